This design comes from an exercise in tuning for small area, a short achievable clock period and few clock cycles per item on the open sky130 flow, not from production work.
At most, simulation tests tie the RTL to the original design; equivalence was not proved.
Runs are listed by start time; runs that overlapped did not see each other's results, and the first one shown may already differ from the original design.
The series may have gaps, and a smaller design here may also do less where the tests do not look.
Only the layout flow was run in runs 1, 2, 4, 10, 16, 17 and 22; the RTL was not checked for function there.
Power figures rest on the tool's default switching activity, not on a simulated workload.

File: design/flow/design.v
`default_nettype none
package dtip_pkg;
	localparam logic [3:0] C_MINUS = 4'b1010;
	localparam logic [3:0] C_PLUS  = 4'b1011;
	localparam logic [3:0] C_E     = 4'b1100;
	localparam logic [3:0] C_OTHER = 4'b1111;
	localparam logic [2:0] PH_SIGN       = 3'd0;
	localparam logic [2:0] PH_DIGITS     = 3'd1;
	localparam logic [2:0] PH_EXP_SIGN   = 3'd2;
	localparam logic [2:0] PH_EXP_DIGITS = 3'd3;
	localparam logic [2:0] PH_STOP       = 3'd4;
endpackage
`default_nettype wire
`default_nettype none
module decimal_text_to_int_parser (
	input  wire logic  clk,
	input  wire logic  arst_n,
	input  wire logic  cfg_we,
	input  wire logic  cfg_wdata,
	input  wire logic        in_valid,
	output logic             in_ready,
	input  wire logic [7:0]  in_char,
	input  wire logic        in_last,
	output logic             out_valid,
	input  wire logic        out_ready,
	output logic [31:0]      out_value
);
	logic       av_q, bv_q;      
	logic       al_q, bl_q;
	logic [3:0] ac_q, bc_q;
	logic       rdy_q;
	logic [3:0] in_code;
	logic       accept;
	always_comb begin
		if (in_char[7:4] == 4'h3 && in_char[3:0] <= 4'd9)
			in_code = in_char[3:0];
		else if (in_char == 8'h2D)
			in_code = dtip_pkg::C_MINUS;
		else if (in_char == 8'h2B)
			in_code = dtip_pkg::C_PLUS;
		else if (in_char == 8'h45)
			in_code = dtip_pkg::C_E;
		else
			in_code = dtip_pkg::C_OTHER;
	end
	assign in_ready = rdy_q;
	assign accept   = in_valid && rdy_q;
	logic        exp_en_q;
	logic        fresh_q;    
	logic [2:0]  phase_q;
	logic        neg_q;
	logic        sat_q;
	logic        zero_q;
	logic [3:0]  exp_q;      
	logic        eneg_q;
	logic [3:0]  nsig_q;     
	logic [31:0] mag_q;      
	logic        scale_q;
	logic [1:0]  chunk_q;
	logic [3:0]  rem_q;
	logic        ov_q;
	logic        take;
	logic [2:0]  phase_e;
	logic        neg_e, sat_e, eneg_e;
	logic [3:0]  exp_e, nsig_e;
	assign phase_e = fresh_q ? dtip_pkg::PH_SIGN : phase_q;
	assign neg_e   = neg_q  && !fresh_q;
	assign sat_e   = sat_q  && !fresh_q;
	assign eneg_e  = eneg_q && !fresh_q;
	assign exp_e   = exp_q  & {4{!fresh_q}};
	assign nsig_e  = nsig_q & {4{!fresh_q}};
	logic        is_dig, is_minus, is_plus, is_e;
	logic [3:0]  dg;
	logic [30:0] mag_eff;
	logic [34:0] m;
	logic        m_ovf;
	logic [7:0]  e_x10;
	logic [2:0]  phase_nx;
	logic        neg_nx, sat_nx, eneg_nx;
	logic [3:0]  exp_nx, nsig_nx;
	logic        mag_we;
	logic        take_mant, take_exp;
	assign is_dig   = !(ac_q[3] && (ac_q[2] || ac_q[1]));
	assign is_minus = (ac_q == dtip_pkg::C_MINUS);
	assign is_plus  = (ac_q == dtip_pkg::C_PLUS);
	assign is_e     = (ac_q == dtip_pkg::C_E);
	assign dg       = scale_q ? 4'd0 : ac_q;
	assign mag_eff = mag_q[30:0] & {31{scale_q || (nsig_e != 4'd0)}};
	assign m       = {1'b0, mag_eff, 3'b000} + {3'b000, mag_eff, 1'b0} + {31'd0, dg};
	assign m_ovf   = |m[34:31];
	assign e_x10   = {1'b0, exp_e, 3'b000} + {3'b000, exp_e, 1'b0} + {4'd0, ac_q};
	assign take = av_q && !scale_q && (!ov_q || out_ready);
	assign take_mant = ((phase_e == dtip_pkg::PH_SIGN) && !is_minus && !is_plus) ||
		(phase_e == dtip_pkg::PH_DIGITS);
	assign take_exp  = ((phase_e == dtip_pkg::PH_EXP_SIGN) && !is_minus && !is_plus) ||
		(phase_e == dtip_pkg::PH_EXP_DIGITS);
	always_comb begin
		phase_nx = phase_e;
		neg_nx   = neg_e;
		sat_nx   = sat_e;
		exp_nx   = exp_e;
		eneg_nx  = eneg_e;
		nsig_nx  = nsig_e;
		mag_we   = 1'b0;
		if (phase_e == dtip_pkg::PH_SIGN && is_minus) begin
			neg_nx = !neg_e;
		end else if (phase_e == dtip_pkg::PH_EXP_SIGN && is_minus) begin
			eneg_nx  = 1'b1;
			phase_nx = dtip_pkg::PH_EXP_DIGITS;
		end else if (phase_e == dtip_pkg::PH_EXP_SIGN && is_plus) begin
			phase_nx = dtip_pkg::PH_EXP_DIGITS;
		end else if (take_mant) begin
			if (is_dig) begin
				if (m_ovf) begin
					sat_nx   = 1'b1;
					phase_nx = dtip_pkg::PH_STOP;
				end else begin
					mag_we   = 1'b1;
					phase_nx = dtip_pkg::PH_DIGITS;
					if (nsig_e != 4'd0 || ac_q != 4'd0)
						nsig_nx = nsig_e + 4'd1;
				end
			end else if (is_e && exp_en_q && !al_q) begin
				phase_nx = dtip_pkg::PH_EXP_SIGN;
			end else begin
				phase_nx = dtip_pkg::PH_STOP;
			end
		end else if (take_exp) begin
			if (is_dig) begin
				phase_nx = dtip_pkg::PH_EXP_DIGITS;
				exp_nx   = (e_x10 > 8'd10) ? 4'd10 : e_x10[3:0];
			end else begin
				phase_nx = dtip_pkg::PH_STOP;
			end
		end
	end
	logic       d_sat, d_zero, d_scale;
	logic [4:0] sum_ne;
	assign sum_ne  = {1'b0, nsig_nx} + {1'b0, exp_nx};
	assign d_sat   = sat_nx || (!eneg_nx && exp_nx != 4'd0 && nsig_nx != 4'd0 && sum_ne >= 5'd11);
	assign d_zero  = !sat_nx && (nsig_nx == 4'd0 || (exp_nx != 4'd0 && eneg_nx && exp_nx >= nsig_nx));
	assign d_scale = !sat_nx && exp_nx != 4'd0 && nsig_nx != 4'd0 &&
		(eneg_nx ? (exp_nx < nsig_nx) : (sum_ne <= 5'd10));
	logic [7:0] dq;
	logic [3:0] dr;
	always_comb begin
		logic q;
		dr = (chunk_q == 2'd0) ? 4'd0 : rem_q;
		for (int i = 7; i >= 0; i--) begin
			q     = dr[3] || (dr[2] && (dr[1] || dr[0]));
			dq[i] = q;
			dr    = {q ? (dr[3] && dr[0]) : dr[2],
				q ? (dr[3] ? !dr[0] : (dr[1] && dr[0])) : dr[1],
				dr[0] ^ q,
				mag_q[24 + i]};
		end
	end
	always_comb begin
		logic any;
		any = 1'b0;
		for (int i = 0; i < 31; i++) begin
			out_value[i] = sat_q ? !neg_q : ((mag_q[i] && !zero_q) ^ (neg_q && any));
			any          = any || (mag_q[i] && !zero_q);
		end
		out_value[31] = neg_q && (sat_q || any);
	end
	assign out_valid = ov_q;
	logic scale_end;
	assign scale_end = scale_q && (eneg_q ? (chunk_q == 2'd3 && exp_q == 4'd1) :
		(m_ovf || exp_q == 4'd1));
	always_ff @(posedge clk or negedge arst_n) begin
		if (!arst_n) begin
			av_q     <= 1'b0;
			bv_q     <= 1'b0;
			rdy_q    <= 1'b1;
			exp_en_q <= 1'b0;
			fresh_q  <= 1'b1;
			scale_q  <= 1'b0;
			ov_q     <= 1'b0;
		end else begin
			if (take) begin
				av_q  <= bv_q || accept;
				bv_q  <= bv_q && accept;
				rdy_q <= 1'b1;
			end else begin
				av_q  <= av_q || accept;
				bv_q  <= bv_q || (av_q && accept);
				rdy_q <= !(av_q && (bv_q || accept));
			end
			if (cfg_we)
				exp_en_q <= cfg_wdata;
			if (take) begin
				fresh_q <= al_q;
				if (al_q) begin
					scale_q <= d_scale;
				end
			end else if (scale_end) begin
				scale_q <= 1'b0;
			end
			ov_q <= (take && al_q && !d_scale) || scale_end || (ov_q && !out_ready);
		end
	end
	always_ff @(posedge clk) begin
		if (take && bv_q) begin
			ac_q <= bc_q;
			al_q <= bl_q;
		end else if (take || !av_q) begin
			ac_q <= in_code;
			al_q <= in_last;
		end
		if (accept) begin
			bc_q <= in_code;
			bl_q <= in_last;
		end
		if (take) begin
			phase_q <= phase_nx;
			neg_q   <= neg_nx;
			sat_q   <= al_q ? d_sat : sat_nx;
			zero_q  <= d_zero;
			eneg_q  <= eneg_nx;
			exp_q   <= exp_nx;
			nsig_q  <= nsig_nx;
			chunk_q <= 2'd0;
			if (mag_we)
				mag_q <= {1'b0, m[30:0]};
		end else if (scale_q) begin
			if (!eneg_q) begin
				mag_q <= {1'b0, m[30:0]};
				exp_q <= exp_q - 4'd1;
				if (m_ovf)
					sat_q <= 1'b1;
			end else begin
				mag_q   <= {mag_q[23:0], dq};
				rem_q   <= dr;
				chunk_q <= chunk_q + 2'd1;
				if (chunk_q == 2'd3)
					exp_q <= exp_q - 4'd1;
			end
		end
	end
endmodule
`default_nettype wire
File: design/flow/run.sh
#!/bin/bash
# synth_recipe.tcl (not shown) runs the flow's synth.tcl, then flattens the netlist and writes it again
# the make line also repeats each setting of config.mk as NAME=value (left out here)
make -C /OpenROAD-flow-scripts/flow DESIGN_CONFIG=/design/flow/config.mk WORK_HOME=/design/flow/orfs CLKGATE_MAP_FILE= SYNTH_SCRIPT=/design/flow/synth_recipe.tcl finish
File: design/flow/config.mk
export PLATFORM = sky130hd
export DESIGN_NAME = decimal_text_to_int_parser
export DESIGN_NICKNAME = decimal_text_to_int_parser
export VERILOG_FILES = /design/flow/design.v
export SDC_FILE = /design/flow/constraint.sdc
export NUM_CORES = 4
export LEC_CHECK = 0
export CAP_MARGIN = 20
export CORE_MARGIN = 2
export CORE_UTILIZATION = 40
export SLEW_MARGIN = 20
File: design/flow/constraint.sdc
create_clock -name core_clock -period 10.0 [get_ports {clk}]
set_input_delay 2.0000 -clock core_clock [delete_from_list [all_inputs] [get_ports {clk}]]
set_output_delay 2.0000 -clock core_clock [all_outputs]
set_load 0.01 [all_outputs]
==> results of run 1 <==
==> layout make-up <==
| type | count | area (um2) | area share [%] |
|---|---|---|---|
| Multi-Input combinational cell | 871 | 5980 | 63.8 |
| Sequential cell | 70 | 2050 | 21.9 |
| Timing Repair Buffer | 57 | 548 | 5.85 |
| Tap cell | 275 | 344 | 3.67 |
| Clock buffer | 10 | 229 | 2.44 |
| Inverter | 40 | 150 | 1.60 |
| Clock inverter | 6 | 70.1 | 0.747 |
==> cells in the mapped netlist, types with 9 or more instances <==
master / count
a211oi_1: 18
a21o_1: 16
a21oi_1: 90
a31oi_1: 9
and2_1: 37
and3_1: 9
clkbuf_1: 39
edfxtp_1: 61
ha_1: 83
inv_1: 38
mux2i_1: 10
nand2_1: 86
nand2b_1: 12
nand3_1: 14
nand4_1: 11
nor2_1: 94
nor2b_1: 17
nor3_1: 27
o211ai_1: 10
o21a_1: 15
o21ai_0: 89
o31ai_1: 11
or2_2: 10
or3_1: 10
xnor2_1: 22
xor2_1: 27
==> layer usage <==
| layer | wire length (um) | share of wire [%] |
|---|---|---|
| met1 | 12300 | 51 |
| met2 | 10500 | 43 |
| met3 | 1130 | 4.7 |
| met4 | 295 | 1.2 |
| met5 | 0 | 0 |
==> through the flow <==
step           worst slack [ns]  hold WS [ns]  cell area (um2)
6_report                   2.24         0.481             9370
5_1_grt                    1.41         0.516             9370
4_1_cts                    2.32         0.490             9370
3_5_place_dp               2.36         0.481             9070
3_3_place_gp               2.52         0.472             9070
2_1_floorplan              3.26         0.440             8430
==> state kept, by name, summed over array words and instances, names as in the netlist, 2 cells and up <==
name and count:
mag_q 32, ac_q 4, exp_q 4, nsig_q 4
bc_q 4, chunk_q 2, phase_q 3, rem_q 4
==> cell families (layout without fill, tap and decap cells) <==
group,Yosys count,in the layout,share of synthesized area (%)
xor+xnor,50,50,5.42
simple gates,368,368,22.2
flops,70,70,24.3
compound gates,346,346,27.5
mux,17,17,2.12
fa+ha+maj,90,90,13.6
buf+inv,94,113,4.74
==> worst register-to-register path, delay by kind of cell (launching register included) <==
family          cells  cell delay, ns
simple gates        9            2.58
buf+inv             1            0.32
fa+ha+maj           5            1.46
xor+xnor            3            0.47
flops               1            0.68
compound gates     10            2.11
==> worst max path at each step <==
stage | from | end | slack (ns) | cells after the start
floorplan | fresh_q | mag_q[0] | 3.26 | 19
global placement | fresh_q | ov_q | 2.52 | 28
detailed placement | fresh_q | ov_q | 2.36 | 28
CTS | fresh_q | ov_q | 2.32 | 28
global route | fresh_q | ov_q | 1.41 | 28
finish | fresh_q | ov_q | 2.24 | 28
==> flow_summary.toml, run 1 <==
[global_routing]
grt_usage_pct = 22.0
grt_busiest_layer = "met1"
met2_usage_pct = 33.2
grt_pass1_vias = 7291
gr-usage-met3_pct = 2.23
grt_max_degree = 40
gr-total-overflow = 0
grt_pass1_wl_um = 39000
grtUsageMet1_pct = 33.4
antenna_found_initial = 0

[logic_synthesis]
postSynthAreaPerCell_um2 = 8.14
syn_nets = 1137
synth_seq_cells = 70
synth_area_leaders = "edfxtp_1 22%, ha_1 12%, a21oi_1 5.3%"
yosysSeqAreaShare_pct = 24.3
synth_edf_count = 61
yosys_warnings = 1
syn_area_um2 = 8430
yosysUniqueCellTypes = 96
synth_area_leader_cell = "edfxtp_1"
async_flop_share_pct = 10.0
synthFlopType = "edfxtp_1"
synth_top_area_share_pct = 21.7
syn_inst = 1035

[clock_tree]
root_buffer = "clkbuf_16"
ctsResizeCount = 0
h-tree-depth = 3
cts_buffers = 9
clock_sinks = 70
clkLatencyLatePin_ns = 0.35
clock_path_buffers = 2
cts_tree = "done"
ctsHoldBuffers = 0
clk_pin_slew_ns = 0.07
cts_setup_buffers = 0

[placement]
numPlacedInstances = 1313
gp_congestion = 0.934
dp_hpwl_um = 18300
port_buffers = 48

[sta]
hold_violations = 0
tightest_slew_ns = 0.958
drv_slew = 0
tns_ns = 0
setup_viol = 0
max_slew_margin_pct = 36.2
fin_crit_ns = 7.76
clock_skew_ns = 0.00977
timing.fmax_ghz = 0.129
rsz0062_at_grt = "false"
period_share_pct = 77.6

[worst_setup_path]
critPathMaxFanout = 32
start_kind = "flop"
r2r_cells = 28
cp_slowest_stage_delay_ns = 0.68
cp.required_ns = 10.21
crit_path_end_kind = "flop"
rr_endpoint = "ov_q"
worst-path-buf-inv = 1
rr_startpoint = "fresh_q"
regToRegSetupSlack_ns = 2.24
slowest_stage = "dfstp_2"
cp_top_family = "simple AND/OR/NAND/NOR gates"
worstSetupPathType = "flop to flop"
cp.arrival_ns = 7.97

[detailed_routing]
drtIter0Drc = 645
num_vias = 7928
drt_first_pass_iters = 5
drt_drc_violations_left = 0
wl_um = 24200
via_per_inst = 5.97
antenna_left = 0
routedWlPerCell_um = 18.2

[floorplan]
initial_utilization_pct = 40.5
dieArea_um2 = 22200
num_io_pins = 49
core_um2 = 20800
fp.dieH_um = 149
rows = 53
fp.dieW_um = 149

[worst_hold_path]
hold_start = "chunk_q[1]"
hold_end = "chunk_q[1]"
min_delay_path_depth = 2
hold_class = "flop to flop"

[cells_and_area]
fillers = 2135
drive_above_1_share_pct = 6.64
final_common_cell = "nor2_1"
nNetsFinal = 1151
diodes = 0
final_cell_mix = "93 x nor2_1, 90 x a21oi_1, 88 x o21ai_0, 86 x nand2_1, 83 x ha_1"
synthToLayoutAreaGrowth_pct = 11.3
instances_no_fill = 1329
final_util_pct = 45.0

[flow_run]
maxCapViolCount = 0

[status]
status = "finished clean"
Power of run 1 is not shown: default switching activity piles up to over one toggle a cycle in this logic, so the estimate is an artifact.
==> run 2: changes to the inputs <==
--- a/design/flow/config.mk
+++ b/design/flow/config.mk
@@ -8,4 +8,5 @@
 export CAP_MARGIN = 20
 export CORE_MARGIN = 2
 export CORE_UTILIZATION = 40
+export SETUP_SLACK_MARGIN = 5
 export SLEW_MARGIN = 20
==> run 2 against run 1 <==
Compared with the run above: global-route usage rose by 1.5 points; register-to-register slack improved by 1.9 ns; maximum frequency rose by 33%; cell area rose by 9.7%; final cell count rose by 3.5%; first-iteration DRC count fell by 7.4%; clock skew fell by 0.0021 ns; flip-flop and latch count did not move; worst hold slack got worse by 0.0081 ns; sequential share of layout area fell by 1.9 points.
==> flow_summary.toml, run 2 <==
[status]
status = "finished clean"

[floorplan]
core_um2 = 20800
num_io_pins = 49
initial_utilization_pct = 40.5
dieArea_um2 = 22200
fp.dieW_um = 149
rows = 53
fp.dieH_um = 149

[worst_hold_path]
hold_end = "rdy_q"
min_delay_path_depth = 1
hold_class = "flop to flop"
hold_start = "bv_q"

[sta]
rsz0062_at_grt = "true"
fin_crit_ns = 5.83
setup_viol = 0
clock_skew_ns = 0.00771
max_slew_margin_pct = 33.8
drv_slew = 0
tns_ns = 0
hold_violations = 0
tightest_slew_ns = 0.991
period_share_pct = 58.3
timing.fmax_ghz = 0.172

[global_routing]
grt_usage_pct = 23.5
grt_pass1_vias = 7532
antenna_found_initial = 0
grt_pass1_wl_um = 41400
grt_max_degree = 40
gr-total-overflow = 0

[worst_setup_path]
worstSetupPathType = "flop to flop"
crit_path_end_kind = "flop"
critPathMaxFanout = 8
crit_top_cell = "o21ai_2"
rr_endpoint = "ov_q"
cp.required_ns = 10.21
cp_slowest_stage_delay_ns = 0.58
rr_startpoint = "fresh_q"
start_kind = "flop"
regToRegSetupSlack_ns = 4.17
cp.arrival_ns = 6.04
r2r_cells = 29
slowest_stage = "dfstp_2"

[logic_synthesis]
postSynthAreaPerCell_um2 = 8.14
synth_area_leader_cell = "edfxtp_1"
async_flop_share_pct = 10.0
yosys-top-cells-count = "94 x nor2_1, 90 x a21oi_1, 89 x o21ai_0"
synth_area_leaders = "edfxtp_1 22%, ha_1 12%, a21oi_1 5.3%"
synth_top_area_share_pct = 21.7
yosysUniqueCellTypes = 96
synth_edf_count = 61
synth_most_common_cell = "nor2_1"
syn_inst = 1035
synth_seq_cells = 70
yosys_warnings = 1
syn_nets = 1137
yosysSeqAreaShare_pct = 24.3
syn_area_um2 = 8430
synthFlopType = "edfxtp_1"

[placement]
gp_congestion = 0.924
port_buffers = 48
placed_area_um2 = 9300
dp_hpwl_um = 18500

[clock_tree]
root_buffer = "clkbuf_16"
clock_sinks = 70
clkLatencyLatePin_ns = 0.35
ctsHoldBuffers = 0
h-tree-depth = 3
clk_pin_slew_ns = 0.07
clock_path_buffers = 2
cts_tree = "done"
cts_buffers = 9

[cells_and_area]
stdcell_area_um2 = 10300
diodes = 0
nNetsFinal = 1197
final_common_cell = "nor2_1"
final_cell_mix = "90 x nor2_1, 82 x nand2_1, 82 x a21oi_1, 67 x o21ai_0, 66 x ha_1"
drive_above_1_share_pct = 18.7
synthToLayoutAreaGrowth_pct = 22.1
largest_reg_flops = 32
regMostFlops = "mag_q"
fillers = 2009

[detailed_routing]
drt_drc_violations_left = 0
via_per_inst = 5.97
num_vias = 8206
drt_first_pass_iters = 4
antenna_left = 0
routedWlPerCell_um = 19.1
wl_um = 26300
drtIter0Drc = 597

[flow_run]
maxCapViolCount = 0
## run 2: cell counts after synthesis
No cell type changed its count.
## run 2: logic make-up after synthesis
family | synth area share, %
xor gates and xnor gates | 5.42
AOI/OAI and AO/OA | 27.5
and+or+nand+nor | 22.2
buffers and inverters | 4.74
muxes | 2.12
DFF | 24.3
adders and majority gates | 13.6
## run 2: per-stage QoR
step / util (%) / std cells / hold slack (ns) / worst slack [ns]
global placement: 44.7 / 1311 / 0.454 / 3.81
finish: 49.4 / 1375 / 0.473 / 4.17
floorplan: - / 1035 / 0.440 / 4.52
detailed placement: 44.7 / 1311 / 0.462 / 3.69
CTS: 48.0 / 1354 / 0.472 / 4.29
global route: 49.4 / 1375 / 0.508 / 3.97
## run 2: worst max-delay path, delay by kind of cell, from the launching register on
kind	cells	cell delay, ns
buf+inv	3	0.28
xor+xnor	1	0.22
flops	1	0.58
fa+ha+maj	6	1.72
compound gates	11	1.81
simple gates	8	1.09
## run 2: worst max path at each step
stage | startpoint | end | slack [ns] | depth (start not counted)
2_1_floorplan | fresh_q | ov_q | 4.52 | 30
5_1_grt | fresh_q | ov_q | 3.97 | 29
4_1_cts | fresh_q | ov_q | 4.29 | 29
3_5_place_dp | fresh_q | ov_q | 3.69 | 28
3_3_place_gp | fresh_q | ov_q | 3.81 | 28
6_report | fresh_q | ov_q | 4.17 | 29
## run 2: timing repair
| item | CTS | global route |
|---|---|---|
| setup buffers | 25 | 20 |
| cloned | 2 | 1 |
| pin swaps | 30 | 20 |
| resized for setup | 59 | 52 |
| setup endpoints to repair | 64 | 54 |
## run 2: routing by layer
metal | vias up | global-route usage, % | wire length [um]
met5 | - | 0 | 0
met4 | 0 | 6.24 | 546
met3 | 34 | 3.12 | 1140
met2 | 227 | 37.0 | 11900
met1 | 3944 | 34.0 | 12800
li1 | 4001 | - | -
## run 2: cell type report
type	count	area [um2]	share of cell area (%)
Clock buffer	9	225	2.19
Clock inverter	7	62.6	0.608
Inverter	40	163	1.58
Multi-Input combinational cell	874	6570	63.9
Sequential cell	70	2050	19.9
Tap cell	275	344	3.34
Timing Repair Buffer	100	871	8.47
Power of run 2 is left out for the same reason.
==> run 3: changes to the inputs <==
--- a/design/flow/design.v
+++ b/design/flow/design.v
@@ -54,8 +54,11 @@
 	logic [3:0]  exp_q;      
 	logic        eneg_q;
 	logic [3:0]  nsig_q;     
+	logic        mval_q;     
 	logic [31:0] mag_q;      
 	logic        scale_q;
+	logic        dec_q;      
+	logic        all9_q;
 	logic [1:0]  chunk_q;
 	logic [3:0]  rem_q;
 	logic        ov_q;
@@ -70,38 +73,47 @@
 	assign exp_e   = exp_q  & {4{!fresh_q}};
 	assign nsig_e  = nsig_q & {4{!fresh_q}};
 	logic        is_dig, is_minus, is_plus, is_e;
-	logic [3:0]  dg;
-	logic [30:0] mag_eff;
-	logic [34:0] m;
-	logic        m_ovf;
-	logic [7:0]  e_x10;
-	logic [2:0]  phase_nx;
-	logic        neg_nx, sat_nx, eneg_nx;
-	logic [3:0]  exp_nx, nsig_nx;
-	logic        mag_we;
-	logic        take_mant, take_exp;
+	logic [3:0]  d;
+	assign d        = ac_q;
 	assign is_dig   = !(ac_q[3] && (ac_q[2] || ac_q[1]));
 	assign is_minus = (ac_q == dtip_pkg::C_MINUS);
 	assign is_plus  = (ac_q == dtip_pkg::C_PLUS);
 	assign is_e     = (ac_q == dtip_pkg::C_E);
-	assign dg       = scale_q ? 4'd0 : ac_q;
-	assign mag_eff = mag_q[30:0] & {31{scale_q || (nsig_e != 4'd0)}};
-	assign m       = {1'b0, mag_eff, 3'b000} + {3'b000, mag_eff, 1'b0} + {31'd0, dg};
-	assign m_ovf   = |m[34:31];
-	assign e_x10   = {1'b0, exp_e, 3'b000} + {3'b000, exp_e, 1'b0} + {4'd0, ac_q};
-	assign take = av_q && !scale_q && (!ov_q || out_ready);
+	logic [4:0]  dd;         
+	logic [30:0] x;
+	logic [34:0] m;
+	logic        eqk;        
+	logic        m_ovf;
+	always_comb begin
+		if (scale_q)
+			dd = neg_q ? 5'd9 : 5'd0;
+		else if (!neg_e)
+			dd = {1'b0, d};
+		else if (nsig_e == 4'd0)
+			dd = {1'b0, d} - 5'd1;
+		else
+			dd = {1'b0, d} + 5'd9;
+	end
+	assign x     = mag_q[30:0] & {31{mval_q}};
+	assign m     = {1'b0, x, 3'b000} + {3'b000, x, 1'b0} + {30'd0, dd};
+	assign eqk   = (mag_q[30:0] == 31'd214748363);
+	assign m_ovf = (|m[34:31]) || (neg_e && !scale_q && mval_q && eqk && d == 4'd8);
+	logic        take_mant, take_exp, mant_dig, exp_dig;
+	logic [2:0]  phase_nx;
+	logic        neg_nx, eneg_nx;
+	logic [3:0]  exp_nx, nsig_nx;
 	assign take_mant = ((phase_e == dtip_pkg::PH_SIGN) && !is_minus && !is_plus) ||
 		(phase_e == dtip_pkg::PH_DIGITS);
 	assign take_exp  = ((phase_e == dtip_pkg::PH_EXP_SIGN) && !is_minus && !is_plus) ||
 		(phase_e == dtip_pkg::PH_EXP_DIGITS);
+	assign mant_dig  = take_mant && is_dig;
+	assign exp_dig   = take_exp && is_dig;
 	always_comb begin
 		phase_nx = phase_e;
 		neg_nx   = neg_e;
-		sat_nx   = sat_e;
 		exp_nx   = exp_e;
 		eneg_nx  = eneg_e;
 		nsig_nx  = nsig_e;
-		mag_we   = 1'b0;
 		if (phase_e == dtip_pkg::PH_SIGN && is_minus) begin
 			neg_nx = !neg_e;
 		end else if (phase_e == dtip_pkg::PH_EXP_SIGN && is_minus) begin
@@ -111,15 +123,9 @@
 			phase_nx = dtip_pkg::PH_EXP_DIGITS;
 		end else if (take_mant) begin
 			if (is_dig) begin
-				if (m_ovf) begin
-					sat_nx   = 1'b1;
-					phase_nx = dtip_pkg::PH_STOP;
-				end else begin
-					mag_we   = 1'b1;
-					phase_nx = dtip_pkg::PH_DIGITS;
-					if (nsig_e != 4'd0 || ac_q != 4'd0)
-						nsig_nx = nsig_e + 4'd1;
-				end
+				phase_nx = dtip_pkg::PH_DIGITS;    
+				if (nsig_e != 4'd0 || d != 4'd0)
+					nsig_nx = nsig_e + 4'd1;
 			end else if (is_e && exp_en_q && !al_q) begin
 				phase_nx = dtip_pkg::PH_EXP_SIGN;
 			end else begin
@@ -128,19 +134,22 @@
 		end else if (take_exp) begin
 			if (is_dig) begin
 				phase_nx = dtip_pkg::PH_EXP_DIGITS;
-				exp_nx   = (e_x10 > 8'd10) ? 4'd10 : e_x10[3:0];
+				exp_nx   = (exp_e != 4'd0) ? 4'd10 : d;
 			end else begin
 				phase_nx = dtip_pkg::PH_STOP;
 			end
 		end
 	end
-	logic       d_sat, d_zero, d_scale;
+	logic [3:0] ef;
 	logic [4:0] sum_ne;
-	assign sum_ne  = {1'b0, nsig_nx} + {1'b0, exp_nx};
-	assign d_sat   = sat_nx || (!eneg_nx && exp_nx != 4'd0 && nsig_nx != 4'd0 && sum_ne >= 5'd11);
-	assign d_zero  = !sat_nx && (nsig_nx == 4'd0 || (exp_nx != 4'd0 && eneg_nx && exp_nx >= nsig_nx));
-	assign d_scale = !sat_nx && exp_nx != 4'd0 && nsig_nx != 4'd0 &&
-		(eneg_nx ? (exp_nx < nsig_nx) : (sum_ne <= 5'd10));
+	logic       d_scale, d_sat, d_zero;
+	assign ef     = exp_dig ? ((exp_e != 4'd0) ? 4'd10 : d) : exp_e;
+	assign sum_ne = {1'b0, nsig_e} + {1'b0, ef};
+	assign d_scale = !mant_dig && ef != 4'd0 && nsig_e != 4'd0 &&
+		(eneg_e ? (ef < nsig_e) : (sum_ne <= 5'd10));
+	assign d_sat   = (mant_dig && m_ovf) || sat_e ||
+		(!mant_dig && !eneg_e && ef != 4'd0 && nsig_e != 4'd0 && sum_ne >= 5'd11);
+	assign d_zero  = (nsig_nx == 4'd0) || (!mant_dig && eneg_e && ef != 4'd0 && ef >= nsig_e);
 	logic [7:0] dq;
 	logic [3:0] dr;
 	always_comb begin
@@ -155,19 +164,35 @@
 				mag_q[24 + i]};
 		end
 	end
-	always_comb begin
-		logic any;
-		any = 1'b0;
-		for (int i = 0; i < 31; i++) begin
-			out_value[i] = sat_q ? !neg_q : ((mag_q[i] && !zero_q) ^ (neg_q && any));
-			any          = any || (mag_q[i] && !zero_q);
-		end
-		out_value[31] = neg_q && (sat_q || any);
+	logic [7:0] wd;
+	always_comb begin
+		logic lz;
+		lz = ((chunk_q == 2'd3) || !(|mag_q[23:16])) && (chunk_q[1] || !(|mag_q[15:8])) &&
+			(chunk_q[1] || chunk_q[0] || !(|mag_q[7:0]));
+		for (int i = 0; i < 8; i++) begin
+			wd[i] = mag_q[24 + i] ^ lz;
+			lz    = lz && !mag_q[24 + i];
+		end
+	end
+	always_comb begin
+		for (int i = 0; i < 31; i++)
+			out_value[i] = sat_q ? !neg_q : (!zero_q && (mag_q[i] ^ neg_q));
+		out_value[31] = neg_q && (sat_q || !zero_q);
 	end
 	assign out_valid = ov_q;
-	logic scale_end;
-	assign scale_end = scale_q && (eneg_q ? (chunk_q == 2'd3 && exp_q == 4'd1) :
-		(m_ovf || exp_q == 4'd1));
+	logic last9, div_end, scale_end;
+	assign last9     = (dr == 4'd9);
+	assign div_end   = chunk_q == 2'd3 && exp_q == 4'd1;
+	assign scale_end = scale_q && (!eneg_q ? (m_ovf || exp_q == 4'd1) :
+		(chunk_q == 2'd3 && (dec_q || (exp_q == 4'd1 && !(neg_q && !(all9_q && last9))))));
+	logic take_last;
+	assign take      = av_q && !scale_q && (!ov_q || out_ready);
+	assign take_last = take && al_q;
+	logic scale_nx, fresh_nx;
+	logic [3:0] nsig_new;
+	assign scale_nx = take ? (al_q && d_scale) : (scale_q && !scale_end);
+	assign fresh_nx = take ? al_q : fresh_q;
+	assign nsig_new = take ? nsig_nx : nsig_q;
 	always_ff @(posedge clk or negedge arst_n) begin
 		if (!arst_n) begin
 			av_q     <= 1'b0;
@@ -177,6 +202,7 @@
 			fresh_q  <= 1'b1;
 			scale_q  <= 1'b0;
 			ov_q     <= 1'b0;
+			mval_q   <= 1'b0;
 		end else begin
 			if (take) begin
 				av_q  <= bv_q || accept;
@@ -189,15 +215,10 @@
 			end
 			if (cfg_we)
 				exp_en_q <= cfg_wdata;
-			if (take) begin
-				fresh_q <= al_q;
-				if (al_q) begin
-					scale_q <= d_scale;
-				end
-			end else if (scale_end) begin
-				scale_q <= 1'b0;
-			end
-			ov_q <= (take && al_q && !d_scale) || scale_end || (ov_q && !out_ready);
+			fresh_q <= fresh_nx;
+			scale_q <= scale_nx;
+			mval_q  <= scale_nx || (!fresh_nx && nsig_new != 4'd0);
+			ov_q    <= (take_last && !d_scale) || scale_end || (ov_q && !out_ready);
 		end
 	end
 	always_ff @(posedge clk) begin
@@ -213,15 +234,17 @@
 			bl_q <= in_last;
 		end
 		if (take) begin
-			phase_q <= phase_nx;
+			phase_q <= (mant_dig && m_ovf) ? dtip_pkg::PH_STOP : phase_nx;
 			neg_q   <= neg_nx;
-			sat_q   <= al_q ? d_sat : sat_nx;
+			sat_q   <= al_q ? d_sat : (sat_e || (mant_dig && m_ovf));
 			zero_q  <= d_zero;
 			eneg_q  <= eneg_nx;
-			exp_q   <= exp_nx;
+			exp_q   <= al_q ? ef : exp_nx;
 			nsig_q  <= nsig_nx;
 			chunk_q <= 2'd0;
-			if (mag_we)
+			dec_q   <= 1'b0;
+			all9_q  <= 1'b1;
+			if (mant_dig)
 				mag_q <= {1'b0, m[30:0]};
 		end else if (scale_q) begin
 			if (!eneg_q) begin
@@ -230,11 +253,15 @@
 				if (m_ovf)
 					sat_q <= 1'b1;
 			end else begin
-				mag_q   <= {mag_q[23:0], dq};
+				mag_q   <= {mag_q[23:0], dec_q ? wd : dq};
 				rem_q   <= dr;
 				chunk_q <= chunk_q + 2'd1;
-				if (chunk_q == 2'd3)
-					exp_q <= exp_q - 4'd1;
+				if (chunk_q == 2'd3 && !dec_q) begin
+					exp_q  <= exp_q - 4'd1;
+					all9_q <= all9_q && last9;
+					if (exp_q == 4'd1)
+						dec_q <= 1'b1;
+				end
 			end
 		end
 	end
==> run 3 against run 2 <==
Compared with the run above: core utilization down 2.2 points; routed wire length down 11%; clock-buffer cell count up 1; clock skew up 0.0046 ns; global-route usage down 0.86 points; die area down 5.7%; critical path depth down 8; final cell count down 7.2%; cell area down 11%; flip-flop and latch count up 3; register-to-register slack better by 0.92 ns.
==> flow_summary.toml, run 3 <==
[sta]
rsz0062_at_grt = "true"
period_share_pct = 49.1
hold_violations = 0
clock_skew_ns = 0.0123
timing.fmax_ghz = 0.204
max_slew_margin_pct = 36.7
fin_crit_ns = 4.91
tns_ns = 0
whs_ns = 0.486
tightest_slew_ns = 0.949
drv_slew = 0
setup_viol = 0

[power_and_ir_drop]
peakVddDrop_mv = 0.131
leakagePower_nw = 3.79
pwr_density_cell_nw_per_um2 = 245

[worst_setup_path]
crit_path_end_kind = "flop"
cp.required_ns = 10.09
cp.arrival_ns = 5.00
critPathMaxFanout = 5
r2r_cells = 21
start_kind = "flop"
worstSetupPathType = "flop to flop"

[logic_synthesis]
yosysUniqueCellTypes = 81
syn_inst = 983
synthFlopType = "edfxtp_1"
syn_nets = 1086
synth_edf_count = 57
yosys_warnings = 1
async_flop_share_pct = 11.0
synth_top_area_share_pct = 21.6
synth_area_leader_cell = "edfxtp_1"
yosysSeqAreaShare_pct = 26.2
synth_seq_cells = 73
syn_area_um2 = 7930
postSynthAreaPerCell_um2 = 8.07
yosys-top-cells-count = "104 x a21oi_1, 83 x ha_1, 79 x nand2_1, 79 x o21ai_0, 63 x nor2_1"
synth_most_common_cell = "a21oi_1"
synth_area_leaders = "edfxtp_1 22%, ha_1 13%, a21oi_1 6.6%"

[detailed_routing]
num_vias = 7608
via_per_inst = 5.96
drtIter0Drc = 548
antenna_left = 0
wl_um = 23500
routedWlPerCell_um = 18.4
drt_drc_violations_left = 0
drt_first_pass_iters = 5

[clock_tree]
clock_sinks = 73
root_buffer = "clkbuf_16"
cts_buffers = 9
cts_tree = "done"
clock_path_buffers = 2
clk_pin_slew_ns = 0.06
clkLatencyLatePin_ns = 0.35
h-tree-depth = 3

[global_routing]
gr-total-overflow = 0
antenna_found_initial = 0
grt_pass1_wl_um = 37300
grt_pass1_vias = 7048
grt_max_degree = 39
grt_usage_pct = 22.7

[cells_and_area]
synthToLayoutAreaGrowth_pct = 15.9
drive_above_1_share_pct = 8.70
fillers = 1942
nNetsFinal = 1109
largest_reg_flops = 32
instances_no_fill = 1276
regMostFlops = "mag_q"
final_cell_mix = "99 x a21oi_1, 79 x ha_1, 77 x nand2_1, 72 x o21ai_0, 62 x nor2_1"
diodes = 0
final_common_cell = "a21oi_1"
final_util_pct = 47.2

[worst_hold_path]
min_delay_path_depth = 1
hold_class = "flop to flop"

[floorplan]
num_io_pins = 49
rows = 51
fp.dieW_um = 145
core_um2 = 19500
initial_utilization_pct = 40.8
fp.dieH_um = 145
dieArea_um2 = 21000

[placement]
dp_hpwl_um = 16900
gp_congestion = 0.903
port_buffers = 48
numPlacedInstances = 1247

[flow_run]
maxCapViolCount = 0

[status]
status = "finished clean"
run 3: path summary, 6_finish.rpt:
path,slack (ns),endpoint,startpoint
worst max-delay path,5.09,mag_q[24],fresh_q
worst min-delay path,0.49,rdy_q,bv_q
worst max register to register,5.09,mag_q[24],fresh_q
worst min register to register,0.49,rdy_q,bv_q
max in group asynchronous,7.64,fresh_q,arst_n
min in group asynchronous,1.99,exp_en_q,arst_n
run 3: repair_timing:
item | 4_1_cts | 5_1_grt
pin swaps | 4 | 27
hold buffers | 0 | 0
resized for setup | 9 | 25
setup buffers | 6 | 7
setup endpoints to repair | 27 | 48
run 3: kinds of logic (layout without fill, tap and decap cells):
group / Yosys count / in the layout / share of synthesized area, %
buffers and inverters: 110 / 138 / 5.30
flip-flops: 73 / 73 / 26.2
adder cells (fa/ha/maj): 90 / 90 / 14.6
XOR/XNOR: 37 / 37 / 4.09
multiplexers: 14 / 14 / 1.92
AND/OR/NAND/NOR: 288 / 288 / 18.1
AO/OA/AOI/OAI: 371 / 371 / 29.8
run 3: critical path, stage by stage, from the launching register on:
cell and delay [ns]:
dfstp_4 0.65, nand2b_4 0.16, ha_4 0.12, and3_4 0.21
ha_4 0.20, a21o_1 0.18, a2111o_1 0.36, a21oi_1 0.14
a31oi_1 0.08, fa_1 0.56, inv_2 0.06, fa_2 0.34
a21o_1 0.18, a21oi_2 0.16, o21a_1 0.20, o21ai_2 0.10
a31o_4 0.24, o21a_1 0.19, o22a_1 0.17, a21oi_2 0.13
xor2_1 0.16, o21ai_1 0.07
run 3: power breakdown:
| part | leakage [nW] | internal (mW) | switching [mW] | total [mW] |
|---|---|---|---|---|
| Sequential | 0.676 | 0.480 | 0.160 | 0.640 |
| Combinational | 2.96 | 0.522 | 0.731 | 1.25 |
| Clock | 0.156 | 0.224 | 0.137 | 0.360 |
run 3: area by class of cell:
| class | count | area [um2] | area share, % |
|---|---|---|---|
| multi-input combinational | 800 | 5620 | 61.2 |
| sequential | 73 | 2080 | 22.6 |
| timing repair buffer | 67 | 627 | 6.82 |
| tap | 265 | 332 | 3.61 |
| clock buffer | 10 | 239 | 2.60 |
| inverter | 55 | 210 | 2.29 |
| clock inverter | 6 | 81.3 | 0.885 |
run 3: per-layer routing:
layer,global-route usage [%],routed length (um),up-vias
li1,-,-,3740
met3,4.51,1380,28
met2,34.1,10100,202
met5,0,0,-
met4,6.69,430,0
met1,32.8,11500,3638
run 3: through the flow:
stage	cell area (um2)	worst slack (ns)	power, mW
3_3_place_gp	8620	4.33	1.83
6_report	9190	5.09	2.25
4_1_cts	9020	5.00	2.23
2_1_floorplan	7990	5.01	1.41
5_1_grt	9190	4.85	2.42
3_5_place_dp	8620	4.18	1.84
Testbench counts for the RTL of run 3, summed over its fixed seeds: cycles 15,027, strings 2,400.
==> run 4: changes to the inputs <==
==> design/flow/design.v (replaced) <==
`default_nettype none
package dtip_pkg;
	localparam logic [3:0] C_MINUS = 4'b1010;
	localparam logic [3:0] C_PLUS  = 4'b1011;
	localparam logic [3:0] C_E     = 4'b1100;
	localparam logic [3:0] C_OTHER = 4'b1111;
	localparam logic [2:0] PH_SIGN       = 3'd0;
	localparam logic [2:0] PH_DIGITS     = 3'd1;
	localparam logic [2:0] PH_EXP_SIGN   = 3'd2;
	localparam logic [2:0] PH_EXP_DIGITS = 3'd3;
	localparam logic [2:0] PH_STOP       = 3'd4;
endpackage
`default_nettype wire
`default_nettype none
module decimal_text_to_int_parser (
	input  wire logic  clk,
	input  wire logic  arst_n,
	input  wire logic  cfg_we,
	input  wire logic  cfg_wdata,
	input  wire logic        in_valid,
	output logic             in_ready,
	input  wire logic [7:0]  in_char,
	input  wire logic        in_last,
	output logic             out_valid,
	input  wire logic        out_ready,
	output logic [31:0]      out_value
);
	logic       av_q, bv_q;      
	logic       al_q, bl_q;
	logic [3:0] ac_q, bc_q;
	logic       rdy_q;
	logic [3:0] in_code;
	logic       accept;
	always_comb begin
		if (in_char[7:4] == 4'h3 && in_char[3:0] <= 4'd9)
			in_code = in_char[3:0];
		else if (in_char == 8'h2D)
			in_code = dtip_pkg::C_MINUS;
		else if (in_char == 8'h2B)
			in_code = dtip_pkg::C_PLUS;
		else if (in_char == 8'h45)
			in_code = dtip_pkg::C_E;
		else
			in_code = dtip_pkg::C_OTHER;
	end
	assign in_ready = rdy_q;
	assign accept   = in_valid && rdy_q;
	logic        exp_en_q;
	logic        fresh_q;    
	logic [2:0]  phase_q;    
	logic        neg_q;
	logic        sat_q;
	logic [3:0]  exp_q;      
	logic        eneg_q;
	logic [3:0]  nsig_q;     
	logic        mval_q;     
	logic        negm_q;     
	logic [31:0] mag_q;      
	logic        scale_q;
	logic        dec_q;      
	logic        all9_q;
	logic        ov_q;
	logic        neg_e;
	assign neg_e = neg_q && !fresh_q;
	logic        is_dig, is_minus, is_plus, is_e;
	logic [3:0]  d;
	assign d        = ac_q;
	assign is_dig   = !(ac_q[3] && (ac_q[2] || ac_q[1]));
	assign is_minus = (ac_q == dtip_pkg::C_MINUS);
	assign is_plus  = (ac_q == dtip_pkg::C_PLUS);
	assign is_e     = (ac_q == dtip_pkg::C_E);
	logic [4:0]  dd;         
	logic [30:0] x;
	logic [29:0] t;          
	logic [30:0] m;          
	always_comb begin
		if (scale_q)
			dd = neg_q ? 5'd9 : 5'd0;
		else if (!negm_q)
			dd = {1'b0, d};
		else if (!mval_q)
			dd = {1'b0, d} - 5'd1;
		else
			dd = {1'b0, d} + 5'd9;
	end
	assign x = mag_q[30:0] & {31{mval_q}};
	always_comb begin
		logic [29:0] a, b, c, s, cy, g, p, gg, pp;
		a  = x[29:0];
		b  = {x[27:0], 2'b00};
		c  = {26'd0, dd[4:1]};
		s  = a ^ b ^ c;
		cy = {((a[28:0] & b[28:0]) | (a[28:0] & c[28:0]) | (b[28:0] & c[28:0])), 1'b0};
		g  = s & cy;
		p  = s ^ cy;
		gg = g;
		pp = p;
		for (int l = 0; (1 << l) < 30; l++) begin
			for (int i = 0; i < 30; i++) begin
				if (((i + 1) % (1 << (l + 1))) == 0) begin
					gg[i] = gg[i] | (pp[i] & gg[i - (1 << l)]);
					pp[i] = pp[i] & pp[i - (1 << l)];
				end
			end
		end
		for (int l = 4; l >= 1; l--) begin
			for (int i = 0; i < 30; i++) begin
				if (((i + 1) % (1 << l)) == (1 << (l - 1)) && i >= (1 << l)) begin
					gg[i] = gg[i] | (pp[i] & gg[i - (1 << (l - 1))]);
					pp[i] = pp[i] & pp[i - (1 << (l - 1))];
				end
			end
		end
		t = p ^ {gg[28:0], 1'b0};
	end
	assign m = {t, dd[0]};
	logic gt_k, eq_k, eq_k1, d_ge8, ovf_dig, ovf_scl;
	assign gt_k    = (x > 31'd214748364);
	assign eq_k    = (x == 31'd214748364);
	assign eq_k1   = (x == 31'd214748363);
	assign d_ge8   = d[3];
	assign ovf_scl = gt_k || (neg_q && eq_k);
	assign ovf_dig = gt_k || (negm_q ? (eq_k || (eq_k1 && d_ge8)) : (eq_k && d_ge8));
	logic        take_mant, take_exp, mant_dig, exp_dig, ovf;
	logic [2:0]  phase_nx;
	logic        neg_nx, eneg_nx;
	logic [3:0]  exp_nx, nsig_nx;
	assign take_mant = ((phase_q == dtip_pkg::PH_SIGN) && !is_minus && !is_plus) ||
		(phase_q == dtip_pkg::PH_DIGITS);
	assign take_exp  = ((phase_q == dtip_pkg::PH_EXP_SIGN) && !is_minus && !is_plus) ||
		(phase_q == dtip_pkg::PH_EXP_DIGITS);
	assign mant_dig  = take_mant && is_dig;
	assign exp_dig   = take_exp && is_dig;
	assign ovf       = mant_dig && ovf_dig;
	always_comb begin
		phase_nx = phase_q;
		neg_nx   = neg_e;
		exp_nx   = exp_q;
		eneg_nx  = eneg_q;
		nsig_nx  = nsig_q;
		if (phase_q == dtip_pkg::PH_SIGN && is_minus) begin
			neg_nx = !neg_e;
		end else if (phase_q == dtip_pkg::PH_EXP_SIGN && is_minus) begin
			eneg_nx  = 1'b1;
			phase_nx = dtip_pkg::PH_EXP_DIGITS;
		end else if (phase_q == dtip_pkg::PH_EXP_SIGN && is_plus) begin
			phase_nx = dtip_pkg::PH_EXP_DIGITS;
		end else if (take_mant) begin
			if (is_dig) begin
				phase_nx = ovf_dig ? dtip_pkg::PH_STOP : dtip_pkg::PH_DIGITS;
				if (nsig_q != 4'd0 || d != 4'd0)
					nsig_nx = nsig_q + 4'd1;
			end else if (is_e && exp_en_q && !al_q) begin
				phase_nx = dtip_pkg::PH_EXP_SIGN;
			end else begin
				phase_nx = dtip_pkg::PH_STOP;
			end
		end else if (take_exp) begin
			if (is_dig) begin
				phase_nx = dtip_pkg::PH_EXP_DIGITS;
				exp_nx   = (exp_q != 4'd0) ? 4'd10 : d;
			end else begin
				phase_nx = dtip_pkg::PH_STOP;
			end
		end
	end
	logic [3:0] ef;
	logic [4:0] sum_ne;
	logic       d_scale, d_sat, d_zero;
	assign ef      = exp_dig ? ((exp_q != 4'd0) ? 4'd10 : d) : exp_q;
	assign sum_ne  = {1'b0, nsig_q} + {1'b0, ef};
	assign d_scale = !mant_dig && ef != 4'd0 && nsig_q != 4'd0 &&
		(eneg_q ? (ef < nsig_q) : (sum_ne <= 5'd10));
	assign d_sat   = ovf || sat_q ||
		(!mant_dig && !eneg_q && ef != 4'd0 && nsig_q != 4'd0 && sum_ne >= 5'd11);
	assign d_zero  = (nsig_nx == 4'd0) || (!mant_dig && eneg_q && ef != 4'd0 && ef >= nsig_q);
	logic [1:0] chunk;
	logic [7:0] dq;
	logic [3:0] dr;
	assign chunk = phase_q[1:0];
	always_comb begin
		logic q;
		dr = (chunk == 2'd0) ? 4'd0 : nsig_q;
		for (int i = 7; i >= 0; i--) begin
			q     = dr[3] || (dr[2] && (dr[1] || dr[0]));
			dq[i] = q;
			dr    = {q ? (dr[3] && dr[0]) : dr[2],
				q ? (dr[3] ? !dr[0] : (dr[1] && dr[0])) : dr[1],
				dr[0] ^ q,
				mag_q[24 + i]};
		end
	end
	logic [7:0] wd;
	always_comb begin
		logic lz;
		lz = ((chunk == 2'd3) || !(|mag_q[23:16])) && (chunk[1] || !(|mag_q[15:8])) &&
			(chunk[1] || chunk[0] || !(|mag_q[7:0]));
		for (int i = 0; i < 8; i++) begin
			wd[i] = mag_q[24 + i] ^ lz;
			lz    = lz && !mag_q[24 + i];
		end
	end
	assign out_value = mag_q ^ {32{neg_q}};
	assign out_valid = ov_q;
	logic last9, scale_end, take, take_last;
	assign last9     = (dr == 4'd9);
	assign scale_end = scale_q && (!eneg_q ? (ovf_scl || exp_q == 4'd1) :
		(chunk == 2'd3 && (dec_q || (exp_q == 4'd1 && !(neg_q && !(all9_q && last9))))));
	assign take      = av_q && !scale_q && (!ov_q || out_ready);
	assign take_last = take && al_q;
	logic scale_nx, fresh_nx;
	assign scale_nx = take ? (al_q && d_scale) : (scale_q && !scale_end);
	assign fresh_nx = take ? al_q : fresh_q;
	always_ff @(posedge clk or negedge arst_n) begin
		if (!arst_n) begin
			av_q     <= 1'b0;
			bv_q     <= 1'b0;
			rdy_q    <= 1'b1;
			exp_en_q <= 1'b0;
			fresh_q  <= 1'b1;
			scale_q  <= 1'b0;
			ov_q     <= 1'b0;
			mval_q   <= 1'b0;
			negm_q   <= 1'b0;
			phase_q  <= dtip_pkg::PH_SIGN;
			sat_q    <= 1'b0;
			exp_q    <= 4'd0;
			eneg_q   <= 1'b0;
			nsig_q   <= 4'd0;
		end else begin
			if (take) begin
				av_q  <= bv_q || accept;
				bv_q  <= bv_q && accept;
				rdy_q <= 1'b1;
			end else begin
				av_q  <= av_q || accept;
				bv_q  <= bv_q || (av_q && accept);
				rdy_q <= !(av_q && (bv_q || accept));
			end
			if (cfg_we)
				exp_en_q <= cfg_wdata;
			fresh_q <= fresh_nx;
			scale_q <= scale_nx;
			ov_q    <= (take_last && !d_scale) || scale_end || (ov_q && !out_ready);
			if (take) begin
				mval_q <= !al_q && nsig_nx != 4'd0;
				negm_q <= !al_q && neg_nx;
				if (al_q) begin
					phase_q <= dtip_pkg::PH_SIGN;
					sat_q   <= 1'b0;
					nsig_q  <= 4'd0;
					if (d_scale) begin
						mval_q <= 1'b1;
						exp_q  <= ef;
						eneg_q <= eneg_q;
					end else begin
						exp_q  <= 4'd0;
						eneg_q <= 1'b0;
					end
				end else begin
					phase_q <= phase_nx;
					sat_q   <= sat_q || ovf;
					exp_q   <= exp_nx;
					eneg_q  <= eneg_nx;
					nsig_q  <= nsig_nx;
				end
			end else if (scale_q) begin
				if (scale_end) begin
					mval_q  <= 1'b0;
					phase_q <= dtip_pkg::PH_SIGN;
					exp_q   <= 4'd0;
					eneg_q  <= 1'b0;
					nsig_q  <= 4'd0;
				end else if (!eneg_q) begin
					exp_q <= exp_q - 4'd1;
				end else begin
					phase_q <= {1'b0, chunk + 2'd1};
					nsig_q  <= dr;
					if (chunk == 2'd3 && !dec_q)
						exp_q <= exp_q - 4'd1;
				end
			end
		end
	end
	always_ff @(posedge clk) begin
		if (take && bv_q) begin
			ac_q <= bc_q;
			al_q <= bl_q;
		end else if (take || !av_q) begin
			ac_q <= in_code;
			al_q <= in_last;
		end
		if (accept) begin
			bc_q <= in_code;
			bl_q <= in_last;
		end
		if (take) begin
			neg_q  <= neg_nx;
			dec_q  <= 1'b0;
			all9_q <= 1'b1;
			if (al_q && d_sat)
				mag_q <= {1'b0, {31{1'b1}}};
			else if (al_q && d_zero)
				mag_q <= {32{neg_nx}};
			else if (mant_dig)
				mag_q <= {1'b0, m};
		end else if (scale_q) begin
			if (!eneg_q) begin
				mag_q <= ovf_scl ? {1'b0, {31{1'b1}}} : {1'b0, m};
			end else begin
				mag_q <= {mag_q[23:0], dec_q ? wd : dq};
				if (chunk == 2'd3 && !dec_q) begin
					all9_q <= all9_q && last9;
					dec_q  <= (exp_q == 4'd1);
				end
			end
		end
	end
endmodule
`default_nettype wire
==> run 4 against run 3 <==
Compared with the run above: still clean; global-route usage decreased by 0.89 points; worst setup slack got worse by 0.29 ns; register-to-register slack got worse by 0.29 ns; cell area increased by 0.98%; first-iteration DRC count increased by 8.8%; area after synthesis increased by 0.33%; flip-flop and latch count decreased by 6; non-clock buffer count increased by 13.
==> flow_summary.toml, run 4 <==
[worst_setup_path]
worst-path-buf-inv = 3
cp.arrival_ns = 5.29
cp_num_cells = 27
crit_end = "mag_q[30]"
regToRegSetupSlack_ns = 4.80
cp_top_family = "compound AO/OA/AOI/OAI gates"
slowest_stage = "fa_1"
r2r_cells = 27
cp.required_ns = 10.10
rr_startpoint = "mval_q"
rr_endpoint = "mag_q[30]"
crit_top_cell = "a21o_1"
setup.worst_path.start = "mval_q"
start_kind = "flop"
crit_path_end_kind = "flop"
cp_slowest_stage_delay_ns = 0.52
worstSetupPathType = "flop to flop"
critPathMaxFanout = 4

[logic_synthesis]
async_flop_share_pct = 32.8
syn_inst = 944
synth_area_leader_cell = "edfxtp_1"
yosys_warnings = 1
yosys-top-cells-count = "86 x nor2_1, 80 x ha_1, 75 x nand2_1"
yosys.area_share.simple_pct = 19.3
synthAdderAreaFrac_pct = 17.5
synthFlopType = "edfxtp_1"
yosysSeqAreaShare_pct = 23.7
synth_comb_area_leader = "compound AO/OA/AOI/OAI gates"
synth_compound_area_share_pct = 24.9
synth_area_leaders = "edfxtp_1 16%, ha_1 13%, dfrtp_1 6.3%"
synth_xor_area_share_pct = 6.60
synth_edf_count = 43
syn_area_um2 = 7960
synth.mux.area_fraction_pct = 1.65
synth_top_area_share_pct = 16.2
syn_nets = 1057
postSynthAreaPerCell_um2 = 8.43
synth_most_common_cell = "nor2_1"
synth_seq_cells = 67
yosysUniqueCellTypes = 90

[detailed_routing]
wl_um = 23100
num_vias = 7278
drtIter0Drc = 596
antenna_left = 0
drt_drc_violations_left = 0
via_per_inst = 5.82
routedWlPerCell_um = 18.5
drt_first_pass_iters = 5

[sta]
hold_violations = 0
period_share_pct = 52.0
tightest_slew_ns = 1.09
drv_slew = 0
fin_crit_ns = 5.20
rsz0062_at_grt = "true"
setup_viol = 0
timing.fmax_ghz = 0.192
clock_skew_ns = 0.0108
tns_ns = 0
max_slew_margin_pct = 26.3

[floorplan]
core_um2 = 19500
fp.dieW_um = 145
initial_utilization_pct = 40.9
dieArea_um2 = 21000
rows = 51
fp.dieH_um = 145
num_io_pins = 49

[worst_hold_path]
hold_class = "flop to flop"
min_delay_path_depth = 2
hold_start = "fresh_q"

[flow_run]
maxCapViolCount = 0

[global_routing]
grt_max_degree = 37
grt_pass1_vias = 6862
antenna_found_initial = 0
grt_pass1_wl_um = 37100
gr-total-overflow = 0
grt_usage_pct = 21.8

[clock_tree]
ctsHoldBuffers = 0
clk_pin_slew_ns = 0.06
cts_tree = "done"
clock_sinks = 67
root_buffer = "clkbuf_16"
h-tree-depth = 3
clock_path_buffers = 2
cts_buffers = 9
clkLatencyLatePin_ns = 0.35

[cells_and_area]
fillers = 1901
final_cell_mix = "84 x nor2_1, 77 x ha_1, 75 x nand2_1, 64 x inv_1, 53 x a21oi_1"
largest_reg_flops = 32
regMostFlops = "mag_q"
synthToLayoutAreaGrowth_pct = 16.6
multi_input_area_um2 = 5730
nNetsFinal = 1093
diodes = 0
drive_above_1_share_pct = 12.3
final_common_cell = "nor2_1"
seq_area_um2 = 1890

[placement]
port_buffers = 48
dp_hpwl_um = 16600
gp_congestion = 0.877

[status]
status = "finished clean"
run 4: cells by family (layout without fill, tap and decap cells):
| group | after synthesis | count (layout) |
|---|---|---|
| multiplexers | 12 | 12 |
| flip-flops | 67 | 67 |
| adder cells (fa/ha/maj) | 101 | 101 |
| AO/OA/AOI/OAI | 277 | 277 |
| AND/OR/NAND/NOR | 306 | 306 |
| XOR/XNOR | 60 | 60 |
| buffers and inverters | 121 | 162 |
run 4: final cells by class:
type	count	area share, %
inverter	66	2.80
clock inverter	7	0.539
clock buffer	9	2.43
multi-input combinational	756	61.8
timing repair buffer	80	8.57
sequential	67	20.3
tap	265	3.57
run 4: what timing repair did:
item,4_1_cts,5_1_grt
endpoints found under the setup margin,27,27
gates resized for setup,17,17
setup buffers,16,8
cloned,1,0
pin swaps,25,21
run 4: how the worst min path moves through the flow:
stage | endpoint | slack [ns]
2_1_floorplan | fresh_q | 0.44
3_3_place_gp | fresh_q | 0.47
3_5_place_dp | rdy_q | 0.46
4_1_cts | fresh_q | 0.48
5_1_grt | fresh_q | 0.51
6_report | fresh_q | 0.47
run 4: worst reg2reg max path, cell delays in order, from the launching register on:
cell and delay, ns:
dfrtp_2 0.43, buf_12 0.15, clkinv_8 0.06, ha_4 0.19, a21o_1 0.16, a21oi_2 0.14, xor2_1 0.15, o21ai_1 0.08
fa_1 0.52, inv_2 0.05, ha_4 0.25, a21o_1 0.10, a21o_1 0.13, a21o_1 0.11, a21o_1 0.14, a21oi_2 0.07
o31a_1 0.34, o211ai_1 0.23, a31oi_2 0.14, nor2_1 0.16, a211oi_2 0.06, o21a_1 0.21, o21a_1 0.21, fa_2 0.33
xor2_1 0.17, xnor2_1 0.14, nor2_1 0.05, o22a_1 0.18
run 4: layer usage:
metal / share of wire, % / global-route usage [%]
met5: 0 / 0
met4: 1.3 / 4.95
met3: 5.1 / 2.36
met2: 48 / 36.1
met1: 46 / 30.6
run 4: per-stage QoR:
step / std cells / hold slack [ns] / instance area [um2] / worst slack, ns / util [%]
floorplan: 944 / 0.439 / 8040 / 5.00 / -
global placement: 1207 / 0.467 / 8630 / 4.40 / 44.3
detailed placement: 1209 / 0.462 / 8660 / 4.35 / 44.5
CTS: 1242 / 0.476 / 9160 / 4.74 / 47.1
global route: 1250 / 0.509 / 9280 / 4.54 / 47.7
finish: 1250 / 0.469 / 9280 / 4.80 / 47.7
Power of run 4 is not shown: the default activity estimate is doubtful for this run.
==> run 5: changes to the inputs <==
--- a/design/flow/design.v
+++ b/design/flow/design.v
@@ -83,36 +83,8 @@
 		else
 			dd = {1'b0, d} + 5'd9;
 	end
-	assign x = mag_q[30:0] & {31{mval_q}};
-	always_comb begin
-		logic [29:0] a, b, c, s, cy, g, p, gg, pp;
-		a  = x[29:0];
-		b  = {x[27:0], 2'b00};
-		c  = {26'd0, dd[4:1]};
-		s  = a ^ b ^ c;
-		cy = {((a[28:0] & b[28:0]) | (a[28:0] & c[28:0]) | (b[28:0] & c[28:0])), 1'b0};
-		g  = s & cy;
-		p  = s ^ cy;
-		gg = g;
-		pp = p;
-		for (int l = 0; (1 << l) < 30; l++) begin
-			for (int i = 0; i < 30; i++) begin
-				if (((i + 1) % (1 << (l + 1))) == 0) begin
-					gg[i] = gg[i] | (pp[i] & gg[i - (1 << l)]);
-					pp[i] = pp[i] & pp[i - (1 << l)];
-				end
-			end
-		end
-		for (int l = 4; l >= 1; l--) begin
-			for (int i = 0; i < 30; i++) begin
-				if (((i + 1) % (1 << l)) == (1 << (l - 1)) && i >= (1 << l)) begin
-					gg[i] = gg[i] | (pp[i] & gg[i - (1 << (l - 1))]);
-					pp[i] = pp[i] & pp[i - (1 << (l - 1))];
-				end
-			end
-		end
-		t = p ^ {gg[28:0], 1'b0};
-	end
+	assign x = mag_q[30:0];
+	assign t = x[29:0] + {x[27:0], 2'b00} + {26'd0, dd[4:1]};
 	assign m = {t, dd[0]};
 	logic gt_k, eq_k, eq_k1, d_ge8, ovf_dig, ovf_scl;
 	assign gt_k    = (x > 31'd214748364);
@@ -120,7 +92,7 @@
 	assign eq_k1   = (x == 31'd214748363);
 	assign d_ge8   = d[3];
 	assign ovf_scl = gt_k || (neg_q && eq_k);
-	assign ovf_dig = gt_k || (negm_q ? (eq_k || (eq_k1 && d_ge8)) : (eq_k && d_ge8));
+	assign ovf_dig = mval_q && (gt_k || (negm_q ? (eq_k || (eq_k1 && d_ge8)) : (eq_k && d_ge8)));
 	logic        take_mant, take_exp, mant_dig, exp_dig, ovf;
 	logic [2:0]  phase_nx;
 	logic        neg_nx, eneg_nx;
@@ -303,7 +275,7 @@
 			else if (al_q && d_zero)
 				mag_q <= {32{neg_nx}};
 			else if (mant_dig)
-				mag_q <= {1'b0, m};
+				mag_q <= mval_q ? {1'b0, m} : {27'd0, dd};
 		end else if (scale_q) begin
 			if (!eneg_q) begin
 				mag_q <= ovf_scl ? {1'b0, {31{1'b1}}} : {1'b0, m};
==> design/flow/flow/run.sh (new file) <==
#!/bin/bash
set -euo pipefail
MARGIN=$(cat flow/margin.txt)
sed "s/\"\\\${@:-finish}\"/SETUP_SLACK_MARGIN=${MARGIN} \"\${@:-finish}\"/" standard.sh > standard_margin.sh
grep -q "SETUP_SLACK_MARGIN=${MARGIN}" standard_margin.sh
bash standard_margin.sh > flow_make.log 2>&1
==> design/flow/flow/margin.txt (new file) <==
6.0
==> design/flow/standard.sh (new file) <==
#!/bin/bash
# synth_recipe.tcl (not shown) runs the flow's synth.tcl, then flattens the netlist and writes it again
# the make line also repeats each setting of config.mk as NAME=value (left out here)
make -C /OpenROAD-flow-scripts/flow DESIGN_CONFIG=/design/flow/config.mk WORK_HOME=/design/flow/orfs CLKGATE_MAP_FILE= SYNTH_SCRIPT=/design/flow/synth_recipe.tcl "${@:-finish}"
--- a/design/flow/config.mk
+++ b/design/flow/config.mk
@@ -8,5 +8,4 @@
 export CAP_MARGIN = 20
 export CORE_MARGIN = 2
 export CORE_UTILIZATION = 40
-export SETUP_SLACK_MARGIN = 5
 export SLEW_MARGIN = 20
removed: design/flow/run.sh
==> run 5 against run 4 <==
Compared with the run above: still clean on timing, DRC and antenna; flip-flop and latch count did not move; clock-buffer cell count grew 3; via count grew 3.0%; routed wire length up 4.2%; sequential share of layout area fell by 1.5 points; worst hold slack better by 0.013 ns; core utilization up 5.8 points; area after synthesis fell by 3.3%; synthesized cell count fell by 2.9%; final cell count rose by 0.88%; global-route usage rose by 1.2 points; critical endpoint unchanged.
==> flow_summary.toml, run 5 <==
[sta]
drv_slew = 0
timing.fmax_ghz = 0.217
clock_skew_ns = 0.00796
hold_violations = 0
period_share_pct = 46.0
tightest_slew_ns = 0.945
max_slew_margin_pct = 37.0
setup_viol = 0
rsz0062_at_grt = "true"
tns_ns = 0
fin_crit_ns = 4.60

[worst_setup_path]
cp_slowest_stage_delay_ns = 0.52
regToRegSetupSlack_ns = 5.40
rr_endpoint = "mag_q[30]"
start_kind = "flop"
critPathMaxFanout = 2
crit_path_end_kind = "flop"
cp_num_cells = 20
path_cells = "buf_6 -> ha_4 -> a21o_1 -> a21oi_2 -> xor2_1 -> mux2i_2 -> fa_1 -> inv_2 -> fa_2 -> a21o_1 -> a21oi_2 -> o21bai_1 -> a31oi_2 -> a21o_1 -> o21ai_2 -> a211o_1 -> a221oi_2 -> and4b_1 -> a21oi_2 -> a31oi_1"
cp_top_family = "compound AO/OA/AOI/OAI gates"
r2r_cells = 20
setup.worst_path.start = "ac_q[1]"
slowest_stage = "fa_1"
crit_end = "mag_q[30]"
cp.arrival_ns = 4.67
rr_startpoint = "ac_q[1]"
cp.required_ns = 10.07
worst-path-buf-inv = 2
worstSetupPathType = "flop to flop"

[detailed_routing]
routedWlPerCell_um = 19.1
drt_first_pass_iters = 5
antenna_left = 0
drt_drc_violations_left = 0
drtIter0Drc = 618
wl_um = 24000
num_vias = 7498
via_per_inst = 5.95

[cells_and_area]
final_cell_mix = "83 x nor2_1, 72 x ha_1, 65 x a21oi_1, 62 x nand2_1, 61 x buf_4"
largest_reg_flops = 32
synthToLayoutAreaGrowth_pct = 30.4
diodes = 0
final_common_cell = "nor2_1"
fillers = 1709
nNetsFinal = 1123
drive_above_1_share_pct = 25.9
regMostFlops = "mag_q"

[clock_tree]
cts_tree = "done"
clkLatencyLatePin_ns = 0.34
cts_buffers = 9
ctsHoldBuffers = 0
clk_pin_slew_ns = 0.06
clock_sinks = 67
clock_path_buffers = 2
h-tree-depth = 3
root_buffer = "clkbuf_16"

[logic_synthesis]
async_flop_share_pct = 32.8
synth_top_area_share_pct = 16.8
syn_area_um2 = 7700
yosysUniqueCellTypes = 95
synthFlopType = "edfxtp_1"
yosysSeqAreaShare_pct = 24.5
postSynthAreaPerCell_um2 = 8.39
syn_nets = 1018
synth_edf_count = 43
synth_most_common_cell = "a21oi_1"
yosys_warnings = 1
syn_inst = 917
synth_seq_cells = 67
synth_area_leaders = "edfxtp_1 17%, ha_1 13%, a21oi_1 6.6%"
synth_area_leader_cell = "edfxtp_1"
yosys-top-cells-count = "102 x a21oi_1, 88 x nor2_1, 81 x ha_1"

[floorplan]
dieArea_um2 = 20400
fp.dieW_um = 143
rows = 50
num_io_pins = 49
initial_utilization_pct = 41.0
fp.dieH_um = 143
core_um2 = 18800

[global_routing]
grt_max_degree = 36
gr-total-overflow = 0
antenna_found_initial = 0
grt_pass1_wl_um = 37600
grt_usage_pct = 23.0
grt_pass1_vias = 7045

[placement]
gp_congestion = 0.931
dp_hpwl_um = 15600
port_buffers = 48

[worst_hold_path]
min_delay_path_depth = 1
hold_class = "flop to flop"

[flow_run]
maxCapViolCount = 0

[status]
status = "finished clean"
[run 5: worst min path at each step]
stage          slack [ns]      end    start
2_1_floorplan        0.44  fresh_q  fresh_q
3_3_place_gp         0.46    rdy_q     bv_q
3_5_place_dp         0.46    rdy_q     bv_q
4_1_cts              0.48    rdy_q     bv_q
5_1_grt              0.51    rdy_q     bv_q
6_report             0.48    rdy_q     bv_q
[run 5: layout make-up]
| class | instances | area (um2) | share of cell area (%) |
|---|---|---|---|
| timing repair buffer | 128 | 1170 | 11.7 |
| inverter | 41 | 163 | 1.62 |
| tap | 234 | 293 | 2.92 |
| clock inverter | 4 | 77.6 | 0.773 |
| multi-input combinational | 775 | 6160 | 61.4 |
| clock buffer | 12 | 279 | 2.78 |
| sequential | 67 | 1890 | 18.8 |
[run 5: cells by family after synthesis]
kind of cell    Yosys count  share of synthesized area, %
flops                    67                          24.5
xor+xnor                 73                          8.83
mux                      17                          2.36
compound gates          289                          24.5
simple gates            301                          20.7
fa+ha+maj                87                          14.6
buf+inv                  83                          4.52
[run 5: repair_timing]
item | 4_1_cts | 5_1_grt
pin swaps | 52 | 45
resized for setup | 63 | 92
setup endpoints to repair | 83 | 89
setup buffers | 40 | 37
cloned | 7 | 1
[run 5: worst reg2reg max path, stage by stage (launching register included)]
cell and delay, ns:
edfxtp_1 0.40, buf_6 0.14, ha_4 0.22, a21o_1 0.16, a21oi_2 0.14, xor2_1 0.19, mux2i_2 0.12, fa_1 0.52
inv_2 0.05, fa_2 0.33, a21o_1 0.17, a21oi_2 0.16, o21bai_1 0.11, a31oi_2 0.26, a21o_1 0.23, o21ai_2 0.09
a211o_1 0.30, a221oi_2 0.29, and4b_1 0.24, a21oi_2 0.12, a31oi_1 0.09
[run 5: routing by layer]
layer  vias up  wire length (um)  global-route usage, %
met3        44              1490                   2.98
met2       271             11400                   37.4
met5         -                 0                      0
li1       3606                 -                      -
met4         0               437                   4.79
met1      3577             10700                   32.7
[run 5: stage by stage]
step	cell area, um2	setup slack [ns]	util, %	hold WS (ns)	instances
after global routing	10000	5.19	53.5	0.507	1261
after floorplan	7790	5.69	-	0.439	917
after global placement	8390	4.66	44.7	0.464	1160
final	10000	5.40	53.5	0.482	1261
after CTS	9360	5.44	49.9	0.475	1223
after detailed placement	8380	4.59	44.7	0.462	1160
Testbench counts for the RTL of run 5, summed over its fixed seeds: cycles 15,027, strings 2,400.
Power of run 5 is not shown: default switching activity piles up to over one toggle a cycle in this logic, so the estimate is an artifact.
==> run 6: changes to the inputs <==
==> design/flow/flow/margin.txt (replaced) <==
6.7
==> run 6 against run 5 <==
Compared with the run above: critical endpoint unchanged; worst hold slack better by 0.014 ns; non-clock buffer count up 73; maximum frequency decreased by 0.50%; clock skew down 0.0024 ns; worst setup slack worse by 0.023 ns; final cell count increased by 5.8%; area after synthesis unchanged; synthesized cell count stayed put; flip-flop and latch count stayed put; die area is the same; clock-buffer cell count shrank 2; still clean.
==> flow_summary.toml, run 6 <==
[cells_and_area]
nNetsFinal = 1196
final_common_cell = "buf_4"
synthToLayoutAreaGrowth_pct = 43.4
fillers = 1650
diodes = 0
regMostFlops = "mag_q"
instances_no_fill = 1334
largest_reg_flops = 32
drive_above_1_share_pct = 36.0
final_cell_mix = "88 x buf_4, 82 x nor2_1, 73 x ha_1, 71 x a21oi_1, 58 x nand2_1"

[sta]
hold_violations = 0
tightest_slew_ns = 1.08
clock_skew_ns = 0.00556
tns_ns = 0
timing.fmax_ghz = 0.216
rsz0062_at_grt = "true"
setup_viol = 0
fin_ws_ns = 5.38
fin_crit_ns = 4.62
period_share_pct = 46.2
drv_slew = 0
max_slew_margin_pct = 28.0

[global_routing]
grt_busiest_layer = "met2"
grt_usage_pct = 25.5
gr-usage-met3_pct = 4.09
grt_pass1_wl_um = 41100
antenna_found_initial = 0
met2_usage_pct = 42.0
grtUsageMet1_pct = 34.6
grt_pass1_vias = 7594
gr-total-overflow = 0
grt_max_degree = 27

[floorplan]
fp.dieH_um = 143
dieArea_um2 = 20400
num_io_pins = 49
fp.dieW_um = 143
rows = 50
core_um2 = 18800
initial_utilization_pct = 41.0

[clock_tree]
clock_sinks = 67
clk_pin_slew_ns = 0.06
clkLatencyLatePin_ns = 0.34
cts_tree = "done"
cts_buffers = 9
clock_path_buffers = 2
h-tree-depth = 3
root_buffer = "clkbuf_16"

[logic_synthesis]
yosysSeqAreaShare_pct = 24.5
yosys_warnings = 1
synth_area_leaders = "edfxtp_1 17%, ha_1 13%, a21oi_1 6.6%"
synth_area_leader_cell = "edfxtp_1"
syn_nets = 1018
syn_inst = 917
synth_edf_count = 43
syn_area_um2 = 7700
synth_top_area_share_pct = 16.8
postSynthAreaPerCell_um2 = 8.39
synth_seq_cells = 67
synthFlopType = "edfxtp_1"
yosysUniqueCellTypes = 95
async_flop_share_pct = 32.8
synth_most_common_cell = "a21oi_1"
yosys-top-cells-count = "102 x a21oi_1, 88 x nor2_1, 81 x ha_1"

[worst_setup_path]
rr_startpoint = "ac_q[1]"
r2r_cells = 20
critPathMaxFanout = 3
cp.arrival_ns = 4.71
start_kind = "flop"
regToRegSetupSlack_ns = 5.38
crit_path_end_kind = "flop"
cp.required_ns = 10.09
worstSetupPathType = "flop to flop"
rr_endpoint = "mag_q[30]"

[detailed_routing]
antenna_left = 0
wl_um = 26800
via_per_inst = 5.97
drt_first_pass_iters = 5
drt_drc_violations_left = 0
num_vias = 7968
routedWlPerCell_um = 20.1
drtIter0Drc = 729

[placement]
dp_hpwl_um = 15700
gp_congestion = 0.911
numPlacedInstances = 1160
place_ws_ns = 4.98
port_buffers = 48

[worst_hold_path]
hold_class = "flop to flop"
hold_start = "fresh_q"
hold_end = "fresh_q"
min_delay_path_depth = 2

[status]
status = "finished clean"

[flow_run]
maxCapViolCount = 0
-- run 6: area by class of cell --
type | count | area, um2 | share of cell area [%]
clock buffer | 10 | 229 | 2.07
clock inverter | 6 | 138 | 1.25
inverter | 41 | 164 | 1.48
multi-input combinational | 775 | 6470 | 58.6
sequential | 67 | 1890 | 17.2
tap | 234 | 293 | 2.65
timing repair buffer | 201 | 1850 | 16.7
-- run 6: worst max-delay path by stage --
stage,endpoint,from,cells past startpoint,slack [ns]
after global placement,mag_q[29],out_ready,9,5.03
after CTS,mag_q[30],ac_q[1],19,5.43
after detailed placement,mag_q[29],out_ready,9,4.98
after global routing,mag_q[30],ac_q[1],20,5.18
final,mag_q[30],ac_q[1],20,5.38
after floorplan,mag_q[30],mval_q,21,5.69
-- run 6: through the flow --
stage	hold WS, ns	util [%]	cell area [um2]
after global routing	0.503	58.8	11000
final	0.496	58.8	11000
after detailed placement	0.482	45.6	8550
after CTS	0.493	55.4	10400
after global placement	0.469	45.6	8550
after floorplan	0.439	-	8020
-- run 6: what timing repair did --
item	CTS	global route
pin swaps	72	48
setup buffers	114	31
resized for setup	261	88
gates cloned	12	1
hold buffers	0	0
endpoints found under the hold margin	0	0
setup endpoints to repair	120	113
-- run 6: kinds of logic (layout without fill, tap and decap cells) --
logic type	after synthesis	in the layout	share of synthesized area, %
flops	67	67	24.5
simple gates	301	309	20.7
buf+inv	83	258	4.52
fa+ha+maj	87	87	14.6
compound gates	289	289	24.5
mux	17	17	2.36
xor+xnor	73	73	8.83
-- run 6: routing by layer --
metal	vias to the layer above	routed length [um]
met3	59	1720
met2	314	12800
li1	3765	-
met4	0	683
met1	3830	11700
met5	-	0
-- run 6: worst max-delay path, cell delays in order (launching register included) --
cell      delay (ns)
edfxtp_1        0.39
buf_4           0.14
inv_2           0.03
fa_2            0.38
nor2b_2         0.16
nor3_2          0.06
xnor2_1         0.16
nor3b_2         0.28
fa_1            0.50
ha_4            0.23
a21o_1          0.18
a21oi_2         0.16
o21bai_2        0.10
a31oi_2         0.22
a21o_1          0.20
o21ai_2         0.09
a211o_1         0.34
a221oi_2        0.30
and4b_1         0.23
a21oi_1         0.12
a31oi_1         0.09
Power of run 6 is left out for the same reason.
==> run 7: changes to the inputs <==
==> design/flow/run.sh (new file) <==
#!/bin/bash
# synth_recipe.tcl (not shown) runs the flow's synth.tcl, then flattens the netlist and writes it again
# the make line also repeats each setting of config.mk as NAME=value (left out here)
make -C /OpenROAD-flow-scripts/flow DESIGN_CONFIG=/design/flow/config.mk WORK_HOME=/design/flow/orfs CLKGATE_MAP_FILE= SYNTH_SCRIPT=/design/flow/synth_recipe.tcl finish
--- a/design/flow/config.mk
+++ b/design/flow/config.mk
@@ -8,4 +8,5 @@
 export CAP_MARGIN = 20
 export CORE_MARGIN = 2
 export CORE_UTILIZATION = 40
+export SETUP_SLACK_MARGIN = 5
 export SLEW_MARGIN = 20
removed: design/flow/flow/run.sh
removed: design/flow/flow/margin.txt
removed: design/flow/standard.sh
==> run 7 against run 6 <==
Compared with the run above: register-to-register slack worse by 0.15 ns; critical endpoint is now mag_q[29]; area after synthesis is the same; die area is the same; flip-flop and latch count did not move; worst setup slack worse by 0.15 ns; still clean; synthesized cell count unchanged; cell area fell by 21%; critical path type unchanged; core utilization shrank 12 points; global-route usage decreased by 3.8 points; non-clock buffer count is 141 lower; final cell count is 11% lower.
==> flow_summary.toml, run 7 <==
[logic_synthesis]
synth_area_leaders = "edfxtp_1 17%, ha_1 13%, a21oi_1 6.6%"
synth_compound_area_share_pct = 24.5
yosysSeqAreaShare_pct = 24.5
yosysUniqueCellTypes = 95
synth_most_common_cell = "a21oi_1"
syn_inst = 917
async_flop_share_pct = 32.8
synth_top_area_share_pct = 16.8
synth.mux.area_fraction_pct = 2.36
synth_edf_count = 43
syn_area_um2 = 7700
postSynthAreaPerCell_um2 = 8.39
synth_area_leader_cell = "edfxtp_1"
syn_nets = 1018
synthFlopType = "edfxtp_1"
synth_xor_area_share_pct = 8.83
synth_comb_area_leader = "compound AO/OA/AOI/OAI gates"
yosys_warnings = 1
yosys.area_share.simple_pct = 20.7
synthAdderAreaFrac_pct = 14.6
yosys-top-cells-count = "102 x a21oi_1, 88 x nor2_1, 81 x ha_1"
synth_seq_cells = 67

[flow_run]
maxCapViolCount = 0

[worst_hold_path]
hold_end = "rdy_q"
min_delay_path_depth = 1
hold_start = "bv_q"
hold_class = "flop to flop"

[worst_setup_path]
cp.arrival_ns = 4.87
cp.required_ns = 10.09
path_cells = "inv_2 -> ha_1 -> a21o_1 -> a21oi_1 -> xor2_1 -> mux2i_1 -> fa_1 -> inv_1 -> ha_1 -> a21o_1 -> a21o_1 -> a2111oi_4 -> o21ai_0 -> a22oi_1 -> a21oi_1 -> a31oi_2 -> o21bai_1 -> a31oi_1 -> nand3_1 -> nor3b_1"
start_kind = "flop"
crit_top_cell = "a21o_1"
rr_endpoint = "mag_q[29]"
r2r_cells = 20
cp_slowest_stage_delay_ns = 0.53
cp_top_family = "compound AO/OA/AOI/OAI gates"
rr_startpoint = "mval_q"
critPathMaxFanout = 5
worstSetupPathType = "flop to flop"
slowest_stage = "fa_1"
crit_path_end_kind = "flop"
regToRegSetupSlack_ns = 5.22
worst-path-buf-inv = 2

[floorplan]
dieArea_um2 = 20400
core_um2 = 18800
num_io_pins = 49
fp.dieW_um = 143
rows = 50
initial_utilization_pct = 41.0
fp.dieH_um = 143

[status]
status = "finished clean"

[sta]
period_share_pct = 47.8
drv_slew = 0
hold_violations = 0
rsz0062_at_grt = "true"
setup_viol = 0
fin_crit_ns = 4.78
clock_skew_ns = 0.00396
tns_ns = 0
timing.fmax_ghz = 0.209
max_slew_margin_pct = 42.5
tightest_slew_ns = 0.859

[cells_and_area]
diodes = 0
drive_above_1_share_pct = 9.67
nNetsFinal = 1047
regMostFlops = "mag_q"
final_cell_mix = "101 x a21oi_1, 88 x nor2_1, 81 x ha_1, 66 x nand2_1, 48 x clkdlybuf4s50_1"
largest_reg_flops = 32
final_common_cell = "a21oi_1"
synthToLayoutAreaGrowth_pct = 13.8

[global_routing]
grt_usage_pct = 21.6
grt_pass1_vias = 6508
gr-total-overflow = 0
grt_max_degree = 36
antenna_found_initial = 0
grt_pass1_wl_um = 35200

[placement]
gp_congestion = 0.903
port_buffers = 48
dp_hpwl_um = 15400

[detailed_routing]
top_layer = "met4"
wl_met3_um = 967
via_per_inst = 5.86
num_vias = 6948
wl_um = 21300
drtIter0Drc = 493
wl_met1_um = 10300
routedWlPerCell_um = 18.0
drt_first_pass_iters = 5
antenna_left = 0
wl_met2_um = 9790
drt_drc_violations_left = 0

[clock_tree]
cts_tree = "done"
clk_pin_slew_ns = 0.06
cts_buffers = 9
clkLatencyLatePin_ns = 0.35
clock_sinks = 67
h-tree-depth = 3
clock_path_buffers = 2
root_buffer = "clkbuf_16"
-- run 7: area by class of cell --
cell class                 count  area, um2
sequential                    67       1890
timing repair buffer          60        571
multi-input combinational    767       5540
fill                        1865      10000
tap                          234        293
clock buffer                  10        229
clock inverter                 6       90.1
inverter                      41        154
-- run 7: cell families (layout without fill, tap and decap cells) --
kind of cell             after synthesis  after routing
AND/OR/NAND/NOR                      301            301
flip-flops                            67             67
buffers and inverters                 83            117
multiplexers                          17             17
XOR/XNOR                              73             73
adder cells (fa/ha/maj)               87             87
AO/OA/AOI/OAI                        289            289
-- run 7: worst max-delay path by stage --
| stage | start | to | depth (start not counted) |
|---|---|---|---|
| floorplan | mval_q | mag_q[30] | 21 |
| global placement | ac_q[0] | mag_q[29] | 18 |
| detailed placement | mval_q | mag_q[29] | 18 |
| CTS | ac_q[2] | mag_q[29] | 17 |
| global route | mval_q | mag_q[29] | 20 |
| finish | mval_q | mag_q[29] | 20 |
-- run 7: timing repair --
action / CTS / global route
gates resized for setup: 10 / 10
pin swaps: 2 / 6
setup buffers: 3 / 6
endpoints found under the setup margin: 23 / 56
hold buffers: 0 / 0
-- run 7: per-stage QoR --
step / instance area [um2] / cells / util [%] / setup WS [ns] / hold WS (ns)
CTS: 8670 / 1179 / 46.2 / 4.97 / 0.469
global placement: 8300 / 1160 / 44.2 / 4.40 / 0.463
floorplan: 7700 / 917 / - / 5.14 / 0.439
detailed placement: 8300 / 1160 / 44.2 / 4.30 / 0.456
global route: 8760 / 1185 / 46.7 / 4.88 / 0.494
finish: 8760 / 1185 / 46.7 / 5.22 / 0.464
-- run 7: per-layer routing --
metal	global-route usage, %	vias to the layer above
li1	-	3453
met1	31.4	3279
met2	34.2	198
met3	2.52	18
met4	5.58	0
met5	0	-
Power of run 7 is left out for the same reason.
==> run 8: changes to the inputs <==
--- a/design/flow/config.mk
+++ b/design/flow/config.mk
@@ -7,6 +7,7 @@
 export LEC_CHECK = 0
 export CAP_MARGIN = 20
 export CORE_MARGIN = 2
-export CORE_UTILIZATION = 40
+export CORE_UTILIZATION = 65
+export PLACE_DENSITY = 0.8
 export SETUP_SLACK_MARGIN = 5
 export SLEW_MARGIN = 20
==> run 8 against run 7 <==
Compared with the run above: worst hold slack got worse by 0.0013 ns; die area shrank 38%; flip-flop and latch count unchanged; clock-buffer cell count shrank 1; area after synthesis is the same; final cell count is 7.8% lower; cell area down 1.2%; critical endpoint unchanged; highest routed layer unchanged.
==> flow_summary.toml, run 8 <==
[status]
status = "finished clean"

[logic_synthesis]
syn_area_um2 = 7700
yosys.area_share.simple_pct = 20.7
synth_seq_cells = 67
synth_compound_area_share_pct = 24.5
syn_nets = 1018
synth_most_common_cell = "a21oi_1"
synth_xor_area_share_pct = 8.83
async_flop_share_pct = 32.8
synth_area_leader_cell = "edfxtp_1"
syn_inst = 917
yosysUniqueCellTypes = 95
synth.mux.area_fraction_pct = 2.36
yosysSeqAreaShare_pct = 24.5
synth_top_area_share_pct = 16.8
synth_edf_count = 43
synthFlopType = "edfxtp_1"
yosys_warnings = 1
synth_comb_area_leader = "compound AO/OA/AOI/OAI gates"
synth_area_leaders = "edfxtp_1 17%, ha_1 13%, a21oi_1 6.6%"
postSynthAreaPerCell_um2 = 8.39
synthAdderAreaFrac_pct = 14.6
yosys-top-cells-count = "102 x a21oi_1, 88 x nor2_1, 81 x ha_1"

[detailed_routing]
routedWlPerCell_um = 19.9
drtIter0Drc = 884
drt_drc_violations_left = 0
num_vias = 7344
wl_um = 21800
antenna_left = 0
drt_first_pass_iters = 8
via_per_inst = 6.72

[floorplan]
num_io_pins = 49
rows = 39
initial_utilization_pct = 67.1
fp.dieW_um = 113
dieArea_um2 = 12700
fp.dieH_um = 113
core_um2 = 11500

[clock_tree]
cts_tree = "done"
root_buffer = "clkbuf_16"
ctsHoldBuffers = 0
clkLatencyLatePin_ns = 0.34
clock_path_buffers = 2
clock_sinks = 67
clk_pin_slew_ns = 0.06
cts_buffers = 9
h-tree-depth = 3

[worst_setup_path]
path_cells = "ha_1 -> a21o_1 -> a21oi_1 -> xor2_1 -> mux2i_1 -> fa_1 -> inv_1 -> ha_1 -> a21o_1 -> a21o_1 -> a2111oi_4 -> o21ai_0 -> a22oi_2 -> a21oi_2 -> a31oi_2 -> o21bai_1 -> a31oi_1 -> nand3_1 -> nor3b_1"
slowest_stage = "fa_1"
worstSetupPathType = "flop to flop"
crit_end = "mag_q[29]"
critPathMaxFanout = 4
crit_top_cell = "a21o_1"
start_kind = "flop"
rr_endpoint = "mag_q[29]"
cp.required_ns = 10.09
rr_startpoint = "ac_q[1]"
r2r_cells = 19
regToRegSetupSlack_ns = 5.11
setup.worst_path.start = "ac_q[1]"
cp.arrival_ns = 4.98
cp_slowest_stage_delay_ns = 0.52
crit_path_end_kind = "flop"

[placement]
gp_congestion = 0.962
port_buffers = 48
dp_hpwl_um = 15700

[sta]
max_slew_margin_pct = 41.0
fin_crit_ns = 4.89
period_share_pct = 48.9
clock_skew_ns = 0.00876
tns_ns = 0
drv_slew = 0
timing.fmax_ghz = 0.204
setup_viol = 0
tightest_slew_ns = 0.881
rsz0062_at_grt = "true"
hold_violations = 0

[cells_and_area]
regMostFlops = "mag_q"
fillers = 826
drive_above_1_share_pct = 10.2
nNetsFinal = 1046
diodes = 0
synthToLayoutAreaGrowth_pct = 12.4
largest_reg_flops = 32
final_common_cell = "a21oi_1"
final_cell_mix = "99 x a21oi_1, 88 x nor2_1, 81 x ha_1, 66 x nand2_1, 47 x clkdlybuf4s50_1"

[global_routing]
grt_max_degree = 36
grt_pass1_wl_um = 35400
gr-total-overflow = 0
grt_pass1_vias = 7064
antenna_found_initial = 0
grt_usage_pct = 34.3

[flow_run]
maxCapViolCount = 0

[worst_hold_path]
hold_class = "flop to flop"
==> run 8: cell families after synthesis <==
family,count (synthesis)
DFF,67
AOI/OAI and AO/OA,289
and+or+nand+nor,301
buffers and inverters,83
muxes,17
xor gates and xnor gates,73
adders and majority gates,87
==> run 8: final cells by class <==
type	instances	area [um2]	share of cell area, %
multi-input combinational	767	5550	64.2
sequential	67	1890	21.8
timing repair buffer	59	558	6.45
clock buffer	9	225	2.60
tap	143	179	2.07
inverter	41	154	1.78
clock inverter	7	98.8	1.14
==> run 8: worst min path at each step <==
stage,cells after the start,slack [ns],startpoint,endpoint
final,2,0.46,fresh_q,fresh_q
after floorplan,2,0.44,fresh_q,fresh_q
after global routing,2,0.49,fresh_q,fresh_q
after CTS,2,0.46,fresh_q,fresh_q
after detailed placement,2,0.46,fresh_q,fresh_q
after global placement,2,0.45,fresh_q,fresh_q
==> run 8: timing repair <==
item / in CTS / in global routing
pin swaps: 3 / 7
endpoints found under the setup margin: 22 / 56
setup buffers: 5 / 4
resized for setup: 10 / 14
hold endpoints to repair: 0 / 0
==> run 8: routing by layer <==
layer | global-route usage [%] | vias up | wire, um
met5 | 0 | - | 0
met4 | 9.11 | 0 | 477
met3 | 5.20 | 49 | 1870
met2 | 57.1 | 408 | 10300
met1 | 47.2 | 3439 | 9100
li1 | - | 3448 | -
==> run 8: worst max-delay path, delay by kind of cell, from the launching register on <==
family | cells | cell delay, ns
XOR/XNOR | 1 | 0.16
AND/OR/NAND/NOR | 2 | 0.26
adder cells (fa/ha/maj) | 3 | 1.15
multiplexers | 1 | 0.12
buffers and inverters | 1 | 0.07
flip-flops | 1 | 0.45
AO/OA/AOI/OAI | 11 | 2.45
==> run 8: stage by stage <==
stage	hold slack (ns)	std cells	worst slack (ns)	utilization [%]	cell area, um2
2_1_floorplan	0.439	917	5.14	-	7700
3_3_place_gp	0.451	1068	4.48	71.3	8180
3_5_place_dp	0.458	1068	4.41	71.3	8180
4_1_cts	0.465	1089	4.97	74.7	8560
5_1_grt	0.489	1093	4.89	75.5	8650
6_report	0.463	1093	5.11	75.5	8650
Power of run 8 is left out for the same reason.
==> run 9: changes to the inputs <==
--- a/design/flow/config.mk
+++ b/design/flow/config.mk
@@ -5,9 +5,9 @@
 export SDC_FILE = /design/flow/constraint.sdc
 export NUM_CORES = 4
 export LEC_CHECK = 0
+export ABC_AREA = 1
 export CAP_MARGIN = 20
 export CORE_MARGIN = 2
-export CORE_UTILIZATION = 65
-export PLACE_DENSITY = 0.8
+export CORE_UTILIZATION = 40
 export SETUP_SLACK_MARGIN = 5
 export SLEW_MARGIN = 20
==> run 9 against run 8 <==
Compared with the run above: synthesized cell count rose by 6.9%; routed wire length decreased by 6.1%; clock-buffer cell count rose by 3; still clean; core utilization decreased by 26 points; critical endpoint unchanged.
==> flow_summary.toml, run 9 <==
[status]
status = "finished clean"

[clock_tree]
h-tree-depth = 3
clock_sinks = 67
clkLatencyLatePin_ns = 0.35
clk_pin_slew_ns = 0.06
cts_buffers = 9
cts_tree = "done"
root_buffer = "clkbuf_16"
clock_path_buffers = 2

[sta]
period_share_pct = 51.9
fin_crit_ns = 5.19
timing.fmax_ghz = 0.193
drv_slew = 0
fin_ws_ns = 4.81
hold_violations = 0
setup_viol = 0
clock_skew_ns = 0.0121
tightest_slew_ns = 0.861
rsz0062_at_grt = "true"
tns_ns = 0
max_slew_margin_pct = 42.6

[cells_and_area]
diodes = 0
final_common_cell = "nand2_1"
drive_above_1_share_pct = 16.7
largest_reg_flops = 32
fillers = 1792
final_cell_mix = "194 x nand2_1, 103 x inv_1, 76 x ha_1, 61 x a21oi_1, 60 x nor2_1"
synthToLayoutAreaGrowth_pct = 21.7
nNetsFinal = 1159
seq_area_um2 = 1890
regMostFlops = "mag_q"
multi_input_area_um2 = 5130

[detailed_routing]
drtIter0Drc = 591
num_vias = 7074
wl_um = 20400
routedWlPerCell_um = 15.8
drt_first_pass_iters = 6
antenna_left = 0
drt_drc_violations_left = 0
via_per_inst = 5.48

[logic_synthesis]
synthFlopType = "edfxtp_1"
syn_inst = 980
synth_area_leader_cell = "edfxtp_1"
synth_most_common_cell = "nand2_1"
syn_area_um2 = 7360
synth_seq_cells = 67
synth_area_leaders = "edfxtp_1 18%, ha_1 14%, nand2_1 10%"
synth_edf_count = 43
postSynthAreaPerCell_um2 = 7.51
syn_nets = 1081
yosysUniqueCellTypes = 50
synth_top_area_share_pct = 17.5
yosys_warnings = 1
yosys-top-cells-count = "200 x nand2_1, 109 x inv_1, 81 x ha_1"
async_flop_share_pct = 32.8
yosysSeqAreaShare_pct = 25.6

[worst_setup_path]
cp.arrival_ns = 5.25
rr_endpoint = "mag_q[29]"
slowest_stage = "fa_1"
rr_startpoint = "mval_q"
worstSetupPathType = "flop to flop"
start_kind = "flop"
cp.required_ns = 10.06
crit_path_end_kind = "flop"
cp_slowest_stage_delay_ns = 0.52
setup.worst_path.start = "mval_q"
crit_end = "mag_q[29]"
regToRegSetupSlack_ns = 4.81
r2r_cells = 31
critPathMaxFanout = 4

[flow_run]
maxCapViolCount = 0

[placement]
port_buffers = 48
place_ws_ns = 4.26
dp_hpwl_um = 14600
gp_congestion = 0.916

[global_routing]
grt_pass1_wl_um = 33000
grt_pass1_vias = 6528
grt_max_degree = 52
antenna_found_initial = 0
grt_usage_pct = 20.6
gr-total-overflow = 0

[floorplan]
dieArea_um2 = 19500
core_um2 = 18000
fp.dieW_um = 140
num_io_pins = 49
fp.dieH_um = 140
rows = 49
initial_utilization_pct = 40.9

[worst_hold_path]
hold_class = "flop to flop"
==> run 9: cell types whose count changed after synthesis, sizes merged, moves of 13 or more <==
cell	before	now
a21o	21	1
a21oi	102	68
a22oi	3	26
inv	38	120
nand2	68	223
nand2b	13	0
nand3	28	71
nor2	89	63
nor3	22	9
o22ai	12	25
xnor2	27	10
xor2	45	59
==> run 9: routing by layer <==
metal  GRT usage [%]  wire length (um)
met4            4.26               237
met3            3.23              1200
met2            32.0              9130
met5               0                 0
met1            30.4              9870
==> run 9: per-stage QoR <==
step / std cells / cell area, um2 / utilization (%) / hold WS [ns]
6_report: 1292 / 8960 / 49.7 / 0.482
5_1_grt: 1292 / 8960 / 49.7 / 0.493
4_1_cts: 1275 / 8650 / 48.0 / 0.479
3_5_place_dp: 1235 / 8070 / 44.8 / 0.464
3_3_place_gp: 1235 / 8070 / 44.8 / 0.459
2_1_floorplan: 980 / 7400 / - / 0.440
==> run 9: cell families (layout without fill, tap and decap cells) <==
group,Yosys count,count (layout),share of synthesized area (%)
AOI/OAI and AO/OA,213,213,17.9
xor gates and xnor gates,69,69,8.21
adders and majority gates,86,86,15.1
buffers and inverters,150,233,8.41
DFF,67,67,25.6
muxes,4,4,0.612
and+or+nand+nor,391,391,24.2
==> run 9: critical path, delay by kind of cell (launching register included) <==
family	cells	cell delay [ns]
AOI/OAI and AO/OA	15	1.97
xor gates and xnor gates	1	0.15
adders and majority gates	3	1.24
buffers and inverters	2	0.22
DFF	1	0.44
and+or+nand+nor	10	0.90
==> run 9: timing repair <==
item                       4_1_cts  5_1_grt
pin swaps                       22       28
setup buffers                   24       17
resized for setup               25       36
setup endpoints to repair        8       58
hold buffers                     0        0
==> run 9: how the worst min path moves through the flow <==
stage          slack (ns)      to  cells after the start    from
3_5_place_dp         0.46  all9_q                      2  all9_q
4_1_cts              0.48  all9_q                      2  all9_q
6_report             0.48   rdy_q                      1    bv_q
2_1_floorplan        0.44  all9_q                      2  all9_q
3_3_place_gp         0.46  all9_q                      2  all9_q
5_1_grt              0.49  all9_q                      2  all9_q
==> run 9: layout make-up <==
type	count	area share, %
Clock buffer	12	3.35
Clock inverter	4	0.377
Inverter	121	5.10
Multi-Input combinational cell	763	57.3
Sequential cell	67	21.1
Tap cell	229	3.20
Timing Repair Buffer	96	9.67
Power of run 9 is left out for the same reason.
==> run 10: changes to the inputs <==
--- a/design/flow/design.v
+++ b/design/flow/design.v
@@ -54,7 +54,9 @@
 	logic        eneg_q;
 	logic [3:0]  nsig_q;     
 	logic        mval_q;     
-	logic        negm_q;     
+	logic [1:0]  ddm_q;      
+	logic        negm;       
+	assign negm = ddm_q[1] ^ ddm_q[0];
 	logic [31:0] mag_q;      
 	logic        scale_q;
 	logic        dec_q;      
@@ -74,14 +76,12 @@
 	logic [29:0] t;          
 	logic [30:0] m;          
 	always_comb begin
-		if (scale_q)
-			dd = neg_q ? 5'd9 : 5'd0;
-		else if (!negm_q)
-			dd = {1'b0, d};
-		else if (!mval_q)
-			dd = {1'b0, d} - 5'd1;
-		else
-			dd = {1'b0, d} + 5'd9;
+		case (ddm_q)
+			2'd0:    dd = {1'b0, d};
+			2'd1:    dd = {1'b0, d - 4'd1};
+			2'd2:    dd = {1'b0, d} + 5'd9;
+			default: dd = neg_q ? 5'd9 : 5'd0;
+		endcase
 	end
 	assign x = mag_q[30:0];
 	assign t = x[29:0] + {x[27:0], 2'b00} + {26'd0, dd[4:1]};
@@ -92,7 +92,7 @@
 	assign eq_k1   = (x == 31'd214748363);
 	assign d_ge8   = d[3];
 	assign ovf_scl = gt_k || (neg_q && eq_k);
-	assign ovf_dig = mval_q && (gt_k || (negm_q ? (eq_k || (eq_k1 && d_ge8)) : (eq_k && d_ge8)));
+	assign ovf_dig = mval_q && (gt_k || (negm ? (eq_k || (eq_k1 && d_ge8)) : (eq_k && d_ge8)));
 	logic        take_mant, take_exp, mant_dig, exp_dig, ovf;
 	logic [2:0]  phase_nx;
 	logic        neg_nx, eneg_nx;
@@ -193,7 +193,7 @@
 			scale_q  <= 1'b0;
 			ov_q     <= 1'b0;
 			mval_q   <= 1'b0;
-			negm_q   <= 1'b0;
+			ddm_q    <= 2'd0;
 			phase_q  <= dtip_pkg::PH_SIGN;
 			sat_q    <= 1'b0;
 			exp_q    <= 4'd0;
@@ -216,7 +216,8 @@
 			ov_q    <= (take_last && !d_scale) || scale_end || (ov_q && !out_ready);
 			if (take) begin
 				mval_q <= !al_q && nsig_nx != 4'd0;
-				negm_q <= !al_q && neg_nx;
+				ddm_q  <= al_q ? (d_scale ? 2'd3 : 2'd0) :
+					(neg_nx ? ((nsig_nx != 4'd0) ? 2'd2 : 2'd1) : 2'd0);
 				if (al_q) begin
 					phase_q <= dtip_pkg::PH_SIGN;
 					sat_q   <= 1'b0;
@@ -239,6 +240,7 @@
 			end else if (scale_q) begin
 				if (scale_end) begin
 					mval_q  <= 1'b0;
+					ddm_q   <= 2'd0;
 					phase_q <= dtip_pkg::PH_SIGN;
 					exp_q   <= 4'd0;
 					eneg_q  <= 1'b0;
@@ -254,6 +256,27 @@
 			end
 		end
 	end
+	logic [31:0] mag_d;
+	logic        mag_we;
+	always_comb begin
+		if (scale_q) begin
+			if (eneg_q)
+				mag_d = {mag_q[23:0], dec_q ? wd : dq};
+			else
+				mag_d = ovf_scl ? {1'b0, {31{1'b1}}} : {1'b0, m};
+		end else if (al_q && d_sat) begin
+			mag_d = {1'b0, {31{1'b1}}};
+		end else if (al_q && d_zero) begin
+			mag_d = {32{neg_nx}};
+		end else begin
+			mag_d = mval_q ? {1'b0, m} : {27'd0, dd};
+		end
+	end
+	assign mag_we = scale_q || (take && (mant_dig || (al_q && (d_sat || d_zero))));
+	always_ff @(posedge clk) begin
+		if (mag_we)
+			mag_q <= mag_d;
+	end
 	always_ff @(posedge clk) begin
 		if (take && bv_q) begin
 			ac_q <= bc_q;
@@ -270,17 +293,8 @@
 			neg_q  <= neg_nx;
 			dec_q  <= 1'b0;
 			all9_q <= 1'b1;
-			if (al_q && d_sat)
-				mag_q <= {1'b0, {31{1'b1}}};
-			else if (al_q && d_zero)
-				mag_q <= {32{neg_nx}};
-			else if (mant_dig)
-				mag_q <= mval_q ? {1'b0, m} : {27'd0, dd};
 		end else if (scale_q) begin
-			if (!eneg_q) begin
-				mag_q <= ovf_scl ? {1'b0, {31{1'b1}}} : {1'b0, m};
-			end else begin
-				mag_q <= {mag_q[23:0], dec_q ? wd : dq};
+			if (eneg_q) begin
 				if (chunk == 2'd3 && !dec_q) begin
 					all9_q <= all9_q && last9;
 					dec_q  <= (exp_q == 4'd1);
--- a/design/flow/config.mk
+++ b/design/flow/config.mk
@@ -5,7 +5,6 @@
 export SDC_FILE = /design/flow/constraint.sdc
 export NUM_CORES = 4
 export LEC_CHECK = 0
-export ABC_AREA = 1
 export CAP_MARGIN = 20
 export CORE_MARGIN = 2
 export CORE_UTILIZATION = 40
==> run 10 against run 9 <==
Compared with the run above: routed wire length up 23%; synthesized cell count up 2.9%; via count up 14%; non-clock buffer count down 33; critical path depth down 12; sequential share of layout area down 0.70 points; global-route usage up 2.2 points; clock skew down 0.0041 ns; first-iteration DRC count up 23%; flip-flop and latch count up 1; final cell count up 1.2%; critical endpoint is now mag_q[30].
==> flow_summary.toml, run 10 <==
[sta]
max_slew_margin_pct = 25.4
hold_violations = 0
period_share_pct = 47.1
drv_slew = 0
tightest_slew_ns = 1.11
tns_ns = 0
whs_ns = 0.440
rsz0062_at_grt = "true"
setup_viol = 0
fin_ws_ns = 5.29
clock_skew_ns = 0.00803
timing.fmax_ghz = 0.212
fin_crit_ns = 4.71

[clock_tree]
clock_path_buffers = 2
cts_tree = "done"
root_buffer = "clkbuf_16"
cts_buffers = 9
clkLatencyLatePin_ns = 0.34
clock_sinks = 68
clk_pin_slew_ns = 0.06
h-tree-depth = 3

[logic_synthesis]
synth_area_leaders = "edfxtp_1 15%, ha_1 13%, dfrtp_1 6.3%"
yosys.area_share.simple_pct = 19.4
postSynthAreaPerCell_um2 = 8.29
synth_edf_count = 43
yosysSeqAreaShare_pct = 22.9
yosysUniqueCellTypes = 106
syn_nets = 1113
synth.mux.area_fraction_pct = 1.98
yosys-top-cells-count = "87 x nand2_1, 86 x ha_1, 82 x a21oi_1"
synthFlopType = "edfxtp_1"
syn_area_um2 = 8350
synth_most_common_cell = "nand2_1"
synth_seq_cells = 68
synth_area_leader_cell = "edfxtp_1"
syn_inst = 1008
synth_comb_area_leader = "compound AO/OA/AOI/OAI gates"
synth_top_area_share_pct = 15.5
synthAdderAreaFrac_pct = 14.0
async_flop_share_pct = 33.8
synth_compound_area_share_pct = 29.2
yosys_warnings = 1
synth_xor_area_share_pct = 7.11

[worst_setup_path]
start_kind = "flop"
cp.arrival_ns = 4.80
cp_top_family = "compound AO/OA/AOI/OAI gates"
crit_path_end_kind = "flop"
cp_slowest_stage_delay_ns = 0.46
slowest_stage = "or3b_2"
worst-path-buf-inv = 3
cp.required_ns = 10.09
worstSetupPathType = "flop to flop"
critPathMaxFanout = 7
path_cells = "inv_1 -> ha_1 -> nor2_1 -> o21ai_0 -> a21oi_1 -> nand2_1 -> nand2_1 -> o21ai_0 -> ha_1 -> a21oi_1 -> or3b_2 -> a311o_1 -> a41oi_1 -> o21ai_1 -> a211oi_4 -> buf_4 -> a21o_1 -> inv_1 -> o22a_1"

[floorplan]
num_io_pins = 49
fp.dieH_um = 149
rows = 52
initial_utilization_pct = 41.0
core_um2 = 20400
dieArea_um2 = 22100
fp.dieW_um = 149

[worst_hold_path]
hold_class = "flop to flop"

[global_routing]
grt_pass1_vias = 7457
antenna_found_initial = 0
grt_pass1_wl_um = 40400
gr-total-overflow = 0
grt_usage_pct = 22.8
grt_max_degree = 51

[cells_and_area]
regMostFlops = "mag_q"
final_util_pct = 46.1
fillers = 2017
final_common_cell = "nand2_1"
largest_reg_flops = 32
nNetsFinal = 1138
drive_above_1_share_pct = 8.57
final_cell_mix = "87 x nand2_1, 85 x ha_1, 80 x a21oi_1, 69 x nor2_1, 63 x o21ai_0"
synthToLayoutAreaGrowth_pct = 12.3
diodes = 0

[flow_run]
maxCapViolCount = 0

[detailed_routing]
wl_um = 25200
num_vias = 8076
routedWlPerCell_um = 19.3
drt_drc_violations_left = 0
drtIter0Drc = 726
via_per_inst = 6.17
antenna_left = 0
drt_first_pass_iters = 5

[placement]
gp_congestion = 0.917
dp_hpwl_um = 18300
place_ws_ns = 4.89
port_buffers = 48

[status]
status = "finished clean"
-- run 10: cell types whose count changed in the layout (fill, tap and decap cells not counted), moves of 24 or more --
cell	delta
nand2_1	-107
buf_4	-26
a211oi_1	+24
o21ai_0	+25
nand2_2	-24
inv_1	-65
-- run 10: logic make-up (layout without fill, tap and decap cells) --
kind of cell | count (synthesis) | count (layout)
buf+inv | 92 | 122
mux | 15 | 15
compound gates | 360 | 360
simple gates | 315 | 315
flops | 68 | 68
fa+ha+maj | 91 | 91
xor+xnor | 67 | 67
-- run 10: stage by stage --
stage / cell area, um2 / cells
2_1_floorplan: 8360 / 1008
3_3_place_gp: 8940 / 1284
3_5_place_dp: 8940 / 1284
4_1_cts: 9280 / 1301
5_1_grt: 9380 / 1308
6_report: 9380 / 1308
-- run 10: path summary, 6_finish.rpt --
path / from / to / slack (ns) / cells after the start
setup / recovery: ac_q[0] / mag_q[30] / 5.29 / 19
hold / removal: all9_q / all9_q / 0.44 / 2
setup reg to reg: ac_q[0] / mag_q[30] / 5.29 / 19
hold reg to reg: all9_q / all9_q / 0.44 / 2
max in group asynchronous: arst_n / fresh_q / 7.66 / 2
min in group asynchronous: arst_n / exp_q[2] / 2.03 / 2
-- run 10: layout make-up --
class                           count  area, um2  area share [%]
Multi-Input combinational cell    848       6040            64.4
Clock buffer                       11        233            2.48
Inverter                           43        161            1.72
Timing Repair Buffer               63        593            6.32
Sequential cell                    68       1910            20.4
Clock inverter                      5        100            1.07
Tap cell                          270        338            3.60
-- run 10: repair_timing --
item,CTS,global route
setup buffers,1,7
pin swaps,1,3
hold buffers,0,0
setup endpoints to repair,4,48
resized for setup,2,14
-- run 10: worst min-delay path: stages (launching register included) --
cell	delay, ns
dfxtp_1	0.31
nand2_1	0.05
nand2_1	0.04
-- run 10: metal layers --
metal	global-route usage, %	part of all wire, %	vias to the layer above
met5	0	0	-
met4	6.24	1.9	0
met3	3.80	6.3	39
met2	35.9	45	282
met1	32.3	46	3872
li1	-	-	3883
Power of run 10 is left out for the same reason.
==> run 11: changes to the inputs <==
==> design/flow/design.v: back to that of run 5 <==
--- a/design/flow/config.mk
+++ b/design/flow/config.mk
@@ -5,8 +5,8 @@
 export SDC_FILE = /design/flow/constraint.sdc
 export NUM_CORES = 4
 export LEC_CHECK = 0
-export CAP_MARGIN = 20
+export CAP_MARGIN = 0
 export CORE_MARGIN = 2
 export CORE_UTILIZATION = 40
 export SETUP_SLACK_MARGIN = 5
-export SLEW_MARGIN = 20
+export SLEW_MARGIN = 0
==> run 11 against run 10 <==
Compared with the run above: still clean on timing, DRC and antenna; core utilization grew 0.62 points; clock-buffer cell count shrank 1; register-to-register slack lost 0.06 ns; cell area shrank 6.6%; area after synthesis shrank 7.9%; critical path type unchanged; highest routed layer unchanged.
==> flow_summary.toml, run 11 <==
[sta]
max_slew_margin_pct = 42.5
tns_ns = 0
clock_skew_ns = 0.00396
timing.fmax_ghz = 0.209
fin_ws_ns = 5.22
setup_viol = 0
drv_slew = 0
period_share_pct = 47.8
rsz0062_at_grt = "true"
fin_crit_ns = 4.78
hold_violations = 0
tightest_slew_ns = 0.859

[placement]
dp_hpwl_um = 15400
port_buffers = 48
place_ws_ns = 4.30
placed_area_um2 = 8300
numPlacedInstances = 1160
gp_congestion = 0.903

[floorplan]
dieArea_um2 = 20400
fp.dieW_um = 143
num_io_pins = 49
rows = 50
initial_utilization_pct = 41.0
core_um2 = 18800
fp.dieH_um = 143

[cells_and_area]
fillers = 1865
final_cell_mix = "101 x a21oi_1, 88 x nor2_1, 81 x ha_1, 66 x nand2_1, 48 x clkdlybuf4s50_1"
drive_above_1_share_pct = 9.67
diodes = 0
synthToLayoutAreaGrowth_pct = 13.8
stdcell_area_um2 = 8760
largest_reg_flops = 32
final_common_cell = "a21oi_1"
nNetsFinal = 1047
instances_no_fill = 1185
regMostFlops = "mag_q"

[logic_synthesis]
syn_inst = 917
yosysUniqueCellTypes = 95
yosys-top-cells-count = "102 x a21oi_1, 88 x nor2_1, 81 x ha_1"
synth_edf_count = 43
yosysSeqAreaShare_pct = 24.5
syn_area_um2 = 7700
synth_area_leader_cell = "edfxtp_1"
syn_nets = 1018
synth_seq_cells = 67
synth_top_area_share_pct = 16.8
synth_most_common_cell = "a21oi_1"
postSynthAreaPerCell_um2 = 8.39
async_flop_share_pct = 32.8
yosys_warnings = 1
synthFlopType = "edfxtp_1"
synth_area_leaders = "edfxtp_1 17%, ha_1 13%, a21oi_1 6.6%"

[worst_setup_path]
cp_top_family = "compound AO/OA/AOI/OAI gates"
cp_slowest_stage_delay_ns = 0.53
worstSetupPathType = "flop to flop"
start_kind = "flop"
rr_startpoint = "mval_q"
critPathMaxFanout = 5
crit_top_cell = "a21o_1"
rr_endpoint = "mag_q[29]"
r2r_cells = 20
regToRegSetupSlack_ns = 5.22
crit_end = "mag_q[29]"
slowest_stage = "fa_1"
cp.arrival_ns = 4.87
setup.worst_path.start = "mval_q"
cp_num_cells = 20
path_cells = "inv_2 -> ha_1 -> a21o_1 -> a21oi_1 -> xor2_1 -> mux2i_1 -> fa_1 -> inv_1 -> ha_1 -> a21o_1 -> a21o_1 -> a2111oi_4 -> o21ai_0 -> a22oi_1 -> a21oi_1 -> a31oi_2 -> o21bai_1 -> a31oi_1 -> nand3_1 -> nor3b_1"
crit_path_end_kind = "flop"
worst-path-buf-inv = 2
cp.required_ns = 10.09

[detailed_routing]
drtIter0Drc = 493
drt_drc_violations_left = 0
wl_um = 21300
drt_first_pass_iters = 5
antenna_left = 0
num_vias = 6948
via_per_inst = 5.86
routedWlPerCell_um = 18.0

[clock_tree]
clk_pin_slew_ns = 0.06
clkLatencyLatePin_ns = 0.35
h-tree-depth = 3
cts_buffers = 9
root_buffer = "clkbuf_16"
ctsHoldBuffers = 0
clock_sinks = 67
clock_path_buffers = 2
cts_tree = "done"

[global_routing]
grt_usage_pct = 21.6
grt_pass1_vias = 6508
grt_max_degree = 36
grt_pass1_wl_um = 35200
antenna_found_initial = 0
gr-total-overflow = 0

[worst_hold_path]
hold_start = "bv_q"
hold_class = "flop to flop"

[status]
status = "finished clean"

[flow_run]
maxCapViolCount = 0
run 11: kinds of logic after synthesis:
kind of cell             count (synthesis)  share of synthesized area (%)
AND/OR/NAND/NOR                        301                           20.7
adder cells (fa/ha/maj)                 87                           14.6
XOR/XNOR                                73                           8.83
multiplexers                            17                           2.36
AO/OA/AOI/OAI                          289                           24.5
buffers and inverters                   83                           4.52
flip-flops                              67                           24.5
run 11: worst min-delay path by stage:
stage / slack, ns / cells past startpoint / endpoint
floorplan: 0.44 / 2 / fresh_q
global placement: 0.46 / 1 / rdy_q
detailed placement: 0.46 / 1 / rdy_q
CTS: 0.47 / 1 / rdy_q
global route: 0.49 / 2 / fresh_q
finish: 0.46 / 1 / rdy_q
run 11: final cells by class:
| cell class | count | area [um2] | area share [%] |
|---|---|---|---|
| multi-input combinational | 767 | 5540 | 63.2 |
| sequential | 67 | 1890 | 21.5 |
| timing repair buffer | 60 | 571 | 6.51 |
| tap | 234 | 293 | 3.34 |
| clock buffer | 10 | 229 | 2.61 |
| inverter | 41 | 154 | 1.76 |
| clock inverter | 6 | 90.1 | 1.03 |
run 11: layer usage:
layer	share of wire, %	wire (um)	vias to the layer above	GRT usage (%)
li1	-	-	3453	-
met1	48	10300	3279	31.4
met2	46	9790	198	34.2
met3	4.5	967	18	2.52
met4	1.2	252	0	5.58
met5	0	0	-	0
run 11: worst register-to-register path: stages, from the launching register on:
cell and delay [ns]:
dfrtp_2 0.43, inv_2 0.11, ha_1 0.23, a21o_1 0.17, a21oi_1 0.16, xor2_1 0.16, mux2i_1 0.12, fa_1 0.53
inv_1 0.07, ha_1 0.28, a21o_1 0.15, a21o_1 0.23, a2111oi_4 0.44, o21ai_0 0.21, a22oi_1 0.23, a21oi_1 0.18
a31oi_2 0.24, o21bai_1 0.11, a31oi_1 0.22, nand3_1 0.09, nor3b_1 0.16
run 11: timing repair:
action,4_1_cts,5_1_grt
setup endpoints to repair,23,56
setup buffers,3,6
gates resized for setup,10,10
pin swaps,2,6
gates cloned,0,0
run 11: metrics by stage:
step                      hold WS [ns]  util, %
after floorplan                  0.439        -
after detailed placement         0.456     44.2
after global routing             0.494     46.7
final                            0.464     46.7
after CTS                        0.469     46.2
after global placement           0.463     44.2
Testbench counts for the RTL of run 11, summed over its fixed seeds: cycles 15,027, strings 2,400.
Power of run 11 is left out for the same reason.
==> run 12: changes to the inputs <==
==> design/flow/flow/run.sh (new file) <==
#!/bin/bash
# Own flow: the standard layout, run by standard.sh unchanged (same synthesis, steps and
# settings from config.mk), except that the port buffers global placement inserts are
# sky130_fd_sc_hd__buf_1 rather than the delay cell buffer_ports picks by itself.
# make's full output goes to flow_make.log here; each ORFS step also logs under orfs/logs.
set -euo pipefail
export BUFFER_PORTS_ARGS="-buffer_cell sky130_fd_sc_hd__buf_1"
bash standard.sh > flow_make.log 2>&1
==> design/flow/standard.sh (new file) <==
#!/bin/bash
# synth_recipe.tcl (not shown) runs the flow's synth.tcl, then flattens the netlist and writes it again
# the make line also repeats each setting of config.mk as NAME=value (left out here)
make -C /OpenROAD-flow-scripts/flow DESIGN_CONFIG=/design/flow/config.mk WORK_HOME=/design/flow/orfs CLKGATE_MAP_FILE= SYNTH_SCRIPT=/design/flow/synth_recipe.tcl "${@:-finish}"
--- a/design/flow/config.mk
+++ b/design/flow/config.mk
@@ -5,8 +5,8 @@
 export SDC_FILE = /design/flow/constraint.sdc
 export NUM_CORES = 4
 export LEC_CHECK = 0
-export CAP_MARGIN = 0
+export CAP_MARGIN = 20
 export CORE_MARGIN = 2
 export CORE_UTILIZATION = 40
 export SETUP_SLACK_MARGIN = 5
-export SLEW_MARGIN = 0
+export SLEW_MARGIN = 20
removed: design/flow/run.sh
==> run 12 against run 11 <==
Compared with the run above: routed wire length up 1.6%; register-to-register slack better by 0.07 ns; maximum frequency grew 1.5%; sequential share of layout area increased by 0.75 points; area after synthesis did not move; synthesized cell count stayed put; clock-buffer cell count down 1; non-clock buffer count increased by 2; critical endpoint unchanged; largest cell class unchanged.
==> flow_summary.toml, run 12 <==
[placement]
gp_congestion = 0.949
numPlacedInstances = 1160
dp_hpwl_um = 15500
port_buffers = 48
placed_area_um2 = 8000

[sta]
rsz0062_at_grt = "false"
fin_crit_ns = 4.71
hold_violations = 0
period_share_pct = 47.1
setup_viol = 0
max_slew_margin_pct = 30.2
timing.fmax_ghz = 0.212
tightest_slew_ns = 1.04
drv_slew = 0
tns_ns = 0
clock_skew_ns = 0.00969

[logic_synthesis]
synth_most_common_cell = "a21oi_1"
postSynthAreaPerCell_um2 = 8.39
synthAdderAreaFrac_pct = 14.6
synth_comb_area_leader = "compound AO/OA/AOI/OAI gates"
synth_compound_area_share_pct = 24.5
synthFlopType = "edfxtp_1"
syn_nets = 1018
synth_xor_area_share_pct = 8.83
synth_top_area_share_pct = 16.8
synth.mux.area_fraction_pct = 2.36
yosys_warnings = 1
yosys.area_share.simple_pct = 20.7
yosysSeqAreaShare_pct = 24.5
synth_area_leader_cell = "edfxtp_1"
synth_edf_count = 43
syn_area_um2 = 7700
yosysUniqueCellTypes = 95
yosys-top-cells-count = "102 x a21oi_1, 88 x nor2_1, 81 x ha_1"
synth_seq_cells = 67
async_flop_share_pct = 32.8
synth_area_leaders = "edfxtp_1 17%, ha_1 13%, a21oi_1 6.6%"
syn_inst = 917

[detailed_routing]
drt_drc_violations_left = 0
num_vias = 7044
routedWlPerCell_um = 18.2
drtIter0Drc = 492
wl_um = 21700
drt_first_pass_iters = 6
via_per_inst = 5.93
antenna_left = 0

[global_routing]
gr-total-overflow = 0
grt_pass1_vias = 6611
antenna_found_initial = 0
grt_usage_pct = 21.4
grt_pass1_wl_um = 34900
grt_max_degree = 36

[floorplan]
num_io_pins = 49
core_um2 = 18800
fp.dieW_um = 143
dieArea_um2 = 20400
rows = 50
initial_utilization_pct = 41.0
fp.dieH_um = 143

[cells_and_area]
regMostFlops = "mag_q"
instances_no_fill = 1187
nNetsFinal = 1049
final_util_pct = 45.1
final_common_cell = "a21oi_1"
stdcell_area_um2 = 8460
final_cell_mix = "100 x a21oi_1, 88 x nor2_1, 81 x ha_1, 67 x nand2_1, 48 x buf_1"
drive_above_1_share_pct = 9.97
synthToLayoutAreaGrowth_pct = 9.96
diodes = 0
largest_reg_flops = 32

[clock_tree]
root_buffer = "clkbuf_16"
h-tree-depth = 3
clock_path_buffers = 2
clock_sinks = 67
ctsHoldBuffers = 0
cts_tree = "done"
clk_pin_slew_ns = 0.06
cts_buffers = 9
clkLatencyLatePin_ns = 0.35

[flow_run]
maxCapViolCount = 0

[status]
status = "finished clean"

[worst_setup_path]
start_kind = "flop"
worstSetupPathType = "flop to flop"
critPathMaxFanout = 9
cp.required_ns = 10.09
crit_path_end_kind = "flop"
cp.arrival_ns = 4.80

[worst_hold_path]
hold_class = "flop to flop"
## run 12: worst max-delay path, cell delays in order, from the launching register on
cell and delay [ns]:
dfrtp_2 0.41, buf_4 0.17, fa_1 0.40, nor2b_1 0.13
nor3_1 0.06, xnor2_1 0.16, nor3b_2 0.26, fa_1 0.48
ha_1 0.35, a21o_1 0.23, a2111oi_4 0.45, o21ai_1 0.17
a22oi_2 0.25, a21oi_2 0.12, a31oi_2 0.24, o21bai_1 0.12
a31oi_1 0.21, nand3_1 0.09, nor3b_1 0.15
## run 12: cell families (layout without fill, tap and decap cells)
group	Yosys count	after routing
xor gates and xnor gates	73	73
muxes	17	17
and+or+nand+nor	301	301
AOI/OAI and AO/OA	289	289
adders and majority gates	87	87
DFF	67	67
buffers and inverters	83	119
## run 12: area by class of cell
cell class	count	area, um2
sequential	67	1890
tap	234	293
multi-input combinational	767	5540
timing repair buffer	62	285
clock inverter	7	81.3
fill	1892	10300
inverter	41	154
clock buffer	9	225
## run 12: per-layer routing
| layer | vias up | share of wire (%) | wire length (um) | global-route usage (%) |
|---|---|---|---|---|
| li1 | 3465 | - | - | - |
| met1 | 3362 | 48 | 10400 | 31.0 |
| met2 | 192 | 45 | 9820 | 33.4 |
| met3 | 25 | 4.9 | 1060 | 2.58 |
| met4 | 0 | 1.7 | 359 | 6.25 |
| met5 | - | 0 | 0 | 0 |
## run 12: what timing repair did
item	in CTS	in global routing
resized for setup	10	11
pin swaps	2	6
setup buffers	3	8
setup endpoints to repair	23	55
## run 12: per-stage QoR
stage | hold slack, ns | worst slack (ns)
3_5_place_dp | 0.463 | 4.32
5_1_grt | 0.497 | 4.93
3_3_place_gp | 0.455 | 4.41
4_1_cts | 0.470 | 5.01
6_report | 0.465 | 5.29
2_1_floorplan | 0.439 | 5.14
## run 12: worst paths after layout
kind	startpoint	to	cells after the start	slack (ns)
worst max-delay path	mval_q	mag_q[29]	18	5.29
worst min-delay path	bv_q	rdy_q	1	0.47
worst max register to register	mval_q	mag_q[29]	18	5.29
worst min register to register	bv_q	rdy_q	1	0.47
max in group asynchronous	arst_n	rdy_q	2	8.07
min in group asynchronous	arst_n	nsig_q[0]	2	1.63
Power of run 12 is left out for the same reason.
==> run 13: changes to the inputs <==
==> design/flow/run.sh (new file) <==
#!/bin/bash
# synth_recipe.tcl (not shown) runs the flow's synth.tcl, then flattens the netlist and writes it again
# the make line also repeats each setting of config.mk as NAME=value (left out here)
make -C /OpenROAD-flow-scripts/flow DESIGN_CONFIG=/design/flow/config.mk WORK_HOME=/design/flow/orfs CLKGATE_MAP_FILE= SYNTH_SCRIPT=/design/flow/synth_recipe.tcl finish
--- a/design/flow/config.mk
+++ b/design/flow/config.mk
@@ -8,5 +8,6 @@
 export CAP_MARGIN = 20
 export CORE_MARGIN = 2
 export CORE_UTILIZATION = 40
+export CTS_BUF_LIST = sky130_fd_sc_hd__clkbuf_2 sky130_fd_sc_hd__clkbuf_4 sky130_fd_sc_hd__clkbuf_8
 export SETUP_SLACK_MARGIN = 5
 export SLEW_MARGIN = 20
removed: design/flow/flow/run.sh
removed: design/flow/standard.sh
==> run 13 against run 12 <==
Compared with the run above: clock skew is 0.0066 ns lower; worst setup slack worse by 0.085 ns; clock-buffer cell count is 1 higher; register-to-register slack worse by 0.08 ns; maximum frequency is 1.8% lower; critical path type unchanged; critical endpoint unchanged.
==> flow_summary.toml, run 13 <==
[status]
status = "finished clean"

[worst_hold_path]
hold_class = "flop to flop"
min_delay_path_depth = 1
hold_end = "rdy_q"
hold_start = "bv_q"

[sta]
hold_violations = 0
max_slew_margin_pct = 42.9
rsz0062_at_grt = "true"
tns_ns = 0
clock_skew_ns = 0.00306
fin_crit_ns = 4.79
timing.fmax_ghz = 0.209
tightest_slew_ns = 0.856
period_share_pct = 47.9
setup_viol = 0
drv_slew = 0

[detailed_routing]
drt_first_pass_iters = 5
antenna_left = 0
wl_um = 21300
drt_drc_violations_left = 0
num_vias = 6961
routedWlPerCell_um = 18.0
via_per_inst = 5.87
drtIter0Drc = 503

[floorplan]
num_io_pins = 49
core_um2 = 18800
rows = 50
fp.dieH_um = 143
initial_utilization_pct = 41.0
dieArea_um2 = 20400
fp.dieW_um = 143

[clock_tree]
cts_buffers = 9
h-tree-depth = 3
root_buffer = "clkbuf_8"
clock_sinks = 67
clkLatencyLatePin_ns = 0.37
ctsHoldBuffers = 0
cts_tree = "done"
clk_pin_slew_ns = 0.08
clock_path_buffers = 2

[cells_and_area]
final_common_cell = "a21oi_1"
instances_no_fill = 1185
drive_above_1_share_pct = 9.88
final_cell_mix = "100 x a21oi_1, 88 x nor2_1, 81 x ha_1, 66 x nand2_1, 48 x clkdlybuf4s50_1"
largest_reg_flops = 32
synthToLayoutAreaGrowth_pct = 12.6
nNetsFinal = 1047
diodes = 0
regMostFlops = "mag_q"

[logic_synthesis]
syn_area_um2 = 7700
yosysUniqueCellTypes = 95
async_flop_share_pct = 32.8
syn_inst = 917
synth_seq_cells = 67
postSynthAreaPerCell_um2 = 8.39
synth_area_leader_cell = "edfxtp_1"
yosys-top-cells-count = "102 x a21oi_1, 88 x nor2_1, 81 x ha_1"
synthFlopType = "edfxtp_1"
synth_edf_count = 43
synth_area_leaders = "edfxtp_1 17%, ha_1 13%, a21oi_1 6.6%"
synth_most_common_cell = "a21oi_1"
yosysSeqAreaShare_pct = 24.5
yosys_warnings = 1
synth_top_area_share_pct = 16.8
syn_nets = 1018

[worst_setup_path]
rr_startpoint = "mval_q"
cp.arrival_ns = 4.91
cp_slowest_stage_delay_ns = 0.53
start_kind = "flop"
worstSetupPathType = "flop to flop"
regToRegSetupSlack_ns = 5.21
rr_endpoint = "mag_q[29]"
crit_path_end_kind = "flop"
r2r_cells = 20
cp.required_ns = 10.12
path_cells = "inv_2 -> ha_1 -> a21o_1 -> a21oi_1 -> xor2_1 -> mux2i_1 -> fa_1 -> inv_1 -> ha_1 -> a21o_1 -> a21o_1 -> a2111oi_4 -> o21ai_0 -> a22oi_1 -> a21oi_1 -> a31oi_2 -> o21bai_1 -> a31oi_1 -> nand3_1 -> nor3b_1"
critPathMaxFanout = 5
crit_top_cell = "a21o_1"
slowest_stage = "fa_1"

[global_routing]
antenna_found_initial = 0
grt_pass1_wl_um = 35100
grt_max_degree = 36
grt_pass1_vias = 6498
grt_usage_pct = 21.5
gr-total-overflow = 0

[flow_run]
maxCapViolCount = 0

[placement]
numPlacedInstances = 1160
dp_hpwl_um = 15400
gp_congestion = 0.903
port_buffers = 48
==> run 13: cell counts after synthesis <==
Identical to the previous run, type by type.
==> run 13: critical path, delay by kind of cell (launching register included) <==
kind / cells / cell delay (ns)
AOI/OAI and AO/OA: 11 / 2.36
xor gates and xnor gates: 1 / 0.16
adders and majority gates: 3 / 1.04
buffers and inverters: 2 / 0.18
DFF: 1 / 0.44
muxes: 1 / 0.11
and+or+nand+nor: 2 / 0.25
==> run 13: cell families after synthesis <==
family / count (synthesis) / share of synthesized area, %
flip-flops: 67 / 24.5
AND/OR/NAND/NOR: 301 / 20.7
buffers and inverters: 83 / 4.52
multiplexers: 17 / 2.36
AO/OA/AOI/OAI: 289 / 24.5
adder cells (fa/ha/maj): 87 / 14.6
XOR/XNOR: 73 / 8.83
==> run 13: final cells by class <==
cell class,instances,area (um2)
Tap cell,234,293
Inverter,41,154
Clock inverter,6,90.1
Multi-Input combinational cell,767,5540
Sequential cell,67,1890
Timing Repair Buffer,60,571
Clock buffer,10,131
Fill cell,1877,10100
==> run 13: repair_timing <==
action                                  4_1_cts  5_1_grt
setup buffers                                 3        6
resized for setup                            10       11
endpoints found under the setup margin       23       56
pin swaps                                     2        6
==> run 13: stage by stage <==
stage	setup slack, ns	hold slack, ns	util (%)	cell area, um2
after floorplan	5.14	0.439	-	7700
after global placement	4.40	0.463	44.2	8300
after detailed placement	4.30	0.456	44.2	8300
after CTS	4.97	0.469	45.7	8570
after global routing	4.90	0.499	46.2	8670
final	5.21	0.467	46.2	8670
==> run 13: layer usage <==
metal	up-vias	routed length (um)	GRT usage [%]
met2	171	9750	33.8
met1	3318	10300	31.4
met5	-	0	0
met3	23	863	2.45
met4	0	316	5.63
li1	3449	-	-
==> run 13: worst max-delay path by stage <==
| stage | startpoint | endpoint | slack [ns] | depth (start not counted) |
|---|---|---|---|---|
| floorplan | mval_q | mag_q[30] | 5.14 | 21 |
| finish | mval_q | mag_q[29] | 5.21 | 20 |
| CTS | ac_q[2] | mag_q[29] | 4.97 | 17 |
| global route | mval_q | mag_q[29] | 4.90 | 20 |
| detailed placement | mval_q | mag_q[29] | 4.30 | 18 |
| global placement | ac_q[0] | mag_q[29] | 4.40 | 18 |
Power of run 13 is left out for the same reason.
==> run 14: changes to the inputs <==
==> design/flow/flow/run.sh (new file) <==
#!/bin/bash
# Own flow: the standard layout, run by standard.sh unchanged (same synthesis, steps and
# settings from config.mk), except that the port buffers global placement inserts are
# sky130_fd_sc_hd__buf_1 rather than the delay cell buffer_ports picks by itself.
# make's full output goes to flow_make.log here; each ORFS step also logs under orfs/logs.
set -euo pipefail
export BUFFER_PORTS_ARGS="-buffer_cell sky130_fd_sc_hd__buf_1"
bash standard.sh > flow_make.log 2>&1
==> design/flow/standard.sh (new file) <==
#!/bin/bash
# synth_recipe.tcl (not shown) runs the flow's synth.tcl, then flattens the netlist and writes it again
# the make line also repeats each setting of config.mk as NAME=value (left out here)
make -C /OpenROAD-flow-scripts/flow DESIGN_CONFIG=/design/flow/config.mk WORK_HOME=/design/flow/orfs CLKGATE_MAP_FILE= SYNTH_SCRIPT=/design/flow/synth_recipe.tcl "${@:-finish}"
--- a/design/flow/config.mk
+++ b/design/flow/config.mk
@@ -8,6 +8,8 @@
 export CAP_MARGIN = 20
 export CORE_MARGIN = 2
 export CORE_UTILIZATION = 40
-export CTS_BUF_LIST = sky130_fd_sc_hd__clkbuf_2 sky130_fd_sc_hd__clkbuf_4 sky130_fd_sc_hd__clkbuf_8
+export CTS_BUF_LIST = sky130_fd_sc_hd__clkbuf_4 sky130_fd_sc_hd__clkbuf_8
+export CTS_CLUSTER_DIAMETER = 200
+export CTS_CLUSTER_SIZE = 40
 export SETUP_SLACK_MARGIN = 5
 export SLEW_MARGIN = 20
removed: design/flow/run.sh
==> run 14 against run 13 <==
Compared with the run above: critical path depth shrank 1; final cell count up 0.17%; flip-flop and latch count is the same; core utilization decreased by 1.6 points; area after synthesis did not move; largest cell class unchanged; first-iteration DRC count is 7.0% lower; routed wire length increased by 1.4%.
==> flow_summary.toml, run 14 <==
[status]
status = "finished clean"

[logic_synthesis]
async_flop_share_pct = 32.8
yosysUniqueCellTypes = 95
synth_seq_cells = 67
synth_comb_area_leader = "compound AO/OA/AOI/OAI gates"
synth_area_leader_cell = "edfxtp_1"
yosys.area_share.simple_pct = 20.7
synth_area_leaders = "edfxtp_1 17%, ha_1 13%, a21oi_1 6.6%"
synthFlopType = "edfxtp_1"
syn_area_um2 = 7700
yosys_warnings = 1
yosysSeqAreaShare_pct = 24.5
synth_xor_area_share_pct = 8.83
synthAdderAreaFrac_pct = 14.6
syn_nets = 1018
synth_compound_area_share_pct = 24.5
postSynthAreaPerCell_um2 = 8.39
syn_inst = 917
synth_edf_count = 43
synth_most_common_cell = "a21oi_1"
yosys-top-cells-count = "102 x a21oi_1, 88 x nor2_1, 81 x ha_1"
synth.mux.area_fraction_pct = 2.36
synth_top_area_share_pct = 16.8

[worst_setup_path]
crit_path_end_kind = "flop"
start_kind = "flop"
critPathMaxFanout = 8
cp.required_ns = 10.13
cp.arrival_ns = 4.85
worstSetupPathType = "flop to flop"

[detailed_routing]
routedWlPerCell_um = 18.2
drt_drc_violations_left = 0
antenna_left = 0
drt_first_pass_iters = 5
num_vias = 7019
wl_um = 21600
via_per_inst = 5.91
drtIter0Drc = 468

[placement]
place_ws_ns = 4.32
dp_hpwl_um = 15500
gp_congestion = 0.949
port_buffers = 48

[floorplan]
initial_utilization_pct = 41.0
rows = 50
dieArea_um2 = 20400
fp.dieH_um = 143
fp.dieW_um = 143
core_um2 = 18800
num_io_pins = 49

[sta]
drv_slew = 0
rsz0062_at_grt = "false"
period_share_pct = 47.2
tns_ns = 0
setup_viol = 0
fin_ws_ns = 5.28
max_slew_margin_pct = 32.7
timing.fmax_ghz = 0.212
hold_violations = 0
tightest_slew_ns = 1.01
fin_crit_ns = 4.72
clock_skew_ns = 0.00965

[cells_and_area]
multi_input_area_um2 = 5540
final_cell_mix = "100 x a21oi_1, 88 x nor2_1, 81 x ha_1, 67 x nand2_1, 48 x buf_1"
fillers = 1895
seq_area_um2 = 1890
diodes = 0
synthToLayoutAreaGrowth_pct = 8.65
final_common_cell = "a21oi_1"
drive_above_1_share_pct = 9.97
regMostFlops = "mag_q"
final_util_pct = 44.6
largest_reg_flops = 32
nNetsFinal = 1049

[clock_tree]
cts_tree = "done"
clock_path_buffers = 2
clk_pin_slew_ns = 0.09
cts_buffers = 9
clkLatencyLatePin_ns = 0.38
root_buffer = "clkbuf_8"
h-tree-depth = 3
clock_sinks = 67

[worst_hold_path]
hold_class = "flop to flop"

[global_routing]
grt_usage_pct = 21.4
grt_max_degree = 36
antenna_found_initial = 0
gr-total-overflow = 0
grt_pass1_vias = 6625
grt_pass1_wl_um = 35000

[flow_run]
maxCapViolCount = 0
## run 14: changes by cell type in the layout (fill, tap and decap cells not counted), sizes merged
cell,before,now
inv,38,43
clkinv,6,3
clkdlybuf4s50,48,0
buf,12,62
clkbuf,10,9
bufinv,2,1
## run 14: worst paths after layout
check,depth (start not counted),from,slack (ns),end
hold / removal,1,bv_q,0.47,rdy_q
setup reg to reg,19,exp_q[0],5.28,mag_q[0]
setup / recovery,19,exp_q[0],5.28,mag_q[0]
min in group asynchronous,2,arst_n,1.59,nsig_q[0]
hold reg to reg,1,bv_q,0.47,rdy_q
max in group asynchronous,2,arst_n,8.12,rdy_q
## run 14: cell type report
class                           count  area share, %
Multi-Input combinational cell    767           66.2
Sequential cell                    67           22.5
Tap cell                          234           3.50
Clock inverter                      7          0.972
Inverter                           41           1.84
Clock buffer                        9           1.48
Timing Repair Buffer               62           3.41
## run 14: per-layer routing
layer	vias to the layer above	wire length [um]	global-route usage, %
li1	3447	-	-
met1	3368	10400	30.7
met2	179	9740	33.5
met3	25	1100	3.39
met4	0	330	5.73
met5	-	0	0
## run 14: critical path: stages (launching register included)
cell and delay [ns]:
dfrtp_1 0.44, inv_1 0.11, ha_1 0.16, or3b_2 0.51, nor2_1 0.19, mux2_2 0.22, ha_1 0.16, inv_1 0.06
fa_1 0.49, o22ai_1 0.06, a21oi_1 0.17, o31ai_1 0.10, a21oi_1 0.23, o31ai_1 0.13, a211oi_1 0.54, o21ai_4 0.17
buf_4 0.20, a21oi_1 0.19, nor4_1 0.09, or2_1 0.22
## run 14: stage by stage
step / area (um2) / hold WS (ns) / cells
floorplan: 7700 / 0.439 / 917
global route: 8360 / 0.502 / 1187
CTS: 8250 / 0.474 / 1179
detailed placement: 8000 / 0.463 / 1160
finish: 8360 / 0.468 / 1187
global placement: 8000 / 0.455 / 1160
## run 14: kinds of logic after synthesis
logic type | after synthesis
adder cells (fa/ha/maj) | 87
AO/OA/AOI/OAI | 289
buffers and inverters | 83
multiplexers | 17
flip-flops | 67
XOR/XNOR | 73
AND/OR/NAND/NOR | 301
## run 14: timing repair
item	in CTS	in global routing
setup buffers	3	8
pin swaps	2	6
resized for setup	10	11
gates cloned	0	0
hold buffers	0	0
hold endpoints to repair	0	0
endpoints found under the setup margin	23	55
Power of run 14 is left out for the same reason.
==> run 15: changes to the inputs <==
--- a/design/flow/config.mk
+++ b/design/flow/config.mk
@@ -8,8 +8,6 @@
 export CAP_MARGIN = 20
 export CORE_MARGIN = 2
 export CORE_UTILIZATION = 40
-export CTS_BUF_LIST = sky130_fd_sc_hd__clkbuf_4 sky130_fd_sc_hd__clkbuf_8
-export CTS_CLUSTER_DIAMETER = 200
-export CTS_CLUSTER_SIZE = 40
+export CTS_BUF_LIST = sky130_fd_sc_hd__clkbuf_2 sky130_fd_sc_hd__clkbuf_4 sky130_fd_sc_hd__clkbuf_8
 export SETUP_SLACK_MARGIN = 5
 export SLEW_MARGIN = 20
==> run 15 against run 14 <==
Compared with the run above: largest cell class unchanged; routed wire length stayed put; synthesized cell count is the same; critical path depth is the same; worst hold slack stayed put; worst setup slack unchanged.
==> flow_summary.toml, run 15 <==
[status]
status = "finished clean"

[sta]
clock_skew_ns = 0.00965
timing.fmax_ghz = 0.212
tightest_slew_ns = 1.01
tns_ns = 0
setup_viol = 0
max_slew_margin_pct = 32.7
period_share_pct = 47.2
rsz0062_at_grt = "false"
hold_violations = 0
drv_slew = 0
fin_crit_ns = 4.72

[clock_tree]
clk_pin_slew_ns = 0.09
cts_tree = "done"
cts_buffers = 9
clock_sinks = 67
clkLatencyLatePin_ns = 0.38
clock_path_buffers = 2
h-tree-depth = 3
root_buffer = "clkbuf_8"

[cells_and_area]
nNetsFinal = 1049
largest_reg_flops = 32
drive_above_1_share_pct = 9.97
final_common_cell = "a21oi_1"
synthToLayoutAreaGrowth_pct = 8.65
regMostFlops = "mag_q"
diodes = 0
final_cell_mix = "100 x a21oi_1, 88 x nor2_1, 81 x ha_1, 67 x nand2_1, 48 x buf_1"
final_util_pct = 44.6

[worst_setup_path]
rr_endpoint = "mag_q[0]"
rr_startpoint = "exp_q[0]"
regToRegSetupSlack_ns = 5.28
cp_top_family = "compound AO/OA/AOI/OAI gates"
worst-path-buf-inv = 3
crit_top_cell = "a21oi_1"
worstSetupPathType = "flop to flop"
cp.arrival_ns = 4.85
r2r_cells = 19
slowest_stage = "a211oi_1"
cp.required_ns = 10.13
crit_path_end_kind = "flop"
cp_slowest_stage_delay_ns = 0.54
start_kind = "flop"
critPathMaxFanout = 8
path_cells = "inv_1 -> ha_1 -> or3b_2 -> nor2_1 -> mux2_2 -> ha_1 -> inv_1 -> fa_1 -> o22ai_1 -> a21oi_1 -> o31ai_1 -> a21oi_1 -> o31ai_1 -> a211oi_1 -> o21ai_4 -> buf_4 -> a21oi_1 -> nor4_1 -> or2_1"

[worst_hold_path]
hold_start = "bv_q"
hold_end = "rdy_q"
hold_class = "flop to flop"
min_delay_path_depth = 1

[global_routing]
grt_usage_pct = 21.4
antenna_found_initial = 0
grt_pass1_vias = 6625
gr-total-overflow = 0
grt_max_degree = 36
grt_pass1_wl_um = 35000

[floorplan]
fp.dieH_um = 143
initial_utilization_pct = 41.0
fp.dieW_um = 143
rows = 50
core_um2 = 18800
num_io_pins = 49
dieArea_um2 = 20400

[logic_synthesis]
synth_most_common_cell = "a21oi_1"
yosys_warnings = 1
synth_top_area_share_pct = 16.8
yosysSeqAreaShare_pct = 24.5
async_flop_share_pct = 32.8
synth_edf_count = 43
synth_area_leader_cell = "edfxtp_1"
synth_seq_cells = 67
yosys-top-cells-count = "102 x a21oi_1, 88 x nor2_1, 81 x ha_1"
synthFlopType = "edfxtp_1"
yosysUniqueCellTypes = 95
synth_area_leaders = "edfxtp_1 17%, ha_1 13%, a21oi_1 6.6%"
postSynthAreaPerCell_um2 = 8.39
syn_inst = 917
syn_nets = 1018
syn_area_um2 = 7700

[flow_run]
maxCapViolCount = 0

[detailed_routing]
via_per_inst = 5.91
drtIter0Drc = 468
drt_drc_violations_left = 0
drt_first_pass_iters = 5
wl_um = 21600
routedWlPerCell_um = 18.2
antenna_left = 0
num_vias = 7019

[placement]
dp_hpwl_um = 15500
gp_congestion = 0.949
port_buffers = 48
run 15: stage by stage:
stage | hold WS, ns | setup slack [ns] | std cells | cell area (um2)
6_report | 0.468 | 5.28 | 1187 | 8360
5_1_grt | 0.502 | 4.97 | 1187 | 8360
4_1_cts | 0.474 | 5.01 | 1179 | 8250
3_5_place_dp | 0.463 | 4.32 | 1160 | 8000
3_3_place_gp | 0.455 | 4.41 | 1160 | 8000
2_1_floorplan | 0.439 | 5.14 | 917 | 7700
run 15: cell families (layout without fill, tap and decap cells):
family	after synthesis	after routing	share of synthesized area, %
DFF	67	67	24.5
and+or+nand+nor	301	301	20.7
xor gates and xnor gates	73	73	8.83
adders and majority gates	87	87	14.6
muxes	17	17	2.36
AOI/OAI and AO/OA	289	289	24.5
buffers and inverters	83	119	4.52
run 15: area by class of cell:
cell class	instances	area [um2]
well taps	234	293
flip-flops and latches	67	1890
fillers	1895	10400
repair buffers	62	285
clock buffers	9	124
inverters	41	154
multi-input cells	767	5540
clock inverters	7	81.3
run 15: routing by layer:
layer  GRT usage (%)  vias to the layer above  share of wire [%]  wire length, um
li1                -                     3447                  -                -
met1            30.7                     3368                 48            10400
met2            33.5                      179                 45             9740
met3            3.39                       25                5.1             1100
met4            5.73                        0                1.5              330
met5               0                        -                  0                0
run 15: what timing repair did:
| item | CTS | global route |
|---|---|---|
| hold buffers | 0 | 0 |
| setup endpoints to repair | 23 | 55 |
| setup buffers | 3 | 8 |
| pin swaps | 2 | 6 |
| resized for setup | 10 | 11 |
run 15: how the worst max path moves through the flow:
| stage | start | end | slack (ns) | cells past startpoint |
|---|---|---|---|---|
| 6_report | exp_q[0] | mag_q[0] | 5.28 | 19 |
| 5_1_grt | ac_q[1] | mag_q[29] | 4.97 | 19 |
| 4_1_cts | mval_q | mag_q[29] | 5.01 | 20 |
| 3_5_place_dp | mval_q | mag_q[29] | 4.32 | 18 |
| 3_3_place_gp | ac_q[0] | mag_q[29] | 4.41 | 18 |
| 2_1_floorplan | mval_q | mag_q[30] | 5.14 | 21 |
Power of run 15 is left out for the same reason.
==> run 16: changes to the inputs <==
--- a/design/flow/design.v
+++ b/design/flow/design.v
@@ -54,7 +54,9 @@
 	logic        eneg_q;
 	logic [3:0]  nsig_q;     
 	logic        mval_q;     
-	logic        negm_q;     
+	logic [1:0]  ddm_q;      
+	logic        negm;       
+	assign negm = ddm_q[1] ^ ddm_q[0];
 	logic [31:0] mag_q;      
 	logic        scale_q;
 	logic        dec_q;      
@@ -74,14 +76,33 @@
 	logic [29:0] t;          
 	logic [30:0] m;          
 	always_comb begin
-		if (scale_q)
-			dd = neg_q ? 5'd9 : 5'd0;
-		else if (!negm_q)
-			dd = {1'b0, d};
-		else if (!mval_q)
-			dd = {1'b0, d} - 5'd1;
-		else
-			dd = {1'b0, d} + 5'd9;
+		case ({ddm_q, d})
+			{2'd1, 4'd1}: dd = 5'd0;
+			{2'd1, 4'd2}: dd = 5'd1;
+			{2'd1, 4'd3}: dd = 5'd2;
+			{2'd1, 4'd4}: dd = 5'd3;
+			{2'd1, 4'd5}: dd = 5'd4;
+			{2'd1, 4'd6}: dd = 5'd5;
+			{2'd1, 4'd7}: dd = 5'd6;
+			{2'd1, 4'd8}: dd = 5'd7;
+			{2'd1, 4'd9}: dd = 5'd8;
+			{2'd2, 4'd0}: dd = 5'd9;
+			{2'd2, 4'd1}: dd = 5'd10;
+			{2'd2, 4'd2}: dd = 5'd11;
+			{2'd2, 4'd3}: dd = 5'd12;
+			{2'd2, 4'd4}: dd = 5'd13;
+			{2'd2, 4'd5}: dd = 5'd14;
+			{2'd2, 4'd6}: dd = 5'd15;
+			{2'd2, 4'd7}: dd = 5'd16;
+			{2'd2, 4'd8}: dd = 5'd17;
+			{2'd2, 4'd9}: dd = 5'd18;
+			default: begin
+				if (ddm_q == 2'd3)
+					dd = neg_q ? 5'd9 : 5'd0;
+				else
+					dd = {1'b0, d};
+			end
+		endcase
 	end
 	assign x = mag_q[30:0];
 	assign t = x[29:0] + {x[27:0], 2'b00} + {26'd0, dd[4:1]};
@@ -92,7 +113,7 @@
 	assign eq_k1   = (x == 31'd214748363);
 	assign d_ge8   = d[3];
 	assign ovf_scl = gt_k || (neg_q && eq_k);
-	assign ovf_dig = mval_q && (gt_k || (negm_q ? (eq_k || (eq_k1 && d_ge8)) : (eq_k && d_ge8)));
+	assign ovf_dig = mval_q && (gt_k || (negm ? (eq_k || (eq_k1 && d_ge8)) : (eq_k && d_ge8)));
 	logic        take_mant, take_exp, mant_dig, exp_dig, ovf;
 	logic [2:0]  phase_nx;
 	logic        neg_nx, eneg_nx;
@@ -136,16 +157,38 @@
 			end
 		end
 	end
-	logic [3:0] ef;
-	logic [4:0] sum_ne;
+	logic       nz, fe_q, lt_q, le_q, fd, dlt, dle;
+	logic [3:0] room;        
 	logic       d_scale, d_sat, d_zero;
-	assign ef      = exp_dig ? ((exp_q != 4'd0) ? 4'd10 : d) : exp_q;
-	assign sum_ne  = {1'b0, nsig_q} + {1'b0, ef};
-	assign d_scale = !mant_dig && ef != 4'd0 && nsig_q != 4'd0 &&
-		(eneg_q ? (ef < nsig_q) : (sum_ne <= 5'd10));
-	assign d_sat   = ovf || sat_q ||
-		(!mant_dig && !eneg_q && ef != 4'd0 && nsig_q != 4'd0 && sum_ne >= 5'd11);
-	assign d_zero  = (nsig_nx == 4'd0) || (!mant_dig && eneg_q && ef != 4'd0 && ef >= nsig_q);
+	assign nz   = (nsig_q != 4'd0);
+	assign room = 4'd10 - nsig_q;
+	assign fe_q = (exp_q != 4'd0);
+	assign lt_q = (exp_q < nsig_q);
+	assign le_q = (exp_q <= room);
+	assign fd   = (d != 4'd0);
+	assign dlt  = (d < nsig_q);
+	assign dle  = (d <= room);
+	always_comb begin
+		if (mant_dig) begin
+			d_scale = 1'b0;
+			d_sat   = ovf || sat_q;
+			d_zero  = !nz && !fd;
+		end else if (exp_dig && fe_q) begin
+			d_scale = 1'b0;
+			d_sat   = !eneg_q && nz;
+			d_zero  = !nz || eneg_q;
+		end else if (exp_dig) begin
+			d_scale = fd && nz && (eneg_q ? dlt : dle);
+			d_sat   = fd && nz && !eneg_q && !dle;
+			d_zero  = !nz || (fd && eneg_q && !dlt);
+		end else begin
+			d_scale = fe_q && nz && (eneg_q ? lt_q : le_q);
+			d_sat   = sat_q || (fe_q && nz && !eneg_q && !le_q);
+			d_zero  = !nz || (fe_q && eneg_q && !lt_q);
+		end
+	end
+	logic [3:0] ef;
+	assign ef = exp_dig ? (fe_q ? 4'd10 : d) : exp_q;
 	logic [1:0] chunk;
 	logic [7:0] dq;
 	logic [3:0] dr;
@@ -193,7 +236,7 @@
 			scale_q  <= 1'b0;
 			ov_q     <= 1'b0;
 			mval_q   <= 1'b0;
-			negm_q   <= 1'b0;
+			ddm_q    <= 2'd0;
 			phase_q  <= dtip_pkg::PH_SIGN;
 			sat_q    <= 1'b0;
 			exp_q    <= 4'd0;
@@ -216,7 +259,8 @@
 			ov_q    <= (take_last && !d_scale) || scale_end || (ov_q && !out_ready);
 			if (take) begin
 				mval_q <= !al_q && nsig_nx != 4'd0;
-				negm_q <= !al_q && neg_nx;
+				ddm_q  <= al_q ? (d_scale ? 2'd3 : 2'd0) :
+					(neg_nx ? ((nsig_nx != 4'd0) ? 2'd2 : 2'd1) : 2'd0);
 				if (al_q) begin
 					phase_q <= dtip_pkg::PH_SIGN;
 					sat_q   <= 1'b0;
@@ -239,6 +283,7 @@
 			end else if (scale_q) begin
 				if (scale_end) begin
 					mval_q  <= 1'b0;
+					ddm_q   <= 2'd0;
 					phase_q <= dtip_pkg::PH_SIGN;
 					exp_q   <= 4'd0;
 					eneg_q  <= 1'b0;
@@ -254,6 +299,27 @@
 			end
 		end
 	end
+	logic [31:0] mag_d;
+	logic        mag_we;
+	always_comb begin
+		if (scale_q) begin
+			if (eneg_q)
+				mag_d = {mag_q[23:0], dec_q ? wd : dq};
+			else
+				mag_d = ovf_scl ? {1'b0, {31{1'b1}}} : {1'b0, m};
+		end else if (al_q && d_sat) begin
+			mag_d = {1'b0, {31{1'b1}}};
+		end else if (al_q && d_zero) begin
+			mag_d = {32{neg_nx}};
+		end else begin
+			mag_d = mval_q ? {1'b0, m} : {27'd0, dd};
+		end
+	end
+	assign mag_we = scale_q || (take && (mant_dig || (al_q && (d_sat || d_zero))));
+	always_ff @(posedge clk) begin
+		if (mag_we)
+			mag_q <= mag_d;
+	end
 	always_ff @(posedge clk) begin
 		if (take && bv_q) begin
 			ac_q <= bc_q;
@@ -270,17 +336,8 @@
 			neg_q  <= neg_nx;
 			dec_q  <= 1'b0;
 			all9_q <= 1'b1;
-			if (al_q && d_sat)
-				mag_q <= {1'b0, {31{1'b1}}};
-			else if (al_q && d_zero)
-				mag_q <= {32{neg_nx}};
-			else if (mant_dig)
-				mag_q <= mval_q ? {1'b0, m} : {27'd0, dd};
 		end else if (scale_q) begin
-			if (!eneg_q) begin
-				mag_q <= ovf_scl ? {1'b0, {31{1'b1}}} : {1'b0, m};
-			end else begin
-				mag_q <= {mag_q[23:0], dec_q ? wd : dq};
+			if (eneg_q) begin
 				if (chunk == 2'd3 && !dec_q) begin
 					all9_q <= all9_q && last9;
 					dec_q  <= (exp_q == 4'd1);
==> run 16 against run 15 <==
Compared with the run above: core utilization up 0.057 points; area after synthesis up 4.0%; die area grew 3.9%; first-iteration DRC count up 31%; clock skew up 0.0076 ns; worst setup slack got worse by 0.16 ns; sequential share of layout area shrank 0.62 points; cell area rose by 4.2%.
==> flow_summary.toml, run 16 <==
[status]
status = "finished clean"

[clock_tree]
h-tree-depth = 3
root_buffer = "clkbuf_8"
cts_tree = "done"
clk_pin_slew_ns = 0.08
clock_sinks = 68
clkLatencyLatePin_ns = 0.37
ctsHoldBuffers = 0
clock_path_buffers = 2
cts_buffers = 9

[logic_synthesis]
synth_seq_cells = 68
synth_area_leader_cell = "edfxtp_1"
async_flop_share_pct = 33.8
syn_inst = 962
synth_top_area_share_pct = 16.1
synth_edf_count = 43
yosysUniqueCellTypes = 93
synth_most_common_cell = "a21oi_1"
yosys-top-cells-count = "97 x a21oi_1, 88 x ha_1, 67 x nand2_1"
synth_area_leaders = "edfxtp_1 16%, ha_1 14%, dfrtp_1 6.6%"
syn_area_um2 = 8000
yosys_warnings = 1
syn_nets = 1068
yosysSeqAreaShare_pct = 23.9
synthFlopType = "edfxtp_1"
postSynthAreaPerCell_um2 = 8.32

[floorplan]
rows = 51
initial_utilization_pct = 41.0
fp.dieW_um = 145
dieArea_um2 = 21200
num_io_pins = 49
fp.dieH_um = 145
core_um2 = 19500

[global_routing]
grt_pass1_wl_um = 38700
grt_usage_pct = 22.3
grt_max_degree = 60
grt_pass1_vias = 7053
gr-total-overflow = 0
antenna_found_initial = 0

[worst_setup_path]
crit_path_end_kind = "flop"
worst-path-buf-inv = 1
crit_top_cell = "a21oi_1"
regToRegSetupSlack_ns = 5.13
cp_top_family = "compound AO/OA/AOI/OAI gates"
worstSetupPathType = "flop to flop"
rr_endpoint = "mag_q[30]"
cp.arrival_ns = 4.97
start_kind = "flop"
slowest_stage = "dfrtp_1"
cp_slowest_stage_delay_ns = 0.41
rr_startpoint = "ddm_q[0]"
r2r_cells = 25
cp.required_ns = 10.10
critPathMaxFanout = 8

[cells_and_area]
drive_above_1_share_pct = 8.41
largest_reg_flops = 32
multi_input_area_um2 = 5810
final_cell_mix = "93 x a21oi_1, 86 x ha_1, 67 x nand2_1, 63 x nor2_1, 48 x buf_1"
seq_area_um2 = 1910
synthToLayoutAreaGrowth_pct = 8.86
fillers = 1982
final_common_cell = "a21oi_1"
regMostFlops = "mag_q"
diodes = 0
nNetsFinal = 1088

[detailed_routing]
drtIter0Drc = 612
drt_first_pass_iters = 7
wl_um = 24100
antenna_left = 0
num_vias = 7641
via_per_inst = 6.10
routedWlPerCell_um = 19.3
top_layer = "met4"
drt_drc_violations_left = 0
wl_met3_um = 1570
wl_met1_um = 11200
wl_met2_um = 10900

[worst_hold_path]
hold_end = "rdy_q"
min_delay_path_depth = 1
hold_start = "av_q"
hold_class = "flop to flop"

[sta]
timing.fmax_ghz = 0.205
period_share_pct = 48.7
clock_skew_ns = 0.0172
drv_slew = 0
fin_ws_ns = 5.13
tightest_slew_ns = 0.960
fin_crit_ns = 4.87
hold_violations = 0
max_slew_margin_pct = 35.6
setup_viol = 0
rsz0062_at_grt = "true"
tns_ns = 0

[placement]
port_buffers = 48
place_ws_ns = 4.59
gp_congestion = 0.888
dp_hpwl_um = 16900

[flow_run]
maxCapViolCount = 0
[run 16: changes by cell type after synthesis, sizes merged, moves of 9 or more]
cell    previous run  this run
a211oi            15        31
a31oi              9        18
clkbuf            26        40
nor2              89        66
o22ai             12        33
or3                5        15
xnor2             27        36
[run 16: logic make-up (layout without fill, tap and decap cells)]
group	after synthesis	after routing	share of synthesized area, %
AND/OR/NAND/NOR	266	266	16.6
multiplexers	11	11	1.50
adder cells (fa/ha/maj)	93	93	14.8
buffers and inverters	93	118	4.71
XOR/XNOR	74	74	8.10
flip-flops	68	68	23.9
AO/OA/AOI/OAI	357	357	30.5
[run 16: worst max path at each step]
| stage | endpoint | slack (ns) | start | cells after the start |
|---|---|---|---|---|
| after floorplan | mag_q[30] | 5.21 | ddm_q[0] | 26 |
| after global placement | mag_q[30] | 4.69 | ac_q[1] | 22 |
| after detailed placement | mag_q[30] | 4.59 | ac_q[1] | 22 |
| after CTS | mag_q[30] | 4.98 | ddm_q[0] | 25 |
| after global routing | mag_q[30] | 4.89 | ddm_q[0] | 25 |
| final | mag_q[30] | 5.13 | ddm_q[0] | 25 |
[run 16: area by class of cell]
cell class | instances | area share (%)
Clock buffer | 9 | 1.42
Clock inverter | 7 | 1.05
Inverter | 37 | 1.59
Multi-Input combinational cell | 801 | 66.7
Sequential cell | 68 | 21.9
Tap cell | 265 | 3.81
Timing Repair Buffer | 65 | 3.50
[run 16: repair_timing]
item	4_1_cts	5_1_grt
gates resized for setup	6	14
setup buffers	9	2
setup endpoints to repair	7	11
pin swaps	2	4
gates cloned	0	0
endpoints found under the hold margin	0	0
[run 16: metal layers]
layer | track usage [%] | up-vias
li1 | - | 3691
met1 | 32.0 | 3673
met2 | 34.4 | 244
met3 | 3.95 | 33
met4 | 6.27 | 0
met5 | 0 | -
[run 16: metrics by stage]
stage                     std cells  instance area [um2]  util (%)  hold slack [ns]
final                          1252                 8710      44.6            0.483
after CTS                      1250                 8630      44.2            0.483
after floorplan                 962                 8000         -            0.432
after global placement         1225                 8330      42.7            0.463
after global routing           1252                 8710      44.6            0.503
after detailed placement       1225                 8330      42.7            0.474
[run 16: worst reg2reg max path: stages (launching register included)]
cell and delay, ns:
dfrtp_1 0.41, buf_4 0.15, ha_4 0.18, a31oi_1 0.16
nor2_1 0.07, a21oi_1 0.13, o22ai_1 0.12, or3_4 0.36
nor2_2 0.12, nand2_1 0.07, o221ai_1 0.09, ha_1 0.28
ha_1 0.23, fa_2 0.36, a21oi_1 0.22, o21bai_2 0.13
a21oi_2 0.17, o21ai_2 0.09, a21o_1 0.20, a21oi_2 0.16
o211a_1 0.20, or2_4 0.16, o31ai_4 0.08, o41ai_2 0.23
xnor2_1 0.15, a21oi_1 0.08
Power of run 16 is left out for the same reason.
==> run 17: changes to the inputs <==
--- a/design/flow/design.v
+++ b/design/flow/design.v
@@ -54,9 +54,7 @@
 	logic        eneg_q;
 	logic [3:0]  nsig_q;     
 	logic        mval_q;     
-	logic [1:0]  ddm_q;      
-	logic        negm;       
-	assign negm = ddm_q[1] ^ ddm_q[0];
+	logic        negm_q;     
 	logic [31:0] mag_q;      
 	logic        scale_q;
 	logic        dec_q;      
@@ -76,33 +74,14 @@
 	logic [29:0] t;          
 	logic [30:0] m;          
 	always_comb begin
-		case ({ddm_q, d})
-			{2'd1, 4'd1}: dd = 5'd0;
-			{2'd1, 4'd2}: dd = 5'd1;
-			{2'd1, 4'd3}: dd = 5'd2;
-			{2'd1, 4'd4}: dd = 5'd3;
-			{2'd1, 4'd5}: dd = 5'd4;
-			{2'd1, 4'd6}: dd = 5'd5;
-			{2'd1, 4'd7}: dd = 5'd6;
-			{2'd1, 4'd8}: dd = 5'd7;
-			{2'd1, 4'd9}: dd = 5'd8;
-			{2'd2, 4'd0}: dd = 5'd9;
-			{2'd2, 4'd1}: dd = 5'd10;
-			{2'd2, 4'd2}: dd = 5'd11;
-			{2'd2, 4'd3}: dd = 5'd12;
-			{2'd2, 4'd4}: dd = 5'd13;
-			{2'd2, 4'd5}: dd = 5'd14;
-			{2'd2, 4'd6}: dd = 5'd15;
-			{2'd2, 4'd7}: dd = 5'd16;
-			{2'd2, 4'd8}: dd = 5'd17;
-			{2'd2, 4'd9}: dd = 5'd18;
-			default: begin
-				if (ddm_q == 2'd3)
-					dd = neg_q ? 5'd9 : 5'd0;
-				else
-					dd = {1'b0, d};
-			end
-		endcase
+		if (scale_q)
+			dd = neg_q ? 5'd9 : 5'd0;
+		else if (!negm_q)
+			dd = {1'b0, d};
+		else if (!mval_q)
+			dd = {1'b0, d} - 5'd1;
+		else
+			dd = {1'b0, d} + 5'd9;
 	end
 	assign x = mag_q[30:0];
 	assign t = x[29:0] + {x[27:0], 2'b00} + {26'd0, dd[4:1]};
@@ -113,7 +92,7 @@
 	assign eq_k1   = (x == 31'd214748363);
 	assign d_ge8   = d[3];
 	assign ovf_scl = gt_k || (neg_q && eq_k);
-	assign ovf_dig = mval_q && (gt_k || (negm ? (eq_k || (eq_k1 && d_ge8)) : (eq_k && d_ge8)));
+	assign ovf_dig = mval_q && (gt_k || (negm_q ? (eq_k || (eq_k1 && d_ge8)) : (eq_k && d_ge8)));
 	logic        take_mant, take_exp, mant_dig, exp_dig, ovf;
 	logic [2:0]  phase_nx;
 	logic        neg_nx, eneg_nx;
@@ -236,7 +215,7 @@
 			scale_q  <= 1'b0;
 			ov_q     <= 1'b0;
 			mval_q   <= 1'b0;
-			ddm_q    <= 2'd0;
+			negm_q   <= 1'b0;
 			phase_q  <= dtip_pkg::PH_SIGN;
 			sat_q    <= 1'b0;
 			exp_q    <= 4'd0;
@@ -259,8 +238,7 @@
 			ov_q    <= (take_last && !d_scale) || scale_end || (ov_q && !out_ready);
 			if (take) begin
 				mval_q <= !al_q && nsig_nx != 4'd0;
-				ddm_q  <= al_q ? (d_scale ? 2'd3 : 2'd0) :
-					(neg_nx ? ((nsig_nx != 4'd0) ? 2'd2 : 2'd1) : 2'd0);
+				negm_q <= !al_q && neg_nx;
 				if (al_q) begin
 					phase_q <= dtip_pkg::PH_SIGN;
 					sat_q   <= 1'b0;
@@ -283,7 +261,6 @@
 			end else if (scale_q) begin
 				if (scale_end) begin
 					mval_q  <= 1'b0;
-					ddm_q   <= 2'd0;
 					phase_q <= dtip_pkg::PH_SIGN;
 					exp_q   <= 4'd0;
 					eneg_q  <= 1'b0;
@@ -299,27 +276,6 @@
 			end
 		end
 	end
-	logic [31:0] mag_d;
-	logic        mag_we;
-	always_comb begin
-		if (scale_q) begin
-			if (eneg_q)
-				mag_d = {mag_q[23:0], dec_q ? wd : dq};
-			else
-				mag_d = ovf_scl ? {1'b0, {31{1'b1}}} : {1'b0, m};
-		end else if (al_q && d_sat) begin
-			mag_d = {1'b0, {31{1'b1}}};
-		end else if (al_q && d_zero) begin
-			mag_d = {32{neg_nx}};
-		end else begin
-			mag_d = mval_q ? {1'b0, m} : {27'd0, dd};
-		end
-	end
-	assign mag_we = scale_q || (take && (mant_dig || (al_q && (d_sat || d_zero))));
-	always_ff @(posedge clk) begin
-		if (mag_we)
-			mag_q <= mag_d;
-	end
 	always_ff @(posedge clk) begin
 		if (take && bv_q) begin
 			ac_q <= bc_q;
@@ -336,8 +292,17 @@
 			neg_q  <= neg_nx;
 			dec_q  <= 1'b0;
 			all9_q <= 1'b1;
+			if (al_q && d_sat)
+				mag_q <= {1'b0, {31{1'b1}}};
+			else if (al_q && d_zero)
+				mag_q <= {32{neg_nx}};
+			else if (mant_dig)
+				mag_q <= mval_q ? {1'b0, m} : {27'd0, dd};
 		end else if (scale_q) begin
-			if (eneg_q) begin
+			if (!eneg_q) begin
+				mag_q <= ovf_scl ? {1'b0, {31{1'b1}}} : {1'b0, m};
+			end else begin
+				mag_q <= {mag_q[23:0], dec_q ? wd : dq};
 				if (chunk == 2'd3 && !dec_q) begin
 					all9_q <= all9_q && last9;
 					dec_q  <= (exp_q == 4'd1);
==> run 17 against run 16 <==
Compared with the run above: area after synthesis shrank 2.0%; synthesized cell count shrank 0.94%; first-iteration DRC count grew 25%; die area shrank 2.0%; still clean; sequential share of layout area grew 0.19 points.
==> flow_summary.toml, run 17 <==
[sta]
period_share_pct = 48.1
hold_violations = 0
tightest_slew_ns = 0.935
rsz0062_at_grt = "true"
timing.fmax_ghz = 0.208
drv_slew = 0
clock_skew_ns = 0.0103
max_slew_margin_pct = 37.7
setup_viol = 0
tns_ns = 0
fin_crit_ns = 4.81

[clock_tree]
h-tree-depth = 3
cts_buffers = 9
cts_tree = "done"
clock_sinks = 67
root_buffer = "clkbuf_8"
clock_path_buffers = 2
clkLatencyLatePin_ns = 0.38
ctsHoldBuffers = 0
clk_pin_slew_ns = 0.08

[worst_setup_path]
critPathMaxFanout = 6
crit_path_end_kind = "flop"
start_kind = "flop"
cp.required_ns = 10.23
cp.arrival_ns = 5.05
regToRegSetupSlack_ns = 5.19
worstSetupPathType = "flop to flop"

[floorplan]
fp.dieH_um = 144
initial_utilization_pct = 40.6
rows = 51
fp.dieW_um = 144
core_um2 = 19300
dieArea_um2 = 20700
num_io_pins = 49

[global_routing]
grt_usage_pct = 22.8
grt_pass1_wl_um = 37100
antenna_found_initial = 0
gr-total-overflow = 0
grt_max_degree = 42
grt_pass1_vias = 6988

[cells_and_area]
synthToLayoutAreaGrowth_pct = 8.78
final_cell_mix = "87 x ha_1, 86 x a21oi_1, 77 x nand2_1, 66 x nor2_1, 63 x o21ai_0"
regMostFlops = "mag_q"
largest_reg_flops = 32
diodes = 0
fillers = 1986
final_common_cell = "ha_1"
drive_above_1_share_pct = 7.84
nNetsFinal = 1083

[detailed_routing]
routedWlPerCell_um = 18.5
drt_drc_violations_left = 0
num_vias = 7466
antenna_left = 0
via_per_inst = 5.99
drt_first_pass_iters = 6
drtIter0Drc = 764
wl_um = 23000

[logic_synthesis]
synth_compound_area_share_pct = 27.6
synth_most_common_cell = "a21oi_1"
syn_inst = 953
yosys-top-cells-count = "88 x a21oi_1, 87 x ha_1, 77 x nand2_1"
synth_area_leaders = "edfxtp_1 16%, ha_1 14%, dfrtp_1 6.4%"
postSynthAreaPerCell_um2 = 8.23
yosysUniqueCellTypes = 87
synth_top_area_share_pct = 16.5
synth.mux.area_fraction_pct = 1.95
yosys.area_share.simple_pct = 19.2
syn_nets = 1059
synth_comb_area_leader = "compound AO/OA/AOI/OAI gates"
synth_area_leader_cell = "edfxtp_1"
synthAdderAreaFrac_pct = 15.0
yosys_warnings = 1
synth_xor_area_share_pct = 7.37
synth_edf_count = 43
yosysSeqAreaShare_pct = 24.0
async_flop_share_pct = 32.8
syn_area_um2 = 7840
synthFlopType = "edfxtp_1"
synth_seq_cells = 67

[placement]
gp_congestion = 0.929
dp_hpwl_um = 16500
port_buffers = 48

[worst_hold_path]
hold_class = "flop to flop"

[flow_run]
maxCapViolCount = 0

[status]
status = "finished clean"
## run 17: changes by cell type after synthesis, moves of 8 or more
| cell | previous run | this run |
|---|---|---|
| o211ai_1 | 8 | 18 |
| a211oi_1 | 31 | 11 |
| o22ai_1 | 32 | 1 |
| o221ai_1 | 4 | 19 |
| nand3_1 | 20 | 33 |
| nand2_1 | 67 | 77 |
| or3_1 | 15 | 5 |
| o21ai_0 | 46 | 66 |
| nor3_1 | 19 | 28 |
| a21oi_1 | 97 | 88 |
| o21ai_1 | 12 | 4 |
| inv_1 | 31 | 40 |
## run 17: final cells by class
class                   count  area [um2]  share of cell area (%)
well taps                 265         332                    3.89
multi-input cells         793        5630                    66.0
flip-flops and latches     67        1890                    22.1
repair buffers             63         293                    3.43
clock inverters             7        98.8                    1.16
clock buffers               9         124                    1.45
inverters                  43         165                    1.94
## run 17: layer usage
layer / routed length [um] / GRT usage (%)
met3: 1380 / 3.21
met4: 524 / 7.28
met2: 10200 / 34.9
met1: 11000 / 33.1
met5: 0 / 0
## run 17: path summary, 6_finish.rpt
| kind | endpoint | depth (start not counted) | start |
|---|---|---|---|
| max | mag_q[27] | 20 | mval_q |
| min | fresh_q | 2 | fresh_q |
| max reg2reg | mag_q[27] | 20 | mval_q |
| min reg2reg | fresh_q | 2 | fresh_q |
| max in group asynchronous | rdy_q | 2 | arst_n |
| min in group asynchronous | nsig_q[2] | 2 | arst_n |
## run 17: cells by family (layout without fill, tap and decap cells)
logic type	after synthesis	in the layout
flops	67	67
xor+xnor	66	66
simple gates	297	297
fa+ha+maj	92	92
compound gates	324	324
buf+inv	93	122
mux	14	14
## run 17: repair_timing
| action | 4_1_cts | 5_1_grt |
|---|---|---|
| setup buffers | 1 | 6 |
| setup endpoints to repair | 9 | 13 |
| pin swaps | 1 | 0 |
| gates resized for setup | 5 | 8 |
| cloned | 0 | 0 |
| endpoints found under the hold margin | 0 | 0 |
## run 17: through the flow
stage | setup WS, ns | instances | util [%] | hold WS (ns) | instance area (um2)
finish | 5.19 | 1247 | 44.1 | 0.464 | 8530
global route | 4.95 | 1247 | 44.1 | 0.508 | 8530
CTS | 5.05 | 1241 | 43.8 | 0.467 | 8460
detailed placement | 4.74 | 1224 | 42.5 | 0.453 | 8220
global placement | 4.89 | 1224 | 42.5 | 0.451 | 8220
floorplan | 5.26 | 953 | - | 0.439 | 7840
## run 17: critical path: stages, from the launching register on
cell and delay [ns]:
dfrtp_2 0.44, clkinvlp_4 0.19, ha_1 0.31, a21o_1 0.17
a21oi_1 0.16, xor2_1 0.16, o21ai_1 0.10, fa_1 0.50
inv_1 0.07, ha_1 0.29, a21o_1 0.15, a21oi_1 0.21
o21bai_1 0.13, a21boi_2 0.23, nand4b_1 0.17, a21oi_1 0.12
o31ai_2 0.28, a22oi_2 0.20, a21oi_1 0.20, or3b_2 0.45
a21oi_1 0.14
Power of run 17 is left out for the same reason.
==> run 18: changes to the inputs <==
--- a/design/flow/design.v
+++ b/design/flow/design.v
@@ -136,38 +136,16 @@
 			end
 		end
 	end
-	logic       nz, fe_q, lt_q, le_q, fd, dlt, dle;
-	logic [3:0] room;        
-	logic       d_scale, d_sat, d_zero;
-	assign nz   = (nsig_q != 4'd0);
-	assign room = 4'd10 - nsig_q;
-	assign fe_q = (exp_q != 4'd0);
-	assign lt_q = (exp_q < nsig_q);
-	assign le_q = (exp_q <= room);
-	assign fd   = (d != 4'd0);
-	assign dlt  = (d < nsig_q);
-	assign dle  = (d <= room);
-	always_comb begin
-		if (mant_dig) begin
-			d_scale = 1'b0;
-			d_sat   = ovf || sat_q;
-			d_zero  = !nz && !fd;
-		end else if (exp_dig && fe_q) begin
-			d_scale = 1'b0;
-			d_sat   = !eneg_q && nz;
-			d_zero  = !nz || eneg_q;
-		end else if (exp_dig) begin
-			d_scale = fd && nz && (eneg_q ? dlt : dle);
-			d_sat   = fd && nz && !eneg_q && !dle;
-			d_zero  = !nz || (fd && eneg_q && !dlt);
-		end else begin
-			d_scale = fe_q && nz && (eneg_q ? lt_q : le_q);
-			d_sat   = sat_q || (fe_q && nz && !eneg_q && !le_q);
-			d_zero  = !nz || (fe_q && eneg_q && !lt_q);
-		end
-	end
 	logic [3:0] ef;
-	assign ef = exp_dig ? (fe_q ? 4'd10 : d) : exp_q;
+	logic [4:0] sum_ne;
+	logic       d_scale, d_sat, d_zero;
+	assign ef      = exp_dig ? ((exp_q != 4'd0) ? 4'd10 : d) : exp_q;
+	assign sum_ne  = {1'b0, nsig_q} + {1'b0, ef};
+	assign d_scale = !mant_dig && ef != 4'd0 && nsig_q != 4'd0 &&
+		(eneg_q ? (ef < nsig_q) : (sum_ne <= 5'd10));
+	assign d_sat   = ovf || sat_q ||
+		(!mant_dig && !eneg_q && ef != 4'd0 && nsig_q != 4'd0 && sum_ne >= 5'd11);
+	assign d_zero  = (nsig_nx == 4'd0) || (!mant_dig && eneg_q && ef != 4'd0 && ef >= nsig_q);
 	logic [1:0] chunk;
 	logic [7:0] dq;
 	logic [3:0] dr;
--- a/design/flow/config.mk
+++ b/design/flow/config.mk
@@ -9,5 +9,5 @@
 export CORE_MARGIN = 2
 export CORE_UTILIZATION = 40
 export CTS_BUF_LIST = sky130_fd_sc_hd__clkbuf_2 sky130_fd_sc_hd__clkbuf_4 sky130_fd_sc_hd__clkbuf_8
-export SETUP_SLACK_MARGIN = 5
+export SETUP_SLACK_MARGIN = 4.5
 export SLEW_MARGIN = 20
==> run 18 against run 17 <==
Compared with the run above: still clean; die area decreased by 1.8%; via count decreased by 7.1%; area after synthesis decreased by 1.8%; routed wire length is 6.4% lower; flip-flop and latch count stayed put; synthesized cell count shrank 3.8%; clock skew grew 0.0019 ns; critical path depth is the same; core utilization fell by 0.23 points; critical path type unchanged.
==> flow_summary.toml, run 18 <==
[detailed_routing]
via_per_inst = 5.90
num_vias = 6934
routedWlPerCell_um = 18.3
antenna_left = 0
drt_first_pass_iters = 5
wl_um = 21600
drt_drc_violations_left = 0
drtIter0Drc = 448

[logic_synthesis]
synth_top_area_share_pct = 16.8
synth_area_leader_cell = "edfxtp_1"
synthAdderAreaFrac_pct = 14.6
synth_compound_area_share_pct = 24.5
synthFlopType = "edfxtp_1"
yosys_warnings = 1
yosysUniqueCellTypes = 95
synth_comb_area_leader = "compound AO/OA/AOI/OAI gates"
yosys.area_share.simple_pct = 20.7
synth.mux.area_fraction_pct = 2.36
yosys-top-cells-count = "102 x a21oi_1, 88 x nor2_1, 81 x ha_1"
yosysSeqAreaShare_pct = 24.5
syn_inst = 917
async_flop_share_pct = 32.8
synth_seq_cells = 67
synth_xor_area_share_pct = 8.83
synth_most_common_cell = "a21oi_1"
syn_area_um2 = 7700
postSynthAreaPerCell_um2 = 8.39
synth_area_leaders = "edfxtp_1 17%, ha_1 13%, a21oi_1 6.6%"
syn_nets = 1018
synth_edf_count = 43

[sta]
hold_violations = 0
tightest_slew_ns = 1.06
drv_slew = 0
clock_skew_ns = 0.0122
fin_crit_ns = 5.18
tns_ns = 0
timing.fmax_ghz = 0.193
max_slew_margin_pct = 29.1
period_share_pct = 51.8
setup_viol = 0
whs_ns = 0.471
rsz0062_at_grt = "true"

[global_routing]
gr-usage-met3_pct = 3.12
grt_pass1_wl_um = 34900
grt_pass1_vias = 6601
gr-total-overflow = 0
grt_max_degree = 36
antenna_found_initial = 0
grt_usage_pct = 21.4
grt_busiest_layer = "met2"
grtUsageMet1_pct = 30.8
met2_usage_pct = 33.4

[placement]
port_buffers = 48
placed_area_um2 = 8000
gp_congestion = 0.949
dp_hpwl_um = 15500

[cells_and_area]
stdcell_area_um2 = 8240
synthToLayoutAreaGrowth_pct = 6.99
nNetsFinal = 1038
fillers = 1903
final_cell_mix = "102 x a21oi_1, 88 x nor2_1, 81 x ha_1, 67 x nand2_1, 48 x buf_1"
drive_above_1_share_pct = 8.28
largest_reg_flops = 32
final_common_cell = "a21oi_1"
diodes = 0
regMostFlops = "mag_q"

[clock_tree]
clk_pin_slew_ns = 0.09
cts_buffers = 9
root_buffer = "clkbuf_8"
clock_path_buffers = 2
cts_tree = "done"
clock_sinks = 67
clkLatencyLatePin_ns = 0.39
h-tree-depth = 3
ctsHoldBuffers = 0

[floorplan]
core_um2 = 18800
num_io_pins = 49
dieArea_um2 = 20400
fp.dieW_um = 143
fp.dieH_um = 143
rows = 50
initial_utilization_pct = 41.0

[worst_hold_path]
hold_class = "flop to flop"

[status]
status = "finished clean"

[worst_setup_path]
cp_slowest_stage_delay_ns = 0.52
cp.required_ns = 10.12
start_kind = "flop"
crit_path_end_kind = "flop"
cp_top_family = "compound AO/OA/AOI/OAI gates"
worstSetupPathType = "flop to flop"
path_cells = "inv_1 -> ha_1 -> a21o_1 -> a21oi_1 -> xor2_1 -> mux2i_1 -> fa_1 -> inv_1 -> fa_1 -> a21o_1 -> a21oi_1 -> o21bai_1 -> a31oi_2 -> a21o_1 -> o21ai_0 -> a211o_1 -> a221oi_2 -> and4b_1 -> a21oi_1 -> a31oi_1"
worst-path-buf-inv = 2
cp.arrival_ns = 5.30
critPathMaxFanout = 10
slowest_stage = "fa_1"

[flow_run]
maxCapViolCount = 0
[run 18: cell count changes after synthesis, sizes merged, moves of 9 or more]
cell    change
nor2       +21
o221ai     -18
o21ai      -16
a21oi      +14
o22ai      +11
clkbuf     -10
nand2       -9
[run 18: path summary, 6_finish.rpt]
path / endpoint / from / cells past startpoint / slack [ns]
worst max-delay path: mag_q[30] / mval_q / 20 / 4.82
worst min-delay path: rdy_q / bv_q / 1 / 0.47
worst max register to register: mag_q[30] / mval_q / 20 / 4.82
worst min register to register: rdy_q / bv_q / 1 / 0.47
max in group asynchronous: rdy_q / arst_n / 2 / 8.12
min in group asynchronous: nsig_q[0] / arst_n / 2 / 1.59
[run 18: timing repair]
| action | CTS | global route |
|---|---|---|
| setup buffers | 0 | 0 |
| endpoints found under the setup margin | 2 | 22 |
| resized for setup | 2 | 7 |
[run 18: kinds of logic (layout without fill, tap and decap cells)]
| group | Yosys count | in the layout |
|---|---|---|
| buffers and inverters | 83 | 108 |
| DFF | 67 | 67 |
| AOI/OAI and AO/OA | 289 | 289 |
| adders and majority gates | 87 | 87 |
| xor gates and xnor gates | 73 | 73 |
| muxes | 17 | 17 |
| and+or+nand+nor | 301 | 301 |
[run 18: through the flow]
| stage | util, % | setup WS, ns | instances |
|---|---|---|---|
| global placement | 42.6 | 4.41 | 1160 |
| global route | 43.9 | 4.49 | 1176 |
| CTS | 43.7 | 4.53 | 1176 |
| floorplan | - | 5.14 | 917 |
| detailed placement | 42.6 | 4.32 | 1160 |
| finish | 43.9 | 4.82 | 1176 |
[run 18: area by class of cell]
cell class | count | area [um2] | share of cell area [%]
Tap cell | 234 | 293 | 3.56
Multi-Input combinational cell | 767 | 5500 | 66.7
Inverter | 41 | 154 | 1.87
Clock buffer | 9 | 124 | 1.50
Sequential cell | 67 | 1890 | 22.9
Timing Repair Buffer | 51 | 203 | 2.46
Clock inverter | 7 | 81.3 | 0.988
[run 18: worst register-to-register path: stages (launching register included)]
cell and delay [ns]:
dfrtp_2 0.49, inv_1 0.19, ha_1 0.26, a21o_1 0.17, a21oi_1 0.17, xor2_1 0.16, mux2i_1 0.11, fa_1 0.52
inv_1 0.06, fa_1 0.46, a21o_1 0.20, a21oi_1 0.26, o21bai_1 0.15, a31oi_2 0.20, a21o_1 0.18, o21ai_0 0.20
a211o_1 0.38, a221oi_2 0.34, and4b_1 0.24, a21oi_1 0.12, a31oi_1 0.09
[run 18: routing by layer]
| layer | vias up | wire [um] | share of wire [%] |
|---|---|---|---|
| li1 | 3433 | - | - |
| met1 | 3276 | 10400 | 48 |
| met2 | 197 | 9690 | 45 |
| met3 | 28 | 1120 | 5.2 |
| met4 | 0 | 329 | 1.5 |
| met5 | - | 0 | 0 |
Testbench counts for the RTL of run 18, summed over its fixed seeds: cycles 15,027, strings 2,400.
Power of run 18 is left out for the same reason.
==> run 19: changes to the inputs <==
--- a/design/flow/config.mk
+++ b/design/flow/config.mk
@@ -9,5 +9,6 @@
 export CORE_MARGIN = 2
 export CORE_UTILIZATION = 40
 export CTS_BUF_LIST = sky130_fd_sc_hd__clkbuf_2 sky130_fd_sc_hd__clkbuf_4 sky130_fd_sc_hd__clkbuf_8
-export SETUP_SLACK_MARGIN = 4.5
+export PLACE_DENSITY = 0.75
+export SETUP_SLACK_MARGIN = 5
 export SLEW_MARGIN = 20
==> run 19 against run 18 <==
Compared with the run above: flip-flop and latch count unchanged; critical endpoint unchanged; synthesized cell count unchanged; global-route usage decreased by 0.93 points; critical path type unchanged; still clean on timing, DRC and antenna; clock skew decreased by 0.0022 ns; area after synthesis unchanged; maximum frequency increased by 8.5%.
==> flow_summary.toml, run 19 <==
[sta]
clock_skew_ns = 0.0100
timing.fmax_ghz = 0.209
hold_violations = 0
tns_ns = 0
drv_slew = 0
max_slew_margin_pct = 34.5
rsz0062_at_grt = "true"
period_share_pct = 47.7
tightest_slew_ns = 0.981
setup_viol = 0
fin_ws_ns = 5.23
fin_crit_ns = 4.77

[logic_synthesis]
yosysUniqueCellTypes = 95
yosysSeqAreaShare_pct = 24.5
syn_inst = 917
syn_nets = 1018
syn_area_um2 = 7700
postSynthAreaPerCell_um2 = 8.39
synth_top_area_share_pct = 16.8
synth_seq_cells = 67
async_flop_share_pct = 32.8
yosys-top-cells-count = "102 x a21oi_1, 88 x nor2_1, 81 x ha_1"
synthFlopType = "edfxtp_1"
synth_area_leader_cell = "edfxtp_1"
synth_most_common_cell = "a21oi_1"
synth_area_leaders = "edfxtp_1 17%, ha_1 13%, a21oi_1 6.6%"
yosys_warnings = 1
synth_edf_count = 43

[cells_and_area]
final_common_cell = "a21oi_1"
nNetsFinal = 1046
final_util_pct = 44.6
synthToLayoutAreaGrowth_pct = 8.84
drive_above_1_share_pct = 9.79
fillers = 1867
diodes = 0
largest_reg_flops = 32
regMostFlops = "mag_q"
final_cell_mix = "99 x a21oi_1, 88 x nor2_1, 81 x ha_1, 67 x nand2_1, 48 x buf_1"

[status]
status = "finished clean"

[clock_tree]
clock_sinks = 67
clk_pin_slew_ns = 0.08
cts_tree = "done"
clkLatencyLatePin_ns = 0.36
h-tree-depth = 3
ctsHoldBuffers = 0
cts_buffers = 9
clock_path_buffers = 2
root_buffer = "clkbuf_8"

[global_routing]
grt_max_degree = 36
grt_pass1_wl_um = 33900
antenna_found_initial = 0
grt_usage_pct = 20.4
gr-total-overflow = 0
grt_pass1_vias = 6774

[detailed_routing]
drtIter0Drc = 708
routedWlPerCell_um = 17.6
drt_first_pass_iters = 8
wl_um = 20800
antenna_left = 0
drt_drc_violations_left = 0
via_per_inst = 6.02
num_vias = 7128

[floorplan]
fp.dieH_um = 143
rows = 50
fp.dieW_um = 143
initial_utilization_pct = 41.0
dieArea_um2 = 20400
num_io_pins = 49
core_um2 = 18800

[worst_setup_path]
rr_startpoint = "ac_q[1]"
cp.arrival_ns = 4.87
critPathMaxFanout = 3
worstSetupPathType = "flop to flop"
start_kind = "flop"
crit_path_end_kind = "flop"
regToRegSetupSlack_ns = 5.23
setup.worst_path.start = "ac_q[1]"
cp.required_ns = 10.10

[worst_hold_path]
hold_class = "flop to flop"
hold_start = "bv_q"

[placement]
port_buffers = 48
gp_congestion = 0.937
dp_hpwl_um = 15100
place_ws_ns = 4.49

[flow_run]
maxCapViolCount = 0
-- run 19: logic make-up (layout without fill, tap and decap cells) --
logic type	Yosys count	count (layout)	synth area share [%]
buf+inv	83	116	4.52
fa+ha+maj	87	87	14.6
xor+xnor	73	73	8.83
simple gates	301	301	20.7
mux	17	17	2.36
compound gates	289	289	24.5
flops	67	67	24.5
-- run 19: timing repair --
action                     4_1_cts  5_1_grt
pin swaps                        0        7
resized for setup               10       13
setup buffers                    6        2
gates cloned                     0        0
setup endpoints to repair       22       53
-- run 19: through the flow --
stage	hold slack (ns)	cell area, um2	std cells
2_1_floorplan	0.439	7700	917
3_3_place_gp	0.450	8000	1160
3_5_place_dp	0.458	8000	1160
4_1_cts	0.471	8310	1182
5_1_grt	0.491	8380	1184
6_report	0.474	8380	1184
-- run 19: final timing paths --
kind,end,cells after the start
min in group asynchronous,av_q,2
worst max-delay path,mag_q[30],19
max in group asynchronous,fresh_q,2
worst min-delay path,rdy_q,1
worst max register to register,mag_q[30],19
worst min register to register,rdy_q,1
-- run 19: final cells by class --
| type | instances | area (um2) | share of cell area, % |
|---|---|---|---|
| repair buffers | 59 | 263 | 3.14 |
| well taps | 234 | 293 | 3.49 |
| flip-flops and latches | 67 | 1890 | 22.5 |
| inverters | 41 | 154 | 1.84 |
| clock buffers | 9 | 124 | 1.48 |
| multi-input cells | 767 | 5540 | 66.2 |
| clock inverters | 7 | 115 | 1.37 |
-- run 19: layer usage --
layer | global-route usage (%) | vias to the layer above | part of all wire (%)
met1 | 27.5 | 3379 | 44
met2 | 33.3 | 254 | 47
met4 | 7.76 | 0 | 2.6
li1 | - | 3452 | -
met5 | 0 | - | 0
met3 | 2.92 | 43 | 6.2
-- run 19: critical path: stages (launching register included) --
cell and delay [ns]:
edfxtp_1 0.43, ha_1 0.31, a21o_1 0.17, a21oi_1 0.16
xor2_1 0.20, mux2i_2 0.12, fa_1 0.58, inv_1 0.08
fa_2 0.40, a21o_1 0.19, a21oi_2 0.17, o21bai_1 0.11
a31oi_1 0.23, a21o_1 0.20, o21ai_2 0.10, a211o_1 0.30
a221oi_2 0.32, and4b_1 0.24, a21oi_2 0.12, a31oi_1 0.08
Power of run 19 is left out for the same reason.
==> run 20: changes to the inputs <==
==> design/flow/flow/run.sh (replaced) <==
#!/bin/bash
set -euo pipefail
MARGIN=$(cat flow/margin.txt)
export BUFFER_PORTS_ARGS="-buffer_cell sky130_fd_sc_hd__buf_1"
sed "s/\"\\\${@:-finish}\"/SETUP_SLACK_MARGIN=${MARGIN} \"\${@:-finish}\"/" standard.sh > standard_margin.sh
grep -q "SETUP_SLACK_MARGIN=${MARGIN}" standard_margin.sh
bash standard_margin.sh > flow_make.log 2>&1
==> design/flow/flow/margin.txt (new file) <==
5.6
--- a/design/flow/config.mk
+++ b/design/flow/config.mk
@@ -9,6 +9,4 @@
 export CORE_MARGIN = 2
 export CORE_UTILIZATION = 40
 export CTS_BUF_LIST = sky130_fd_sc_hd__clkbuf_2 sky130_fd_sc_hd__clkbuf_4 sky130_fd_sc_hd__clkbuf_8
-export PLACE_DENSITY = 0.75
-export SETUP_SLACK_MARGIN = 5
 export SLEW_MARGIN = 20
==> run 20 against run 19 <==
Compared with the run above: critical path depth stayed put; cell area rose by 4.5%; worst setup slack improved by 0.23 ns; largest cell class unchanged; highest routed layer unchanged; core utilization grew 2.0 points; maximum frequency up 5.0%; die area did not move.
==> flow_summary.toml, run 20 <==
[cells_and_area]
final_common_cell = "a21oi_1"
fillers = 1844
drive_above_1_share_pct = 15.9
regMostFlops = "mag_q"
multi_input_area_um2 = 5740
seq_area_um2 = 1890
final_util_pct = 46.7
synthToLayoutAreaGrowth_pct = 13.8
diodes = 0
largest_reg_flops = 32
nNetsFinal = 1078
final_cell_mix = "92 x a21oi_1, 86 x nor2_1, 77 x ha_1, 66 x nand2_1, 48 x buf_1"

[logic_synthesis]
postSynthAreaPerCell_um2 = 8.39
synth_area_leader_cell = "edfxtp_1"
syn_nets = 1018
synth_edf_count = 43
yosys-top-cells-count = "102 x a21oi_1, 88 x nor2_1, 81 x ha_1"
async_flop_share_pct = 32.8
synth_area_leaders = "edfxtp_1 17%, ha_1 13%, a21oi_1 6.6%"
synth_seq_cells = 67
synth_top_area_share_pct = 16.8
synthFlopType = "edfxtp_1"
syn_area_um2 = 7700
syn_inst = 917
synth_most_common_cell = "a21oi_1"
yosysUniqueCellTypes = 95
yosysSeqAreaShare_pct = 24.5
yosys_warnings = 1

[sta]
whs_ns = 0.470
period_share_pct = 45.5
tns_ns = 0
setup_viol = 0
fin_crit_ns = 4.55
clock_skew_ns = 0.00578
hold_violations = 0
max_slew_margin_pct = 48.1
timing.fmax_ghz = 0.220
drv_slew = 0
rsz0062_at_grt = "true"
tightest_slew_ns = 0.771

[floorplan]
rows = 50
num_io_pins = 49
dieArea_um2 = 20400
initial_utilization_pct = 41.0
fp.dieH_um = 143
fp.dieW_um = 143
core_um2 = 18800

[clock_tree]
ctsHoldBuffers = 0
cts_tree = "done"
cts_buffers = 9
root_buffer = "clkbuf_8"
clock_path_buffers = 2
clock_sinks = 67
clkLatencyLatePin_ns = 0.36
h-tree-depth = 3
clk_pin_slew_ns = 0.08

[detailed_routing]
drt_drc_violations_left = 0
num_vias = 7149
wl_um = 21900
antenna_left = 0
top_layer = "met4"
routedWlPerCell_um = 18.0
wl_met1_um = 10500
drtIter0Drc = 607
wl_met3_um = 1090
drt_first_pass_iters = 5
wl_met2_um = 9890
via_per_inst = 5.88

[global_routing]
grt_usage_pct = 20.9
gr-total-overflow = 0
grt_pass1_wl_um = 34400
grt_pass1_vias = 6487
antenna_found_initial = 0
grt_max_degree = 35

[worst_setup_path]
crit_path_end_kind = "flop"
setup.worst_path.start = "ac_q[1]"
cp.required_ns = 10.11
cp.arrival_ns = 4.66
start_kind = "flop"
rr_startpoint = "ac_q[1]"
critPathMaxFanout = 3
worstSetupPathType = "flop to flop"

[worst_hold_path]
hold_class = "flop to flop"
hold_start = "fresh_q"

[placement]
gp_congestion = 0.918
dp_hpwl_um = 15300
port_buffers = 48

[flow_run]
maxCapViolCount = 0

[status]
status = "finished clean"
-- run 20: cell counts after synthesis --
No cell type changed its count.
-- run 20: area by class of cell --
class,instances,area share (%)
clock inverter,4,0.572
clock buffer,12,1.74
multi-input combinational,771,65.6
tap,234,3.34
timing repair buffer,87,5.44
sequential,67,21.5
inverter,41,1.79
-- run 20: per-stage QoR --
| stage | instance area [um2] | setup slack [ns] | instances |
|---|---|---|---|
| final | 8760 | 5.45 | 1216 |
| after CTS | 8460 | 5.41 | 1194 |
| after global routing | 8760 | 5.22 | 1216 |
| after detailed placement | 8060 | 4.72 | 1162 |
| after global placement | 8060 | 4.86 | 1162 |
| after floorplan | 7750 | 5.60 | 917 |
-- run 20: cell families (layout without fill, tap and decap cells) --
group / Yosys count / count (layout) / synth area share [%]
compound gates: 289 / 289 / 24.5
fa+ha+maj: 87 / 87 / 14.6
simple gates: 301 / 305 / 20.7
flops: 67 / 67 / 24.5
buf+inv: 83 / 144 / 4.52
mux: 17 / 17 / 2.36
xor+xnor: 73 / 73 / 8.83
-- run 20: final timing paths --
check                      slack [ns]  cells past startpoint        end
max                              5.45                     19  mag_q[30]
min                              0.47                      2    fresh_q
max reg2reg                      5.45                     19  mag_q[30]
min reg2reg                      0.47                      2    fresh_q
max in group asynchronous        8.09                      2    fresh_q
min in group asynchronous        1.61                      2   exp_q[2]
-- run 20: metal layers --
layer	vias to the layer above	track usage, %
li1	3521	-
met1	3407	30.8
met2	191	33.0
met3	30	2.08
met4	0	4.95
met5	-	0
-- run 20: timing repair --
action,4_1_cts,5_1_grt
gates resized for setup,22,33
cloned,0,4
pin swaps,23,34
setup endpoints to repair,64,75
setup buffers,16,18
-- run 20: worst max-delay path, stage by stage (launching register included) --
cell and delay, ns:
edfxtp_1 0.43, inv_2 0.06, fa_2 0.37, nor2b_1 0.12, nor3_1 0.07, xnor2_1 0.15
nor3b_2 0.30, fa_1 0.51, ha_4 0.24, a21o_1 0.19, a21oi_2 0.17, o21bai_2 0.10
a31oi_2 0.23, a21o_1 0.24, o21ai_4 0.08, a211o_1 0.32, a221oi_2 0.30, and4b_1 0.24
a21oi_2 0.11, a31oi_1 0.08
Power of run 20 is left out for the same reason.
==> run 21: changes to the inputs <==
==> design/flow/flow/margin.txt (replaced) <==
5.3
==> run 21 against run 20 <==
Compared with the run above: flip-flop and latch count did not move; worst setup slack got worse by 0.0048 ns; routed wire length fell by 1.7%; area after synthesis did not move; synthesized cell count did not move; critical path depth did not move; highest routed layer unchanged; largest cell class unchanged.
==> flow_summary.toml, run 21 <==
[status]
status = "finished clean"

[detailed_routing]
num_vias = 7081
routedWlPerCell_um = 17.9
drt_first_pass_iters = 5
wl_um = 21500
drtIter0Drc = 609
drt_drc_violations_left = 0
antenna_left = 0
via_per_inst = 5.89

[sta]
hold_violations = 0
clock_skew_ns = 0.0174
period_share_pct = 45.5
fin_crit_ns = 4.55
timing.fmax_ghz = 0.220
drv_slew = 0
max_slew_margin_pct = 41.7
rsz0062_at_grt = "true"
setup_viol = 0
tns_ns = 0
tightest_slew_ns = 0.874
whs_ns = 0.479

[placement]
dp_hpwl_um = 15300
port_buffers = 48
numPlacedInstances = 1160
gp_congestion = 0.899

[worst_hold_path]
hold_start = "fresh_q"
min_delay_path_depth = 2
hold_end = "fresh_q"
hold_class = "flop to flop"

[worst_setup_path]
slowest_stage = "fa_1"
crit_path_end_kind = "flop"
rr_startpoint = "ac_q[1]"
regToRegSetupSlack_ns = 5.45
worstSetupPathType = "flop to flop"
cp.arrival_ns = 4.66
path_cells = "ha_1 -> a21o_1 -> a21oi_2 -> xor2_1 -> mux2i_2 -> fa_1 -> inv_2 -> fa_2 -> a21o_1 -> a21oi_2 -> o21bai_2 -> a31oi_2 -> a21o_1 -> o21ai_2 -> a211o_1 -> a221oi_2 -> and4b_1 -> a21oi_2 -> a31oi_1"
start_kind = "flop"
cp.required_ns = 10.11
critPathMaxFanout = 4
r2r_cells = 19
rr_endpoint = "mag_q[30]"
cp_slowest_stage_delay_ns = 0.59

[logic_synthesis]
yosysUniqueCellTypes = 95
yosysSeqAreaShare_pct = 24.5
async_flop_share_pct = 32.8
synth_seq_cells = 67
yosys_warnings = 1
synth_edf_count = 43
synth_most_common_cell = "a21oi_1"
postSynthAreaPerCell_um2 = 8.39
syn_area_um2 = 7700
yosys-top-cells-count = "102 x a21oi_1, 88 x nor2_1, 81 x ha_1"
synth_top_area_share_pct = 16.8
synth_area_leader_cell = "edfxtp_1"
synth_area_leaders = "edfxtp_1 17%, ha_1 13%, a21oi_1 6.6%"
synthFlopType = "edfxtp_1"
syn_inst = 917
syn_nets = 1018

[global_routing]
grt_pass1_vias = 6626
antenna_found_initial = 0
gr-total-overflow = 0
grt_max_degree = 35
grt_usage_pct = 21.1
grt_pass1_wl_um = 34700

[cells_and_area]
largest_reg_flops = 32
final_cell_mix = "97 x a21oi_1, 88 x nor2_1, 80 x ha_1, 66 x nand2_1, 48 x buf_1"
nNetsFinal = 1065
drive_above_1_share_pct = 13.0
final_util_pct = 45.7
final_common_cell = "a21oi_1"
regMostFlops = "mag_q"
synthToLayoutAreaGrowth_pct = 11.4
instances_no_fill = 1203
diodes = 0

[flow_run]
maxCapViolCount = 0

[floorplan]
initial_utilization_pct = 41.0
core_um2 = 18800
fp.dieH_um = 143
fp.dieW_um = 143
rows = 50
dieArea_um2 = 20400
num_io_pins = 49

[clock_tree]
clock_sinks = 67
clk_pin_slew_ns = 0.09
root_buffer = "clkbuf_8"
clock_path_buffers = 2
cts_buffers = 9
cts_tree = "done"
ctsHoldBuffers = 0
h-tree-depth = 3
clkLatencyLatePin_ns = 0.37
==> run 21: kinds of logic after synthesis <==
logic type / share of synthesized area, %
compound gates: 24.5
xor+xnor: 8.83
mux: 2.36
flops: 24.5
simple gates: 20.7
fa+ha+maj: 14.6
buf+inv: 4.52
==> run 21: worst max-delay path, delay by kind of cell (launching register included) <==
family	cells	cell delay [ns]
xor+xnor	1	0.18
fa+ha+maj	3	1.23
flops	1	0.45
compound gates	12	2.03
mux	1	0.12
simple gates	1	0.24
buf+inv	1	0.05
==> run 21: layer usage <==
layer  vias up  global-route usage (%)  wire length, um
met5         -                       0                0
met4         0                    4.64              287
met3        26                    1.81              971
met2       192                    33.6             9700
met1      3374                    31.2            10500
li1       3489                       -                -
==> run 21: repair_timing <==
action                                  CTS  global route
hold endpoints to repair                  0             0
setup buffers                            14            13
endpoints found under the setup margin   24            63
pin swaps                                10            25
resized for setup                        16            22
==> run 21: cell type report <==
cell class	count	area, um2
Fill cell	1879	10200
Multi-Input combinational cell	767	5600
Sequential cell	67	1890
Timing Repair Buffer	78	409
Tap cell	234	293
Inverter	41	156
Clock buffer	9	124
Clock inverter	7	109
==> run 21: worst max path at each step <==
| stage | start | end | slack, ns | cells after the start |
|---|---|---|---|---|
| after floorplan | mval_q | mag_q[30] | 5.34 | 21 |
| after global placement | mval_q | mag_q[29] | 4.57 | 18 |
| after detailed placement | mval_q | mag_q[29] | 4.56 | 18 |
| after CTS | mval_q | mag_q[29] | 5.31 | 20 |
| after global routing | ac_q[1] | mag_q[28] | 5.18 | 20 |
| final | ac_q[1] | mag_q[30] | 5.45 | 19 |
==> run 21: per-stage QoR <==
| stage | worst slack, ns | area, um2 |
|---|---|---|
| finish | 5.45 | 8580 |
| global route | 5.18 | 8580 |
| CTS | 5.31 | 8400 |
| detailed placement | 4.56 | 8010 |
| global placement | 4.57 | 8010 |
| floorplan | 5.34 | 7710 |
Power of run 21 is left out for the same reason.
==> run 22: changes to the inputs <==
--- a/design/flow/design.v
+++ b/design/flow/design.v
@@ -54,7 +54,9 @@
 	logic        eneg_q;
 	logic [3:0]  nsig_q;     
 	logic        mval_q;     
-	logic        negm_q;     
+	logic [1:0]  ddm_q;      
+	logic        negm;       
+	assign negm = ddm_q[1] ^ ddm_q[0];
 	logic [31:0] mag_q;      
 	logic        scale_q;
 	logic        dec_q;      
@@ -74,14 +76,12 @@
 	logic [29:0] t;          
 	logic [30:0] m;          
 	always_comb begin
-		if (scale_q)
-			dd = neg_q ? 5'd9 : 5'd0;
-		else if (!negm_q)
-			dd = {1'b0, d};
-		else if (!mval_q)
-			dd = {1'b0, d} - 5'd1;
-		else
-			dd = {1'b0, d} + 5'd9;
+		case (ddm_q)
+			2'd0:    dd = {1'b0, d};
+			2'd1:    dd = {1'b0, d - 4'd1};
+			2'd2:    dd = {1'b0, d} + 5'd9;
+			default: dd = neg_q ? 5'd9 : 5'd0;
+		endcase
 	end
 	assign x = mag_q[30:0];
 	assign t = x[29:0] + {x[27:0], 2'b00} + {26'd0, dd[4:1]};
@@ -92,7 +92,7 @@
 	assign eq_k1   = (x == 31'd214748363);
 	assign d_ge8   = d[3];
 	assign ovf_scl = gt_k || (neg_q && eq_k);
-	assign ovf_dig = mval_q && (gt_k || (negm_q ? (eq_k || (eq_k1 && d_ge8)) : (eq_k && d_ge8)));
+	assign ovf_dig = mval_q && (gt_k || (negm ? (eq_k || (eq_k1 && d_ge8)) : (eq_k && d_ge8)));
 	logic        take_mant, take_exp, mant_dig, exp_dig, ovf;
 	logic [2:0]  phase_nx;
 	logic        neg_nx, eneg_nx;
@@ -193,7 +193,7 @@
 			scale_q  <= 1'b0;
 			ov_q     <= 1'b0;
 			mval_q   <= 1'b0;
-			negm_q   <= 1'b0;
+			ddm_q    <= 2'd0;
 			phase_q  <= dtip_pkg::PH_SIGN;
 			sat_q    <= 1'b0;
 			exp_q    <= 4'd0;
@@ -216,7 +216,8 @@
 			ov_q    <= (take_last && !d_scale) || scale_end || (ov_q && !out_ready);
 			if (take) begin
 				mval_q <= !al_q && nsig_nx != 4'd0;
-				negm_q <= !al_q && neg_nx;
+				ddm_q  <= al_q ? (d_scale ? 2'd3 : 2'd0) :
+					(neg_nx ? ((nsig_nx != 4'd0) ? 2'd2 : 2'd1) : 2'd0);
 				if (al_q) begin
 					phase_q <= dtip_pkg::PH_SIGN;
 					sat_q   <= 1'b0;
@@ -239,6 +240,7 @@
 			end else if (scale_q) begin
 				if (scale_end) begin
 					mval_q  <= 1'b0;
+					ddm_q   <= 2'd0;
 					phase_q <= dtip_pkg::PH_SIGN;
 					exp_q   <= 4'd0;
 					eneg_q  <= 1'b0;
==> run 22 against run 21 <==
Compared with the run above: maximum frequency shrank 6.4%; die area up 3.5%; critical endpoint is now mag_q[28]; highest routed layer unchanged; first-iteration DRC count rose by 18%; via count up 6.0%; clock-buffer cell count unchanged; critical path depth did not move; synthesized cell count grew 5.1%; still clean on timing, DRC and antenna.
==> flow_summary.toml, run 22 <==
[status]
status = "finished clean"

[sta]
setup_viol = 0
clock_skew_ns = 0.0217
tightest_slew_ns = 0.896
timing.fmax_ghz = 0.206
period_share_pct = 48.6
fin_ws_ns = 5.14
whs_ns = 0.461
rsz0062_at_grt = "true"
tns_ns = 0
drv_slew = 0
max_slew_margin_pct = 40.1
fin_crit_ns = 4.86
hold_violations = 0

[worst_setup_path]
path_cells = "buf_4 -> ha_4 -> a31oi_1 -> o21ai_1 -> o21ai_2 -> o21ai_2 -> fa_1 -> fa_2 -> a21o_1 -> a211o_1 -> a2111o_1 -> a2111oi_4 -> o21ai_2 -> a21oi_2 -> buf_4 -> nand2b_1 -> a21oi_2 -> xor2_1 -> a21oi_1"
cp.required_ns = 10.12
crit_top_cell = "o21ai_2"
setup.worst_path.start = "ddm_q[0]"
crit_path_end_kind = "flop"
critPathMaxFanout = 7
cp_slowest_stage_delay_ns = 0.50
start_kind = "flop"
rr_startpoint = "ddm_q[0]"
regToRegSetupSlack_ns = 5.14
worstSetupPathType = "flop to flop"
slowest_stage = "fa_1"
cp.arrival_ns = 4.99

[logic_synthesis]
synth_edf_count = 43
syn_inst = 964
postSynthAreaPerCell_um2 = 8.27
synthFlopType = "edfxtp_1"
synth_seq_cells = 68
yosysSeqAreaShare_pct = 24.0
syn_area_um2 = 7970
synth_top_area_share_pct = 16.2
synth_area_leader_cell = "edfxtp_1"
synth_area_leaders = "edfxtp_1 16%, ha_1 13%, dfrtp_1 6.6%"
yosys_warnings = 1
yosys-top-cells-count = "88 x a21oi_1, 88 x nand2_1, 87 x nor2_1"
syn_nets = 1069
yosysUniqueCellTypes = 101
async_flop_share_pct = 33.8

[clock_tree]
h-tree-depth = 3
cts_buffers = 9
cts_tree = "done"
clk_pin_slew_ns = 0.10
clock_sinks = 68
clock_path_buffers = 2
clkLatencyLatePin_ns = 0.39
ctsHoldBuffers = 0
root_buffer = "clkbuf_8"

[floorplan]
initial_utilization_pct = 40.8
fp.dieH_um = 145
core_um2 = 19500
fp.dieW_um = 145
rows = 51
num_io_pins = 49
dieArea_um2 = 21100

[detailed_routing]
drt_first_pass_iters = 5
antenna_left = 0
wl_um = 23300
drt_drc_violations_left = 0
via_per_inst = 5.91
num_vias = 7506
drtIter0Drc = 716
routedWlPerCell_um = 18.3

[cells_and_area]
final_cell_mix = "88 x nand2_1, 85 x nor2_1, 83 x a21oi_1, 80 x ha_1, 55 x o21ai_0"
synthToLayoutAreaGrowth_pct = 11.4
drive_above_1_share_pct = 12.3
regMostFlops = "mag_q"
diodes = 0
nNetsFinal = 1106
final_common_cell = "nand2_1"
largest_reg_flops = 32

[worst_hold_path]
hold_start = "all9_q"
hold_class = "flop to flop"

[placement]
port_buffers = 48
gp_congestion = 0.930
dp_hpwl_um = 16600
place_ws_ns = 4.71

[global_routing]
grt_pass1_vias = 6747
grt_pass1_wl_um = 36600
grt_max_degree = 37
grt_usage_pct = 21.2
antenna_found_initial = 0
gr-total-overflow = 0

[flow_run]
maxCapViolCount = 0
-- run 22: metal layers --
metal	up-vias	part of all wire [%]	global-route usage, %
li1	3670	-	-
met1	3561	47	31.2
met2	242	45	32.2
met3	33	6.4	3.52
met4	0	1.6	5.29
met5	-	0	0
-- run 22: final timing paths --
path,endpoint,cells past startpoint
worst min register to register,all9_q,1
min in group asynchronous,phase_q[0],2
worst max-delay path,mag_q[28],19
worst max register to register,mag_q[28],19
worst min-delay path,all9_q,1
max in group asynchronous,rdy_q,2
-- run 22: worst max-delay path, delay by kind of cell (launching register included) --
family / cells / cell delay (ns)
flip-flops: 1 / 0.45
adder cells (fa/ha/maj): 3 / 1.10
buffers and inverters: 2 / 0.29
AO/OA/AOI/OAI: 12 / 2.54
AND/OR/NAND/NOR: 1 / 0.06
XOR/XNOR: 1 / 0.17
-- run 22: cell families after synthesis --
logic type / count (synthesis) / synth area share, %
AO/OA/AOI/OAI: 321 / 27.7
XOR/XNOR: 68 / 7.47
adder cells (fa/ha/maj): 93 / 14.9
buffers and inverters: 92 / 4.83
AND/OR/NAND/NOR: 311 / 19.6
flip-flops: 68 / 24.0
multiplexers: 11 / 1.52
-- run 22: area by class of cell --
type,instances,area (um2)
clock buffers,9,124
clock inverters,7,67.6
fillers,1975,10600
inverters,46,175
multi-input cells,805,5920
flip-flops and latches,68,1910
well taps,265,332
repair buffers,71,353
-- run 22: metrics by stage --
step           util [%]  instance area, um2  instances
2_1_floorplan         -                8000        964
5_1_grt            45.5                8880       1271
3_5_place_dp       42.7                8350       1236
3_3_place_gp       42.7                8350       1236
4_1_cts            44.3                8660       1258
6_report           45.5                8880       1271
-- run 22: repair_timing --
item	CTS	global route
cloned	0	1
setup buffers	6	12
endpoints found under the hold margin	0	0
setup endpoints to repair	22	68
resized for setup	23	32
pin swaps	8	20
Power of run 22 is left out for the same reason.
==> run 23: changes to the inputs <==
--- a/design/flow/design.v
+++ b/design/flow/design.v
@@ -54,9 +54,7 @@
 	logic        eneg_q;
 	logic [3:0]  nsig_q;     
 	logic        mval_q;     
-	logic [1:0]  ddm_q;      
-	logic        negm;       
-	assign negm = ddm_q[1] ^ ddm_q[0];
+	logic        negm_q;     
 	logic [31:0] mag_q;      
 	logic        scale_q;
 	logic        dec_q;      
@@ -76,12 +74,14 @@
 	logic [29:0] t;          
 	logic [30:0] m;          
 	always_comb begin
-		case (ddm_q)
-			2'd0:    dd = {1'b0, d};
-			2'd1:    dd = {1'b0, d - 4'd1};
-			2'd2:    dd = {1'b0, d} + 5'd9;
-			default: dd = neg_q ? 5'd9 : 5'd0;
-		endcase
+		if (scale_q)
+			dd = neg_q ? 5'd9 : 5'd0;
+		else if (!negm_q)
+			dd = {1'b0, d};
+		else if (!mval_q)
+			dd = {1'b0, d} - 5'd1;
+		else
+			dd = {1'b0, d} + 5'd9;
 	end
 	assign x = mag_q[30:0];
 	assign t = x[29:0] + {x[27:0], 2'b00} + {26'd0, dd[4:1]};
@@ -92,7 +92,7 @@
 	assign eq_k1   = (x == 31'd214748363);
 	assign d_ge8   = d[3];
 	assign ovf_scl = gt_k || (neg_q && eq_k);
-	assign ovf_dig = mval_q && (gt_k || (negm ? (eq_k || (eq_k1 && d_ge8)) : (eq_k && d_ge8)));
+	assign ovf_dig = mval_q && (gt_k || (negm_q ? (eq_k || (eq_k1 && d_ge8)) : (eq_k && d_ge8)));
 	logic        take_mant, take_exp, mant_dig, exp_dig, ovf;
 	logic [2:0]  phase_nx;
 	logic        neg_nx, eneg_nx;
@@ -193,7 +193,7 @@
 			scale_q  <= 1'b0;
 			ov_q     <= 1'b0;
 			mval_q   <= 1'b0;
-			ddm_q    <= 2'd0;
+			negm_q   <= 1'b0;
 			phase_q  <= dtip_pkg::PH_SIGN;
 			sat_q    <= 1'b0;
 			exp_q    <= 4'd0;
@@ -216,8 +216,7 @@
 			ov_q    <= (take_last && !d_scale) || scale_end || (ov_q && !out_ready);
 			if (take) begin
 				mval_q <= !al_q && nsig_nx != 4'd0;
-				ddm_q  <= al_q ? (d_scale ? 2'd3 : 2'd0) :
-					(neg_nx ? ((nsig_nx != 4'd0) ? 2'd2 : 2'd1) : 2'd0);
+				negm_q <= !al_q && neg_nx;
 				if (al_q) begin
 					phase_q <= dtip_pkg::PH_SIGN;
 					sat_q   <= 1'b0;
@@ -240,7 +239,6 @@
 			end else if (scale_q) begin
 				if (scale_end) begin
 					mval_q  <= 1'b0;
-					ddm_q   <= 2'd0;
 					phase_q <= dtip_pkg::PH_SIGN;
 					exp_q   <= 4'd0;
 					eneg_q  <= 1'b0;
==> design/flow/flow/margin.txt (replaced) <==
5.15
==> run 23 against run 22 <==
Compared with the run above: still clean; worst hold slack improved by 0.014 ns; register-to-register slack improved by 0.097 ns; via count decreased by 6.3%; non-clock buffer count decreased by 6; routed wire length decreased by 6.2%; die area decreased by 3.3%; maximum frequency increased by 2.0%; clock skew decreased by 0.0050 ns; worst setup slack improved by 0.097 ns; critical endpoint is now mag_q[30]; largest cell class unchanged; highest routed layer unchanged.
==> flow_summary.toml, run 23 <==
[clock_tree]
clock_path_buffers = 2
root_buffer = "clkbuf_8"
clkLatencyLatePin_ns = 0.38
clk_pin_slew_ns = 0.09
cts_buffers = 9
cts_tree = "done"
h-tree-depth = 3
clock_sinks = 67

[worst_setup_path]
cp.required_ns = 10.11
rr_startpoint = "mval_q"
start_kind = "flop"
r2r_cells = 19
worstSetupPathType = "flop to flop"
critPathMaxFanout = 9
rr_endpoint = "mag_q[30]"
regToRegSetupSlack_ns = 5.23
crit_path_end_kind = "flop"
cp.arrival_ns = 4.88

[logic_synthesis]
synth_area_leaders = "edfxtp_1 17%, ha_1 13%, a21oi_1 6.6%"
yosysSeqAreaShare_pct = 24.5
postSynthAreaPerCell_um2 = 8.39
synth_edf_count = 43
synth_seq_cells = 67
syn_inst = 917
yosysUniqueCellTypes = 95
synth_top_area_share_pct = 16.8
async_flop_share_pct = 32.8
syn_nets = 1018
yosys_warnings = 1
synth_area_leader_cell = "edfxtp_1"
synthFlopType = "edfxtp_1"
syn_area_um2 = 7700
yosys-top-cells-count = "102 x a21oi_1, 88 x nor2_1, 81 x ha_1"
synth_most_common_cell = "a21oi_1"

[detailed_routing]
wl_um = 21800
drtIter0Drc = 516
routedWlPerCell_um = 18.3
drt_first_pass_iters = 5
num_vias = 7036
antenna_left = 0
via_per_inst = 5.91
drt_drc_violations_left = 0

[worst_hold_path]
hold_start = "bv_q"
min_delay_path_depth = 1
hold_end = "rdy_q"
hold_class = "flop to flop"

[cells_and_area]
nNetsFinal = 1053
final_cell_mix = "99 x a21oi_1, 88 x nor2_1, 79 x ha_1, 67 x nand2_1, 48 x buf_1"
multi_input_area_um2 = 5610
synthToLayoutAreaGrowth_pct = 10.2
regMostFlops = "mag_q"
final_common_cell = "a21oi_1"
drive_above_1_share_pct = 11.4
fillers = 1838
largest_reg_flops = 32
seq_area_um2 = 1890
diodes = 0

[floorplan]
fp.dieW_um = 143
initial_utilization_pct = 41.0
num_io_pins = 49
fp.dieH_um = 143
core_um2 = 18800
dieArea_um2 = 20400
rows = 50

[global_routing]
grt_pass1_wl_um = 35200
grt_pass1_vias = 6792
gr-total-overflow = 0
antenna_found_initial = 0
grt_usage_pct = 21.7
grt_max_degree = 35

[sta]
hold_violations = 0
rsz0062_at_grt = "true"
timing.fmax_ghz = 0.210
drv_slew = 0
setup_viol = 0
clock_skew_ns = 0.0167
fin_crit_ns = 4.77
tns_ns = 0
max_slew_margin_pct = 32.1
tightest_slew_ns = 1.02
period_share_pct = 47.7

[placement]
port_buffers = 48
gp_congestion = 0.948
dp_hpwl_um = 15400

[flow_run]
maxCapViolCount = 0

[status]
status = "finished clean"
[run 23: changes by cell type after synthesis, moves of 6 or more]
cell | previous run | this run
a21oi_1 | 88 | 102
a221oi_1 | 9 | 2
inv_1 | 43 | 35
mux2i_1 | 2 | 8
nand2_1 | 88 | 68
nor3b_1 | 4 | 10
o21a_1 | 14 | 8
o21ai_0 | 63 | 45
[run 23: cell families (layout without fill, tap and decap cells)]
kind of cell	Yosys count	after routing	share of synthesized area (%)
AND/OR/NAND/NOR	301	302	20.7
AO/OA/AOI/OAI	289	289	24.5
adder cells (fa/ha/maj)	87	87	14.6
buffers and inverters	83	122	4.52
XOR/XNOR	73	73	8.83
flip-flops	67	67	24.5
multiplexers	17	17	2.36
[run 23: repair_timing]
item	4_1_cts	5_1_grt
gates resized for setup	15	21
endpoints found under the setup margin	23	60
setup buffers	6	8
pin swaps	4	23
cloned	0	1
hold buffers	0	0
[run 23: per-layer routing]
layer  part of all wire [%]  vias to the layer above  GRT usage [%]  wire length, um
li1                       -                     3467              -                -
met1                     48                     3348           30.3            10400
met2                     46                      198           35.0            10000
met3                    5.1                       23           3.05             1110
met4                    1.5                        0           6.04              317
met5                      0                        -              0                0
[run 23: layout make-up]
| type | count | share of cell area, % |
|---|---|---|
| multi-input cells | 768 | 66.1 |
| flip-flops and latches | 67 | 22.2 |
| repair buffers | 65 | 3.67 |
| well taps | 234 | 3.45 |
| inverters | 41 | 1.84 |
| clock buffers | 9 | 1.46 |
| clock inverters | 7 | 1.25 |
[run 23: how the worst max path moves through the flow]
stage	cells past startpoint	start	slack, ns	end
6_report	19	mval_q	5.23	mag_q[30]
5_1_grt	20	mval_q	5.08	mag_q[30]
3_5_place_dp	18	mval_q	4.41	mag_q[29]
2_1_floorplan	21	mval_q	5.26	mag_q[30]
4_1_cts	18	mval_q	5.17	mag_q[29]
3_3_place_gp	18	ac_q[0]	4.50	mag_q[29]
[run 23: stage by stage]
step	instances	cell area (um2)	util (%)	setup WS (ns)	hold slack (ns)
3_3_place_gp	1160	8000	42.6	4.50	0.459
3_5_place_dp	1160	8000	42.6	4.41	0.467
5_1_grt	1191	8480	45.2	5.08	0.513
2_1_floorplan	917	7700	-	5.26	0.439
6_report	1191	8480	45.2	5.23	0.475
4_1_cts	1182	8330	44.4	5.17	0.481
[run 23: critical path, cell delays in order, from the launching register on]
cell	delay, ns
dfrtp_2	0.45
buf_6	0.15
fa_2	0.38
xnor2_1	0.15
mux2i_1	0.23
nor2_1	0.07
ha_1	0.31
ha_2	0.21
fa_2	0.41
a21o_1	0.17
a21oi_2	0.16
o21bai_1	0.12
a31oi_1	0.30
a21o_1	0.25
o21ai_4	0.07
a211o_1	0.36
a221oi_4	0.27
and4b_1	0.24
a21oi_2	0.11
a31oi_1	0.09
Testbench counts for the RTL of run 23, summed over its fixed seeds: cycles 15,027, strings 2,400.
Power of run 23 is left out for the same reason.
==> run 24: changes to the inputs <==
==> design/flow/flow/margin.txt (replaced) <==
5.45
==> run 24 against run 23 <==
Compared with the run above: first-iteration DRC count increased by 12%; still clean on timing, DRC and antenna; global-route usage decreased by 0.40 points; core utilization increased by 0.82 points; sequential share of layout area decreased by 0.40 points; maximum frequency increased by 3.2%; critical path type unchanged; register-to-register slack improved by 0.15 ns; die area unchanged; area after synthesis unchanged; largest cell class unchanged; via count increased by 0.92%; final cell count increased by 1.1%.
==> flow_summary.toml, run 24 <==
[logic_synthesis]
synthFlopType = "edfxtp_1"
async_flop_share_pct = 32.8
synth_area_leader_cell = "edfxtp_1"
yosysUniqueCellTypes = 95
syn_area_um2 = 7700
synth_seq_cells = 67
synth_edf_count = 43
synth_area_leaders = "edfxtp_1 17%, ha_1 13%, a21oi_1 6.6%"
syn_inst = 917
yosys_warnings = 1
yosysSeqAreaShare_pct = 24.5
syn_nets = 1018
synth_top_area_share_pct = 16.8
postSynthAreaPerCell_um2 = 8.39
yosys-top-cells-count = "102 x a21oi_1, 88 x nor2_1, 81 x ha_1"
synth_most_common_cell = "a21oi_1"

[cells_and_area]
final_common_cell = "a21oi_1"
nNetsFinal = 1066
largest_reg_flops = 32
regMostFlops = "mag_q"
synthToLayoutAreaGrowth_pct = 12.2
final_cell_mix = "97 x a21oi_1, 87 x nor2_1, 77 x ha_1, 66 x nand2_1, 48 x buf_1"
drive_above_1_share_pct = 13.5
diodes = 0

[detailed_routing]
drtIter0Drc = 577
num_vias = 7101
antenna_left = 0
wl_met1_um = 10600
wl_met2_um = 9870
drt_first_pass_iters = 5
wl_met3_um = 1050
via_per_inst = 5.90
drt_drc_violations_left = 0
routedWlPerCell_um = 18.2
wl_um = 21900
top_layer = "met4"

[sta]
clock_skew_ns = 0.0152
max_slew_margin_pct = 45.7
timing.fmax_ghz = 0.217
setup_viol = 0
tns_ns = 0
rsz0062_at_grt = "true"
drv_slew = 0
tightest_slew_ns = 0.814
hold_violations = 0
period_share_pct = 46.2
fin_crit_ns = 4.62

[floorplan]
rows = 50
fp.dieW_um = 143
num_io_pins = 49
dieArea_um2 = 20400
initial_utilization_pct = 41.0
core_um2 = 18800
fp.dieH_um = 143

[worst_setup_path]
rr_startpoint = "mval_q"
r2r_cells = 19
critPathMaxFanout = 3
regToRegSetupSlack_ns = 5.38
crit_path_end_kind = "flop"
start_kind = "flop"
cp_slowest_stage_delay_ns = 0.49
slowest_stage = "fa_1"
worstSetupPathType = "flop to flop"
path_cells = "buf_4 -> fa_2 -> nor2b_1 -> nor3_1 -> xnor2_1 -> nor3b_2 -> fa_1 -> ha_4 -> a21o_1 -> a21oi_2 -> o21bai_1 -> a31oi_1 -> a21o_1 -> o21ai_2 -> a211o_1 -> a221oi_2 -> and4b_1 -> a21oi_2 -> a31oi_1"
cp.required_ns = 10.11
rr_endpoint = "mag_q[30]"
cp.arrival_ns = 4.73

[global_routing]
antenna_found_initial = 0
grt_usage_pct = 21.3
grt_max_degree = 36
grt_pass1_wl_um = 34800
gr-total-overflow = 0
grt_pass1_vias = 6640

[placement]
dp_hpwl_um = 15300
gp_congestion = 0.896
port_buffers = 48

[clock_tree]
clk_pin_slew_ns = 0.09
h-tree-depth = 3
root_buffer = "clkbuf_8"
clkLatencyLatePin_ns = 0.37
clock_sinks = 67
cts_tree = "done"
clock_path_buffers = 2
cts_buffers = 9

[worst_hold_path]
hold_end = "fresh_q"
min_delay_path_depth = 2
hold_class = "flop to flop"
hold_start = "fresh_q"

[status]
status = "finished clean"

[flow_run]
maxCapViolCount = 0
==> run 24: area by class of cell <==
| class | count | area [um2] |
|---|---|---|
| Clock inverter | 7 | 124 |
| Inverter | 41 | 156 |
| Fill cell | 1823 | 10100 |
| Sequential cell | 67 | 1890 |
| Tap cell | 234 | 293 |
| Multi-Input combinational cell | 768 | 5640 |
| Clock buffer | 9 | 124 |
| Timing Repair Buffer | 78 | 417 |
==> run 24: cells by family (layout without fill, tap and decap cells) <==
kind of cell             count (synthesis)  count (layout)  synth area share (%)
AND/OR/NAND/NOR                        301             302                  20.7
AO/OA/AOI/OAI                          289             289                  24.5
adder cells (fa/ha/maj)                 87              87                  14.6
buffers and inverters                   83             135                  4.52
XOR/XNOR                                73              73                  8.83
flip-flops                              67              67                  24.5
multiplexers                            17              17                  2.36
==> run 24: metal layers <==
metal,up-vias,global-route usage [%]
li1,3499,-
met1,3370,30.7
met2,203,33.2
met3,29,2.92
met4,0,6.10
met5,-,0
==> run 24: worst max-delay path by stage <==
| stage | from | end | slack, ns | cells after the start |
|---|---|---|---|---|
| after floorplan | mval_q | mag_q[30] | 5.41 | 21 |
| after global placement | ac_q[0] | mag_q[29] | 4.71 | 18 |
| after detailed placement | phase_q[1] | mag_q[29] | 4.66 | 16 |
| after CTS | phase_q[1] | mag_q[29] | 5.40 | 16 |
| after global routing | mval_q | mag_q[30] | 5.18 | 19 |
| final | mval_q | mag_q[30] | 5.38 | 19 |
==> run 24: what timing repair did <==
item | CTS | global route
resized for setup | 23 | 19
hold buffers | 0 | 0
hold endpoints to repair | 0 | 0
pin swaps | 19 | 20
setup buffers | 18 | 8
setup endpoints to repair | 56 | 61
gates cloned | 0 | 1
==> run 24: critical path: cells and delay by family (launching register included) <==
family	cells	cell delay [ns]
xor+xnor	1	0.15
flops	1	0.44
compound gates	10	1.82
fa+ha+maj	3	1.08
buf+inv	1	0.15
simple gates	4	0.73
==> run 24: per-stage QoR <==
step	cells	utilization [%]	hold WS [ns]	cell area, um2	setup slack, ns
floorplan	917	-	0.439	7720	5.41
global placement	1161	42.7	0.456	8020	4.71
detailed placement	1161	42.7	0.461	8020	4.66
CTS	1195	45.2	0.474	8490	5.40
global route	1204	46.0	0.499	8640	5.18
finish	1204	46.0	0.474	8640	5.38
Power of run 24 is left out for the same reason.
==> run 25: changes to the inputs <==
==> design/flow/flow/margin.txt (replaced) <==
5.3
--- a/design/flow/config.mk
+++ b/design/flow/config.mk
@@ -7,6 +7,6 @@
 export LEC_CHECK = 0
 export CAP_MARGIN = 20
 export CORE_MARGIN = 2
-export CORE_UTILIZATION = 40
+export CORE_UTILIZATION = 50
 export CTS_BUF_LIST = sky130_fd_sc_hd__clkbuf_2 sky130_fd_sc_hd__clkbuf_4 sky130_fd_sc_hd__clkbuf_8
 export SLEW_MARGIN = 20
==> run 25 against run 24 <==
Compared with the run above: still clean on timing, DRC and antenna; sequential share of layout area is 0.43 points higher; cell area fell by 1.9%; critical path depth rose by 1; critical endpoint unchanged; highest routed layer unchanged.
==> flow_summary.toml, run 25 <==
[status]
status = "finished clean"

[cells_and_area]
largest_reg_flops = 32
final_common_cell = "a21oi_1"
synthToLayoutAreaGrowth_pct = 10.0
diodes = 0
regMostFlops = "mag_q"
drive_above_1_share_pct = 12.3
fillers = 1467
nNetsFinal = 1061
final_cell_mix = "97 x a21oi_1, 88 x nor2_1, 79 x ha_1, 66 x nand2_1, 48 x buf_1"

[worst_hold_path]
hold_start = "bv_q"
hold_class = "flop to flop"
min_delay_path_depth = 1
hold_end = "rdy_q"

[clock_tree]
cts_buffers = 9
root_buffer = "clkbuf_8"
ctsHoldBuffers = 0
clk_pin_slew_ns = 0.10
clock_path_buffers = 2
cts_tree = "done"
h-tree-depth = 3
clkLatencyLatePin_ns = 0.38
clock_sinks = 67

[sta]
timing.fmax_ghz = 0.217
period_share_pct = 46.1
tns_ns = 0
whs_ns = 0.473
drv_slew = 0
max_slew_margin_pct = 45.7
tightest_slew_ns = 0.808
fin_crit_ns = 4.61
rsz0062_at_grt = "true"
clock_skew_ns = 0.0198
hold_violations = 0
setup_viol = 0

[detailed_routing]
drt_first_pass_iters = 6
via_per_inst = 6.30
num_vias = 7259
routedWlPerCell_um = 19.2
drt_drc_violations_left = 0
wl_um = 22200
drtIter0Drc = 573
antenna_left = 0

[global_routing]
grt_max_degree = 36
gr-total-overflow = 0
grt_usage_pct = 27.1
grt_pass1_vias = 6770
antenna_found_initial = 0
grt_pass1_wl_um = 35400

[worst_setup_path]
cp.arrival_ns = 4.73
r2r_cells = 20
crit_path_end_kind = "flop"
start_kind = "flop"
rr_startpoint = "mval_q"
setup.worst_path.start = "mval_q"
rr_endpoint = "mag_q[30]"
regToRegSetupSlack_ns = 5.39
critPathMaxFanout = 5
worstSetupPathType = "flop to flop"
cp.required_ns = 10.12

[logic_synthesis]
synth_area_leaders = "edfxtp_1 17%, ha_1 13%, a21oi_1 6.6%"
syn_nets = 1018
synth_edf_count = 43
yosys_warnings = 1
yosysUniqueCellTypes = 95
yosys-top-cells-count = "102 x a21oi_1, 88 x nor2_1, 81 x ha_1"
synth_most_common_cell = "a21oi_1"
async_flop_share_pct = 32.8
synthFlopType = "edfxtp_1"
yosysSeqAreaShare_pct = 24.5
synth_top_area_share_pct = 16.8
syn_area_um2 = 7700
postSynthAreaPerCell_um2 = 8.39
syn_inst = 917
synth_seq_cells = 67
synth_area_leader_cell = "edfxtp_1"

[floorplan]
rows = 45
fp.dieH_um = 128
fp.dieW_um = 128
core_um2 = 15100
num_io_pins = 49
dieArea_um2 = 16400
initial_utilization_pct = 50.8

[flow_run]
maxCapViolCount = 0

[placement]
gp_congestion = 0.939
port_buffers = 48
dp_hpwl_um = 16000
-- run 25: cell count changes in the layout (fill, tap and decap cells not counted), moves of 2 or more --
cell	change
buf_4	-2
buf_6	-2
ha_1	+2
ha_4	-2
inv_1	+2
inv_2	-2
-- run 25: worst max path at each step --
stage | end | cells past startpoint | slack, ns
2_1_floorplan | mag_q[30] | 21 | 5.34
6_report | mag_q[30] | 20 | 5.39
5_1_grt | mag_q[29] | 19 | 5.20
3_5_place_dp | mag_q[29] | 20 | 4.49
4_1_cts | mag_q[30] | 19 | 5.31
3_3_place_gp | mag_q[29] | 18 | 4.64
-- run 25: worst max-delay path, cell delays in order, from the launching register on --
cell,delay (ns)
dfrtp_2,0.44
inv_4,0.09
ha_1,0.22
a21o_1,0.19
a21oi_2,0.16
xor2_1,0.16
mux2i_1,0.11
fa_1,0.53
inv_1,0.07
fa_2,0.36
a21o_1,0.19
a21oi_2,0.15
o21bai_1,0.09
a31oi_1,0.24
a21o_1,0.23
o21ai_2,0.09
a211o_1,0.31
a221oi_2,0.26
and4b_1,0.24
a21oi_2,0.12
a31oi_1,0.08
-- run 25: logic make-up after synthesis --
| kind of cell | share of synthesized area [%] |
|---|---|
| buffers and inverters | 4.52 |
| and+or+nand+nor | 20.7 |
| muxes | 2.36 |
| xor gates and xnor gates | 8.83 |
| DFF | 24.5 |
| AOI/OAI and AO/OA | 24.5 |
| adders and majority gates | 14.6 |
-- run 25: per-layer routing --
layer | track usage (%) | routed length [um]
met1 | 39.1 | 10500
met3 | 3.59 | 1170
met2 | 43.0 | 10100
met4 | 7.05 | 405
met5 | 0 | 0
-- run 25: metrics by stage --
stage,cells,util [%],worst slack (ns),instance area (um2)
final,1153,55.9,5.39,8470
after global routing,1153,55.9,5.20,8470
after CTS,1142,55.1,5.31,8340
after detailed placement,1115,52.5,4.49,7960
after global placement,1115,52.5,4.64,7960
after floorplan,917,-,5.34,7710
-- run 25: repair_timing --
item                                    4_1_cts  5_1_grt
endpoints found under the setup margin       24       60
setup buffers                                11       11
cloned                                        0        0
resized for setup                            20       13
hold endpoints to repair                      0        0
pin swaps                                    11       12
-- run 25: final cells by class --
type                            instances  area (um2)  share of cell area (%)
Multi-Input combinational cell        767        5580                    65.9
Clock buffer                            9         124                    1.46
Tap cell                              188         235                    2.78
Inverter                               41         156                    1.85
Sequential cell                        67        1890                    22.3
Timing Repair Buffer                   74         379                    4.48
Clock inverter                          7         106                    1.26
Power of run 25 is left out for the same reason.
==> run 26: changes to the inputs <==
--- a/design/flow/config.mk
+++ b/design/flow/config.mk
@@ -7,6 +7,6 @@
 export LEC_CHECK = 0
 export CAP_MARGIN = 20
 export CORE_MARGIN = 2
-export CORE_UTILIZATION = 50
+export CORE_UTILIZATION = 30
 export CTS_BUF_LIST = sky130_fd_sc_hd__clkbuf_2 sky130_fd_sc_hd__clkbuf_4 sky130_fd_sc_hd__clkbuf_8
 export SLEW_MARGIN = 20
==> run 26 against run 25 <==
Compared with the run above: still clean on timing, DRC and antenna; core utilization is 22 points lower; register-to-register slack better by 0.03 ns; clock-buffer cell count is 3 higher; via count is 2.5% lower; cell area is 1.2% higher; worst setup slack better by 0.033 ns; worst hold slack better by 0.0057 ns; critical path type unchanged.
==> flow_summary.toml, run 26 <==
[floorplan]
num_io_pins = 49
core_um2 = 25200
rows = 58
initial_utilization_pct = 30.6
dieArea_um2 = 27000
fp.dieH_um = 164
fp.dieW_um = 164

[worst_setup_path]
cp.arrival_ns = 4.70
path_cells = "buf_4 -> fa_2 -> nor2b_1 -> nor3_1 -> xnor2_1 -> nor3b_2 -> fa_1 -> ha_1 -> a21o_1 -> a21oi_2 -> o21bai_2 -> a31oi_2 -> a21o_1 -> o21ai_2 -> a211o_1 -> a221oi_2 -> and4b_1 -> a21oi_2 -> a31oi_1"
r2r_cells = 19
slowest_stage = "fa_1"
cp_num_cells = 19
cp.required_ns = 10.12
worst-path-buf-inv = 1
worstSetupPathType = "flop to flop"
critPathMaxFanout = 3
cp_top_family = "compound AO/OA/AOI/OAI gates"
crit_path_end_kind = "flop"
cp_slowest_stage_delay_ns = 0.45
start_kind = "flop"

[placement]
dp_hpwl_um = 15900
port_buffers = 48
numPlacedInstances = 1256
gp_congestion = 0.908

[detailed_routing]
num_vias = 7078
via_per_inst = 5.50
wl_um = 21900
drtIter0Drc = 495
antenna_left = 0
routedWlPerCell_um = 17.0
drt_first_pass_iters = 5
drt_drc_violations_left = 0

[sta]
period_share_pct = 45.8
hold_violations = 0
max_slew_margin_pct = 38.7
tns_ns = 0
timing.fmax_ghz = 0.218
rsz0062_at_grt = "true"
fin_crit_ns = 4.58
tightest_slew_ns = 0.917
setup_viol = 0
clock_skew_ns = 0.0111
drv_slew = 0

[global_routing]
grtUsageMet1_pct = 22.2
met2_usage_pct = 26.8
grt_pass1_wl_um = 34900
antenna_found_initial = 0
grt_max_degree = 35
gr-usage-met3_pct = 2.07
grt_pass1_vias = 6557
gr-total-overflow = 0
grt_busiest_layer = "met2"
grt_usage_pct = 16.2

[cells_and_area]
drive_above_1_share_pct = 11.6
synthToLayoutAreaGrowth_pct = 11.3
fillers = 2641
regMostFlops = "mag_q"
final_cell_mix = "98 x a21oi_1, 88 x nor2_1, 81 x ha_1, 66 x nand2_1, 48 x buf_1"
largest_reg_flops = 32
instances_no_fill = 1288
nNetsFinal = 1054
final_common_cell = "a21oi_1"
diodes = 0

[clock_tree]
cts_tree = "done"
root_buffer = "clkbuf_8"
clkLatencyLatePin_ns = 0.37
cts_buffers = 9
clock_sinks = 67
clk_pin_slew_ns = 0.08
clock_path_buffers = 2
ctsHoldBuffers = 0
h-tree-depth = 3

[logic_synthesis]
syn_nets = 1018
synth_area_leaders = "edfxtp_1 17%, ha_1 13%, a21oi_1 6.6%"
synth_edf_count = 43
synth_area_leader_cell = "edfxtp_1"
synthFlopType = "edfxtp_1"
synth_top_area_share_pct = 16.8
async_flop_share_pct = 32.8
yosys_warnings = 1
syn_area_um2 = 7700
synth_seq_cells = 67
synth_most_common_cell = "a21oi_1"
syn_inst = 917
yosysSeqAreaShare_pct = 24.5
yosys-top-cells-count = "102 x a21oi_1, 88 x nor2_1, 81 x ha_1"
yosysUniqueCellTypes = 95
postSynthAreaPerCell_um2 = 8.39

[worst_hold_path]
min_delay_path_depth = 2
hold_class = "flop to flop"

[flow_run]
maxCapViolCount = 0

[status]
status = "finished clean"
run 26: cell counts after synthesis:
No cell type changed its count.
run 26: layer usage:
metal  up-vias  part of all wire, %  wire length (um)
met4         0                  1.8               403
met5         -                    0                 0
met1      3393                   47             10300
met2       175                   47             10200
met3        29                  4.7              1020
li1       3481                    -                 -
run 26: path summary, 6_finish.rpt:
kind / start / endpoint / slack (ns)
setup / recovery: mval_q / mag_q[30] / 5.42
hold / removal: fresh_q / fresh_q / 0.48
setup reg to reg: mval_q / mag_q[30] / 5.42
hold reg to reg: fresh_q / fresh_q / 0.48
max in group asynchronous: arst_n / rdy_q / 8.10
min in group asynchronous: arst_n / exp_q[3] / 1.61
run 26: area by class of cell:
cell class | count | area, um2 | share of cell area (%)
clock inverter | 4 | 48.8 | 0.570
sequential | 67 | 1890 | 22.0
multi-input combinational | 767 | 5580 | 65.2
inverter | 41 | 156 | 1.83
clock buffer | 12 | 159 | 1.85
tap | 330 | 413 | 4.82
timing repair buffer | 67 | 323 | 3.77
run 26: metrics by stage:
stage	hold slack, ns	area [um2]	util [%]	worst slack [ns]
2_1_floorplan	0.439	7710	-	5.34
3_3_place_gp	0.451	8130	32.3	4.51
3_5_place_dp	0.465	8130	32.3	4.52
4_1_cts	0.481	8460	33.6	5.29
5_1_grt	0.507	8570	34.0	5.18
6_report	0.478	8570	34.0	5.42
run 26: worst reg2reg max path: stages, from the launching register on:
cell	delay, ns
dfrtp_2	0.43
buf_4	0.15
fa_2	0.35
nor2b_1	0.12
nor3_1	0.06
xnor2_1	0.16
nor3b_2	0.28
fa_1	0.45
ha_1	0.35
a21o_1	0.18
a21oi_2	0.18
o21bai_2	0.09
a31oi_2	0.21
a21o_1	0.19
o21ai_2	0.08
a211o_1	0.34
a221oi_2	0.26
and4b_1	0.24
a21oi_2	0.13
a31oi_1	0.09
run 26: logic make-up (layout without fill, tap and decap cells):
group	after synthesis	count (layout)	share of synthesized area, %
AOI/OAI and AO/OA	289	289	24.5
xor gates and xnor gates	73	73	8.83
adders and majority gates	87	87	14.6
buffers and inverters	83	124	4.52
DFF	67	67	24.5
muxes	17	17	2.36
and+or+nand+nor	301	301	20.7
run 26: what timing repair did:
| item | CTS | global route |
|---|---|---|
| setup endpoints to repair | 23 | 65 |
| resized for setup | 17 | 16 |
| hold endpoints to repair | 0 | 0 |
| setup buffers | 9 | 7 |
| pin swaps | 8 | 12 |
Power of run 26 is left out for the same reason.
==> run 27: changes to the inputs <==
--- a/design/flow/config.mk
+++ b/design/flow/config.mk
@@ -7,6 +7,6 @@
 export LEC_CHECK = 0
 export CAP_MARGIN = 20
 export CORE_MARGIN = 2
-export CORE_UTILIZATION = 30
+export CORE_UTILIZATION = 20
 export CTS_BUF_LIST = sky130_fd_sc_hd__clkbuf_2 sky130_fd_sc_hd__clkbuf_4 sky130_fd_sc_hd__clkbuf_8
 export SLEW_MARGIN = 20
==> run 27 against run 26 <==
Compared with the run above: clock skew up 0.0028 ns; critical path depth unchanged; global-route usage down 5.0 points; via count up 0.21%; core utilization down 10 points; worst hold slack better by 0.0030 ns; highest routed layer unchanged.
==> flow_summary.toml, run 27 <==
[sta]
tightest_slew_ns = 1.02
clock_skew_ns = 0.0139
max_slew_margin_pct = 31.5
drv_slew = 0
tns_ns = 0
hold_violations = 0
fin_crit_ns = 4.58
period_share_pct = 45.8
rsz0062_at_grt = "true"
timing.fmax_ghz = 0.218
setup_viol = 0

[worst_setup_path]
cp_slowest_stage_delay_ns = 0.54
path_cells = "ha_1 -> a21o_1 -> a21oi_2 -> xor2_1 -> mux2i_1 -> fa_1 -> inv_2 -> fa_2 -> a21o_1 -> a21oi_2 -> o21bai_2 -> a31oi_2 -> a21o_1 -> o21ai_2 -> a211o_1 -> a221oi_4 -> and4b_1 -> a21oi_2 -> a31oi_1"
worst-path-buf-inv = 1
worstSetupPathType = "flop to flop"
crit_path_end_kind = "flop"
start_kind = "flop"
critPathMaxFanout = 3
cp.required_ns = 10.11
slowest_stage = "fa_1"
cp_top_family = "compound AO/OA/AOI/OAI gates"
cp.arrival_ns = 4.69

[floorplan]
fp.dieH_um = 200
dieArea_um2 = 40100
fp.dieW_um = 200
initial_utilization_pct = 20.4
core_um2 = 37800
num_io_pins = 49
rows = 71

[clock_tree]
cts_buffers = 9
clk_pin_slew_ns = 0.08
root_buffer = "clkbuf_8"
cts_tree = "done"
h-tree-depth = 3
clock_sinks = 67
clock_path_buffers = 2
clkLatencyLatePin_ns = 0.38

[logic_synthesis]
synth_area_leader_cell = "edfxtp_1"
synthFlopType = "edfxtp_1"
postSynthAreaPerCell_um2 = 8.39
synth_edf_count = 43
synth_top_area_share_pct = 16.8
synth_seq_cells = 67
yosysSeqAreaShare_pct = 24.5
yosys_warnings = 1
yosys-top-cells-count = "102 x a21oi_1, 88 x nor2_1, 81 x ha_1"
syn_inst = 917
async_flop_share_pct = 32.8
syn_nets = 1018
synth_area_leaders = "edfxtp_1 17%, ha_1 13%, a21oi_1 6.6%"
yosysUniqueCellTypes = 95
syn_area_um2 = 7700
synth_most_common_cell = "a21oi_1"

[global_routing]
gr-total-overflow = 0
grt_usage_pct = 11.2
antenna_found_initial = 0
grt_max_degree = 36
grt_pass1_vias = 7005
grt_pass1_wl_um = 36900

[detailed_routing]
top_layer = "met4"
wl_um = 23100
antenna_left = 0
routedWlPerCell_um = 15.7
via_per_inst = 4.81
drt_drc_violations_left = 0
num_vias = 7093
wl_met3_um = 655
wl_met1_um = 10600
drt_first_pass_iters = 7
drtIter0Drc = 461
wl_met2_um = 11100

[cells_and_area]
nNetsFinal = 1060
drive_above_1_share_pct = 12.4
diodes = 0
final_cell_mix = "98 x a21oi_1, 87 x nor2_1, 80 x ha_1, 66 x nand2_1, 48 x buf_1"
synthToLayoutAreaGrowth_pct = 15.9
regMostFlops = "mag_q"
largest_reg_flops = 32
final_common_cell = "a21oi_1"

[status]
status = "finished clean"

[worst_hold_path]
hold_class = "flop to flop"

[placement]
port_buffers = 48
gp_congestion = 0.896
dp_hpwl_um = 16600

[flow_run]
maxCapViolCount = 0
-- run 27: metrics by stage --
step                      setup slack [ns]  hold WS (ns)  cell area (um2)  util [%]  instances
after floorplan                       5.34         0.439             7710         -        917
after global placement                4.63         0.473             8350      22.1       1437
after detailed placement              4.59         0.474             8350      22.1       1437
after CTS                             5.30         0.487             8770      23.2       1465
after global routing                  5.19         0.515             8920      23.6       1475
final                                 5.42         0.482             8920      23.6       1475
-- run 27: layout make-up --
type	count	area, um2
fillers	4091	28800
flip-flops and latches	67	1890
repair buffers	72	364
multi-input cells	768	5620
clock inverters	7	140
inverters	41	154
clock buffers	9	124
well taps	511	639
-- run 27: final timing paths --
check	from	endpoint	slack, ns	cells after the start
max in group asynchronous	arst_n	fresh_q	8.09	2
worst min register to register	fresh_q	fresh_q	0.48	2
worst max register to register	ac_q[1]	mag_q[30]	5.42	19
worst max-delay path	ac_q[1]	mag_q[30]	5.42	19
min in group asynchronous	arst_n	exp_en_q	1.60	2
worst min-delay path	fresh_q	fresh_q	0.48	2
-- run 27: cell families (layout without fill, tap and decap cells) --
kind of cell,count (synthesis),in the layout,synth area share [%]
buffers and inverters,83,129,4.52
XOR/XNOR,73,73,8.83
AND/OR/NAND/NOR,301,302,20.7
AO/OA/AOI/OAI,289,289,24.5
multiplexers,17,17,2.36
flip-flops,67,67,24.5
adder cells (fa/ha/maj),87,87,14.6
-- run 27: worst min-delay path, stage by stage, from the launching register on --
cell and delay (ns):
dfstp_2 0.39, nand2_1 0.05, nand2_1 0.05
-- run 27: metal layers --
layer | GRT usage (%) | vias to the layer above
met5 | 0 | -
met4 | 5.22 | 0
met3 | 1.37 | 47
met2 | 18.9 | 146
met1 | 14.3 | 3430
li1 | - | 3470
-- run 27: what timing repair did --
action / in CTS / in global routing
gates resized for setup: 19 / 20
setup buffers: 12 / 9
cloned: 0 / 1
pin swaps: 15 / 24
setup endpoints to repair: 23 / 60
hold endpoints to repair: 0 / 0
hold buffers: 0 / 0
Power of run 27 is left out for the same reason.

[afterwards: timing with drivers on the ports]
In the flow no input, the clock included, has a driving cell. The finished layouts below were timed again as built, in two steps.
Step 1 (the two cells are an assumption about what drives the block):
set clk [get_ports {clk}]
set_driving_cell -lib_cell sky130_fd_sc_hd__clkbuf_16 $clk
set_driving_cell -lib_cell sky130_fd_sc_hd__buf_2 [delete_from_list [all_inputs] $clk]
Step 2 times the ports against the registers' clock, not the clock port: input delays grow and output delays shrink by t, the midpoint of the rising clock arrivals with the driver on.
a / b / c = no drivers / after step 1 / after step 2; a / b = the first two.
run | t (ns) | slack for setup (ns) | worst setup path after step 2 | worst data-port slew with drivers (ns) | pins driven straight from the clock port
run 1 | 0.384 | 2.242 / 2.242 / 2.242 | register to register | 0.03 | 1
run 2 | 0.384 | 4.169 / 4.169 / 4.169 | register to register | 0.03 | 1
run 3 | 0.388 | 5.090 / 5.090 / 5.090 | register to register | 0.03 | 1
run 4 | 0.390 | 4.805 / 4.805 / 4.805 | register to register | 0.03 | 1
run 5 | 0.374 | 5.401 / 5.401 / 5.401 | register to register | 0.03 | 1
run 6 | 0.380 | 5.378 / 5.378 / 5.378 | register to register | 0.04 | 1
run 7 | 0.384 | 5.224 / 5.224 / 4.887 | input to register | 0.04 | 1
run 8 | 0.378 | 5.106 / 5.106 / 4.872 | input to register | 0.03 | 1
run 9 | 0.382 | 4.809 / 4.809 / 4.809 | register to register | 0.03 | 1
run 10 | 0.382 | 5.286 / 5.286 / 5.200 | input to register | 0.04 | 1
run 11 | 0.384 | 5.224 / 5.224 / 4.887 | input to register | 0.04 | 1
run 12 | 0.387 | 5.293 / 5.293 / 4.954 | input to register | 0.04 | 1
run 13 | 0.405 | 5.208 / 5.208 / 4.919 | input to register | 0.04 | 1
run 14 | 0.411 | 5.285 / 5.285 / 4.976 | input to register | 0.04 | 1
run 15 | 0.411 | 5.285 / 5.285 / 4.976 | input to register | 0.04 | 1
run 16 | 0.398 | 5.129 / 5.129 / 5.129 | register to register | 0.03 | 1
run 17 | 0.417 | 5.186 / 5.186 / 5.162 | input to register | 0.03 | 1
run 18 | 0.416 | 4.820 / 4.820 / 4.820 | register to register | 0.04 | 1
run 19 | 0.397 | 5.225 / 5.225 / 5.047 | input to register | 0.03 | 1
run 20 | 0.392 | 5.454 / 5.454 / 5.454 | register to register | 0.03 | 1
run 21 | 0.397 | 5.449 / 5.449 / 5.263 | input to register | 0.03 | 1
run 22 | 0.417 | 5.135 / 5.135 / 5.123 | input to register | 0.03 | 1
run 23 | 0.412 | 5.232 / 5.232 / 5.029 | input to register | 0.03 | 1
run 24 | 0.401 | 5.381 / 5.381 / 5.346 | input to register | 0.03 | 1
run 25 | 0.407 | 5.390 / 5.390 / 5.347 | input to register | 0.03 | 1
run 26 | 0.405 | 5.423 / 5.423 / 5.244 | input to register | 0.03 | 1
run 27 | 0.415 | 5.420 / 5.419 / 5.038 | input to register | 0.04 | 1
After both steps setup and hold are still met in every run listed. For run 27, which loses most, drivers alone change the setup slack by -0.001 ns; drivers and shift together by -0.382 ns.
